This is an optimization exercise on Yosys and OpenROAD, whose aim is small area, a short achievable clock period and few clock cycles per item, not a production implementation.
RTL that was checked went through simulation tests only; none was proved equivalent to the original.
The runs stand in the order in which they began. Some may have run side by side, so a run need not build on the results above it, and the first need not be the original design.
Not every run is shown, and edits may drop behaviour that the tests do not exercise.
The RTL of runs 12, 13 and 15 was laid out without a check of its function.

==> design.v <==
`default_nettype none
package aes_pkg;
    typedef logic [7:0] byte_t;
    typedef logic [32-1:0] word_t;
    typedef logic [128-1:0] block_t;
    typedef logic [256-1:0] key_t;
    typedef logic [64-1:0] half_t;
    typedef logic [3:0] round_t;
    typedef enum logic [1:0] {
        ctr_idle,
        ctr_load,
        ctr_round,
        ctr_done
    } ctr_state_t;
    localparam logic [2047:0] sbox_table = {
        128'h637c777b_f26b6fc5_3001672b_fed7ab76, 128'hca82c97d_fa5947f0_add4a2af_9ca472c0,
        128'hb7fd9326_363ff7cc_34a5e5f1_71d83115, 128'h04c723c3_1896059a_071280e2_eb27b275,
        128'h09832c1a_1b6e5aa0_523bd6b3_29e32f84, 128'h53d100ed_20fcb15b_6acbbe39_4a4c58cf,
        128'hd0efaafb_434d3385_45f9027f_503c9fa8, 128'h51a3408f_929d38f5_bcb6da21_10fff3d2,
        128'hcd0c13ec_5f974417_c4a77e3d_645d1973, 128'h60814fdc_222a9088_46eeb814_de5e0bdb,
        128'he0323a0a_4906245c_c2d3ac62_9195e479, 128'he7c8376d_8dd54ea9_6c56f4ea_657aae08,
        128'hba78252e_1ca6b4c6_e8dd741f_4bbd8b8a, 128'h703eb566_4803f60e_613557b9_86c11d9e,
        128'he1f89811_69d98e94_9b1e87e9_ce5528df, 128'h8ca1890d_bfe64268_41992d0f_b054bb16
    };
    function automatic byte_t sbox(input byte_t value);
        sbox = sbox_table[{~value, 3'b000} +: 8];
    endfunction
    function automatic byte_t xtime(input byte_t value);
        xtime = {value[6:0], 1'b0} ^ (value[7] ? 8'h1b : 8'h00);
    endfunction
endpackage
`default_nettype wire
`timescale 1ns/1ps
`default_nettype none
module aes_ctr_control (
    input  logic clock,
    input  logic reset,
    input  logic start,
    input  logic init,
    input  logic key_valid,
    output logic ready,
    output logic valid,
    output logic busy,
    output logic counter_load,
    output logic counter_step,
    output logic key_load,
    output logic key_step,
    output logic block_load,
    output logic round_enable,
    output logic final_round
);
    localparam aes_pkg::round_t last_round = aes_pkg::round_t'(14);
    aes_pkg::ctr_state_t state;
    aes_pkg::ctr_state_t next_state;
    aes_pkg::round_t     round_count;
    always_comb begin
        next_state = state;
        case (state)
            aes_pkg::ctr_idle: begin
                if (start && key_valid) begin
                    next_state = aes_pkg::ctr_load;
                end
            end
            aes_pkg::ctr_load: begin
                next_state = aes_pkg::ctr_round;
            end
            aes_pkg::ctr_round: begin
                if (round_count == last_round) begin
                    next_state = aes_pkg::ctr_done;
                end
            end
            aes_pkg::ctr_done: begin
                next_state = aes_pkg::ctr_idle;
            end
            default: begin
                next_state = aes_pkg::ctr_idle;
            end
        endcase
    end
    always_ff @(posedge clock or posedge reset) begin
        if (reset) begin
            state <= aes_pkg::ctr_idle;
        end else begin
            state <= next_state;
        end
    end
    always_ff @(posedge clock or posedge reset) begin
        if (reset) begin
            round_count <= '0;
        end else if (block_load) begin
            round_count <= aes_pkg::round_t'(1);
        end else if (round_enable) begin
            round_count <= round_count + aes_pkg::round_t'(1);
        end
    end
    assign ready = (state == aes_pkg::ctr_idle);
    assign valid = (state == aes_pkg::ctr_done);
    assign busy  = (state == aes_pkg::ctr_load) || (state == aes_pkg::ctr_round);
    assign counter_load = ready && init;
    assign counter_step = valid;
    assign key_load     = ready && start && key_valid;
    assign block_load   = (state == aes_pkg::ctr_load);
    assign round_enable = (state == aes_pkg::ctr_round);
    assign key_step     = round_enable;
    assign final_round  = round_enable && (round_count == last_round);
endmodule
`default_nettype wire
`timescale 1ns/1ps
`default_nettype none
module aes_key_schedule (
    input  logic            clock,
    input  logic            reset,
    input  logic            key_load,
    input  logic            key_step,
    input  aes_pkg::key_t   aes_key,
    output aes_pkg::block_t round_key
);
    localparam int word_bits = 32;
    localparam int key_msb = 256 - 1;
    aes_pkg::key_t  window;
    logic           odd_step;
    aes_pkg::byte_t rcon;
    aes_pkg::word_t last_word;
    aes_pkg::word_t sub_word;
    aes_pkg::word_t mix_word;
    aes_pkg::word_t new_words [4];
    assign round_key = window[128-1:0];
    assign last_word = window[word_bits-1:0];
    always_comb begin
        for (int b = 0; b < 4; b++) begin
            sub_word[8 * b +: 8] = aes_pkg::sbox(last_word[8 * b +: 8]);
        end
    end
    assign mix_word = odd_step ? sub_word
                    : {sub_word[word_bits-9:0], sub_word[word_bits-1 -: 8]}
                      ^ {rcon, {(word_bits - 8){1'b0}}};
    always_comb begin
        new_words[0] = window[key_msb -: word_bits] ^ mix_word;
        for (int j = 1; j < 4; j++) begin
            new_words[j] = window[key_msb - j * word_bits -: word_bits] ^ new_words[j - 1];
        end
    end
    always_ff @(posedge clock or posedge reset) begin
        if (reset) begin
            window   <= '0;
            odd_step <= 1'b0;
            rcon     <= 8'h01;
        end else if (key_load) begin
            window   <= aes_key;
            odd_step <= 1'b0;
            rcon     <= 8'h01;
        end else if (key_step) begin
            window   <= {window[128-1:0],
                         new_words[0], new_words[1], new_words[2], new_words[3]};
            odd_step <= ~odd_step;
            if (!odd_step) begin
                rcon <= aes_pkg::xtime(rcon);
            end
        end
    end
endmodule
`default_nettype wire
`timescale 1ns/1ps
`default_nettype none
module aes_round_datapath (
    input  logic            clock,
    input  logic            reset,
    input  logic            block_load,
    input  logic            round_enable,
    input  logic            final_round,
    input  aes_pkg::block_t counter_block,
    input  aes_pkg::block_t round_key,
    input  aes_pkg::block_t data_in,
    input  aes_pkg::block_t first_key,
    output aes_pkg::block_t data_out
);
    localparam int msb = 128 - 1;
    aes_pkg::block_t cipher_state;
    aes_pkg::block_t shifted;
    aes_pkg::block_t mixed;
    aes_pkg::block_t round_out;
    always_comb begin
        for (int c = 0; c < 4; c++) begin
            for (int r = 0; r < 4; r++) begin
                shifted[msb - 8 * (4 * c + r) -: 8] =
                    aes_pkg::sbox(cipher_state[msb - 8 * (4 * ((c + r) % 4) + r) -: 8]);
            end
        end
    end
    always_comb begin
        aes_pkg::byte_t col [4];
        aes_pkg::byte_t dbl [4];
        for (int c = 0; c < 4; c++) begin
            for (int r = 0; r < 4; r++) begin
                col[r] = shifted[msb - 8 * (4 * c + r) -: 8];
                dbl[r] = aes_pkg::xtime(col[r]);
            end
            for (int r = 0; r < 4; r++) begin
                mixed[msb - 8 * (4 * c + r) -: 8] =
                    dbl[r] ^ dbl[(r + 1) % 4] ^ col[(r + 1) % 4]
                    ^ col[(r + 2) % 4] ^ col[(r + 3) % 4];
            end
        end
    end
    assign round_out = (final_round ? shifted : mixed) ^ round_key;
    always_ff @(posedge clock or posedge reset) begin
        if (reset) begin
            cipher_state <= '0;
            data_out     <= '0;
        end else if (block_load) begin
            cipher_state <= counter_block ^ first_key;
        end else if (round_enable) begin
            cipher_state <= round_out;
            if (final_round) begin
                data_out <= round_out ^ data_in;
            end
        end
    end
endmodule
`default_nettype wire
`timescale 1ns/1ps
`default_nettype none
module ctr_counter (
    input  logic            clock,
    input  logic            reset,
    input  logic            counter_load,
    input  logic            counter_step,
    input  aes_pkg::half_t  nonce,
    input  aes_pkg::half_t  counter_init,
    output aes_pkg::block_t counter_block
);
    always_ff @(posedge clock or posedge reset) begin
        if (reset) begin
            counter_block <= '0;
        end else if (counter_load) begin
            counter_block <= {nonce, counter_init};
        end else if (counter_step) begin
            counter_block <= counter_block + aes_pkg::block_t'(1);
        end
    end
endmodule
`default_nettype wire
`timescale 1ns/1ps
`default_nettype none
module aes_ctr_top (
    input  logic            clock,
    input  logic            reset,
    input  logic            start,
    input  logic            init,
    input  logic            key_valid,
    input  aes_pkg::key_t   aes_key,
    input  aes_pkg::half_t  nonce,
    input  aes_pkg::half_t  counter_init,
    input  aes_pkg::block_t data_in,
    output logic            ready,
    output logic            valid,
    output logic            busy,
    output aes_pkg::block_t data_out
);
    logic            counter_load;
    logic            counter_step;
    logic            key_load;
    logic            key_step;
    logic            block_load;
    logic            round_enable;
    logic            final_round;
    aes_pkg::block_t counter_block;
    aes_pkg::block_t round_key;
    aes_pkg::block_t first_key;
    assign first_key = aes_key[256-1 -: 128];
    aes_ctr_control control0 (
        .clock        (clock),
        .reset        (reset),
        .start        (start),
        .init         (init),
        .key_valid    (key_valid),
        .ready        (ready),
        .valid        (valid),
        .busy         (busy),
        .counter_load (counter_load),
        .counter_step (counter_step),
        .key_load     (key_load),
        .key_step     (key_step),
        .block_load   (block_load),
        .round_enable (round_enable),
        .final_round  (final_round)
    );
    ctr_counter counter0 (
        .clock         (clock),
        .reset         (reset),
        .counter_load  (counter_load),
        .counter_step  (counter_step),
        .nonce         (nonce),
        .counter_init  (counter_init),
        .counter_block (counter_block)
    );
    aes_key_schedule key_schedule0 (
        .clock     (clock),
        .reset     (reset),
        .key_load  (key_load),
        .key_step  (key_step),
        .aes_key   (aes_key),
        .round_key (round_key)
    );
    aes_round_datapath datapath0 (
        .clock         (clock),
        .reset         (reset),
        .block_load    (block_load),
        .round_enable  (round_enable),
        .final_round   (final_round),
        .counter_block (counter_block),
        .round_key     (round_key),
        .data_in       (data_in),
        .first_key     (first_key),
        .data_out      (data_out)
    );
endmodule
`default_nettype wire
==> run.sh <==
#!/bin/bash
# synth_recipe.tcl (not shown) runs the flow's synth.tcl, then flattens the netlist and writes it again
# the make line also repeats each setting of config.mk as NAME=value (left out here)
make -C /OpenROAD-flow-scripts/flow DESIGN_CONFIG=/design/flow/config.mk WORK_HOME=/design/flow/orfs CLKGATE_MAP_FILE= SYNTH_SCRIPT=/design/flow/synth_recipe.tcl finish
==> config.mk <==
export PLATFORM = sky130hd
export DESIGN_NAME = aes_ctr_top
export DESIGN_NICKNAME = aes_ctr_top
export VERILOG_FILES = /design/flow/design.v
export SDC_FILE = /design/flow/constraint.sdc
export NUM_CORES = 4
export LEC_CHECK = 0
export CAP_MARGIN = 20
export CORE_MARGIN = 2
export CORE_UTILIZATION = 25
export PLACE_DENSITY = 0.4
export SLEW_MARGIN = 20
==> constraint.sdc <==
create_clock -name core_clock -period 7.0 [get_ports {clock}]
set_input_delay 1.4000 -clock core_clock [delete_from_list [all_inputs] [get_ports {clock}]]
set_output_delay 1.4000 -clock core_clock [all_outputs]
set_load 0.01 [all_outputs]
==> notes.md, run 1 <==
- Status: complete, no violations
- Chip height: 665.9 um
- Compound-Gate Fraction of Synth Area: 32.81%
- CTS Root Cell: clkbuf_16
- Worst-margin pin slew: 1.248 ns
- Synth cell types: around 130
- Sequential share of the synthesized area: 14.97%
- Critical Path RT: 7.74 ns
- CP Data Arrival Time: 6.74 ns
- Latest clock arrival within the worst-skew pair: 0.96 ns
- Startpoint types: flip-flop
- Die area: 443,400 um^2
- WS Path Type: flip-flop to flip-flop
- Slew HR: between 15 and 20%
- Via-per-instance ratio: around 6.3
- CTS Hold Bufs: 0
- Synth-to-layout area growth: 13.50%
- Hpwl dp: 568,300 um
- Die Width: 665.9 um
- Slew Viols, Final: 0
- # clock sinks: 655
- DRT Pass-1 Iters: 8
- Period utilisation layout: approximately 86%
- DR vias: 130,900
- Vias in the first global route: 122,200
- Post-synth top area share: between 10% and 20%
- Site Rows: 243
- Clk buf depth: 4
- Port Buffers: around 650
- Simple-Gate Fraction of Synth Area: 22.83%
- Initial antenna violation count: 57
- Clock-pin transition on the worst setup and hold timing paths: ~0.060 ns
- Final setup viols: 0
- Gr usage total: 32.29%
- Max Cap Violations: 0
- Io pins: 648
- DR DRC count: 0
- Design Area, Final: 124,300 um^2
- Final Hold Vio Count: 0
- H-tree Lvls: 3
- Largest family of logic cells by synthesized area: compound AO/OA/AOI/OAI gates
- Cts bufs inserted: 99
- Global route overflow: 0
- Pin count of the biggest net entering global routing: approximately 130
- Crit path max fanout: 37
- Initial Util: 25.05%
- Post-synth top cells: nand2_1 (1,590), o21ai_0 (1,414), a21oi_1 (1,136)
- Unrepaired setup endpoints after global routing: false
- Prevailing post-synth register cell: dfrtp_1
- Clock Skews: a little under 0.1 ns
- Cell accounting for the most synthesized area: dfrtp_1
- Iteration-0 DRC count of the detailed router: between 15,000 and 20,000
- Syn_nets: 16,090
- YS warnings: 7
- Xor and xnor fraction of the mapped netlist area: 10.42%
- Endpoint class of the critical path: flip-flop
- Gp weighted congestion: between 1 and 1.5
- Post-CTS sizing: 0
- Syn Inst Count: 15,280
- Synth async-reset ratio: 100.0%
- Synthesized area per cell: 7.168 um^2
- TritonCTS clock tree: done
- F_max: 166.7 MHz
- Core area: 437,200 um^2
- Worst hold path type: flip-flop to flip-flop
- First-pass GRT wire length: 1,036,000 um
- Most numerous cell in the Yosys netlist: nand2_1
- Placed Area: 121,000 um^2
- Nets: between 15,000 and 20,000
- Top cells by area, synth: dfrtp_1 (15%), o21ai_0 (6.5%), xnor2_1 (6.1%)
- Post CTS Setup Buffer Count: 0
- Layout cell share with drive strength beyond 1: 9.366%
- DRT antenna net count: 0
- Synthesized cell area: about 110,000 um^2
- Tmin final: 6.000 ns
- EDFF count, synth: 0
- Final WL: between 700,000 and 800,000 um
- WHS: 0.4746 ns
- Synthesized-area fraction occupied by adder cells: 3.377%
- Final TNS setup: 0 ns
- Mux share of post-synthesis cell area: 7.932%
- Yosys reg bits: 655
- WL per Instance: 36.19 um
## flip-flops by register name, summed over array words and instances, names as in the netlist
signal / cells
control0.round_count: 4
control0.state: 2
counter0.counter_block: 128
datapath0.cipher_state: 128
datapath0.data_out: 128
key_schedule0.odd_step: 1
key_schedule0.rcon: 8
key_schedule0.window: 256
## metrics by stage
step | worst slack [ns] | std cells | util (%)
global route | 1.024 | 20780 | 28.43
finish | 1.000 | 20790 | 28.44
CTS | 1.153 | 20770 | 28.43
floorplan | -3.352 | 15280 | -
detailed placement | 1.214 | 20590 | 27.68
global placement | 1.074 | 20590 | 27.67
## placed cells by master (no fill, tap or decap), types with 128 or more instances in the layout
| cell type | Yosys | layout |
|---|---|---|
| xor2_1 | 445 | 443 |
| and3_1 | 129 | 128 |
| o221ai_1 | 136 | 135 |
| inv_1 | 187 | 182 |
| mux2i_1 | 319 | 319 |
| a211oi_1 | 271 | 271 |
| o311ai_0 | 175 | 173 |
| nand3_1 | 444 | 443 |
| ha_1 | 294 | 290 |
| a311oi_1 | 197 | 196 |
| nor3_1 | 454 | 452 |
| a31oi_1 | 276 | 275 |
| nor2_1 | 1059 | 1054 |
| o211ai_1 | 262 | 262 |
| o31ai_1 | 143 | 142 |
| dfrtp_1 | 654 | 585 |
| buf_4 | 83 | 586 |
| mux4_2 | 215 | 215 |
| nand2_1 | 1590 | 1586 |
| clkdlybuf4s50_1 | 0 | 647 |
| xnor2_1 | 757 | 751 |
| o21ai_0 | 1414 | 1413 |
| a21oi_1 | 1136 | 1135 |
| nor2b_1 | 364 | 364 |
| nand2b_1 | 424 | 424 |
## worst paths after layout
| kind | slack [ns] | cells after the start | from | endpoint |
|---|---|---|---|---|
| setup / recovery | 1.00 | 15 | datapath0.cipher_state[25] | datapath0.cipher_state[0] |
| hold / removal | 0.47 | 2 | datapath0.data_out[87] | datapath0.data_out[87] |
| setup reg to reg | 1.00 | 15 | datapath0.cipher_state[25] | datapath0.cipher_state[0] |
| hold reg to reg | 0.47 | 2 | datapath0.data_out[87] | datapath0.data_out[87] |
| max in group asynchronous | 4.32 | 4 | reset | datapath0.cipher_state[90] |
| min in group asynchronous | 1.48 | 3 | reset | counter0.counter_block[34] |
## final cells by class
cell class | instances | area [um^2]
timing repair buffer | 1255 | 11320
clock inverter | 33 | 420.4
antenna | 16 | 40.04
clock buffer | 147 | 2858
tap | 5757 | 7203
sequential | 655 | 16550
multi-input combinational | 12680 | 85020
fill | 48250 | 312900
inverter | 240 | 917.1
## per-layer routing
layer,wire length [um],track usage [%],vias up
li1,-,-,55830
met1,297700,41.46,65190
met2,323200,48.96,8254
met3,69770,6.540,1584
met4,61300,21.16,44
met5,294,0,-
## critical path, cell delays in order, from the launching register on
cell and delay (ns):
dfrtp_1 0.37, buf_4 0.43, ha_1 0.90, buf_4 0.32
nand2b_1 0.32, a21oi_1 0.15, o32a_1 0.17, mux4_2 0.46
a211o_1 0.46, xnor2_2 0.39, xnor2_1 0.18, xnor2_1 0.13
mux2i_1 0.69, xnor2_1 0.38, o21ai_1 0.34, o21ai_1 0.11
## cell families (layout without fill, tap and decap cells)
kind of cell | count (synthesis) | in the layout
DFF | 655 | 655
other | 0 | 16
xor gates and xnor gates | 1245 | 1245
adders and majority gates | 296 | 296
buffers and inverters | 1945 | 1675
AOI/OAI and AO/OA | 5383 | 5383
and+or+nand+nor | 5166 | 5166
muxes | 592 | 592
Testbench counts, summed over its fixed seeds: cycles 6,520, items 384.
Power of run 1 is left out: the tool's default activity adds up to more than one toggle a clock period on the data nets, which glitch-free logic cannot reach.
==> run 2: changes to the inputs <==
==> design.v (replaced) <==
`default_nettype none
package aes_pkg;
    typedef logic [7:0] byte_t;
    typedef logic [32-1:0] word_t;
    typedef logic [128-1:0] block_t;
    typedef logic [256-1:0] key_t;
    typedef logic [64-1:0] half_t;
    typedef logic [3:0] round_t;
    function automatic byte_t xtime(input byte_t value);
        xtime = {value[6:0], 1'b0} ^ (value[7] ? 8'h1b : 8'h00);
    endfunction
endpackage
`default_nettype wire
`timescale 1ns/1ps
`default_nettype none
module aes_ctr_control (
    input  logic            clock,
    input  logic            reset,
    input  logic            start,
    input  logic            init,
    input  logic            key_valid,
    output logic            ready,
    output logic            valid,
    output logic            busy,
    output logic            counter_load,
    output logic            counter_step,
    output logic            block_load,
    output logic            final_round,
    output logic            odd_step,
    output aes_pkg::byte_t  rcon
);
    localparam logic [3:0] last_round = 4'(14);
    logic            run;
    logic            done;
    logic            last;
    aes_pkg::round_t round_count;
    logic            accept;
    assign accept = ready && start && key_valid;
    always_ff @(posedge clock or posedge reset) begin
        if (reset) begin
            run         <= 1'b0;
            done        <= 1'b0;
            last        <= 1'b0;
            round_count <= '0;
        end else begin
            run         <= accept || (run && !last);
            done        <= run && last;
            last        <= run && (round_count == last_round - 4'd1);
            round_count <= ready ? 4'd1 : round_count + 4'd1;
        end
    end
    assign ready = !(run || done);
    assign valid = done;
    assign busy  = run;
    assign block_load   = ready;
    assign counter_load = ready && init;
    assign counter_step = done;
    assign final_round  = last;
    assign odd_step = !round_count[0];
    always_comb begin
        rcon = '0;
        rcon[round_count[3:1]] = 1'b1;
    end
endmodule
`default_nettype wire
`timescale 1ns/1ps
`default_nettype none
module aes_key_schedule (
    input  logic            clock,
    input  logic            key_load,
    input  logic            odd_step,
    input  aes_pkg::byte_t  rcon,
    input  aes_pkg::key_t   aes_key,
    output aes_pkg::block_t round_key
);
    localparam int word_bits = 32;
    localparam int key_msb = 256 - 1;
    aes_pkg::key_t  window;
    aes_pkg::word_t last_word;
    aes_pkg::word_t sub_in;
    aes_pkg::word_t sub_word;
    aes_pkg::word_t mix_word;
    aes_pkg::word_t prefix [4];
    aes_pkg::word_t new_words [4];
    assign round_key = window[128-1:0];
    assign last_word = window[word_bits-1:0];
    assign sub_in = odd_step ? last_word
                  : {last_word[word_bits-9:0], last_word[word_bits-1 -: 8]};
    for (genvar b = 0; b < 4; b++) begin : g_sub
        aes_sbox sbox0 (.a(sub_in[8 * b +: 8]), .y(sub_word[8 * b +: 8]));
    end
    assign mix_word = sub_word ^ {(odd_step ? 8'h00 : rcon), {(word_bits - 8){1'b0}}};
    always_comb begin
        prefix[0] = window[key_msb -: word_bits];
        for (int j = 1; j < 4; j++) begin
            prefix[j] = prefix[j - 1] ^ window[key_msb - j * word_bits -: word_bits];
        end
        for (int j = 0; j < 4; j++) begin
            new_words[j] = prefix[j] ^ mix_word;
        end
    end
    always_ff @(posedge clock) begin
        if (key_load) begin
            window <= aes_key;
        end else begin
            window <= {window[128-1:0],
                       new_words[0], new_words[1], new_words[2], new_words[3]};
        end
    end
endmodule
`default_nettype wire
`timescale 1ns/1ps
`default_nettype none
module aes_round_datapath (
    input  logic            clock,
    input  logic            block_load,
    input  logic            final_round,
    input  aes_pkg::block_t block_in,
    input  aes_pkg::block_t round_key,
    input  aes_pkg::block_t data_in,
    input  aes_pkg::block_t first_key,
    output aes_pkg::block_t data_out
);
    localparam int msb = 128 - 1;
    aes_pkg::block_t cipher_state;
    aes_pkg::block_t shifted;
    aes_pkg::block_t add_key;
    aes_pkg::block_t round_out;
    for (genvar c = 0; c < 4; c++) begin : g_col
        for (genvar r = 0; r < 4; r++) begin : g_row
            aes_sbox sbox0 (
                .a(cipher_state[msb - 8 * (4 * ((c + r) % 4) + r) -: 8]),
                .y(shifted[msb - 8 * (4 * c + r) -: 8])
            );
        end
    end
    assign add_key = round_key ^ (data_in & {128{final_round}});
    always_comb begin
        aes_pkg::byte_t col [4];
        aes_pkg::byte_t sum;
        aes_pkg::byte_t mix;
        for (int c = 0; c < 4; c++) begin
            for (int r = 0; r < 4; r++) begin
                col[r] = shifted[msb - 8 * (4 * c + r) -: 8];
            end
            sum = col[0] ^ col[1] ^ col[2] ^ col[3];
            for (int r = 0; r < 4; r++) begin
                mix = sum ^ aes_pkg::xtime(col[r] ^ col[(r + 1) % 4]);
                round_out[msb - 8 * (4 * c + r) -: 8] =
                    col[r] ^ add_key[msb - 8 * (4 * c + r) -: 8]
                    ^ (mix & {8{!final_round}});
            end
        end
    end
    always_ff @(posedge clock) begin
        if (block_load) begin
            cipher_state <= block_in ^ first_key;
        end else begin
            cipher_state <= round_out;
        end
    end
    assign data_out = cipher_state;
endmodule
module aes_sbox (
    input  aes_pkg::byte_t a,
    output aes_pkg::byte_t y
);
    logic u0, u1, u2, u3, u4, u5, u6, u7;
    logic s0, s1, s2, s3, s4, s5, s6, s7;
    logic t1, t2, t3, t4, t5, t6, t7, t8, t9, t10, t11, t12, t13, t14, t15, t16, t17, t18, t19,
          t20, t21, t22, t23, t24, t25, t26, t27, m1, m2, m3, m4, m5, m6, m7, m8, m9, m10, m11,
          m12, m13, m14, m15, m16, m17, m18, m19, m20, m21, m22, m23, m24, m25, m26, m27, m28,
          m29, m30, m31, m32, m33, m34, m35, m36, m37, m38, m39, m40, m41, m42, m43, m44, m45,
          m46, m47, m48, m49, m50, m51, m52, m53, m54, m55, m56, m57, m58, m59, m60, m61, m62,
          m63, l0, l1, l2, l3, l4, l5, l6, l7, l8, l9, l10, l11, l12, l13, l14, l15, l16, l17,
          l18, l19, l20, l21, l22, l23, l24, l25, l26, l27, l28, l29;
    assign {u0, u1, u2, u3, u4, u5, u6, u7} = a;
    assign t1 = u0 ^ u3;
    assign t2 = u0 ^ u5;
    assign t3 = u0 ^ u6;
    assign t4 = u3 ^ u5;
    assign t5 = u4 ^ u6;
    assign t6 = t1 ^ t5;
    assign t7 = u1 ^ u2;
    assign t8 = u7 ^ t6;
    assign t9 = u7 ^ t7;
    assign t10 = t6 ^ t7;
    assign t11 = u1 ^ u5;
    assign t12 = u2 ^ u5;
    assign t13 = t3 ^ t4;
    assign t14 = t6 ^ t11;
    assign t15 = t5 ^ t11;
    assign t16 = t5 ^ t12;
    assign t17 = t9 ^ t16;
    assign t18 = u3 ^ u7;
    assign t19 = t7 ^ t18;
    assign t20 = t1 ^ t19;
    assign t21 = u6 ^ u7;
    assign t22 = t7 ^ t21;
    assign t23 = t2 ^ t22;
    assign t24 = t2 ^ t10;
    assign t25 = t20 ^ t17;
    assign t26 = t3 ^ t16;
    assign t27 = t1 ^ t12;
    assign m1 = t13 & t6;
    assign m2 = t23 & t8;
    assign m3 = t14 ^ m1;
    assign m4 = t19 & u7;
    assign m5 = m4 ^ m1;
    assign m6 = t3 & t16;
    assign m7 = t22 & t9;
    assign m8 = t26 ^ m6;
    assign m9 = t20 & t17;
    assign m10 = m9 ^ m6;
    assign m11 = t1 & t15;
    assign m12 = t4 & t27;
    assign m13 = m12 ^ m11;
    assign m14 = t2 & t10;
    assign m15 = m14 ^ m11;
    assign m16 = m3 ^ m2;
    assign m17 = m5 ^ t24;
    assign m18 = m8 ^ m7;
    assign m19 = m10 ^ m15;
    assign m20 = m16 ^ m13;
    assign m21 = m17 ^ m15;
    assign m22 = m18 ^ m13;
    assign m23 = m19 ^ t25;
    assign m24 = m22 ^ m23;
    assign m25 = m22 & m20;
    assign m26 = m21 ^ m25;
    assign m27 = m20 ^ m21;
    assign m28 = m23 ^ m25;
    assign m29 = m28 & m27;
    assign m30 = m26 & m24;
    assign m31 = m20 & m23;
    assign m32 = m27 & m31;
    assign m33 = m27 ^ m25;
    assign m34 = m21 & m22;
    assign m35 = m24 & m34;
    assign m36 = m24 ^ m25;
    assign m37 = m21 ^ m29;
    assign m38 = m32 ^ m33;
    assign m39 = m23 ^ m30;
    assign m40 = m35 ^ m36;
    assign m41 = m38 ^ m40;
    assign m42 = m37 ^ m39;
    assign m43 = m37 ^ m38;
    assign m44 = m39 ^ m40;
    assign m45 = m42 ^ m41;
    assign m46 = m44 & t6;
    assign m47 = m40 & t8;
    assign m48 = m39 & u7;
    assign m49 = m43 & t16;
    assign m50 = m38 & t9;
    assign m51 = m37 & t17;
    assign m52 = m42 & t15;
    assign m53 = m45 & t27;
    assign m54 = m41 & t10;
    assign m55 = m44 & t13;
    assign m56 = m40 & t23;
    assign m57 = m39 & t19;
    assign m58 = m43 & t3;
    assign m59 = m38 & t22;
    assign m60 = m37 & t20;
    assign m61 = m42 & t1;
    assign m62 = m45 & t4;
    assign m63 = m41 & t2;
    assign l0 = m61 ^ m62;
    assign l1 = m50 ^ m56;
    assign l2 = m46 ^ m48;
    assign l3 = m47 ^ m55;
    assign l4 = m54 ^ m58;
    assign l5 = m49 ^ m61;
    assign l6 = m62 ^ l5;
    assign l7 = m46 ^ l3;
    assign l8 = m51 ^ m59;
    assign l9 = m52 ^ m53;
    assign l10 = m53 ^ l4;
    assign l11 = m60 ^ l2;
    assign l12 = m48 ^ m51;
    assign l13 = m50 ^ l0;
    assign l14 = m52 ^ m61;
    assign l15 = m55 ^ l1;
    assign l16 = m56 ^ l0;
    assign l17 = m57 ^ l1;
    assign l18 = m58 ^ l8;
    assign l19 = m63 ^ l4;
    assign l20 = l0 ^ l1;
    assign l21 = l1 ^ l7;
    assign l22 = l3 ^ l12;
    assign l23 = l18 ^ l2;
    assign l24 = l15 ^ l9;
    assign l25 = l6 ^ l10;
    assign l26 = l7 ^ l9;
    assign l27 = l8 ^ l10;
    assign l28 = l11 ^ l14;
    assign l29 = l11 ^ l17;
    assign s0 = l6 ^ l24;
    assign s1 = ~(l16 ^ l26);
    assign s2 = ~(l19 ^ l28);
    assign s3 = l6 ^ l21;
    assign s4 = l20 ^ l22;
    assign s5 = l25 ^ l29;
    assign s6 = ~(l13 ^ l27);
    assign s7 = ~(l6 ^ l23);
    assign y = {s0, s1, s2, s3, s4, s5, s6, s7};
endmodule
`default_nettype wire
`timescale 1ns/1ps
`default_nettype none
module ctr_counter (
    input  logic            clock,
    input  logic            reset,
    input  logic            counter_load,
    input  logic            counter_step,
    input  aes_pkg::half_t  nonce,
    input  aes_pkg::half_t  counter_init,
    output aes_pkg::block_t counter_block,
    output aes_pkg::block_t block_in
);
    aes_pkg::block_t count;
    assign block_in = counter_load ? {nonce, counter_init} : count;
    assign counter_block = count;
    always_ff @(posedge clock or posedge reset) begin
        if (reset) begin
            count <= '0;
        end else if (counter_load) begin
            count <= {nonce, counter_init};
        end else if (counter_step) begin
            count <= count + 128'd1;
        end
    end
endmodule
`default_nettype wire
`timescale 1ns/1ps
`default_nettype none
module aes_ctr_top (
    input  logic            clock,
    input  logic            reset,
    input  logic            start,
    input  logic            init,
    input  logic            key_valid,
    input  aes_pkg::key_t   aes_key,
    input  aes_pkg::half_t  nonce,
    input  aes_pkg::half_t  counter_init,
    input  aes_pkg::block_t data_in,
    output logic            ready,
    output logic            valid,
    output logic            busy,
    output aes_pkg::block_t data_out
);
    logic            counter_load;
    logic            counter_step;
    logic            block_load;
    logic            final_round;
    logic            odd_step;
    aes_pkg::byte_t  rcon;
    aes_pkg::block_t counter_block;
    aes_pkg::block_t block_in;
    aes_pkg::block_t round_key;
    aes_pkg::block_t first_key;
    assign first_key = aes_key[256-1 -: 128];
    aes_ctr_control control0 (
        .clock        (clock),
        .reset        (reset),
        .start        (start),
        .init         (init),
        .key_valid    (key_valid),
        .ready        (ready),
        .valid        (valid),
        .busy         (busy),
        .counter_load (counter_load),
        .counter_step (counter_step),
        .block_load   (block_load),
        .final_round  (final_round),
        .odd_step     (odd_step),
        .rcon         (rcon)
    );
    ctr_counter counter0 (
        .clock         (clock),
        .reset         (reset),
        .counter_load  (counter_load),
        .counter_step  (counter_step),
        .nonce         (nonce),
        .counter_init  (counter_init),
        .counter_block (counter_block),
        .block_in      (block_in)
    );
    aes_key_schedule key_schedule0 (
        .clock     (clock),
        .key_load  (block_load),
        .odd_step  (odd_step),
        .rcon      (rcon),
        .aes_key   (aes_key),
        .round_key (round_key)
    );
    aes_round_datapath datapath0 (
        .clock        (clock),
        .block_load   (block_load),
        .final_round  (final_round),
        .block_in     (block_in),
        .round_key    (round_key),
        .data_in      (data_in),
        .first_key    (first_key),
        .data_out     (data_out)
    );
endmodule
`default_nettype wire
--- a/config.mk
+++ b/config.mk
@@ -5,8 +5,9 @@
 export SDC_FILE = /design/flow/constraint.sdc
 export NUM_CORES = 4
 export LEC_CHECK = 0
+export ABC_AREA = 1
 export CAP_MARGIN = 20
 export CORE_MARGIN = 2
-export CORE_UTILIZATION = 25
-export PLACE_DENSITY = 0.4
+export CORE_UTILIZATION = 45
+export PLACE_DENSITY = 0.6
 export SLEW_MARGIN = 20
==> notes.md, run 2 <==
- Status: complete, no violations
- Startpoint types: flip-flop
- Cell accounting for the most synthesized area: nand2_1
- First-pass GRT wire length: 515,900 um
- Top Registers: key_schedule0.window x256, counter0.count x128, datapath0.cipher_state x128
- Critical Path RT: 7.48 ns
- Port Buffers: 647
- Final WL: between 300,000 and 400,000 um
- # clock sinks: 519
- Sequential share of the synthesized area: 15.79%
- Pin count of the biggest net entering global routing: 169
- CP max stage delay: 0.88 ns
- Clock-pin transition on the worst setup and hold timing paths: 0.06 ns
- Synthesized area per cell: 5.348 um^2
- Gr usage total: between 40 and 50%
- CTS Root Cell: clkbuf_16
- Crit path max fanout: 7
- Most common cell on crit path: nand2_1
- Hpwl dp: 309,200 um
- F_max: around 150 MHz
- Slowest stage cell, crit path: o21ai_0
- Synth async-reset ratio: 26.01%
- Layout cell share with drive strength beyond 1: 2.567%
- Core area: 154,400 um^2
- Initial Util: 45.39%
- DR DRC count: 0
- Commonest non-fill, non-tap cell in the layout: nand2_1
- Max Cap Violations: 0
- Final setup viols: 0
- Slew HR: 10.99%
- Initial antenna violation count: 63
- Synth-to-layout area growth: 16.02%
- Nets: 14,180
- Most frequent cells in the layout: nand2_1 (6,173), nand3_1 (1,885), inv_1 (1,326)
- WS Path Type: flip-flop to flip-flop
- Area of the multi-input gates: 52,740 um^2
- Reg area: about 11,000 um^2
- TritonCTS clock tree: done
- Sum of buffers and inverters on the critical path: 1
- Yosys reg bits: just over 500
- Syn_nets: 13,670
- Post-synth top cells: nand2_1 (6,174), nand3_1 (1,885), inv_1 (1,330)
- Register name with the most flops: key_schedule0.window
- Synthesized cell area: 70,090 um^2
- Top cells by area, synth: nand2_1 (33%), nand3_1 (13%), dfxtp_1 (11%)
- Endpoint class of the critical path: flip-flop
- Clk buf depth: 3
- Iteration-0 DRC count of the detailed router: 11,400
- Period utilisation layout: 95.43%
- Latest clock arrival within the worst-skew pair: 0.74 ns
- Max reg flops: 256
- Die Width: 398.6 um
- DR vias: 90,640
- Global route overflow: 0
- Slew Viols, Final: 0
- Synth cell types: between 50 and 60
- CP Data Arrival Time: 7.16 ns
- Gp weighted congestion: between 1 and 1.5
- Post CTS Setup Buffer Count: 0
- Clock Skews: between 0.06 and 0.07 ns
- Worst hold path type: flip-flop to flip-flop
- WL per Instance: 23.28 um
- Worst-margin pin slew: 1.321 ns
- CTS Hold Bufs: 0
- Post-route setup slack: 0.3196 ns
- Post-synth top area share: ~33%
- CP top delay family: simple AND/OR/NAND/NOR gates
- Io pins: 648
- Fillers: 16,160
- Place WS: about 0.28 ns
- DRT antenna net count: 0
- Via-per-instance ratio: 5.754
- Vias in the first global route: between 70,000 and 80,000
- EDFF count, synth: 0
- Final Hold Vio Count: 0
- DRT Pass-1 Iters: 9
- Tmin final: 6.680 ns
- Die area: between 150,000 and 200,000 um^2
- Cts bufs inserted: 71
- Most numerous cell in the Yosys netlist: nand2_1
- Syn Inst Count: 13,100
- Final TNS setup: 0 ns
- Unrepaired setup endpoints after global routing: false
- H-tree Lvls: 3
- YS warnings: 7
- Prevailing post-synth register cell: dfxtp_1
- Chip height: 398.6 um
- Site Rows: 144
run 2: changes by cell type after synthesis, sizes merged, moves of 633 or more:
| cell | change |
|---|---|
| a21oi | -1047 |
| buf | -633 |
| clkbuf | -787 |
| inv | +1142 |
| nand2 | +4611 |
| nand3 | +1447 |
| o21ai | -1107 |
run 2: routing by layer:
layer,global-route usage [%],wire length [um]
met5,0,315
met4,28.00,27950
met3,12.23,47110
met2,64.39,148400
met1,56.71,142900
run 2: per-stage QoR:
| step | instance area [um^2] | hold WS, ns | util (%) | std cells |
|---|---|---|---|---|
| detailed placement | 78530 | 0.4527 | 50.86 | 15580 |
| floorplan | 70090 | 0.4385 | - | 13100 |
| global route | 81260 | 0.4874 | 52.63 | 15730 |
| CTS | 81150 | 0.4623 | 52.55 | 15710 |
| global placement | 78520 | 0.4494 | 50.85 | 15580 |
| finish | 81310 | 0.4612 | 52.66 | 15750 |
run 2: kinds of logic (layout without fill, tap and decap cells):
family / Yosys count / in the layout / synth area share, %
DFF: 519 / 519 / 15.79
other: 0 / 38 / 0
and+or+nand+nor: 9138 / 9138 / 54.59
buffers and inverters: 1639 / 2206 / 9.035
AOI/OAI and AO/OA: 642 / 642 / 5.359
adders and majority gates: 47 / 47 / 0.8391
xor gates and xnor gates: 1119 / 1119 / 14.39
run 2: worst paths after layout:
path,from,end,slack (ns),cells after the start
setup / recovery,datapath0.cipher_state[11],datapath0.cipher_state[79],0.32,31
hold / removal,key_schedule0.window[83],key_schedule0.window[211],0.46,2
setup reg to reg,datapath0.cipher_state[11],datapath0.cipher_state[79],0.32,31
hold reg to reg,key_schedule0.window[83],key_schedule0.window[211],0.46,2
max in group asynchronous,reset,control0.last,4.50,4
min in group asynchronous,reset,counter0.count[80],1.05,2
run 2: layout make-up:
cell class	instances	share of cell area, %
Inverter	1354	6.284
Multi-Input combinational cell	10950	64.86
Tap cell	2044	3.145
Sequential cell	519	13.62
Antenna cell	38	0.1169
Clock inverter	40	0.7771
Timing Repair Buffer	720	8.760
Clock buffer	92	2.442
run 2: repair_timing:
| item | in CTS | in global routing |
|---|---|---|
| resized for setup | 0 | 3 |
| setup endpoints to repair | 0 | 2 |
| endpoints found under the hold margin | 0 | 0 |
run 2: worst reg2reg max path, delay by kind of cell, from the launching register on:
| kind | cells | cell delay (ns) |
|---|---|---|
| adder cells (fa/ha/maj) | 1 | 0.34 |
| AND/OR/NAND/NOR | 26 | 3.40 |
| AO/OA/AOI/OAI | 1 | 0.88 |
| buffers and inverters | 1 | 0.15 |
| XOR/XNOR | 2 | 0.91 |
| flip-flops | 1 | 0.79 |
Testbench counts for the RTL of run 2, summed over its fixed seeds: cycles 6,136, items 384.
Power of run 2 is left out for the same reason.
==> run 3: changes to the inputs <==
==> flow/run.sh (new file) <==
#!/bin/bash
# Own flow: the standard layout, with the standard synthesis changed only in the ABC
# script that maps the combinational logic (an area-oriented &nf mapping instead of
# ORFS's abc_speed/abc_area scripts). Registers are mapped before ABC runs, so they
# come out as in the standard synthesis.
set -euo pipefail
W=$PWD
sed 's#log_cmd abc {\*}$abc_args#log_cmd abc -script '"$W"'/flow/abc_nf.script {*}[lrange $abc_args 2 end]#' \
    "$FLOW_HOME/scripts/synth.tcl" > "$W/flow_synth.tcl"
grep -q "flow/abc_nf.script" "$W/flow_synth.tcl"
sed 's#$::env(SCRIPTS_DIR)/synth.tcl#'"$W"'/flow_synth.tcl#' "$W/synth_recipe.tcl" > "$W/flow_synth_recipe.tcl"
grep -q "flow_synth.tcl" "$W/flow_synth_recipe.tcl"
bash "$W/standard.sh" SYNTH_SCRIPT="$W/flow_synth_recipe.tcl" finish > "$W/flow_make.log" 2>&1
==> flow/abc_nf.script (new file) <==
strash
&get -n
&st
&dch
&nf -R 1000
&put
topo
stime -c
==> standard.sh (new file) <==
#!/bin/bash
# synth_recipe.tcl (not shown) runs the flow's synth.tcl, then flattens the netlist and writes it again
# the make line also repeats each setting of config.mk as NAME=value (left out here)
make -C /OpenROAD-flow-scripts/flow DESIGN_CONFIG=/design/flow/config.mk WORK_HOME=/design/flow/orfs CLKGATE_MAP_FILE= SYNTH_SCRIPT=/design/flow/synth_recipe.tcl "${@:-finish}"
removed: run.sh
==> notes.md, run 3 <==
- Synth async-reset ratio: approximately a quarter
- Synth cell types: 51
- Post-synth top area share: 30.99%
- Via-per-instance ratio: between 5 and 6
- Pin count of the biggest net entering global routing: 155
- Global route overflow: 0
- Die Width: 333.5 um
- Synthesized-area fraction occupied by adder cells: 1.203%
- Cts bufs inserted: 68
- Max Cap Violations: 0
- Most numerous cell in the Yosys netlist: xnor2_1
- H-tree Lvls: 3
- Simple-Gate Fraction of Synth Area: 19.69%
- Finished Layout Cells: between 8,000 and 9,000
- Prevailing post-synth register cell: dfxtp_1
- DR vias: 48,390
- Gp weighted congestion: 0.9962
- Final WL: 214,900 um
- Final Hold Vio Count: 0
- WL per Instance: around 24 um
- Synth-to-layout area growth: 29.48%
- DRT Pass-1 Iters: 6
- First-pass GRT wire length: 308,700 um
- Site Rows: 120
- Gr usage total: 37.42%
- Largest family of logic cells by synthesized area: XOR/XNOR gates
- Mux share of post-synthesis cell area: 1.377%
- Core area: 107,400 um^2
- Clk buf depth: 3
- Final setup viols: 0
- CTS Hold Bufs: 0
- Slowest stage cell, crit path: or4_4
- Yosys reg bits: 519
- Nets: 8,033
- Register name with the most flops: key_schedule0.window
- Iteration-0 DRC count of the detailed router: approximately 4,300
- Sequential share of the synthesized area: 22.64%
- Layout cell share with drive strength beyond 1: between 8 and 9%
- CP Data Arrival Time: about 7.4 ns
- Worst-margin pin slew: 1.050 ns
- Worst hold path type: flip-flop to flip-flop
- Xor and xnor fraction of the mapped netlist area: 44.86%
- Die area: around 110,000 um^2
- Top cells by area, synth: xnor2_1 (31%), dfxtp_1 (16%), xor2_1 (14%)
- Hpwl dp: ~170,000 um
- Io pins: around 650
- DRT antenna net count: 0
- Startpoint types: flip-flop
- F_max: ~150 MHz
- Tmin final: 6.782 ns
- Clock-pin transition on the worst setup and hold timing paths: 0.06 ns
- EDFF count, synth: 0
- Slew HR: about 29%
- Post-synth top cells: xnor2_1 (1,729), nand2_1 (1,088), xor2_1 (769)
- Syn Inst Count: 6,338
- Critical Path RT: 7.57 ns
- CTS Root Cell: clkbuf_16
- Vias in the first global route: roughly 47,000
- Max reg flops: roughly 260
- Slew Viols, Final: 0
- Fillers: a little over 10,000
- Synthesized cell area: 48,870 um^2
- Fin util: 58.94%
- CP max stage delay: approximately 0.6 ns
- WS Path Type: flip-flop to flip-flop
- Cell accounting for the most synthesized area: xnor2_1
- Port Buffers: between 600 and 700
- Period utilisation layout: 96.89%
- Compound-Gate Fraction of Synth Area: approximately 9.8%
- Synthesized area per cell: 7.711 um^2
- Top Registers: key_schedule0.window x256, counter0.count x128, datapath0.cipher_state x128
- Latest clock arrival within the worst-skew pair: 0.65 ns
- Status: complete, no violations
- WHS: roughly 0.45 ns
- YS warnings: 7
- Chip height: ~330 um
- Most frequent cells in the layout: xnor2_1 (1,702), nand2_1 (1,084), xor2_1 (763)
- DR DRC count: 0
- TritonCTS clock tree: done
- Initial antenna violation count: 15
- Syn_nets: between 6,000 and 7,000
- # clock sinks: 519
- Placed cells: 8,800
- Commonest non-fill, non-tap cell in the layout: xnor2_1
- Clock Skews: approximately 0.022 ns
- Most common cell on crit path: and3_1
- Initial Util: 45.52%
- Crit path max fanout: 3
- Endpoint class of the critical path: flip-flop
run 3: cell families (layout without fill, tap and decap cells):
group           after synthesis  count (layout)
buf+inv                      54            1239
xor+xnor                   2500            2500
flops                       519             519
compound gates              854             854
mux                          67              67
fa+ha+maj                    47              47
simple gates               2297            2297
other cells                   0               5
run 3: final timing paths:
kind	from	endpoint	slack (ns)	cells past startpoint
min	key_schedule0.window[37]	key_schedule0.window[165]	0.45	2
min in group asynchronous	reset	counter0.count[24]	1.21	2
min reg2reg	key_schedule0.window[37]	key_schedule0.window[165]	0.45	2
max	counter0.count[0]	counter0.count[125]	0.22	32
max in group asynchronous	reset	counter0.count[86]	4.69	3
max reg2reg	counter0.count[0]	counter0.count[125]	0.22	32
run 3: area by class of cell:
cell class | instances | area, um^2 | share of cell area [%]
multi-input cells | 5765 | 38060 | 60.15
flip-flops and latches | 519 | 11070 | 17.50
repair buffers | 1061 | 9729 | 15.38
clock buffers | 92 | 1946 | 3.075
well taps | 1403 | 1755 | 2.774
clock inverters | 32 | 483.0 | 0.7632
inverters | 54 | 215.2 | 0.3401
diodes | 5 | 12.51 | 0.01977
run 3: metal layers:
layer	GRT usage, %	routed length [um]	share of wire (%)	vias to the layer above
li1	-	-	-	23090
met1	49.13	90510	42	22900
met2	58.63	94260	44	1999
met3	5.303	15970	7.4	395
met4	21.53	14050	6.5	8
met5	0	55	0.026	-
run 3: per-stage QoR:
step	cell area, um^2	setup TNS, ns	setup slack (ns)
2_1_floorplan	48870	-2278.80	-10.50
4_1_cts	62860	0	0.07005
6_report	63280	0	0.2175
3_3_place_gp	60380	-0.4965	-0.1852
5_1_grt	63270	-0.1458	-0.05024
3_5_place_dp	60380	-1.555	-0.3409
run 3: what timing repair did:
item                       in CTS  in global routing
setup buffers                   0                  2
pin swaps                       1                  6
setup endpoints to repair      10                115
gates cloned                    0                  0
hold endpoints to repair        0                  0
resized for setup              11                 67
run 3: critical path: cells and delay by family (launching register included):
family | cells | cell delay, ns
buffers and inverters | 5 | 0.72
AND/OR/NAND/NOR | 25 | 5.37
flip-flops | 1 | 0.38
AO/OA/AOI/OAI | 2 | 0.22
Power of run 3 is left out for the same reason.
==> run 4: changes to the inputs <==
--- a/design.v
+++ b/design.v
@@ -54,7 +54,7 @@
     assign busy  = run;
     assign block_load   = ready;
     assign counter_load = ready && init;
-    assign counter_step = done;
+    assign counter_step = accept;
     assign final_round  = last;
     assign odd_step = !round_count[0];
     always_comb begin
@@ -79,7 +79,8 @@
     aes_pkg::word_t last_word;
     aes_pkg::word_t sub_in;
     aes_pkg::word_t sub_word;
-    aes_pkg::word_t mix_word;
+    aes_pkg::word_t rcon_word;
+    aes_pkg::word_t base [4];
     aes_pkg::word_t prefix [4];
     aes_pkg::word_t new_words [4];
     assign round_key = window[128-1:0];
@@ -89,23 +90,22 @@
     for (genvar b = 0; b < 4; b++) begin : g_sub
         aes_sbox sbox0 (.a(sub_in[8 * b +: 8]), .y(sub_word[8 * b +: 8]));
     end
-    assign mix_word = sub_word ^ {(odd_step ? 8'h00 : rcon), {(word_bits - 8){1'b0}}};
+    assign rcon_word = {(odd_step ? 8'h00 : rcon), {(word_bits - 8){1'b0}}};
     always_comb begin
-        prefix[0] = window[key_msb -: word_bits];
+        prefix[0] = window[key_msb -: word_bits] ^ rcon_word;
         for (int j = 1; j < 4; j++) begin
             prefix[j] = prefix[j - 1] ^ window[key_msb - j * word_bits -: word_bits];
         end
         for (int j = 0; j < 4; j++) begin
-            new_words[j] = prefix[j] ^ mix_word;
+            base[j] = key_load ? aes_key[128 - 1 - j * word_bits -: word_bits]
+                               : prefix[j];
+            new_words[j] = base[j] ^ (sub_word & {word_bits{!key_load}});
         end
     end
     always_ff @(posedge clock) begin
-        if (key_load) begin
-            window <= aes_key;
-        end else begin
-            window <= {window[128-1:0],
-                       new_words[0], new_words[1], new_words[2], new_words[3]};
-        end
+        window[128-1:0] <= {new_words[0], new_words[1], new_words[2], new_words[3]};
+        window[key_msb -: 128] <= key_load ? aes_key[key_msb -: 128]
+                                                       : window[128-1:0];
     end
 endmodule
 `default_nettype wire
@@ -134,7 +134,8 @@
             );
         end
     end
-    assign add_key = round_key ^ (data_in & {128{final_round}});
+    assign add_key = block_load ? (block_in ^ first_key)
+                   : (round_key ^ (data_in & {128{final_round}}));
     always_comb begin
         aes_pkg::byte_t col [4];
         aes_pkg::byte_t sum;
@@ -147,17 +148,13 @@
             for (int r = 0; r < 4; r++) begin
                 mix = sum ^ aes_pkg::xtime(col[r] ^ col[(r + 1) % 4]);
                 round_out[msb - 8 * (4 * c + r) -: 8] =
-                    col[r] ^ add_key[msb - 8 * (4 * c + r) -: 8]
-                    ^ (mix & {8{!final_round}});
+                    (col[r] & {8{!block_load}}) ^ add_key[msb - 8 * (4 * c + r) -: 8]
+                    ^ (mix & {8{!(final_round || block_load)}});
             end
         end
     end
     always_ff @(posedge clock) begin
-        if (block_load) begin
-            cipher_state <= block_in ^ first_key;
-        end else begin
-            cipher_state <= round_out;
-        end
+        cipher_state <= round_out;
     end
     assign data_out = cipher_state;
 endmodule
@@ -318,16 +315,25 @@
     output aes_pkg::block_t counter_block,
     output aes_pkg::block_t block_in
 );
-    aes_pkg::block_t count;
+    localparam int chunk_bits = 16;
+    localparam int chunks = 128 / chunk_bits;
+    aes_pkg::block_t    count;
+    logic [chunks-1:0]  carry;
     assign block_in = counter_load ? {nonce, counter_init} : count;
     assign counter_block = count;
     always_ff @(posedge clock or posedge reset) begin
         if (reset) begin
             count <= '0;
-        end else if (counter_load) begin
-            count <= {nonce, counter_init};
-        end else if (counter_step) begin
-            count <= count + 128'd1;
+            carry <= '0;
+        end else begin
+            for (int k = 0; k < chunks; k++) begin
+                count[k * chunk_bits +: chunk_bits] <=
+                    block_in[k * chunk_bits +: chunk_bits] + chunk_bits'(carry[k]);
+            end
+            carry[0] <= counter_step;
+            for (int k = 1; k < chunks; k++) begin
+                carry[k] <= carry[k - 1] && (&count[(k - 1) * chunk_bits +: chunk_bits]);
+            end
         end
     end
 endmodule
--- a/flow/run.sh
+++ b/flow/run.sh
@@ -1,6 +1,6 @@
 #!/bin/bash
 # Own flow: the standard layout, with the standard synthesis changed only in the ABC
-# script that maps the combinational logic (an area-oriented &nf mapping instead of
+# script that maps the combinational logic (a &nf mapping instead of
 # ORFS's abc_speed/abc_area scripts). Registers are mapped before ABC runs, so they
 # come out as in the standard synthesis.
 set -euo pipefail
==> flow/abc_nf.script (replaced) <==
strash
&get -n
&st
&dch
&nf
&put
topo
stime -c
==> notes.md, run 4 <==
- Status: complete, no violations
- Core area: 107,200 um^2
- Max reg flops: between 200 and 300
- Max Cap Violations: 0
- Critical-path cell list: buf_4, mux2i_1, xnor2_1, xor2_1, xnor2_1, ha_1, xor3_1, xor2_1, nor2_1, nor3_1, a221oi_1, xnor2_1, xor2_1, nor2b_1, xor2_1, xor2_1, o21ai_0, a21oi_1, xnor2_1
- CTS Root Cell: clkbuf_16
- Port Buffers: 647
- Period utilisation layout: 93.11%
- Io pins: between 600 and 700
- WS Path Type: flip-flop to flip-flop
- Most common cell on crit path: xor2_1
- Final setup viols: 0
- Unrepaired setup endpoints after global routing: false
- Most frequent cells in the layout: xnor2_1 (1,602), nor2_1 (789), xor2_1 (710)
- Synthesized cell area: roughly 49,000 um^2
- Gp weighted congestion: 0.9772
- Synthesized area per cell: 8.374 um^2
- Synth async-reset ratio: 27.13%
- WL per Instance: 23.48 um
- Hpwl dp: 159,100 um
- Post-synth top cells: xnor2_1 (1,606), nor2_1 (793), xor2_1 (710)
- Post-synth top area share: approximately 29%
- F_max: about 150 MHz
- TritonCTS clock tree: done
- Slew Viols, Final: 0
- Clk buf depth: 3
- Slew HR: 16.08%
- Layout cell share with drive strength beyond 1: 5.522%
- Tmin final: around 6.5 ns
- Worst-margin pin slew: approximately 1.2 ns
- WHS: 0.4540 ns
- Iteration-0 DRC count of the detailed router: 3,545
- Vias in the first global route: 41,880
- EDFF count, synth: 0
- Endpoint class of the critical path: flip-flop
- Register name with the most flops: key_schedule0.window
- Cts bufs inserted: 70
- Design Area, Final: 61,270 um^2
- Die area: 110,900 um^2
- Top cells by area, synth: xnor2_1 (29%), dfxtp_1 (16%), xor2_1 (13%)
- Final WL: 191,400 um
- CP max stage delay: 0.63 ns
- Top Registers: key_schedule0.window x256, counter0.count x128, datapath0.cipher_state x128
- DRT antenna net count: 0
- Slowest stage cell, crit path: a21oi_1
- Pin count of the biggest net entering global routing: 186
- Critical Path RT: 7.50 ns
- Post CTS Setup Buffer Count: 0
- Chip height: 333.1 um
- Latest clock arrival within the worst-skew pair: ~0.65 ns
- Global route overflow: 0
- Sum of buffers and inverters on the critical path: 1
- Gr usage total: approximately a third
- Fillers: 10,080
- Die Width: 333.1 um
- Clock Skews: 0.01933 ns
- Synth-to-layout area growth: 25.73%
- Worst hold path type: flip-flop to flip-flop
- YS warnings: 8
- First-pass GRT wire length: 275,600 um
- # clock sinks: 527
- Crit path max fanout: 17
- Syn Inst Count: 5,819
- H-tree Lvls: 3
- Startpoint types: flip-flop
- Site Rows: 120
- DRT Pass-1 Iters: 6
- Cell accounting for the most synthesized area: xnor2_1
- DR DRC count: 0
- Yosys reg bits: 527
- Most numerous cell in the Yosys netlist: xnor2_1
- CP Data Arrival Time: 7.02 ns
- Prevailing post-synth register cell: dfxtp_1
- CP top delay family: XOR/XNOR gates
- DR vias: approximately 43,000
- Fin util: 57.15%
- Placed Area: 58,710 um^2
- Initial antenna violation count: 14
- Syn_nets: 6,398
- Nets: 7,260
- Via-per-instance ratio: roughly 5.3
- Clock-pin transition on the worst setup and hold timing paths: 0.06 ns
- Final Hold Vio Count: 0
- Synth cell types: 54
- Sequential share of the synthesized area: 23.12%
- Commonest non-fill, non-tap cell in the layout: xnor2_1
- Initial Util: approximately 45%
==> run 4: cell count changes in the layout (fill, tap and decap cells not counted), sizes merged, moves of 29 or more <==
cell and delta:
and3 -62, o22ai +48, xnor2 -123, nand2 -441
nor2 +44, mux2i +105, xnor3 +92, buf -272
nand3 -29, xor2 -59, a21oi -102, a22oi +43
nor3 -46, nand4 -51
==> run 4: worst paths after layout <==
kind                                               start                         to  slack (ns)  depth (start not counted)
worst min register to register  key_schedule0.window[81]  key_schedule0.window[209]        0.45                          2
worst max-delay path             control0.round_count[0]  key_schedule0.window[121]        0.48                         19
min in group asynchronous                          reset         counter0.count[29]        1.16                          2
worst max register to register   control0.round_count[0]  key_schedule0.window[121]        0.48                         19
worst min-delay path            key_schedule0.window[81]  key_schedule0.window[209]        0.45                          2
max in group asynchronous                          reset         counter0.count[93]        4.53                          3
==> run 4: cells by family (layout without fill, tap and decap cells) <==
kind of cell,Yosys count,count (layout),share of synthesized area (%)
mux,186,186,3.862
other cells,0,11,0
buf+inv,43,961,0.3312
xor+xnor,2419,2419,46.41
compound gates,855,855,9.988
fa+ha+maj,62,62,1.592
simple gates,1727,1727,14.70
flops,527,527,23.12
==> run 4: cell type report <==
type	count	area, um^2	area share [%]
diodes	11	27.53	0.04493
inverters	43	173.9	0.2839
well taps	1403	1755	2.865
clock inverters	34	496.7	0.8108
repair buffers	790	7637	12.47
clock buffers	94	1993	3.253
flip-flops and latches	527	11270	18.40
multi-input cells	5249	37910	61.88
==> run 4: what timing repair did <==
| action | in CTS | in global routing |
|---|---|---|
| resized for setup | 0 | 4 |
| hold buffers | 0 | 0 |
| endpoints found under the setup margin | 0 | 7 |
==> run 4: metal layers <==
metal,GRT usage (%),part of all wire [%],vias up
met1,45.13,45,20640
li1,-,-,21050
met4,13.24,4.3,4
met5,0,0.012,-
met2,54.30,46,1331
met3,3.779,5.0,274
==> run 4: through the flow <==
stage / TNS (ns) / worst slack (ns) / cells
finish: 0 / 0.4826 / 8151
global route: 0 / 0.02759 / 8151
floorplan: -3091.19 / -8.985 / 5819
global placement: 0 / 0.4173 / 8012
CTS: 0 / 0.3943 / 8140
detailed placement: 0 / 0.4270 / 8012
==> run 4: worst reg2reg max path, stage by stage (launching register included) <==
cell	delay, ns
dfrtp_2	0.55
buf_4	0.35
mux2i_1	0.51
xnor2_1	0.27
xor2_1	0.51
xnor2_1	0.22
ha_1	0.32
xor3_1	0.44
xor2_1	0.18
nor2_1	0.22
nor3_1	0.07
a221oi_1	0.50
xnor2_1	0.28
xor2_1	0.20
nor2b_1	0.26
xor2_1	0.37
xor2_1	0.24
o21ai_0	0.10
a21oi_1	0.63
xnor2_1	0.17
Testbench counts for the RTL of run 4, summed over its fixed seeds: cycles 6,136, items 384.
Power of run 4 is left out for the same reason.
==> run 5: changes to the inputs <==
==> flow/run.sh (replaced) <==
#!/bin/bash
# Own flow: the standard layout (standard.sh) with two changes:
#  - synthesis is the standard one except for the ABC script that maps the combinational
#    logic (flow/abc_nf.script, a &nf mapping, instead of ORFS's abc_speed/abc_area).
#    Registers are mapped before ABC runs, so they come out as in the standard synthesis;
#  - every input and output port still gets its own buffer, but a sky130_fd_sc_hd__buf_1
#    rather than the delay buffer buffer_ports picks by default.
# Each tool's log stays in orfs/logs/ under this folder; make's own output goes to flow_make.log.
set -euo pipefail
W=$PWD
sed 's#log_cmd abc {\*}$abc_args#log_cmd abc -script '"$W"'/flow/abc_nf.script {*}[lrange $abc_args 2 end]#' \
    "$FLOW_HOME/scripts/synth.tcl" > "$W/flow_synth.tcl"
grep -q "flow/abc_nf.script" "$W/flow_synth.tcl"
sed 's#$::env(SCRIPTS_DIR)/synth.tcl#'"$W"'/flow_synth.tcl#' "$W/synth_recipe.tcl" > "$W/flow_synth_recipe.tcl"
grep -q "flow_synth.tcl" "$W/flow_synth_recipe.tcl"
bash "$W/standard.sh" SYNTH_SCRIPT="$W/flow_synth_recipe.tcl" \
    "BUFFER_PORTS_ARGS=-buffer_cell sky130_fd_sc_hd__buf_1" finish > "$W/flow_make.log" 2>&1
--- a/config.mk
+++ b/config.mk
@@ -5,9 +5,9 @@
 export SDC_FILE = /design/flow/constraint.sdc
 export NUM_CORES = 4
 export LEC_CHECK = 0
-export ABC_AREA = 1
 export CAP_MARGIN = 20
 export CORE_MARGIN = 2
 export CORE_UTILIZATION = 45
+export CTS_BUF_LIST = sky130_fd_sc_hd__clkbuf_4 sky130_fd_sc_hd__clkbuf_8
 export PLACE_DENSITY = 0.6
 export SLEW_MARGIN = 20
==> notes.md, run 5 <==
- Unrepaired setup endpoints after global routing: false
- CP max stage delay: 0.55 ns
- Cell accounting for the most synthesized area: xnor2_1
- Pin count of the biggest net entering global routing: 185
- Core area: 107,200 um^2
- Synthesized area per cell: 8.374 um^2
- Placed Area: around 54,000 um^2
- Status: complete, no violations
- CP Data Arrival Time: between 7 and 8 ns
- Initial antenna violation count: 19
- Syn Inst Count: 5,819
- Final TNS setup: 0 ns
- Cts bufs inserted: 100
- Yosys reg bits: about 530
- Prevailing post-synth register cell: dfxtp_1
- YS warnings: 8
- CTS Root Cell: clkbuf_8
- Sequential share of the synthesized area: 23.12%
- Synth async-reset ratio: 27.13%
- Slowest stage cell, crit path: xnor2_1
- Tmin final: around 6.6 ns
- Site Rows: 120
- Most common cell on crit path: xnor2_1
- Iteration-0 DRC count of the detailed router: 3,894
- Top Registers: key_schedule0.window x256, counter0.count x128, datapath0.cipher_state x128
- Syn_nets: around 6,400
- Worst-margin pin slew: between 1 and 1.5 ns
- DR vias: 43,860
- Design Area, Final: 56,900 um^2
- Max Cap Violations: 0
- Critical Path RT: 7.61 ns
- Register name with the most flops: key_schedule0.window
- Most frequent cells in the layout: xnor2_1 (1,602), nor2_1 (789), xor2_1 (707)
- Hpwl dp: 155,200 um
- Fillers: approximately 10,000
- DRT antenna net count: 0
- Nets: 7,262
- Die area: 110,900 um^2
- Post-synth top cells: xnor2_1 (1,606), nor2_1 (793), xor2_1 (710)
- F_max: 152.1 MHz
- Post-synth top area share: 28.87%
- H-tree Lvls: 3
- Max reg flops: between 200 and 300
- Worst hold path type: flip-flop to flip-flop
- Startpoint types: flip-flop
- Slew HR: 19.49%
- DRT Pass-1 Iters: 6
- Crit path max fanout: 6
- Top cells by area, synth: xnor2_1 (29%), dfxtp_1 (16%), xor2_1 (13%)
- Via-per-instance ratio: around 5.4
- First-pass GRT wire length: 272,800 um
- WS Path Type: flip-flop to flip-flop
- Initial Util: 45.46%
- Die Width: 333.1 um
- Synthesized cell area: between 40,000 and 50,000 um^2
- Latest clock arrival within the worst-skew pair: 0.82 ns
- Port Buffers: 647
- Endpoint class of the critical path: flip-flop
- TritonCTS clock tree: done
- # clock sinks: 527
- Critical-path cell list: xnor2_1, xnor2_2, xnor2_1, ha_1, xor3_1, xor2_1, o21ai_0, a211oi_1, o21ai_0, xnor2_1, xnor2_1, xor2_1, xnor2_2, xnor2_2, xnor2_1, xnor2_1, nor2_1, xnor2_1
- Layout cell share with drive strength beyond 1: 6.160%
- Gp weighted congestion: between 1 and 1.5
- Most numerous cell in the Yosys netlist: xnor2_1
- Clk buf depth: 3
- Io pins: 648
- Slew Viols, Final: 0
- Period utilisation layout: 93.93%
- WL per Instance: roughly 23 um
- Clock Skews: 0.05358 ns
- Commonest non-fill, non-tap cell in the layout: xnor2_1
- Global route overflow: 0
- Final setup viols: 0
- DR DRC count: 0
- Final WL: 189,100 um
- WHS: roughly 0.43 ns
- EDFF count, synth: 0
- Final Hold Vio Count: 0
- Synth-to-layout area growth: 16.77%
- Fin util: 53.08%
- Vias in the first global route: about 42,000
- Gr usage total: 32.93%
- Clock-pin transition on the worst setup and hold timing paths: 0.06 ns
- Chip height: about 330 um
- Synth cell types: 54
run 5: worst max-delay path, delay by kind of cell (launching register included):
kind	cells	cell delay, ns
AO/OA/AOI/OAI	3	0.74
adder cells (fa/ha/maj)	1	0.28
XOR/XNOR	13	4.49
AND/OR/NAND/NOR	1	0.41
flip-flops	1	0.44
run 5: layout make-up:
| cell class | count | area [um^2] | share of cell area, % |
|---|---|---|---|
| tap | 1403 | 1755 | 3.085 |
| clock buffer | 156 | 1916 | 3.367 |
| inverter | 43 | 173.9 | 0.3056 |
| sequential | 527 | 11270 | 19.81 |
| antenna | 22 | 55.05 | 0.09675 |
| multi-input combinational | 5249 | 37930 | 66.66 |
| clock inverter | 32 | 446.7 | 0.7850 |
| timing repair buffer | 762 | 3354 | 5.895 |
run 5: final timing paths:
check                                           startpoint                         end  slack [ns]  cells after the start
min in group asynchronous                            reset          counter0.count[30]        0.67                      2
worst max register to register  datapath0.cipher_state[49]  datapath0.cipher_state[79]        0.43                     18
worst min register to register    key_schedule0.window[43]   key_schedule0.window[171]        0.43                      2
max in group asynchronous                            reset               control0.last        4.91                      3
worst max-delay path            datapath0.cipher_state[49]  datapath0.cipher_state[79]        0.43                     18
worst min-delay path              key_schedule0.window[43]   key_schedule0.window[171]        0.43                      2
run 5: stage by stage:
step | setup slack [ns] | instances
floorplan | -8.985 | 5819
global placement | 0.2759 | 7984
detailed placement | 0.2923 | 7984
CTS | 0.2019 | 8172
global route | 0.009461 | 8189
finish | 0.4251 | 8194
run 5: layer usage:
metal  track usage [%]  up-vias  routed length [um]
met4             16.54        4               10110
li1                  -    21060                   -
met3             5.093      350               13110
met5                 0        -                  25
met1             43.23    20800               80330
met2             52.51     1640               85500
run 5: kinds of logic after synthesis:
logic type	count (synthesis)	synth area share [%]
muxes	186	3.862
buffers and inverters	43	0.3312
DFF	527	23.12
adders and majority gates	62	1.592
AOI/OAI and AO/OA	855	9.988
and+or+nand+nor	1727	14.70
xor gates and xnor gates	2419	46.41
run 5: what timing repair did:
action | in CTS | in global routing
hold buffers | 0 | 0
endpoints found under the setup margin | 0 | 9
setup buffers | 0 | 0
gates resized for setup | 0 | 9
Power of run 5 is left out for the same reason.
==> run 6: changes to the inputs <==
--- a/design.v
+++ b/design.v
@@ -33,6 +33,7 @@
     logic            run;
     logic            done;
     logic            last;
+    logic            odd;
     aes_pkg::round_t round_count;
     logic            accept;
     assign accept = ready && start && key_valid;
@@ -41,12 +42,14 @@
             run         <= 1'b0;
             done        <= 1'b0;
             last        <= 1'b0;
+            odd         <= 1'b0;
             round_count <= '0;
         end else begin
             run         <= accept || (run && !last);
             done        <= run && last;
             last        <= run && (round_count == last_round - 4'd1);
             round_count <= ready ? 4'd1 : round_count + 4'd1;
+            odd         <= ready ? 1'b0 : !odd;
         end
     end
     assign ready = !(run || done);
@@ -56,7 +59,7 @@
     assign counter_load = ready && init;
     assign counter_step = accept;
     assign final_round  = last;
-    assign odd_step = !round_count[0];
+    assign odd_step = odd;
     always_comb begin
         rcon = '0;
         rcon[round_count[3:1]] = 1'b1;
--- a/flow/run.sh
+++ b/flow/run.sh
@@ -1,7 +1,7 @@
 #!/bin/bash
 # Own flow: the standard layout (standard.sh) with two changes:
 #  - synthesis is the standard one except for the ABC script that maps the combinational
-#    logic (flow/abc_nf.script, a &nf mapping, instead of ORFS's abc_speed/abc_area).
+#    logic (flow/abc_nf.script: a &nf mapping, then ABC's buffering and gate sizing, instead of ORFS's abc_speed/abc_area).
 #    Registers are mapped before ABC runs, so they come out as in the standard synthesis;
 #  - every input and output port still gets its own buffer, but a sky130_fd_sc_hd__buf_1
 #    rather than the delay buffer buffer_ports picks by default.
==> flow/abc_nf.script (replaced) <==
strash
&get -n
&st
&dch
&nf
&put
topo
buffer -c
upsize -c
dnsize -c
stime -c
--- a/config.mk
+++ b/config.mk
@@ -10,4 +10,5 @@
 export CORE_UTILIZATION = 45
 export CTS_BUF_LIST = sky130_fd_sc_hd__clkbuf_4 sky130_fd_sc_hd__clkbuf_8
 export PLACE_DENSITY = 0.6
+export SETUP_SLACK_MARGIN = 2.5
 export SLEW_MARGIN = 20
==> notes.md, run 6 <==
- Die Width: 343.3 um
- Syn Inst Count: 6,021
- Sum of buffers and inverters on the critical path: 3
- Post-synth top area share: 24.72%
- Clk buf depth: 3
- Syn_nets: 6,600
- CTS Root Cell: clkbuf_8
- Port Buffers: 647
- Status: complete, no violations
- Site Rows: 124
- Pin count of the biggest net entering global routing: 145
- Final WL: 261,200 um
- Hold path cells: 2
- Slowest stage cell, crit path: xnor3_2
- Die area: 117,800 um^2
- DR DRC count: 0
- TritonCTS clock tree: done
- Final Hold Vio Count: 0
- Design Area, Final: 83,490 um^2
- Worst-margin pin slew: 1.254 ns
- Prevailing post-synth register cell: dfxtp_1
- Register name with the most flops: key_schedule0.window
- Hold Crit Start: key_schedule0.window[63]
- Top Registers: key_schedule0.window x256, counter0.count x128, datapath0.cipher_state x128
- Commonest non-fill, non-tap cell in the layout: buf_4
- R2R Path End: datapath0.cipher_state[62]
- Nets: about 8,400
- Most numerous cell in the Yosys netlist: xnor2_1
- Latest clock arrival within the worst-skew pair: 0.81 ns
- Cell accounting for the most synthesized area: xnor2_1
- Clock-pin transition on the worst setup and hold timing paths: 0.07 ns
- Synth-to-layout area growth: 61.19%
- YS warnings: 8
- WL per Instance: about 28 um
- FF-to-FF setup slack: 1.69 ns
- Top cells by area, synth: xnor2_1 (25%), dfxtp_1 (15%), xor2_1 (11%)
- EDFF count, synth: 0
- CP max stage delay: between 0.4 and 0.5 ns
- CTS Hold Bufs: 0
- Fillers: 7,820
- Core area: around 110,000 um^2
- Place WS: between 1 and 1.5 ns
- Vias in the first global route: approximately 50,000
- Initial antenna violation count: 40
- Post-synth top cells: xnor2_1 (1,462), nor2_1 (725), nand2_1 (689)
- Placed Area: 58,400 um^2
- FF-to-FF path depth: 22
- Clock Skews: 0.05582 ns
- Post-route setup slack: 1.689 ns
- Worst hold path type: flip-flop to flip-flop
- Cts bufs inserted: 100
- Fin util: 73.12%
- Hpwl dp: 185,000 um
- Tmin final: about 5.3 ns
- Unrepaired setup endpoints after global routing: true
- Hold Path End: key_schedule0.window[191]
- Final TNS setup: 0 ns
- Max reg flops: 256
- CP Data Arrival Time: between 5 and 6 ns
- Iteration-0 DRC count of the detailed router: ~5,300
- F_max: 188.3 MHz
- Most frequent cells in the layout: buf_4 (952), xnor2_1 (782), buf_1 (647)
- Critical Path RT: about 7.7 ns
- Global route overflow: 0
- Startpoint types: flip-flop
- Layout cell share with drive strength beyond 1: 42.05%
- WS Path Type: flip-flop to flip-flop
- Slew Viols, Final: 0
- Max Cap Violations: 0
- Period utilisation layout: 75.87%
- Most common cell on crit path: xnor2_2
- First-pass GRT wire length: approximately 340,000 um
- Synth cell types: 91
- Via-per-instance ratio: 5.632
- Worst path depth: 22
- # clock sinks: 528
- DRT antenna net count: 0
- Synthesized cell area: 51,800 um^2
- Endpoint class of the critical path: flip-flop
- Chip height: 343.3 um
- Final setup viols: 0
- DR vias: roughly 53,000
- Sequential share of the synthesized area: a little over a fifth
- Reg2Reg Launch Point: datapath0.cipher_state[17]
- Critical-path cell list: xnor2_4, buf_12, xor2_4, xnor2_2, ha_4, xor2_4, xnor2_2, xnor2_2, buf_4, a21oi_4, xor2_4, buf_12, a211oi_4, xnor2_2, xor2_2, xnor3_1, xnor3_2, xnor2_4, xnor2_4, xnor2_1, nand2_1, xnor2_1
- Io pins: 648
- Yosys reg bits: roughly 530
- DRT Pass-1 Iters: 6
- Synthesized area per cell: 8.603 um^2
- Synth async-reset ratio: about 27%
- Gp weighted congestion: ~1.0
- Initial Util: 45.36%
- Crit path max fanout: 5
- Gr usage total: 40.05%
- CP top delay family: XOR/XNOR gates
- H-tree Lvls: 3
- Slew HR: ~16%
run 6: changes by cell type in the layout (fill, tap and decap cells not counted), sizes merged, moves of 7 or more:
cell    before   now
a21o        18     6
xor2       710   695
inv          9    52
nor2       793   752
diode       22    12
nand2b      51    68
clkinv      57     9
buf        762  1858
nand2      647   689
a31oi       43    51
a22oi       49    56
run 6: what timing repair did:
item                                    4_1_cts  5_1_grt
resized for setup                          1304      749
pin swaps                                   716      653
setup buffers                               778      378
gates cloned                                  5        0
endpoints found under the setup margin      271      263
run 6: worst max path at each step:
stage | slack [ns] | end | start
finish | 1.69 | datapath0.cipher_state[62] | datapath0.cipher_state[17]
global route | 1.57 | datapath0.cipher_state[62] | datapath0.cipher_state[17]
CTS | 1.94 | datapath0.cipher_state[70] | datapath0.cipher_state[53]
detailed placement | 1.09 | key_schedule0.window[18] | control0.odd
global placement | 1.03 | key_schedule0.window[66] | control0.odd
floorplan | 2.23 | datapath0.cipher_state[114] | datapath0.cipher_state[121]
run 6: metrics by stage:
stage	hold WS, ns	cells
finish	0.4552	9417
global route	0.4738	9408
CTS	0.4543	9027
detailed placement	0.4462	8059
global placement	0.4387	8059
floorplan	0.4327	6021
run 6: logic make-up after synthesis:
kind of cell | Yosys count | share of synthesized area [%]
flops | 528 | 21.80
mux | 186 | 3.665
xor+xnor | 2410 | 46.95
buf+inv | 225 | 1.751
compound gates | 861 | 9.986
simple gates | 1749 | 14.35
fa+ha+maj | 62 | 1.498
run 6: final cells by class:
cell class / count / area, um^2 / area share, %
repair buffers: 1858 / 13170 / 15.78
flip-flops and latches: 528 / 11670 / 13.97
diodes: 12 / 30.03 / 0.03597
inverters: 50 / 217.7 / 0.2608
clock inverters: 29 / 504.2 / 0.6039
well taps: 1512 / 1892 / 2.266
clock buffers: 156 / 1916 / 2.294
multi-input cells: 5272 / 54090 / 64.79
run 6: routing by layer:
layer | part of all wire, % | track usage, % | up-vias
met2 | 44 | 61.89 | 3060
met4 | 8.4 | 24.75 | 42
li1 | - | - | 23170
met1 | 37 | 50.24 | 25890
met5 | 0.10 | 0 | -
met3 | 11 | 10.10 | 869
run 6: worst min-delay path, cell delays in order, from the launching register on:
cell     delay, ns
dfxtp_1       0.32
nand2_1       0.06
nand2_1       0.04
Testbench counts for the RTL of run 6, summed over its fixed seeds: cycles 6,136, items 384.
Power of run 6 is left out for the same reason.
==> run 7: changes to the inputs <==
--- a/flow/run.sh
+++ b/flow/run.sh
@@ -1,7 +1,7 @@
 #!/bin/bash
 # Own flow: the standard layout (standard.sh) with two changes:
 #  - synthesis is the standard one except for the ABC script that maps the combinational
-#    logic (flow/abc_nf.script: a &nf mapping, then ABC's buffering and gate sizing, instead of ORFS's abc_speed/abc_area).
+#    logic (flow/abc_nf.script, a &nf mapping, instead of ORFS's abc_speed/abc_area).
 #    Registers are mapped before ABC runs, so they come out as in the standard synthesis;
 #  - every input and output port still gets its own buffer, but a sky130_fd_sc_hd__buf_1
 #    rather than the delay buffer buffer_ports picks by default.
==> flow/abc_nf.script (replaced) <==
strash
&get -n
&st
&dch
&nf
&put
topo
stime -c
--- a/config.mk
+++ b/config.mk
@@ -7,8 +7,8 @@
 export LEC_CHECK = 0
 export CAP_MARGIN = 20
 export CORE_MARGIN = 2
-export CORE_UTILIZATION = 45
+export CORE_UTILIZATION = 55
 export CTS_BUF_LIST = sky130_fd_sc_hd__clkbuf_4 sky130_fd_sc_hd__clkbuf_8
-export PLACE_DENSITY = 0.6
-export SETUP_SLACK_MARGIN = 2.5
+export PLACE_DENSITY = 0.7
+export SETUP_SLACK_MARGIN = 1.5
 export SLEW_MARGIN = 20
==> notes.md, run 7 <==
- CP Data Arrival Time: 6.26 ns
- Prevailing post-synth register cell: dfxtp_1
- Clock-pin transition on the worst setup and hold timing paths: 0.06 ns
- Die Width: 302.5 um
- Critical-path cell list: xor2_2, xor2_2, nor2b_1, xnor2_1, xnor3_2, nand2b_1, xor2_2, xnor2_2, xnor2_2, nor2_4, xnor2_4, xnor3_2, xnor2_2, xor2_1, buf_4, xnor2_2, nor2_1, xnor2_2
- Worst hold path type: flip-flop to flip-flop
- R2R Path End: datapath0.cipher_state[34]
- Hold path cells: 2
- # clock sinks: 528
- Slew Viols, Final: 0
- Vias in the first global route: 43,150
- Pin count of the biggest net entering global routing: 179
- Synthesized area per cell: 8.382 um^2
- Compound-Gate Fraction of Synth Area: 10.01%
- EDFF count, synth: 0
- Post-synth top area share: 28.65%
- First-pass GRT wire length: about 280,000 um
- Sequential share of the synthesized area: a little under a quarter
- Global route overflow: 0
- Hpwl dp: between 150,000 and 200,000 um
- Slew HR: a little over a fifth
- DR DRC count: 0
- Post-synth top cells: xnor2_1 (1,603), nor2_1 (752), xor2_1 (695)
- Clk buf depth: 3
- Final TNS setup: 0 ns
- Worst-margin pin slew: between 1 and 1.5 ns
- Final WL: 203,900 um
- Layout cell share with drive strength beyond 1: 20.32%
- Synth cell types: 53
- Status: complete, no violations
- Endpoint class of the critical path: flip-flop
- Gp weighted congestion: between 1 and 1.5
- Site Rows: roughly 110
- Io pins: 648
- Synth-to-layout area growth: 31.19%
- TritonCTS clock tree: done
- F_max: 177.4 MHz
- Most common cell on crit path: xnor2_2
- Design Area, Final: 64,290 um^2
- Simple-Gate Fraction of Synth Area: 14.89%
- Most frequent cells in the layout: xnor2_1 (1,248), nor2_1 (711), nand2_1 (670)
- Register name with the most flops: key_schedule0.window
- Initial Util: a little under three fifths
- Crit path max fanout: 6
- WHS: around 0.45 ns
- Reg2Reg Launch Point: datapath0.cipher_state[23]
- Latest clock arrival within the worst-skew pair: between 0.7 and 0.8 ns
- Hold Crit Start: key_schedule0.window[85]
- FF-to-FF path depth: 18
- Period utilisation layout: 80.51%
- CTS Root Cell: clkbuf_8
- DR vias: 47,210
- Max Cap Violations: 0
- Mux share of post-synthesis cell area: 3.835%
- Iteration-0 DRC count of the detailed router: 5,203
- Most numerous cell in the Yosys netlist: xnor2_1
- Core area: roughly 90,000 um^2
- Gr usage total: 41.60%
- Nets: 7,518
- Syn_nets: 6,425
- Final Hold Vio Count: 0
- CP max stage delay: 0.61 ns
- Largest family of logic cells by synthesized area: XOR/XNOR gates
- Initial antenna violation count: 20
- Synthesized cell area: 49,000 um^2
- Placed Area: roughly 55,000 um^2
- WS Path Type: flip-flop to flip-flop
- Unrepaired setup endpoints after global routing: true
- Port Buffers: 647
- Tmin final: ~5.6 ns
- DRT antenna net count: 0
- Top cells by area, synth: xnor2_1 (29%), dfxtp_1 (16%), xor2_1 (12%)
- Commonest non-fill, non-tap cell in the layout: xnor2_1
- DRT Pass-1 Iters: 6
- Xor and xnor fraction of the mapped netlist area: ~46%
- Via-per-instance ratio: 5.758
- Yosys reg bits: ~530
- Top Registers: key_schedule0.window x256, counter0.count x128, datapath0.cipher_state x128
- Final setup viols: 0
- Synth async-reset ratio: roughly 27%
- Die area: 91,500 um^2
- YS warnings: 8
- Chip height: 302.5 um
- FF-to-FF setup slack: 1.36 ns
- Max reg flops: 256
- Slowest stage cell, crit path: xnor3_2
- Cell accounting for the most synthesized area: xnor2_1
- Clock Skews: 0.03065 ns
- Synthesized-area fraction occupied by adder cells: 1.583%
- Critical Path RT: 7.63 ns
- H-tree Lvls: 3
- Syn Inst Count: 5,846
- Cts bufs inserted: 97
- Hold Path End: key_schedule0.window[213]
- WL per Instance: 24.87 um
- Startpoint types: flip-flop
-- run 7: changes by cell type after synthesis, moves of 50 or more --
cell      before   now
clkbuf_1     126     0
clkinv_1       0    50
o21ai_0      190   263
o21ai_1       68     0
xnor2_1     1462  1603
xnor2_2      122     0
-- run 7: layout make-up --
type / count / area (um^2)
fillers: 6804 / 24090
clock buffers: 158 / 1943
inverters: 50 / 200.2
repair buffers: 994 / 5132
flip-flops and latches: 528 / 11420
well taps: 1165 / 1458
diodes: 12 / 30.03
multi-input cells: 5268 / 43800
clock inverters: 24 / 310.3
-- run 7: worst max-delay path by stage --
stage / start / endpoint / slack (ns) / cells past startpoint
finish: datapath0.cipher_state[23] / datapath0.cipher_state[34] / 1.36 / 18
detailed placement: datapath0.cipher_state[49] / datapath0.cipher_state[79] / 0.31 / 19
CTS: datapath0.cipher_state[54] / datapath0.cipher_state[79] / 1.42 / 18
global route: datapath0.cipher_state[119] / datapath0.cipher_state[2] / 1.15 / 19
global placement: datapath0.cipher_state[49] / datapath0.cipher_state[79] / 0.18 / 19
floorplan: control0.run / counter0.count[46] / -8.92 / 12
-- run 7: cell families (layout without fill, tap and decap cells) --
kind of cell	after synthesis	after routing
flip-flops	528	528
buffers and inverters	50	1226
AND/OR/NAND/NOR	1749	1749
adder cells (fa/ha/maj)	62	62
XOR/XNOR	2410	2410
AO/OA/AOI/OAI	861	861
multiplexers	186	186
other	0	12
-- run 7: routing by layer --
layer | wire length (um) | part of all wire [%] | GRT usage (%) | up-vias
met4 | 13180 | 6.5 | 21.48 | 14
met2 | 90340 | 44 | 64.51 | 2520
met3 | 20550 | 10 | 7.547 | 522
met5 | 92 | 0.045 | 0 | -
li1 | - | - | - | 21530
met1 | 79770 | 39 | 55.49 | 22620
-- run 7: critical path, delay by kind of cell (launching register included) --
family / cells / cell delay (ns)
flops: 1 / 0.45
xor+xnor: 13 / 4.15
simple gates: 4 / 0.72
buf+inv: 1 / 0.16
-- run 7: timing repair --
item	4_1_cts	5_1_grt
cloned	0	0
setup buffers	27	186
gates resized for setup	363	595
hold buffers	0	0
pin swaps	34	188
setup endpoints to repair	256	252
-- run 7: metrics by stage --
step / instances / util [%] / worst slack (ns)
5_1_grt: 8196 / 72.74 / 1.149
2_1_floorplan: 5846 / - / -8.918
4_1_cts: 8001 / 66.99 / 1.424
3_3_place_gp: 7792 / 61.77 / 0.1814
6_report: 8199 / 72.74 / 1.364
3_5_place_dp: 7792 / 61.77 / 0.3113
Power of run 7 is left out for the same reason.
==> run 8: changes to the inputs <==
--- a/flow/run.sh
+++ b/flow/run.sh
@@ -1,7 +1,7 @@
 #!/bin/bash
 # Own flow: the standard layout (standard.sh) with two changes:
 #  - synthesis is the standard one except for the ABC script that maps the combinational
-#    logic (flow/abc_nf.script, a &nf mapping, instead of ORFS's abc_speed/abc_area).
+#    logic (flow/abc_nf.script: a &nf mapping, then ABC's buffering and gate sizing, instead of ORFS's abc_speed/abc_area).
 #    Registers are mapped before ABC runs, so they come out as in the standard synthesis;
 #  - every input and output port still gets its own buffer, but a sky130_fd_sc_hd__buf_1
 #    rather than the delay buffer buffer_ports picks by default.
==> flow/abc_nf.script (replaced) <==
strash
&get -n
&st
&dch
&nf
&put
topo
buffer -c
upsize -c
dnsize -c
stime -c
--- a/config.mk
+++ b/config.mk
@@ -7,8 +7,8 @@
 export LEC_CHECK = 0
 export CAP_MARGIN = 20
 export CORE_MARGIN = 2
-export CORE_UTILIZATION = 55
+export CORE_UTILIZATION = 45
 export CTS_BUF_LIST = sky130_fd_sc_hd__clkbuf_4 sky130_fd_sc_hd__clkbuf_8
-export PLACE_DENSITY = 0.7
+export PLACE_DENSITY = 0.6
 export SETUP_SLACK_MARGIN = 1.5
 export SLEW_MARGIN = 20
==> notes.md, run 8 <==
- Die area: ~120,000 um^2
- Worst path depth: 17
- CP max stage delay: 0.53 ns
- Via-per-instance ratio: 5.464
- FF-to-FF path depth: 17
- Period utilisation layout: between 70% and 80%
- Sequential share of the synthesized area: 21.80%
- Latest clock arrival within the worst-skew pair: just over 0.8 ns
- Startpoint types: flip-flop
- Reg area: 11,410 um^2
- Commonest non-fill, non-tap cell in the layout: xnor2_1
- CTS Root Cell: clkbuf_8
- Cts bufs inserted: 97
- Synth-to-layout area growth: 23.42%
- Cell accounting for the most synthesized area: xnor2_1
- Final setup viols: 0
- Hpwl dp: 181,300 um
- Gr usage total: 35.69%
- YS warnings: 8
- Crit path to: datapath0.cipher_state[113]
- Layout cell share with drive strength beyond 1: 18.28%
- Worst-margin pin slew: 1.308 ns
- Final WL: 219,400 um
- TritonCTS clock tree: done
- Area of the multi-input gates: 43,560 um^2
- Slowest stage cell, crit path: xor3_2
- Synth async-reset ratio: 27.27%
- Initial Util: 45.36%
- DR vias: around 46,000
- Slew Viols, Final: 0
- Grt met1 use: 49.74%
- Crit. Startpoint: datapath0.cipher_state[82]
- F_max: 183.4 MHz
- Unrepaired setup endpoints after global routing: true
- DRT Pass-1 Iters: 8
- Syn Inst Count: around 6,000
- Iteration-0 DRC count of the detailed router: 4,433
- Global route overflow: 0
- Max Cap Violations: 0
- Final TNS setup: 0 ns
- Chip height: 343.3 um
- Clock Skews: 0.06455 ns
- Slew HR: 11.88%
- Vias in the first global route: 43,410
- Endpoint class of the critical path: flip-flop
- Critical-path cell list: xor2_1, xor2_1, nor2_4, xor2_2, xnor3_1, o21ai_1, xnor2_2, xor2_2, xor2_2, or2_4, xnor3_1, xor3_2, xor2_4, xnor2_2, xnor2_1, nor2_1, xnor2_2
- Clk buf depth: 3
- Most frequent cells in the layout: xnor2_1 (1,249), nor2_1 (707), nand2_1 (688)
- Synthesized cell area: 51,800 um^2
- Synth cell types: 91
- CP top delay family: XOR/XNOR gates
- Gp weighted congestion: between 1 and 1.5
- Top cells by area, synth: xnor2_1 (25%), dfxtp_1 (15%), xor2_1 (11%)
- Post-synth top area share: roughly a quarter
- Core area: 114,200 um^2
- Site Rows: 124
- DR DRC count: 0
- Sum of buffers and inverters on the critical path: 0
- WS Path Type: flip-flop to flip-flop
- CP Data Arrival Time: a little over 6 ns
- Max reg flops: 256
- Final Hold Vio Count: 0
- Nets: 7,435
- Crit path max fanout: 6
- Port Buffers: 647
- FF-to-FF setup slack: 1.55 ns
- R2R Path End: datapath0.cipher_state[113]
- Met3 global-route usage: 5.388%
- Worst hold path type: flip-flop to flip-flop
- EDFF count, synth: 0
- Most used routing layer: met2
- Initial antenna violation count: 32
- Most numerous cell in the Yosys netlist: xnor2_1
- Reg2Reg Launch Point: datapath0.cipher_state[82]
- Post-synth top cells: xnor2_1 (1,462), nor2_1 (725), nand2_1 (689)
- Clock-pin transition on the worst setup and hold timing paths: 0.06 ns
- Syn_nets: 6,600
- H-tree Lvls: 3
- GRT met2 Usage: 55.00%
- Status: complete, no violations
- # clock sinks: ~530
- Top Registers: key_schedule0.window x256, counter0.count x128, datapath0.cipher_state x128
- CTS Hold Bufs: 0
- Critical Path RT: between 7 and 8 ns
- Yosys reg bits: ~530
- DRT antenna net count: 0
- Io pins: 648
- Prevailing post-synth register cell: dfxtp_1
- Synthesized area per cell: approximately 8.6 um^2
- Pin count of the biggest net entering global routing: 95
- Fillers: 10,710
- Die Width: about 340 um
- Register name with the most flops: key_schedule0.window
- WL per Instance: 25.89 um
- Tmin final: 5.454 ns
- First-pass GRT wire length: 303,000 um
[run 8: area by class of cell]
class                      count  share of cell area [%]
antenna                       19                 0.07438
clock buffer                 146                   2.899
multi-input combinational   5268                   68.15
sequential                   528                   17.86
timing repair buffer         911                   7.121
tap                         1512                   2.959
inverter                      50                  0.3132
clock inverter                38                  0.6322
[run 8: cells by family after synthesis]
kind of cell / share of synthesized area (%)
AOI/OAI and AO/OA: 9.986
and+or+nand+nor: 14.35
muxes: 3.665
buffers and inverters: 1.751
DFF: 21.80
adders and majority gates: 1.498
xor gates and xnor gates: 46.95
[run 8: layer usage]
layer	share of wire, %	vias to the layer above
met4	4.7	16
li1	-	21390
met2	44	2100
met1	43	22390
met5	0.046	-
met3	8.4	392
[run 8: worst min-delay path by stage]
stage	from	to	depth (start not counted)
global placement	key_schedule0.window[79]	key_schedule0.window[207]	2
CTS	key_schedule0.window[79]	key_schedule0.window[207]	2
floorplan	key_schedule0.window[71]	key_schedule0.window[199]	2
finish	key_schedule0.window[79]	key_schedule0.window[207]	2
detailed placement	key_schedule0.window[39]	key_schedule0.window[167]	2
global route	key_schedule0.window[67]	key_schedule0.window[195]	2
[run 8: timing repair]
item	in CTS	in global routing
gates resized for setup	222	428
pin swaps	19	134
setup buffers	22	150
endpoints found under the setup margin	253	250
[run 8: stage by stage]
step                instances  setup WS (ns)  cell area, um^2  hold slack (ns)  utilization (%)
floorplan                6021          1.521            51800           0.4327                -
global placement         8097         0.7479            56160           0.4392            49.18
detailed placement       8097         0.7521            56160           0.4452            49.18
CTS                      8303          1.359            60010           0.4487            52.55
global route             8462          1.374            63900           0.4706            55.96
finish                   8472          1.546            63930           0.4383            55.98
[run 8: worst register-to-register path, stage by stage (launching register included)]
cell	delay, ns
dfxtp_2	0.45
xor2_1	0.37
xor2_1	0.36
nor2_4	0.12
xor2_2	0.27
xnor3_1	0.47
o21ai_1	0.29
xnor2_2	0.22
xor2_2	0.29
xor2_2	0.14
or2_4	0.28
xnor3_1	0.37
xor3_2	0.53
xor2_4	0.23
xnor2_2	0.25
xnor2_1	0.16
nor2_1	0.10
xnor2_2	0.38
Power of run 8 is left out for the same reason.
==> run 9: changes to the inputs <==
--- a/design.v
+++ b/design.v
@@ -33,7 +33,6 @@
     logic            run;
     logic            done;
     logic            last;
-    logic            odd;
     aes_pkg::round_t round_count;
     logic            accept;
     assign accept = ready && start && key_valid;
@@ -42,14 +41,12 @@
             run         <= 1'b0;
             done        <= 1'b0;
             last        <= 1'b0;
-            odd         <= 1'b0;
             round_count <= '0;
         end else begin
             run         <= accept || (run && !last);
             done        <= run && last;
             last        <= run && (round_count == last_round - 4'd1);
             round_count <= ready ? 4'd1 : round_count + 4'd1;
-            odd         <= ready ? 1'b0 : !odd;
         end
     end
     assign ready = !(run || done);
@@ -59,7 +56,7 @@
     assign counter_load = ready && init;
     assign counter_step = accept;
     assign final_round  = last;
-    assign odd_step = odd;
+    assign odd_step = !round_count[0];
     always_comb begin
         rcon = '0;
         rcon[round_count[3:1]] = 1'b1;
--- a/flow/run.sh
+++ b/flow/run.sh
@@ -1,7 +1,7 @@
 #!/bin/bash
 # Own flow: the standard layout (standard.sh) with two changes:
 #  - synthesis is the standard one except for the ABC script that maps the combinational
-#    logic (flow/abc_nf.script: a &nf mapping, then ABC's buffering and gate sizing, instead of ORFS's abc_speed/abc_area).
+#    logic (flow/abc_nf.script, a &nf mapping, instead of ORFS's abc_speed/abc_area).
 #    Registers are mapped before ABC runs, so they come out as in the standard synthesis;
 #  - every input and output port still gets its own buffer, but a sky130_fd_sc_hd__buf_1
 #    rather than the delay buffer buffer_ports picks by default.
==> flow/abc_nf.script (replaced) <==
strash
&get -n
&st
&dch
&nf
&put
topo
stime -c
==> notes.md, run 9 <==
- Register name with the most flops: key_schedule0.window
- First-pass GRT wire length: ~280,000 um
- Port Buffers: 647
- Max reg flops: between 200 and 300
- Chip height: about 330 um
- Hpwl dp: 155,200 um
- F_max: ~180 MHz
- Iteration-0 DRC count of the detailed router: 3,929
- Die area: 110,900 um^2
- Final setup viols: 0
- Synth cell types: 54
- Hold Crit Start: key_schedule0.window[43]
- Via-per-instance ratio: 5.405
- Most numerous cell in the Yosys netlist: xnor2_1
- Gp weighted congestion: approximately 1.0
- TritonCTS clock tree: done
- Pin count of the biggest net entering global routing: 185
- Sequential share of the synthesized area: 23.12%
- Max Cap Violations: 0
- FF-to-FF path depth: 20
- WL per Instance: 23.52 um
- Yosys reg bits: 527
- Compound-Gate Fraction of Synth Area: under 10%
- Startpoint types: flip-flop
- Final TNS setup: 0 ns
- Clock-pin transition on the worst setup and hold timing paths: ~0.06 ns
- Global route overflow: 0
- # clock sinks: 527
- H-tree Lvls: 3
- Final Hold Vio Count: 0
- Slew Viols, Final: 0
- Core area: 107,200 um^2
- Worst-margin pin slew: roughly 1.3 ns
- Cts bufs inserted: 100
- DR DRC count: 0
- Synthesized-area fraction occupied by adder cells: 1.592%
- Tmin final: 5.465 ns
- EDFF count, synth: 0
- Prevailing post-synth register cell: dfxtp_1
- Finished Layout Cells: roughly 8,400
- Post-synth top cells: xnor2_1 (1,606), nor2_1 (793), xor2_1 (710)
- Vias in the first global route: 43,130
- Gr usage total: 33.43%
- Syn_nets: 6,398
- Reg2Reg Launch Point: datapath0.cipher_state[30]
- Simple-Gate Fraction of Synth Area: 14.70%
- WS Path Type: flip-flop to flip-flop
- Clk buf depth: 3
- YS warnings: 8
- Nets: 7,469
- Mux share of post-synthesis cell area: roughly 3.9%
- Commonest non-fill, non-tap cell in the layout: xnor2_1
- Period utilisation layout: ~78%
- Io pins: 648
- Initial Util: 45.46%
- Site Rows: between 100 and 150
- Post-route setup slack: 1.535 ns
- Synth-to-layout area growth: 31.46%
- DRT antenna net count: 0
- Worst hold path type: flip-flop to flip-flop
- Most frequent cells in the layout: xnor2_1 (1,282), nor2_1 (759), buf_1 (647)
- Layout cell share with drive strength beyond 1: 19.88%
- Crit. Startpoint: datapath0.cipher_state[30]
- Largest family of logic cells by synthesized area: XOR/XNOR gates
- Endpoint class of the critical path: flip-flop
- Place WS: 0.2923 ns
- Synthesized cell area: ~50,000 um^2
- Top Registers: key_schedule0.window x256, counter0.count x128, datapath0.cipher_state x128
- CTS Root Cell: clkbuf_8
- Crit path max fanout: 6
- Initial antenna violation count: 19
- Placed cells: 7,984
- Xor and xnor fraction of the mapped netlist area: 46.41%
- Syn Inst Count: 5,819
- Clock Skews: 0.05481 ns
- DR vias: 45,410
- DRT Pass-1 Iters: 7
- Latest clock arrival within the worst-skew pair: roughly 0.82 ns
- Critical Path RT: 7.66 ns
- Unrepaired setup endpoints after global routing: true
- CP Data Arrival Time: 6.12 ns
- Cell accounting for the most synthesized area: xnor2_1
- Status: complete, no violations
- Post-synth top area share: between 20% and 30%
- Synth async-reset ratio: between 20% and 30%
- Final WL: 197,600 um
- Slew HR: around 16%
- Die Width: roughly 330 um
- Top cells by area, synth: xnor2_1 (29%), dfxtp_1 (16%), xor2_1 (13%)
- Hold path cells: 2
- Synthesized area per cell: between 8 and 9 um^2
[run 9: cell types whose count changed in the layout (fill, tap and decap cells not counted), moves of 20 or more]
| cell | delta |
|---|---|
| o21ai_0 | +52 |
| nand2_1 | -59 |
| and2_1 | -22 |
| nor2_1 | +52 |
| and2_0 | +23 |
| inv_1 | -46 |
| clkinv_1 | +41 |
| nor3_2 | +22 |
| xnor2_1 | +33 |
| xnor2_4 | -26 |
| o21ai_1 | -46 |
| xor2_2 | +23 |
| nor3_1 | -20 |
| buf_4 | +57 |
[run 9: worst max-delay path: stages (launching register included)]
cell and delay, ns:
dfxtp_1 0.36, xnor2_2 0.28, xor2_2 0.34, xnor2_1 0.22
ha_1 0.30, xor2_1 0.18, xnor2_1 0.17, xnor2_2 0.39
a21oi_1 0.19, xnor2_2 0.34, buf_4 0.18, nor2_1 0.04
xnor2_1 0.29, xor2_1 0.21, xnor2_1 0.17, xor2_1 0.40
xnor2_1 0.30, xor2_2 0.37, xnor2_1 0.19, nand2_1 0.18
xnor2_1 0.22
[run 9: repair_timing]
item | in CTS | in global routing
cloned | 0 | 2
setup buffers | 33 | 172
gates resized for setup | 351 | 570
setup endpoints to repair | 256 | 255
pin swaps | 28 | 161
hold buffers | 0 | 0
[run 9: area by class of cell]
class	count	area, um^2
multi-input combinational	5250	43340
antenna	23	57.56
tap	1403	1755
inverter	43	173.9
fill	9605	43140
clock inverter	32	446.7
timing repair buffer	968	4975
sequential	527	11390
clock buffer	156	1916
[run 9: cells by family (layout without fill, tap and decap cells)]
family / after synthesis / after routing
XOR/XNOR: 2419 / 2420
multiplexers: 186 / 186
AND/OR/NAND/NOR: 1727 / 1727
AO/OA/AOI/OAI: 855 / 855
adder cells (fa/ha/maj): 62 / 62
buffers and inverters: 43 / 1199
other: 0 / 23
flip-flops: 527 / 527
[run 9: through the flow]
step           utilization [%]  instance area (um^2)  hold WS (ns)
2_1_floorplan                -                 49280        0.4342
3_3_place_gp             50.77                 54420        0.4419
3_5_place_dp             50.77                 54420        0.4462
4_1_cts                  55.25                 59220        0.4279
5_1_grt                  59.74                 64050        0.4683
6_report                 59.75                 64060        0.4287
[run 9: path summary, 6_finish.rpt]
| path | endpoint | slack, ns |
|---|---|---|
| worst max-delay path | datapath0.cipher_state[8] | 1.54 |
| worst min-delay path | key_schedule0.window[171] | 0.43 |
| worst max register to register | datapath0.cipher_state[8] | 1.54 |
| worst min register to register | key_schedule0.window[171] | 0.43 |
| max in group asynchronous | control0.round_count[0] | 4.88 |
| min in group asynchronous | control0.run | 0.66 |
[run 9: layer usage]
layer,global-route usage [%],share of wire [%],vias up
li1,-,-,21340
met1,43.25,41,21850
met2,53.62,46,1781
met3,5.768,7.4,429
met4,16.92,5.8,4
met5,0,0.013,-
Testbench counts for the RTL of run 9, summed over its fixed seeds: cycles 6,136, items 384.
Power of run 9 is left out for the same reason.
==> run 10: changes to the inputs <==
--- a/design.v
+++ b/design.v
@@ -33,6 +33,7 @@
     logic            run;
     logic            done;
     logic            last;
+    logic            odd;
     aes_pkg::round_t round_count;
     logic            accept;
     assign accept = ready && start && key_valid;
@@ -41,12 +42,14 @@
             run         <= 1'b0;
             done        <= 1'b0;
             last        <= 1'b0;
+            odd         <= 1'b0;
             round_count <= '0;
         end else begin
             run         <= accept || (run && !last);
             done        <= run && last;
             last        <= run && (round_count == last_round - 4'd1);
             round_count <= ready ? 4'd1 : round_count + 4'd1;
+            odd         <= ready ? 1'b0 : !odd;
         end
     end
     assign ready = !(run || done);
@@ -56,7 +59,7 @@
     assign counter_load = ready && init;
     assign counter_step = accept;
     assign final_round  = last;
-    assign odd_step = !round_count[0];
+    assign odd_step = odd;
     always_comb begin
         rcon = '0;
         rcon[round_count[3:1]] = 1'b1;
--- a/flow/run.sh
+++ b/flow/run.sh
@@ -1,7 +1,7 @@
 #!/bin/bash
 # Own flow: the standard layout (standard.sh) with two changes:
 #  - synthesis is the standard one except for the ABC script that maps the combinational
-#    logic (flow/abc_nf.script, a &nf mapping, instead of ORFS's abc_speed/abc_area).
+#    logic (flow/abc_nf.script: a &nf mapping, then ABC's buffering and gate sizing, instead of ORFS's abc_speed/abc_area).
 #    Registers are mapped before ABC runs, so they come out as in the standard synthesis;
 #  - every input and output port still gets its own buffer, but a sky130_fd_sc_hd__buf_1
 #    rather than the delay buffer buffer_ports picks by default.
==> flow/abc_nf.script (replaced) <==
strash
&get -n
&st
&dch
&nf
&put
topo
buffer -c
upsize -c
dnsize -c
stime -c
--- a/config.mk
+++ b/config.mk
@@ -10,5 +10,5 @@
 export CORE_UTILIZATION = 45
 export CTS_BUF_LIST = sky130_fd_sc_hd__clkbuf_4 sky130_fd_sc_hd__clkbuf_8
 export PLACE_DENSITY = 0.6
-export SETUP_SLACK_MARGIN = 1.5
+export SETUP_SLACK_MARGIN = 1.0
 export SLEW_MARGIN = 20
==> notes.md, run 10 <==
- Status: complete, no violations
- Site Rows: 124
- Unrepaired setup endpoints after global routing: true
- Die area: 117,800 um^2
- DR vias: 45,190
- WL per Instance: 25.74 um
- Finished Layout Cells: ~8,300
- Chip height: 343.3 um
- Period utilisation layout: 82.17%
- Syn Inst Count: 6,021
- DRT Pass-1 Iters: 6
- Cts bufs inserted: 97
- Pin count of the biggest net entering global routing: about 170
- Initial Util: between 40% and 50%
- Gp weighted congestion: 1.012
- Layout cell share with drive strength beyond 1: 10.82%
- Worst-margin pin slew: 1.317 ns
- CP Data Arrival Time: around 6.4 ns
- DRT antenna net count: 0
- Sum of buffers and inverters on the critical path: 0
- WS Path Type: flip-flop to flip-flop
- Tmin final: 5.752 ns
- CP max stage delay: 0.67 ns
- Iteration-0 DRC count of the detailed router: 4,648
- Fin util: 52.18%
- First-pass GRT wire length: 298,300 um
- WHS: 0.4271 ns
- Most frequent cells in the layout: xnor2_1 (1,383), nor2_1 (723), nand2_1 (689)
- Vias in the first global route: 43,050
- Slew HR: 11.30%
- Final WL: roughly 210,000 um
- # clock sinks: 528
- Yosys reg bits: roughly 530
- Max reg flops: ~260
- Max Cap Violations: 0
- Post-synth top cells: xnor2_1 (1,462), nor2_1 (725), nand2_1 (689)
- Synthesized area per cell: approximately 8.6 um^2
- TritonCTS clock tree: done
- Synth async-reset ratio: about 27%
- Synth cell types: 91
- Sequential share of the synthesized area: ~22%
- Area of the multi-input gates: 40,650 um^2
- Top cells by area, synth: xnor2_1 (25%), dfxtp_1 (15%), xor2_1 (11%)
- Synth-to-layout area growth: 15.03%
- H-tree Lvls: 3
- Via-per-instance ratio: approximately 5.4
- Worst hold path type: flip-flop to flip-flop
- Cell accounting for the most synthesized area: xnor2_1
- Syn_nets: 6,600
- Register name with the most flops: key_schedule0.window
- Commonest non-fill, non-tap cell in the layout: xnor2_1
- Critical Path RT: 7.68 ns
- Crit path max fanout: 7
- Port Buffers: 647
- EDFF count, synth: 0
- Post-synth top area share: approximately a quarter
- Final Hold Vio Count: 0
- Prevailing post-synth register cell: dfxtp_1
- Hpwl dp: 179,400 um
- Fillers: ~11,000
- Clock-pin transition on the worst setup and hold timing paths: 0.07 ns
- Latest clock arrival within the worst-skew pair: around 0.81 ns
- CP top delay family: XOR/XNOR gates
- Final setup viols: 0
- Core area: ~110,000 um^2
- Initial antenna violation count: 38
- F_max: 173.8 MHz
- CTS Root Cell: clkbuf_8
- FF-to-FF setup slack: 1.25 ns
- Slew Viols, Final: 0
- Gr usage total: 35.15%
- Final TNS setup: 0 ns
- Most numerous cell in the Yosys netlist: xnor2_1
- CTS Hold Bufs: 0
- Startpoint types: flip-flop
- Critical-path cell list: xnor2_4, xnor2_2, xnor2_1, ha_1, xnor2_2, xnor3_1, nor2_1, a22oi_2, o2bb2ai_1, nor2_1, xor2_1, xor2_1, xnor3_1, xor2_1, xnor2_2, o21ai_1, a21oi_1, xnor2_1
- Synthesized cell area: 51,800 um^2
- Global route overflow: 0
- DR DRC count: 0
- Slowest stage cell, crit path: xnor3_1
- Io pins: 648
- YS warnings: 8
- Nets: 7,260
- Top Registers: key_schedule0.window x256, counter0.count x128, datapath0.cipher_state x128
- Clk buf depth: 3
- Die Width: 343.3 um
- Endpoint class of the critical path: flip-flop
- Reg area: 11,320 um^2
- Placed cells: 8,085
- Clock Skews: approximately 0.041 ns
-- run 10: changes by cell type after synthesis, moves of 68 or more --
| cell | previous run | this run |
|---|---|---|
| xnor2_1 | 1606 | 1462 |
| clkbuf_1 | 0 | 126 |
| xnor2_2 | 0 | 122 |
| o21ai_0 | 264 | 190 |
| nor2_1 | 793 | 725 |
| o21ai_1 | 0 | 68 |
-- run 10: layout make-up --
class                      count  share of cell area (%)
tap                         1512                   3.175
sequential                   528                   18.99
timing repair buffer         736                   5.288
inverter                      50                  0.3360
clock buffer                 155                   3.265
clock inverter                28                  0.6426
multi-input combinational   5268                   68.22
antenna                       19                 0.07980
-- run 10: final timing paths --
check	from	endpoint	depth (start not counted)
max in group asynchronous	reset	counter0.count[23]	3
min in group asynchronous	reset	counter0.count[123]	2
worst min register to register	key_schedule0.window[98]	key_schedule0.window[226]	2
worst max-delay path	datapath0.cipher_state[95]	datapath0.cipher_state[65]	18
worst min-delay path	key_schedule0.window[98]	key_schedule0.window[226]	2
worst max register to register	datapath0.cipher_state[95]	datapath0.cipher_state[65]	18
-- run 10: kinds of logic (layout without fill, tap and decap cells) --
logic type	after synthesis	after routing	synth area share (%)
and+or+nand+nor	1749	1749	14.35
other	0	19	0
buffers and inverters	225	969	1.751
DFF	528	528	21.80
xor gates and xnor gates	2410	2410	46.95
muxes	186	186	3.665
AOI/OAI and AO/OA	861	861	9.986
adders and majority gates	62	62	1.498
-- run 10: worst reg2reg max path: stages, from the launching register on --
cell       delay (ns)
dfxtp_1          0.55
xnor2_4          0.19
xnor2_2          0.34
xnor2_1          0.14
ha_1             0.25
xnor2_2          0.24
xnor3_1          0.57
nor2_1           0.30
a22oi_2          0.19
o2bb2ai_1        0.19
nor2_1           0.22
xor2_1           0.27
xor2_1           0.28
xnor3_1          0.67
xor2_1           0.30
xnor2_2          0.39
o21ai_1          0.12
a21oi_1          0.22
xnor2_1          0.21
-- run 10: layer usage --
metal | vias to the layer above | share of wire [%] | GRT usage (%)
li1 | 21060 | - | -
met1 | 21590 | 42 | 47.09
met2 | 2123 | 44 | 54.07
met3 | 393 | 9.3 | 7.184
met4 | 20 | 5.1 | 16.73
met5 | - | 0.061 | 0
-- run 10: timing repair --
item | CTS | global route
gates cloned | 0 | 0
setup buffers | 0 | 9
pin swaps | 0 | 4
resized for setup | 22 | 145
setup endpoints to repair | 66 | 222
-- run 10: per-stage QoR --
stage          cell area [um^2]  setup WS (ns)
6_report                  59580          1.248
5_1_grt                   59560         0.9499
4_1_cts                   58540         0.8708
3_5_place_dp              56080         0.5699
3_3_place_gp              56070         0.5084
2_1_floorplan             51800          1.170
Testbench counts for the RTL of run 10, summed over its fixed seeds: cycles 6,136, items 384.
Power of run 10 is left out for the same reason.
==> run 11: changes to the inputs <==
--- a/config.mk
+++ b/config.mk
@@ -10,5 +10,5 @@
 export CORE_UTILIZATION = 45
 export CTS_BUF_LIST = sky130_fd_sc_hd__clkbuf_4 sky130_fd_sc_hd__clkbuf_8
 export PLACE_DENSITY = 0.6
-export SETUP_SLACK_MARGIN = 1.0
+export SETUP_SLACK_MARGIN = 2.0
 export SLEW_MARGIN = 20
==> notes.md, run 11 <==
- Nets: between 8,000 and 9,000
- Via-per-instance ratio: 5.660
- Worst-margin pin slew: 1.334 ns
- CP Data Arrival Time: 6.06 ns
- First-pass GRT wire length: about 320,000 um
- Max reg flops: 256
- Synthesized-area fraction occupied by adder cells: 1.498%
- Unrepaired setup endpoints after global routing: true
- Worst hold path type: flip-flop to flip-flop
- Finished Layout Cells: around 9,100
- Most frequent cells in the layout: xnor2_1 (896), buf_4 (774), nand2_1 (664)
- Clock Skews: between 0.09 and 0.1 ns
- Synth async-reset ratio: 27.27%
- Simple-Gate Fraction of Synth Area: between 10 and 15%
- Final TNS setup: 0 ns
- Synthesized cell area: slightly above 50,000 um^2
- F_max: 184.9 MHz
- Io pins: 648
- Synth-to-layout area growth: 49.78%
- Crit path max fanout: 5
- DR DRC count: 0
- TritonCTS clock tree: done
- Clock-pin transition on the worst setup and hold timing paths: 0.07 ns
- Sequential share of the synthesized area: around 22%
- DR vias: 51,710
- Status: complete, no violations
- Die area: around 120,000 um^2
- Initial antenna violation count: 29
- Pin count of the biggest net entering global routing: 145
- Largest family of logic cells by synthesized area: XOR/XNOR gates
- Top cells by area, synth: xnor2_1 (25%), dfxtp_1 (15%), xor2_1 (11%)
- Mux share of post-synthesis cell area: 3.665%
- Top Registers: key_schedule0.window x256, counter0.count x128, datapath0.cipher_state x128
- Post-synth top area share: 24.72%
- Port Buffers: 647
- Final WL: 248,800 um
- Critical Path RT: 7.65 ns
- Final setup viols: 0
- Chip height: ~340 um
- Synth cell types: 91
- Placed Area: 56,070 um^2
- WHS: roughly 0.43 ns
- Post-synth top cells: xnor2_1 (1,462), nor2_1 (725), nand2_1 (689)
- Period utilisation layout: 77.27%
- WS Path Type: flip-flop to flip-flop
- Endpoint class of the critical path: flip-flop
- WL per Instance: 27.24 um
- Prevailing post-synth register cell: dfxtp_1
- Most numerous cell in the Yosys netlist: xnor2_1
- Xor and xnor fraction of the mapped netlist area: approximately 47%
- Site Rows: 124
- # clock sinks: 528
- Tmin final: 5.409 ns
- EDFF count, synth: 0
- Design Area, Final: roughly 78,000 um^2
- Slew Viols, Final: 0
- Yosys reg bits: between 500 and 600
- Commonest non-fill, non-tap cell in the layout: xnor2_1
- Max Cap Violations: 0
- DRT antenna net count: 0
- DRT Pass-1 Iters: 8
- Vias in the first global route: around 46,000
- CTS Root Cell: clkbuf_8
- Syn_nets: around 6,600
- H-tree Lvls: 3
- Latest clock arrival within the worst-skew pair: 0.85 ns
- Register name with the most flops: key_schedule0.window
- Placed cells: slightly above 8,000
- Cts bufs inserted: 99
- Layout cell share with drive strength beyond 1: 36.62%
- Compound-Gate Fraction of Synth Area: under 10%
- Final Hold Vio Count: 0
- Core area: about 110,000 um^2
- Syn Inst Count: 6,021
- Startpoint types: flip-flop
- Clk buf depth: 3
- Synthesized area per cell: 8.603 um^2
- Gp weighted congestion: 1.010
- Slew HR: between 10% and 20%
- YS warnings: 8
- Cell accounting for the most synthesized area: xnor2_1
- Hpwl dp: roughly 180,000 um
- Initial Util: 45.36%
- Die Width: 343.3 um
- Global route overflow: 0
- Iteration-0 DRC count of the detailed router: between 5,000 and 6,000
- Gr usage total: 37.40%
run 11: worst paths after layout:
| check | startpoint | endpoint | slack [ns] | cells past startpoint |
|---|---|---|---|---|
| max in group asynchronous | reset | counter0.count[36] | 5.34 | 3 |
| worst min register to register | key_schedule0.window[79] | key_schedule0.window[207] | 0.43 | 2 |
| worst max-delay path | datapath0.cipher_state[113] | datapath0.cipher_state[31] | 1.59 | 21 |
| worst max register to register | datapath0.cipher_state[113] | datapath0.cipher_state[31] | 1.59 | 21 |
| min in group asynchronous | reset | counter0.count[120] | 0.76 | 3 |
| worst min-delay path | key_schedule0.window[79] | key_schedule0.window[207] | 0.43 | 2 |
run 11: cell type report:
cell class | count | area (um^2)
antenna | 17 | 42.54
fill | 8510 | 36610
timing repair buffer | 1576 | 10440
multi-input combinational | 5270 | 51180
clock buffer | 163 | 2031
sequential | 528 | 11570
clock inverter | 20 | 220.2
inverter | 50 | 207.7
tap | 1512 | 1892
run 11: logic make-up after synthesis:
logic type	after synthesis
adders and majority gates	62
and+or+nand+nor	1749
buffers and inverters	225
xor gates and xnor gates	2410
AOI/OAI and AO/OA	861
muxes	186
DFF	528
run 11: worst max-delay path, stage by stage, from the launching register on:
cell	delay, ns
dfxtp_4	0.40
xnor2_4	0.30
xnor2_2	0.15
xnor2_2	0.16
ha_1	0.33
xnor2_2	0.14
xnor3_2	0.52
buf_4	0.17
o21ai_1	0.16
a21oi_2	0.09
buf_4	0.17
xnor2_4	0.18
buf_4	0.18
nor2_2	0.18
xnor3_2	0.51
xnor2_4	0.20
buf_12	0.16
xnor2_4	0.35
xor2_4	0.29
xor2_1	0.22
nand2_1	0.12
xnor2_2	0.22
run 11: what timing repair did:
item / in CTS / in global routing
endpoints found under the setup margin: 265 / 264
setup buffers: 327 / 526
resized for setup: 841 / 1124
hold buffers: 0 / 0
cloned: 2 / 3
pin swaps: 298 / 724
run 11: through the flow:
step / util [%] / setup slack [ns]
2_1_floorplan: - / 1.927
3_3_place_gp: 49.10 / 0.6491
3_5_place_dp: 49.10 / 0.7354
4_1_cts: 57.97 / 1.902
5_1_grt: 67.93 / 1.454
6_report: 67.94 / 1.591
run 11: routing by layer:
metal	part of all wire (%)	vias to the layer above	GRT usage, %
met4	7.4	20	20.68
met1	38	25230	49.21
li1	-	22600	-
met2	44	3042	57.45
met3	10	819	7.637
met5	0.055	-	0
Power of run 11 is left out for the same reason.
==> run 12: changes to the inputs <==
--- a/design.v
+++ b/design.v
@@ -80,7 +80,7 @@
     localparam int key_msb = 256 - 1;
     aes_pkg::key_t  window;
     aes_pkg::word_t last_word;
-    aes_pkg::word_t sub_in;
+    aes_pkg::word_t sub_raw;
     aes_pkg::word_t sub_word;
     aes_pkg::word_t rcon_word;
     aes_pkg::word_t base [4];
@@ -88,11 +88,11 @@
     aes_pkg::word_t new_words [4];
     assign round_key = window[128-1:0];
     assign last_word = window[word_bits-1:0];
-    assign sub_in = odd_step ? last_word
-                  : {last_word[word_bits-9:0], last_word[word_bits-1 -: 8]};
     for (genvar b = 0; b < 4; b++) begin : g_sub
-        aes_sbox sbox0 (.a(sub_in[8 * b +: 8]), .y(sub_word[8 * b +: 8]));
+        aes_sbox sbox0 (.a(last_word[8 * b +: 8]), .y(sub_raw[8 * b +: 8]));
     end
+    assign sub_word = odd_step ? sub_raw
+                    : {sub_raw[word_bits-9:0], sub_raw[word_bits-1 -: 8]};
     assign rcon_word = {(odd_step ? 8'h00 : rcon), {(word_bits - 8){1'b0}}};
     always_comb begin
         prefix[0] = window[key_msb -: word_bits] ^ rcon_word;
--- a/config.mk
+++ b/config.mk
@@ -10,5 +10,5 @@
 export CORE_UTILIZATION = 45
 export CTS_BUF_LIST = sky130_fd_sc_hd__clkbuf_4 sky130_fd_sc_hd__clkbuf_8
 export PLACE_DENSITY = 0.6
-export SETUP_SLACK_MARGIN = 2.0
+export SETUP_SLACK_MARGIN = 1.0
 export SLEW_MARGIN = 20
==> notes.md, run 12 <==
- Slew HR: 15.09%
- Final TNS setup: 0 ns
- First-pass GRT wire length: 299,900 um
- Hold path cells: 2
- Via-per-instance ratio: about 5.4
- Register name with the most flops: key_schedule0.window
- Nets: ~7,200
- Endpoint class of the critical path: flip-flop
- Clk buf depth: 3
- Max reg flops: 256
- Prevailing post-synth register cell: dfxtp_1
- FF-to-FF setup slack: 1.12 ns
- Port Buffers: between 600 and 700
- Period utilisation layout: 84.01%
- Reg2Reg Launch Point: datapath0.cipher_state[37]
- Sequential share of the synthesized area: ~22%
- CTS Hold Bufs: 0
- Commonest non-fill, non-tap cell in the layout: xnor2_1
- CTS Root Cell: clkbuf_8
- Iteration-0 DRC count of the detailed router: 4,126
- Synthesized area per cell: ~8.5 um^2
- Most numerous cell in the Yosys netlist: xnor2_1
- # clock sinks: roughly 530
- CP top delay family: XOR/XNOR gates
- Syn Inst Count: 5,987
- F_max: 170.0 MHz
- Fin util: 52.32%
- Latest clock arrival within the worst-skew pair: between 0.8 and 0.9 ns
- Initial antenna violation count: 21
- Sum of buffers and inverters on the critical path: 1
- Final setup viols: 0
- Slowest stage cell, crit path: xnor3_2
- Site Rows: between 100 and 150
- Chip height: 340 um
- Max Cap Violations: 0
- Worst-margin pin slew: around 1.3 ns
- Die Width: roughly 340 um
- DR vias: 44,740
- WS Path Type: flip-flop to flip-flop
- Critical-path cell list: xnor3_2, xnor2_1, ha_1, xor2_1, xnor2_1, xnor2_2, buf_4, a211oi_2, a21oi_1, xnor2_1, nor2_1, xnor2_2, xnor2_2, xnor3_1, xor2_2, xnor2_1, o21ai_0, a21oi_1, xnor2_1
- Initial Util: 45.28%
- Status: complete, no violations
- Hold Crit Start: key_schedule0.window[120]
- Gr usage total: 35.69%
- Die area: around 120,000 um^2
- Post-synth top area share: between 20 and 30%
- WL per Instance: 25.96 um
- YS warnings: 8
- CP Data Arrival Time: about 6.5 ns
- DR DRC count: 0
- CP max stage delay: 0.59 ns
- Most frequent cells in the layout: xnor2_1 (1,403), nor2_1 (725), nand2_1 (694)
- Syn_nets: between 6,000 and 7,000
- Final WL: 213,700 um
- Cell accounting for the most synthesized area: xnor2_1
- Critical Path RT: 7.66 ns
- Final Hold Vio Count: 0
- DRT antenna net count: 0
- Yosys reg bits: 528
- Hold Path End: key_schedule0.window[248]
- Synth-to-layout area growth: 15.55%
- H-tree Lvls: 3
- R2R Path End: datapath0.cipher_state[11]
- Worst hold path type: flip-flop to flip-flop
- Synth cell types: 86
- Tmin final: around 5.9 ns
- Layout cell share with drive strength beyond 1: approximately a tenth
- Clock-pin transition on the worst setup and hold timing paths: 0.06 ns
- Gp weighted congestion: 1.017
- Synthesized cell area: around 50,000 um^2
- Top Registers: key_schedule0.window x256, counter0.count x128, datapath0.cipher_state x128
- Cts bufs inserted: 102
- Vias in the first global route: 42,900
- DRT Pass-1 Iters: 6
- Unrepaired setup endpoints after global routing: true
- Startpoint types: flip-flop
- Core area: 112,200 um^2
- Synth async-reset ratio: 27.27%
- EDFF count, synth: 0
- Io pins: 648
- Clock Skews: 0.05387 ns
- Slew Viols, Final: 0
- Pin count of the biggest net entering global routing: approximately 180
- FF-to-FF path depth: 19
- Most common cell on crit path: xnor2_1
- Global route overflow: 0
- TritonCTS clock tree: done
- Top cells by area, synth: xnor2_1 (26%), dfxtp_1 (15%), xor2_1 (12%)
- Crit path max fanout: 6
- Hpwl dp: ~180,000 um
- Post-synth top cells: xnor2_1 (1,499), nor2_1 (728), nand2_1 (694)
[run 12: what timing repair did]
item                                    in CTS  in global routing
setup buffers                                0                 16
gates resized for setup                     24                168
endpoints found under the setup margin      34                137
endpoints found under the hold margin        0                  0
pin swaps                                    1                 19
[run 12: worst max path at each step]
stage	depth (start not counted)	end	from	slack (ns)
floorplan	15	counter0.count[92]	init	1.04
global placement	19	datapath0.cipher_state[77]	datapath0.cipher_state[50]	0.44
detailed placement	18	datapath0.cipher_state[77]	datapath0.cipher_state[53]	0.58
CTS	18	datapath0.cipher_state[77]	datapath0.cipher_state[53]	0.94
global route	19	datapath0.cipher_state[92]	datapath0.cipher_state[15]	0.95
finish	19	datapath0.cipher_state[11]	datapath0.cipher_state[37]	1.12
[run 12: routing by layer]
metal	vias to the layer above	routed length [um]	GRT usage (%)
met1	21580	92200	48.28
met2	1884	95020	55.92
li1	20890	-	-
met5	-	160	0
met4	24	10260	15.49
met3	368	16060	6.077
[run 12: cell families after synthesis]
| family | share of synthesized area (%) |
|---|---|
| flops | 22.22 |
| compound gates | 9.807 |
| buf+inv | 1.872 |
| simple gates | 14.34 |
| mux | 3.076 |
| fa+ha+maj | 1.527 |
| xor+xnor | 47.16 |
[run 12: tightest hold or removal path, stage by stage, from the launching register on]
cell     delay (ns)
dfxtp_1        0.31
nand2_1        0.05
nand2_1        0.04
[run 12: stage by stage]
stage                     hold slack, ns  area, um^2  worst slack [ns]  std cells
after floorplan                   0.4342       50800             1.040       5987
after global placement            0.4419       55110            0.4448       8024
after detailed placement          0.4435       55120            0.5772       8024
after CTS                         0.4488       57470            0.9351       8208
after global routing              0.4736       58700            0.9451       8230
final                             0.4492       58700             1.119       8232
[run 12: area by class of cell]
cell class                 count  area (um^2)
inverter                      45        181.4
sequential                   528        11320
multi-input combinational   5213        39830
tap                         1500         1877
timing repair buffer         755         3302
clock buffer                 157         1917
fill                       10950        53490
antenna                        7        17.52
clock inverter                27        261.5
Power of run 12 is left out for the same reason.
==> run 13: changes to the inputs <==
--- a/config.mk
+++ b/config.mk
@@ -7,8 +7,8 @@
 export LEC_CHECK = 0
 export CAP_MARGIN = 20
 export CORE_MARGIN = 2
-export CORE_UTILIZATION = 45
+export CORE_UTILIZATION = 38
 export CTS_BUF_LIST = sky130_fd_sc_hd__clkbuf_4 sky130_fd_sc_hd__clkbuf_8
-export PLACE_DENSITY = 0.6
+export PLACE_DENSITY = 0.5
 export SETUP_SLACK_MARGIN = 1.0
 export SLEW_MARGIN = 20
==> notes.md, run 13 <==
- Final Hold Vio Count: 0
- Reg2Reg Launch Point: datapath0.cipher_state[118]
- EDFF count, synth: 0
- Largest family of logic cells by synthesized area: XOR/XNOR gates
- Io pins: 648
- Syn_nets: 6,566
- Iteration-0 DRC count of the detailed router: 4,169
- Syn Inst Count: 5,987
- Cts bufs inserted: 103
- Initial Util: a little under two fifths
- Prevailing post-synth register cell: dfxtp_1
- Slew HR: 9.398%
- Max Cap Violations: 0
- Period utilisation layout: 83.28%
- Post-synth top area share: 25.84%
- Final WL: about 220,000 um
- Clock-pin transition on the worst setup and hold timing paths: 0.06 ns
- Layout cell share with drive strength beyond 1: 10.76%
- Final TNS setup: 0 ns
- Register name with the most flops: key_schedule0.window
- Die area: 136,600 um^2
- Cell accounting for the most synthesized area: xnor2_1
- Xor and xnor fraction of the mapped netlist area: 47.16%
- Startpoint types: flip-flop
- FF-to-FF setup slack: 1.17 ns
- Post-synth top cells: xnor2_1 (1,499), nor2_1 (728), nand2_1 (694)
- FF-to-FF path depth: 18
- Tmin final: 5.830 ns
- DR vias: 44,670
- Nets: 7,250
- Critical-path cell list: xnor3_1, xnor2_1, ha_1, xnor2_1, xnor2_2, xor2_2, a21oi_1, xnor2_2, a211oi_1, xnor2_1, xor2_1, xnor2_1, buf_4, xor2_1, xor2_2, xnor2_1, nand2_1, xnor2_1
- WS Path Type: flip-flop to flip-flop
- Most frequent cells in the layout: xnor2_1 (1,406), nor2_1 (727), nand2_1 (694)
- DRT antenna net count: 0
- DRT Pass-1 Iters: 6
- CTS Root Cell: clkbuf_8
- Compound-Gate Fraction of Synth Area: 9.807%
- F_max: 171.5 MHz
- Clock Skews: 0.05329 ns
- Synthesized cell area: around 50,000 um^2
- Status: complete, no violations
- YS warnings: 8
- Gp weighted congestion: 0.9857
- Slew Viols, Final: 0
- Port Buffers: 647
- CTS Hold Bufs: 0
- Unrepaired setup endpoints after global routing: true
- Chip height: between 300 and 400 um
- Simple-Gate Fraction of Synth Area: between 10% and 20%
- Yosys reg bits: roughly 530
- Clk buf depth: 3
- TritonCTS clock tree: done
- Sequential share of the synthesized area: between 20% and 30%
- CP max stage delay: 0.58 ns
- Top cells by area, synth: xnor2_1 (26%), dfxtp_1 (15%), xor2_1 (12%)
- Most common cell on crit path: xnor2_1
- Vias in the first global route: 42,540
- Latest clock arrival within the worst-skew pair: about 0.9 ns
- H-tree Lvls: 3
- Die Width: around 370 um
- Final setup viols: 0
- Site Rows: 134
- Mux share of post-synthesis cell area: 3.076%
- Via-per-instance ratio: 5.232
- First-pass GRT wire length: approximately 310,000 um
- Crit path max fanout: 8
- Max reg flops: roughly 260
- Synthesized-area fraction occupied by adder cells: 1.527%
- R2R Path End: datapath0.cipher_state[13]
- Crit path to: datapath0.cipher_state[13]
- Gr usage total: 31.68%
- WL per Instance: between 20 and 30 um
- Global route overflow: 0
- Slowest stage cell, crit path: a211oi_1
- Endpoint class of the critical path: flip-flop
- Worst hold path type: flip-flop to flip-flop
- CP Data Arrival Time: 6.54 ns
- Most numerous cell in the Yosys netlist: xnor2_1
- Initial antenna violation count: 30
- Synth cell types: 86
- Critical Path RT: approximately 7.7 ns
- Commonest non-fill, non-tap cell in the layout: xnor2_1
- Fillers: 13,510
- # clock sinks: about 530
- DR DRC count: 0
- Top Registers: key_schedule0.window x256, counter0.count x128, datapath0.cipher_state x128
- Hold Crit Start: key_schedule0.window[70]
- Synthesized area per cell: roughly 8.5 um^2
- Hpwl dp: around 190,000 um
- Crit. Startpoint: datapath0.cipher_state[118]
- Worst-margin pin slew: roughly 1.3 ns
- Pin count of the biggest net entering global routing: approximately 210
- Fin util: about 45%
- Core area: 133,100 um^2
- Synth async-reset ratio: around 27%
- Synth-to-layout area growth: 17.05%
==> run 13: metal layers <==
layer  track usage (%)  wire (um)
met1             43.25      98260
met2             49.74      99410
met3             5.824      17130
met4             11.34       9055
met5                 0        187
==> run 13: timing repair <==
action,in CTS,in global routing
gates cloned,0,0
pin swaps,1,11
setup buffers,1,12
endpoints found under the setup margin,42,162
resized for setup,41,150
==> run 13: cell type report <==
type	instances	area (um^2)	share of cell area [%]
diodes	13	32.53	0.05470
clock buffers	166	2078	3.495
clock inverters	25	331.6	0.5576
inverters	45	181.4	0.3051
multi-input cells	5213	39820	66.97
flip-flops and latches	528	11320	19.03
well taps	1768	2212	3.720
repair buffers	780	3490	5.868
==> run 13: kinds of logic (layout without fill, tap and decap cells) <==
logic type               Yosys count  after routing
other                              0             13
XOR/XNOR                        2423           2423
AO/OA/AOI/OAI                    838            838
flip-flops                       528            528
buffers and inverters            246           1016
multiplexers                     154            154
adder cells (fa/ha/maj)           62             62
AND/OR/NAND/NOR                 1736           1736
==> run 13: how the worst min path moves through the flow <==
stage,end,slack (ns),cells past startpoint
3_3_place_gp,key_schedule0.window[230],0.44,2
2_1_floorplan,key_schedule0.window[167],0.43,2
6_report,key_schedule0.window[198],0.43,2
4_1_cts,key_schedule0.window[198],0.42,2
3_5_place_dp,key_schedule0.window[170],0.44,2
5_1_grt,key_schedule0.window[198],0.45,2
==> run 13: per-stage QoR <==
stage / hold slack (ns) / instances / area, um^2 / setup slack [ns]
after floorplan: 0.4342 / 5987 / 50800 / 1.040
after CTS: 0.4162 / 8513 / 58380 / 0.9817
after global placement: 0.4425 / 8321 / 55680 / 0.6116
after global routing: 0.4522 / 8530 / 59450 / 0.8402
after detailed placement: 0.4434 / 8321 / 55690 / 0.6667
final: 0.4277 / 8538 / 59470 / 1.170
==> run 13: critical path: cells and delay by family (launching register included) <==
kind	cells	cell delay, ns
AOI/OAI and AO/OA	2	0.71
adders and majority gates	1	0.28
xor gates and xnor gates	13	3.79
buffers and inverters	1	0.21
DFF	1	0.52
and+or+nand+nor	1	0.17
Power of run 13 is left out for the same reason.
==> run 14: changes to the inputs <==
--- a/design.v
+++ b/design.v
@@ -80,7 +80,7 @@
     localparam int key_msb = 256 - 1;
     aes_pkg::key_t  window;
     aes_pkg::word_t last_word;
-    aes_pkg::word_t sub_raw;
+    aes_pkg::word_t sub_in;
     aes_pkg::word_t sub_word;
     aes_pkg::word_t rcon_word;
     aes_pkg::word_t base [4];
@@ -88,11 +88,11 @@
     aes_pkg::word_t new_words [4];
     assign round_key = window[128-1:0];
     assign last_word = window[word_bits-1:0];
+    assign sub_in = odd_step ? last_word
+                  : {last_word[word_bits-9:0], last_word[word_bits-1 -: 8]};
     for (genvar b = 0; b < 4; b++) begin : g_sub
-        aes_sbox sbox0 (.a(last_word[8 * b +: 8]), .y(sub_raw[8 * b +: 8]));
+        aes_sbox sbox0 (.a(sub_in[8 * b +: 8]), .y(sub_word[8 * b +: 8]));
     end
-    assign sub_word = odd_step ? sub_raw
-                    : {sub_raw[word_bits-9:0], sub_raw[word_bits-1 -: 8]};
     assign rcon_word = {(odd_step ? 8'h00 : rcon), {(word_bits - 8){1'b0}}};
     always_comb begin
         prefix[0] = window[key_msb -: word_bits] ^ rcon_word;
--- a/config.mk
+++ b/config.mk
@@ -7,8 +7,8 @@
 export LEC_CHECK = 0
 export CAP_MARGIN = 20
 export CORE_MARGIN = 2
-export CORE_UTILIZATION = 38
+export CORE_UTILIZATION = 45
 export CTS_BUF_LIST = sky130_fd_sc_hd__clkbuf_4 sky130_fd_sc_hd__clkbuf_8
-export PLACE_DENSITY = 0.5
-export SETUP_SLACK_MARGIN = 1.0
+export PLACE_DENSITY = 0.6
+export SETUP_SLACK_MARGIN = 1.25
 export SLEW_MARGIN = 20
==> notes.md, run 14 <==
- Core area: 114,200 um^2
- Clock Skews: between 0.07 and 0.08 ns
- First-pass GRT wire length: 298,500 um
- Slew Viols, Final: 0
- Placed Area: approximately 56,000 um^2
- Synth async-reset ratio: between 20% and 30%
- TritonCTS clock tree: done
- Synthesized cell area: 51,800 um^2
- # clock sinks: 528
- CTS Root Cell: clkbuf_8
- YS warnings: 8
- Sequential share of the synthesized area: 21.80%
- Cell accounting for the most synthesized area: xnor2_1
- Clk buf depth: 3
- Synth-to-layout area growth: 17.53%
- Syn_nets: roughly 6,600
- Latest clock arrival within the worst-skew pair: 0.81 ns
- DR DRC count: 0
- Crit path max fanout: 6
- CTS Hold Bufs: 0
- Gr usage total: 35.19%
- Gp weighted congestion: between 1 and 1.5
- Final setup viols: 0
- Most frequent cells in the layout: xnor2_1 (1,311), nor2_1 (718), nand2_1 (689)
- Post-synth top area share: 24.72%
- Initial Util: 45.36%
- Critical Path RT: 7.75 ns
- Register name with the most flops: key_schedule0.window
- Die Width: between 300 and 400 um
- Hpwl dp: approximately 180,000 um
- Nets: 7,307
- Slowest stage cell, crit path: xnor3_2
- Via-per-instance ratio: 5.480
- Worst hold path type: flip-flop to flip-flop
- Critical-path cell list: xnor3_2, xnor2_1, ha_1, xnor2_1, xnor2_2, xnor2_1, nand2_1, a2bb2oi_2, xnor2_1, nor2_1, xor2_2, buf_4, xnor2_2, xnor3_2, xnor2_2, xor2_4, a21oi_1, o21ai_1, xnor2_1, buf_4
- WS Path Type: flip-flop to flip-flop
- Post-synth top cells: xnor2_1 (1,462), nor2_1 (725), nand2_1 (689)
- Global route overflow: 0
- Pin count of the biggest net entering global routing: around 160
- DRT antenna net count: 0
- Final Hold Vio Count: 0
- Top Registers: key_schedule0.window x256, counter0.count x128, datapath0.cipher_state x128
- Synthesized area per cell: 8.603 um^2
- Final WL: 215,600 um
- Final TNS setup: 0 ns
- Die area: 117,800 um^2
- WL per Instance: 25.89 um
- Place WS: 0.8322 ns
- Top cells by area, synth: xnor2_1 (25%), dfxtp_1 (15%), xor2_1 (11%)
- Status: complete, no violations
- Unrepaired setup endpoints after global routing: true
- Clock-pin transition on the worst setup and hold timing paths: 0.07 ns
- Design Area, Final: ~61,000 um^2
- DRT Pass-1 Iters: 6
- Port Buffers: 647
- Vias in the first global route: 42,620
- H-tree Lvls: 3
- F_max: 179.1 MHz
- Commonest non-fill, non-tap cell in the layout: xnor2_1
- Slew HR: 9.371%
- Chip height: 343.3 um
- Syn Inst Count: 6,021
- EDFF count, synth: 0
- Iteration-0 DRC count of the detailed router: 4,438
- Startpoint types: flip-flop
- Period utilisation layout: 79.77%
- Endpoint class of the critical path: flip-flop
- CP max stage delay: roughly 0.60 ns
- Initial antenna violation count: 21
- Synth cell types: 91
- Max Cap Violations: 0
- Io pins: 648
- Yosys reg bits: 528
- Post-route setup slack: 1.416 ns
- CP Data Arrival Time: around 6.3 ns
- Worst-margin pin slew: 1.345 ns
- Most common cell on crit path: xnor2_1
- Most numerous cell in the Yosys netlist: xnor2_1
- DR vias: 45,640
- Layout cell share with drive strength beyond 1: 13.35%
- Max reg flops: 256
- Prevailing post-synth register cell: dfxtp_1
- Cts bufs inserted: 97
- Tmin final: 5.584 ns
- Site Rows: about 120
==> run 14: cell count changes in the layout (fill, tap and decap cells not counted), moves of 15 or more <==
cell      before   now
xnor2_4       19    34
xor2_1       635   608
o21ai_1       45    75
mux2i_1      137   156
mux2i_2        0    15
a21oi_2        7    22
xnor2_2      181   259
a21oi_1      266   283
xnor2_1     1406  1311
o22ai_1      116    79
nor2_2         7    23
clkbuf_8     133   118
o21ai_0      203   182
==> run 14: final timing paths <==
path | cells past startpoint | slack [ns] | endpoint | start
worst max register to register | 20 | 1.42 | datapath0.cipher_state[42] | datapath0.cipher_state[109]
worst min-delay path | 2 | 0.44 | key_schedule0.window[199] | key_schedule0.window[71]
max in group asynchronous | 3 | 5.15 | counter0.count[70] | reset
worst min register to register | 2 | 0.44 | key_schedule0.window[199] | key_schedule0.window[71]
worst max-delay path | 20 | 1.42 | datapath0.cipher_state[42] | datapath0.cipher_state[109]
min in group asynchronous | 2 | 0.61 | counter0.count[119] | reset
==> run 14: cells by family (layout without fill, tap and decap cells) <==
kind of cell | after synthesis | after routing | share of synthesized area, %
xor gates and xnor gates | 2410 | 2411 | 46.95
and+or+nand+nor | 1749 | 1749 | 14.35
AOI/OAI and AO/OA | 861 | 861 | 9.986
DFF | 528 | 528 | 21.80
buffers and inverters | 225 | 1010 | 1.751
muxes | 186 | 186 | 3.665
adders and majority gates | 62 | 62 | 1.498
other | 0 | 9 | 0
==> run 14: repair_timing <==
action	CTS	global route
gates cloned	0	1
setup buffers	5	49
pin swaps	4	38
endpoints found under the setup margin	194	238
resized for setup	70	253
==> run 14: area by class of cell <==
| type | count | area [um^2] |
|---|---|---|
| antenna | 9 | 22.52 |
| clock buffer | 148 | 1849 |
| clock inverter | 30 | 415.4 |
| fill | 10960 | 53310 |
| inverter | 50 | 200.2 |
| multi-input combinational | 5269 | 41620 |
| sequential | 528 | 11340 |
| tap | 1512 | 1892 |
| timing repair buffer | 782 | 3537 |
==> run 14: worst max-delay path: cells and delay by family, from the launching register on <==
kind	cells	cell delay [ns]
AO/OA/AOI/OAI	3	0.43
XOR/XNOR	12	3.64
adder cells (fa/ha/maj)	1	0.28
buffers and inverters	2	0.39
flip-flops	1	0.44
AND/OR/NAND/NOR	2	0.31
==> run 14: routing by layer <==
metal	global-route usage, %	routed length, um
met1	48.42	92270
met2	53.58	93360
met3	6.173	18860
met4	16.27	11020
met5	0	64
==> run 14: per-stage QoR <==
stage          cells  utilization, %  hold slack (ns)
2_1_floorplan   6021               -           0.4327
3_3_place_gp    8086           49.12           0.4399
3_5_place_dp    8086           49.12           0.4463
4_1_cts         8269           51.54           0.4439
5_1_grt         8327           53.31           0.4716
6_report        8328           53.31           0.4440
Testbench counts for the RTL of run 14, summed over its fixed seeds: cycles 6,136, items 384.
Power of run 14 is left out for the same reason.
==> run 15: changes to the inputs <==
--- a/design.v
+++ b/design.v
@@ -80,7 +80,7 @@
     localparam int key_msb = 256 - 1;
     aes_pkg::key_t  window;
     aes_pkg::word_t last_word;
-    aes_pkg::word_t sub_in;
+    aes_pkg::word_t sub_raw;
     aes_pkg::word_t sub_word;
     aes_pkg::word_t rcon_word;
     aes_pkg::word_t base [4];
@@ -88,11 +88,11 @@
     aes_pkg::word_t new_words [4];
     assign round_key = window[128-1:0];
     assign last_word = window[word_bits-1:0];
-    assign sub_in = odd_step ? last_word
-                  : {last_word[word_bits-9:0], last_word[word_bits-1 -: 8]};
     for (genvar b = 0; b < 4; b++) begin : g_sub
-        aes_sbox sbox0 (.a(sub_in[8 * b +: 8]), .y(sub_word[8 * b +: 8]));
+        aes_sbox sbox0 (.a(last_word[8 * b +: 8]), .y(sub_raw[8 * b +: 8]));
     end
+    assign sub_word = odd_step ? sub_raw
+                    : {sub_raw[word_bits-9:0], sub_raw[word_bits-1 -: 8]};
     assign rcon_word = {(odd_step ? 8'h00 : rcon), {(word_bits - 8){1'b0}}};
     always_comb begin
         prefix[0] = window[key_msb -: word_bits] ^ rcon_word;
--- a/config.mk
+++ b/config.mk
@@ -8,7 +8,8 @@
 export CAP_MARGIN = 20
 export CORE_MARGIN = 2
 export CORE_UTILIZATION = 45
-export CTS_BUF_LIST = sky130_fd_sc_hd__clkbuf_4 sky130_fd_sc_hd__clkbuf_8
+export CTS_BUF_LIST = sky130_fd_sc_hd__clkbuf_16
+export CTS_CLUSTER_SIZE = 24
 export PLACE_DENSITY = 0.6
 export SETUP_SLACK_MARGIN = 1.25
 export SLEW_MARGIN = 20
==> notes.md, run 15 <==
- Syn_nets: 6,566
- CTS Hold Bufs: 0
- DRT antenna net count: 0
- Worst-margin pin slew: 1.243 ns
- Via-per-instance ratio: around 5.5
- Endpoint class of the critical path: flip-flop
- F_max: about 180 MHz
- Initial antenna violation count: 24
- WS Path Type: flip-flop to flip-flop
- Gr usage total: 35.34%
- Final TNS setup: 0 ns
- Slew Viols, Final: 0
- H-tree Lvls: 3
- Hpwl dp: 177,600 um
- Nets: 7,235
- Synthesized cell area: 50,800 um^2
- Prevailing post-synth register cell: dfxtp_1
- Site Rows: 123
- DR DRC count: 0
- Unrepaired setup endpoints after global routing: true
- Final setup viols: 0
- Most frequent cells in the layout: xnor2_1 (1,337), nor2_1 (723), nand2_1 (693)
- First-pass GRT wire length: 296,900 um
- Syn Inst Count: 5,987
- Worst hold path type: flip-flop to flip-flop
- Initial Util: 45.28%
- Commonest non-fill, non-tap cell in the layout: xnor2_1
- Critical Path RT: 7.50 ns
- Most numerous cell in the Yosys netlist: xnor2_1
- Die Width: between 300 and 400 um
- Yosys reg bits: ~530
- Max reg flops: roughly 260
- Status: complete, no violations
- Post-synth top cells: xnor2_1 (1,499), nor2_1 (728), nand2_1 (694)
- Crit path max fanout: 9
- TritonCTS clock tree: done
- Global route overflow: 0
- Final WL: 212,900 um
- Tmin final: 5.647 ns
- Startpoint types: flip-flop
- Clk buf depth: 3
- # clock sinks: 528
- Final Hold Vio Count: 0
- Period utilisation layout: 80.68%
- Core area: 112,200 um^2
- EDFF count, synth: 0
- Synthesized area per cell: 8.486 um^2
- Layout cell share with drive strength beyond 1: about an eighth
- Top Registers: key_schedule0.window x256, counter0.count x128, datapath0.cipher_state x128
- Iteration-0 DRC count of the detailed router: approximately 4,200
- Vias in the first global route: 42,760
- Clock Skews: 0.04252 ns
- Clock-pin transition on the worst setup and hold timing paths: 0.06 ns
- CTS Root Cell: clkbuf_16
- Latest clock arrival within the worst-skew pair: between 0.6 and 0.7 ns
- Synth-to-layout area growth: 18.52%
- Chip height: 340 um
- Sequential share of the synthesized area: 22.22%
- Synth async-reset ratio: 27.27%
- YS warnings: 8
- Cts bufs inserted: 67
- Synth cell types: 86
- Cell accounting for the most synthesized area: xnor2_1
- Post-synth top area share: 25.84%
- DR vias: 44,890
- CP Data Arrival Time: 6.15 ns
- Pin count of the biggest net entering global routing: 185
- WL per Instance: 25.89 um
- Slew HR: 16.26%
- Register name with the most flops: key_schedule0.window
- Die area: 115,600 um^2
- DRT Pass-1 Iters: 8
- Gp weighted congestion: 1.023
- Top cells by area, synth: xnor2_1 (26%), dfxtp_1 (15%), xor2_1 (12%)
- Max Cap Violations: 0
- Io pins: 648
- Port Buffers: 647
run 15: cell count changes after synthesis, sizes merged, moves of 6 or more:
cell and change:
a21oi -37, clkbuf +27, mux2i -35, nand2 +6
nand3 -6, nor2 -15, o21ai -11, o22ai +37
xnor3 +8, xor2 +8, xor3 -6
run 15: critical path, cell delays in order, from the launching register on:
cell	delay [ns]
dfxtp_1	0.54
xor2_1	0.37
xnor2_2	0.17
xnor2_1	0.22
ha_1	0.27
xor2_1	0.17
xnor2_1	0.23
xnor2_2	0.10
buf_4	0.17
a21oi_1	0.16
xor2_1	0.35
o21ai_0	0.23
xor2_1	0.35
xor2_1	0.23
xor2_1	0.11
xnor2_1	0.48
xnor2_1	0.28
xor2_2	0.40
o21ai_0	0.19
xnor2_1	0.47
run 15: timing repair:
action,CTS,global route
endpoints found under the setup margin,100,204
gates resized for setup,104,267
setup buffers,7,50
hold endpoints to repair,0,0
cloned,0,0
pin swaps,7,48
run 15: cell type report:
class / count / area [um^2]
Fill cell: 10690 / 51980
Multi-Input combinational cell: 5213 / 40960
Sequential cell: 528 / 11350
Timing Repair Buffer: 801 / 3660
Tap cell: 1500 / 1877
Clock buffer: 69 / 1727
Clock inverter: 52 / 431.7
Inverter: 45 / 181.4
Antenna cell: 13 / 32.53
run 15: cells by family after synthesis:
logic type	Yosys count	synth area share (%)
multiplexers	154	3.076
AO/OA/AOI/OAI	838	9.807
adder cells (fa/ha/maj)	62	1.527
buffers and inverters	246	1.872
XOR/XNOR	2423	47.16
flip-flops	528	22.22
AND/OR/NAND/NOR	1736	14.34
run 15: final timing paths:
kind / cells after the start / endpoint / slack (ns) / start
setup / recovery: 19 / datapath0.cipher_state[64] / 1.35 / datapath0.cipher_state[90]
hold / removal: 2 / key_schedule0.window[233] / 0.45 / key_schedule0.window[105]
setup reg to reg: 19 / datapath0.cipher_state[64] / 1.35 / datapath0.cipher_state[90]
hold reg to reg: 2 / key_schedule0.window[233] / 0.45 / key_schedule0.window[105]
max in group asynchronous: 3 / control0.last / 4.85 / reset
min in group asynchronous: 2 / counter0.count[18] / 0.84 / reset
run 15: through the flow:
step | setup WS [ns] | hold slack (ns) | utilization (%) | cells | cell area (um^2)
finish | 1.353 | 0.4526 | 53.67 | 8221 | 60210
global placement | 0.2904 | 0.4379 | 49.14 | 8029 | 55140
detailed placement | 0.3728 | 0.4436 | 49.16 | 8030 | 55150
CTS | 1.178 | 0.4486 | 51.71 | 8158 | 58020
global route | 1.152 | 0.4655 | 53.65 | 8213 | 60190
floorplan | 1.377 | 0.4342 | - | 5987 | 50810
run 15: layer usage:
metal	GRT usage (%)	wire length (um)
met4	16.10	11130
met2	55.44	94040
met1	47.25	89300
met3	6.384	18350
met5	0	57
Power of run 15 is left out for the same reason.

[static timing again, ports no longer ideal]
No port has a modelled driver above. Below, the same layouts with a new extraction and two added sets of constraints.
Step 1 assumes that a clkbuf_16 drives the clock port and a buf_2 every other input.
Step 2 times the ports against the registers' clock, not the clock port: input delays grow and output delays shrink by t, the midpoint of the rising clock arrivals with the driver on.
a / b / c = ideal / step 1 / step 2; a / b = the first two.
run | t, ns | setup WS [ns] | latest minus earliest clock arrival (ns) | worst data-port slew with drivers (ns)
run 1 | 1.020 | 1.000 / 1.000 / 1.000 | 0.109 / 0.109 | 0.27
run 2 | 0.798 | 0.320 / 0.320 / 0.320 | 0.064 / 0.064 | 0.23
run 3 | 0.718 | 0.218 / 0.218 / 0.218 | 0.023 / 0.023 | 0.14
run 4 | 0.722 | 0.483 / 0.483 / 0.483 | 0.020 / 0.020 | 0.12
run 5 | 0.852 | 0.425 / 0.425 / 0.425 | 0.062 / 0.062 | 0.20
run 6 | 0.849 | 1.689 / 1.689 / 1.591 | 0.059 / 0.058 | 0.28
run 7 | 0.834 | 1.364 / 1.364 / 1.364 | 0.031 / 0.030 | 0.14
run 8 | 0.847 | 1.546 / 1.546 / 1.546 | 0.067 / 0.066 | 0.23
run 9 | 0.861 | 1.535 / 1.535 / 1.535 | 0.057 / 0.057 | 0.17
run 10 | 0.859 | 1.248 / 1.248 / 1.248 | 0.041 / 0.041 | 0.26
run 11 | 0.876 | 1.591 / 1.591 / 1.591 | 0.100 / 0.100 | 0.20
run 12 | 0.863 | 1.119 / 1.119 / 1.119 | 0.062 / 0.063 | 0.20
run 13 | 0.942 | 1.170 / 1.170 / 1.170 | 0.057 / 0.057 | 0.23
run 14 | 0.851 | 1.416 / 1.416 / 1.416 | 0.076 / 0.075 | 0.20
run 15 | 0.740 | 1.353 / 1.353 / 1.353 | 0.048 / 0.048 | 0.19
After both steps every run listed still meets setup and hold. For run 6, which loses most, drivers alone change the setup slack by 0.000 ns; drivers and shift together by -0.098 ns.
